Context: an optimization exercise on an open-source flow, tuned for small area, a short achievable clock period and few clock cycles. The choices shown serve that exercise and are no tape-out recipe. RTL that was checked went through simulation tests only; none was proved equivalent to the original. Order is by start time. A run may have started before the one above it ended, and the first run may already hold edits. Some runs may be left out. An edit can pass the tests and still lose a function that they never use. For runs 3 to 7 and 9, only the layout was checked, not whether the RTL still works.

--- flow/config.mk ---
export PLATFORM = sky130hd
export DESIGN_NAME = mvm_accel
export DESIGN_NICKNAME = mvm_accel
export VERILOG_FILES = /design/flow/design.v
export SDC_FILE = /design/flow/constraint.sdc
export NUM_CORES = 4
export LEC_CHECK = 0
export CAP_MARGIN = 20
export CORE_MARGIN = 2
export CORE_UTILIZATION = 40
export SLEW_MARGIN = 20
--- flow/constraint.sdc ---
create_clock -name core_clock -period 12.0 [get_ports {clk_main_a0}]
set_input_delay 2.4000 -clock core_clock [delete_from_list [all_inputs] [get_ports {clk_main_a0}]]
set_output_delay 2.4000 -clock core_clock [all_outputs]
set_load 0.01 [all_outputs]
--- flow/design.v ---
`default_nettype none
package mvm_pkg;
  localparam int dim       = 16;
  localparam int elem_w    = 8;
  localparam int word_w    = 32;
  localparam int addr_w    = 32;
  localparam int mat_words = 64;
  localparam int vec_words = 4;
  localparam logic [addr_w-1:0] data_addr    = 32'h0000_0500;
  localparam logic [addr_w-1:0] status_addr  = 32'h0000_0504;
  localparam logic [addr_w-1:0] scratch_addr = 32'h0000_0548;
  localparam logic [word_w-1:0] unimpl_value = 32'hdead_beef;
  typedef logic [elem_w-1:0] elem_t;
  typedef elem_t [dim-1:0]   vec_t;
  typedef vec_t [dim-1:0]    mat_t;
  typedef union packed {
    elem_t [word_w/elem_w-1:0] lanes;
    logic [word_w-1:0]         count;
  } load_word_u;
  typedef struct packed {
    logic              awvalid;
    logic [addr_w-1:0] awaddr;
    logic              wvalid;
    logic [word_w-1:0] wdata;
    logic              bready;
    logic              arvalid;
    logic [addr_w-1:0] araddr;
    logic              rready;
  } axil_req_t;
  typedef struct packed {
    logic              awready;
    logic              wready;
    logic              bvalid;
    logic [1:0]        bresp;
    logic              arready;
    logic              rvalid;
    logic [word_w-1:0] rdata;
    logic [1:0]        rresp;
  } axil_rsp_t;
  typedef struct packed {
    logic       valid;
    load_word_u word;
  } load_wr_t;
endpackage
`default_nettype wire
`default_nettype none
module mvm_axil_slave (
  input  logic               clk_main_a0,
  input  logic               rst_main_n_sync,
  input  mvm_pkg::axil_req_t axil_req,
  output mvm_pkg::axil_rsp_t axil_rsp,
  input  logic               busy,
  input  logic [mvm_pkg::dim-1:0][mvm_pkg::elem_w-1:0]      result,
  output mvm_pkg::load_wr_t  load_wr
);
  logic                         wr_active;
  logic [mvm_pkg::addr_w-1:0]            wr_addr;
  logic                         wr_strobe;
  logic                         bvalid;
  logic                         arready;
  logic                         ar_accept;
  logic                         arvalid_q;
  logic [mvm_pkg::addr_w-1:0]            araddr_q;
  logic                         rvalid;
  logic [mvm_pkg::word_w-1:0]            rdata;
  logic [mvm_pkg::word_w-1:0]            rd_word;
  logic [$clog2(mvm_pkg::vec_words)-1:0] rd_ptr;
  logic [mvm_pkg::word_w-1:0]            scratch;
  always_ff @(posedge clk_main_a0) begin
    if (!rst_main_n_sync) begin
      wr_active <= 1'b0;
    end else if (wr_active && bvalid && axil_req.bready) begin
      wr_active <= 1'b0;
    end else if (!wr_active && axil_req.awvalid) begin
      wr_active <= 1'b1;
    end
  end
  always_ff @(posedge clk_main_a0) begin
    if (!wr_active && axil_req.awvalid) begin
      wr_addr <= axil_req.awaddr;
    end
  end
  assign wr_strobe = wr_active && axil_req.wvalid;
  always_ff @(posedge clk_main_a0) begin
    if (!rst_main_n_sync) begin
      bvalid <= 1'b0;
    end else if (bvalid && axil_req.bready) begin
      bvalid <= 1'b0;
    end else if (wr_strobe) begin
      bvalid <= 1'b1;
    end
  end
  always_ff @(posedge clk_main_a0) begin
    if (!rst_main_n_sync) begin
      scratch <= '0;
    end else if (wr_strobe && (wr_addr == mvm_pkg::scratch_addr)) begin
      scratch <= axil_req.wdata;
    end
  end
  assign load_wr.valid = wr_strobe && (wr_addr == mvm_pkg::data_addr);
  assign load_wr.word  = axil_req.wdata;
  assign arready   = !arvalid_q && !rvalid;
  assign ar_accept = axil_req.arvalid && arready;
  always_ff @(posedge clk_main_a0) begin
    if (!rst_main_n_sync) begin
      arvalid_q <= 1'b0;
    end else begin
      arvalid_q <= ar_accept;
    end
  end
  always_ff @(posedge clk_main_a0) begin
    if (ar_accept) begin
      araddr_q <= axil_req.araddr;
    end
  end
  always_comb begin
    case (araddr_q)
      mvm_pkg::data_addr:    rd_word = result[rd_ptr * (mvm_pkg::word_w / mvm_pkg::elem_w) +: (mvm_pkg::word_w / mvm_pkg::elem_w)];
      mvm_pkg::status_addr:  rd_word = {{(mvm_pkg::word_w - 1){1'b0}}, busy};
      mvm_pkg::scratch_addr: rd_word = scratch;
      default:      rd_word = mvm_pkg::unimpl_value;
    endcase
  end
  always_ff @(posedge clk_main_a0) begin
    if (!rst_main_n_sync) begin
      rvalid <= 1'b0;
      rd_ptr <= '0;
    end else if (rvalid && axil_req.rready) begin
      rvalid <= 1'b0;
    end else if (arvalid_q) begin
      rvalid <= 1'b1;
      if (araddr_q == mvm_pkg::data_addr) begin
        rd_ptr <= rd_ptr + 1'b1;
      end
    end
  end
  always_ff @(posedge clk_main_a0) begin
    if (arvalid_q) begin
      rdata <= rd_word;
    end
  end
  assign axil_rsp.awready = !wr_active;
  assign axil_rsp.wready  = wr_strobe;
  assign axil_rsp.bvalid  = bvalid;
  assign axil_rsp.bresp   = 2'b00;
  assign axil_rsp.arready = arready;
  assign axil_rsp.rvalid  = rvalid;
  assign axil_rsp.rdata   = rdata;
  assign axil_rsp.rresp   = 2'b00;
endmodule
`default_nettype wire
`default_nettype none
module mvm_operand_buffer (
  input  logic              clk_main_a0,
  input  logic              rst_main_n_sync,
  input  mvm_pkg::load_wr_t load_wr,
  input  logic              busy,
  output logic [mvm_pkg::dim-1:0][mvm_pkg::dim-1:0][mvm_pkg::elem_w-1:0]     mat,
  output logic [mvm_pkg::dim-1:0][mvm_pkg::elem_w-1:0]     vec,
  output logic              start,
  output logic [31:0]       iter_count
);
  logic [$clog2(mvm_pkg::mat_words + mvm_pkg::vec_words + 1)-1:0] load_idx;
  logic                                         load_en;
  logic                                         in_mat;
  logic                                         is_trig;
  logic [$clog2(mvm_pkg::dim)-1:0]                       row_sel;
  logic [$clog2(mvm_pkg::dim)-1:0]                       lane_base;
  assign load_en = load_wr.valid && !busy;
  assign in_mat  = load_idx < mvm_pkg::mat_words;
  assign is_trig = load_idx == (mvm_pkg::mat_words + mvm_pkg::vec_words);
  assign row_sel   = load_idx[$clog2(mvm_pkg::mat_words)-1:2];
  assign lane_base = {load_idx[1:0], 2'b00};
  always_ff @(posedge clk_main_a0) begin
    if (!rst_main_n_sync) begin
      load_idx <= '0;
      start    <= 1'b0;
    end else begin
      start <= 1'b0;
      if (load_en) begin
        if (is_trig) begin
          load_idx <= '0;
          start    <= 1'b1;
        end else begin
          load_idx <= load_idx + 1'b1;
        end
      end
    end
  end
  always_ff @(posedge clk_main_a0) begin
    if (load_en) begin
      if (in_mat) begin
        mat[row_sel][lane_base +: (mvm_pkg::word_w / mvm_pkg::elem_w)] <= load_wr.word.lanes;
      end else if (!is_trig) begin
        vec[lane_base +: (mvm_pkg::word_w / mvm_pkg::elem_w)] <= load_wr.word.lanes;
      end else begin
        iter_count <= load_wr.word.count;
      end
    end
  end
endmodule
`default_nettype wire
`default_nettype none
module mvm_engine (
  input  logic          clk_main_a0,
  input  logic          rst_main_n_sync,
  input  logic          start,
  input  logic [31:0]   iter_count,
  input  logic [mvm_pkg::dim-1:0][mvm_pkg::dim-1:0][mvm_pkg::elem_w-1:0] mat,
  input  logic [mvm_pkg::dim-1:0][mvm_pkg::elem_w-1:0] vec,
  output logic          busy,
  output logic [mvm_pkg::dim-1:0][mvm_pkg::elem_w-1:0] result
);
  logic [$clog2(mvm_pkg::dim)-1:0] row;
  logic [$clog2(mvm_pkg::dim)-1:0] col;
  logic [31:0]            iters_left;
  logic                   write_back;
  logic                   last_col;
  logic                   last_row;
  logic                   mac_step;
  logic                   launch;
  logic [mvm_pkg::dim-1:0][mvm_pkg::elem_w-1:0]                   work_vec;
  logic [mvm_pkg::dim-1:0][mvm_pkg::elem_w-1:0]                   next_vec;
  logic [mvm_pkg::elem_w-1:0]                  product;
  logic [mvm_pkg::elem_w-1:0]                  partial;
  assign launch   = start && !busy;
  assign last_col = col == (mvm_pkg::dim - 1);
  assign last_row = row == (mvm_pkg::dim - 1);
  assign mac_step = busy && !write_back && (iters_left != 0);
  assign product = work_vec[col] * mat[row][col];
  assign partial = (col == 0) ? product : next_vec[row] + product;
  always_ff @(posedge clk_main_a0) begin
    if (launch) begin
      work_vec <= vec;
    end else if (busy && write_back) begin
      work_vec <= next_vec;
    end
    if (mac_step) begin
      next_vec[row] <= partial;
    end
  end
  always_ff @(posedge clk_main_a0) begin
    if (!rst_main_n_sync) begin
      busy       <= 1'b0;
      write_back <= 1'b0;
      row        <= '0;
      col        <= '0;
      iters_left <= '0;
      result     <= '0;
    end else if (!busy) begin
      if (start) begin
        busy       <= 1'b1;
        write_back <= 1'b0;
        row        <= '0;
        col        <= '0;
        iters_left <= iter_count;
      end
    end else if (iters_left == 0) begin
      result <= work_vec;
      busy   <= 1'b0;
    end else if (write_back) begin
      write_back <= 1'b0;
      iters_left <= iters_left - 1'b1;
      if (iters_left == 1) begin
        result <= next_vec;
        busy   <= 1'b0;
      end
    end else begin
      col <= col + 1'b1;
      if (last_col) begin
        row <= row + 1'b1;
        if (last_row) begin
          write_back <= 1'b1;
        end
      end
    end
  end
endmodule
`default_nettype wire
`default_nettype none
module mvm_top (
  input  logic               clk_main_a0,
  input  logic               rst_main_n_sync,
  input  mvm_pkg::axil_req_t axil_req,
  output mvm_pkg::axil_rsp_t axil_rsp
);
  mvm_pkg::load_wr_t    load_wr;
  logic [mvm_pkg::dim-1:0][mvm_pkg::dim-1:0][mvm_pkg::elem_w-1:0]        mat;
  logic [mvm_pkg::dim-1:0][mvm_pkg::elem_w-1:0]        vec;
  logic        start;
  logic [31:0] iter_count;
  logic        busy;
  logic [mvm_pkg::dim-1:0][mvm_pkg::elem_w-1:0]        result;
  mvm_axil_slave u_slave (
    .clk_main_a0     (clk_main_a0),
    .rst_main_n_sync (rst_main_n_sync),
    .axil_req        (axil_req),
    .axil_rsp        (axil_rsp),
    .busy            (busy),
    .result          (result),
    .load_wr         (load_wr)
  );
  mvm_operand_buffer u_buffer (
    .clk_main_a0     (clk_main_a0),
    .rst_main_n_sync (rst_main_n_sync),
    .load_wr         (load_wr),
    .busy            (busy),
    .mat             (mat),
    .vec             (vec),
    .start           (start),
    .iter_count      (iter_count)
  );
  mvm_engine u_engine (
    .clk_main_a0     (clk_main_a0),
    .rst_main_n_sync (rst_main_n_sync),
    .start           (start),
    .iter_count      (iter_count),
    .mat             (mat),
    .vec             (vec),
    .busy            (busy),
    .result          (result)
  );
endmodule
`default_nettype wire
`default_nettype none
module mvm_accel (
  input  wire        clk_main_a0,
  input  wire        rst_main_n_sync,
  input  wire        awvalid,
  input  wire [31:0] awaddr,
  input  wire        wvalid,
  input  wire [31:0] wdata,
  input  wire        bready,
  input  wire        arvalid,
  input  wire [31:0] araddr,
  input  wire        rready,
  output wire        awready,
  output wire        wready,
  output wire        bvalid,
  output wire [1:0]  bresp,
  output wire        arready,
  output wire        rvalid,
  output wire [31:0] rdata,
  output wire [1:0]  rresp
);
  mvm_pkg::axil_req_t req;
  mvm_pkg::axil_rsp_t rsp;
  assign req.awvalid = awvalid;
  assign req.awaddr  = awaddr;
  assign req.wvalid  = wvalid;
  assign req.wdata   = wdata;
  assign req.bready  = bready;
  assign req.arvalid = arvalid;
  assign req.araddr  = araddr;
  assign req.rready  = rready;
  assign awready = rsp.awready;
  assign wready  = rsp.wready;
  assign bvalid  = rsp.bvalid;
  assign bresp   = rsp.bresp;
  assign arready = rsp.arready;
  assign rvalid  = rsp.rvalid;
  assign rdata   = rsp.rdata;
  assign rresp   = rsp.rresp;
  mvm_top u_top (
    .clk_main_a0     (clk_main_a0),
    .rst_main_n_sync (rst_main_n_sync),
    .axil_req        (req),
    .axil_rsp        (rsp)
  );
endmodule
`default_nettype wire
--- flow/run.sh ---
#!/bin/bash
# synth_recipe.tcl (not shown) runs the flow's synth.tcl, then flattens the netlist and writes it again
# the make line also repeats each setting of config.mk as NAME=value (left out here)
make -C /OpenROAD-flow-scripts/flow DESIGN_CONFIG=/design/flow/config.mk WORK_HOME=/design/flow/orfs CLKGATE_MAP_FILE= SYNTH_SCRIPT=/design/flow/synth_recipe.tcl finish
==> results.yml, run 1 <==
sta:
  setup_viol: 0
  fmax_ghz: 0.0994
  hold_viol: 0
  rsz0062_at_grt: "no"
  fin_crit_sh: 0.838
  finClkSkew_ns: 0.0594
  finalCriticalPeriod_ns: 10.06
  worstMarginPinSlew_ns: 1.22
  slew_viol_final: 0
  relSlewSlack: 0.181
  finalSetupTns_ns: 0
logic_synthesis:
  yosys_warnings: 3
  ys_seq_area_frac: 0.587
  synth_area_um2: 138000
  syn_area_per_cell_um2: 15.0
  ys_seq_elements: 2776
  ys_async_sr_fraction: 0
  synth_cell_type_count: 92
  synth-edff-count: 2560
  synthFlopType: "edfxtp_1"
  netlist_instances: 9197
clocking:
  clk_latency_ns: 0.93
  cts_tree: "done"
  cts_setup_buffers: 0
  post_cts_resized: 0
  cts_buffers: 312
  clk_pin_slew_ns: 0.06
  clock_path_buffers: 4
  cts-root-buf: "clkbuf_16"
  hold_buffers: 0
  clkSinkCount: 2776
  h-tree-depth: 5
global_routing:
  grt_start_max_net_pins: 237
  grt_pass1_vias: 84400
  overflow: 0
  grt_pass1_wl_um: 614000
  use_met1: 0.329
  grt_util_met3: 0.0375
  busiest_layer: "met2"
  grtUsageTotal: 0.239
  met2_usage: 0.380
  antenna_found_initial: 39
detailed_routing:
  drtIter0Drc: 10600
  wl_per_cell_um: 31.0
  drc: 0
  wl_um: 429000
  firstDrtPassIters: 6
  vias: 85700
  drtAntennaViolNets: 0
  vias_per_cell: 6.19
critical_path:
  startpoint_type: "flip-flop"
  path_max_fanout: 30
  slowest_stage: "a211oi_1"
  rrSetupSlack_ns: 1.94
  cp_data_arrival_time_ns: 10.68
  slowest_delay_ns: 0.99
  crit_path_start: "u_top.u_engine.col[0]"
  critPathKind: "reg2reg"
  rr_startpoint: "u_top.u_engine.col[0]"
  end_kind: "flip-flop"
  required_ns: 12.62
placement:
  dp_hpwl_um: 255000
  numPortBuffers: 139
  gp_congestion: 0.863
worst_hold_path:
  worstHoldStart: "u_top.u_engine.result[35]"
  min_path_type: "reg2reg"
job:
  cap_violations: 0
floorplan:
  fp.dieW_um: 592
  die_area_um2: 351000
  design.core.area_um2: 344000
  dieHeight_um: 592
  io_pins: 144
  rows: 215
  initial_utilization: 0.403
final_layout:
  drive_gt1_frac: 0.370
  fillers: 29900
  nets: 9200
  areaGrowthSynthToFinish_pct: 11.5
outcome:
  outcome: "timing/DRC/antenna clean"
==> state kept, by name (all words and copies together) (netlist names) <==
signal,cells
u_top.u_buffer.mat,2048
u_top.u_buffer.vec,128
u_top.u_engine.next_vec,128
u_top.u_engine.result,128
u_top.u_engine.work_vec,128
u_top.u_buffer.iter_count,32
u_top.u_engine.iters_left,32
u_top.u_slave.araddr_q,32
u_top.u_slave.rdata,32
u_top.u_slave.scratch,32
u_top.u_slave.wr_addr,32
u_top.u_buffer.load_idx,7
u_top.u_engine.col,4
u_top.u_engine.row,4
u_top.u_slave.rd_ptr,2
u_top.u_buffer.start,1
u_top.u_engine.busy,1
u_top.u_engine.write_back,1
u_top.u_slave.arvalid_q,1
u_top.u_slave.bvalid,1
u_top.u_slave.rvalid,1
u_top.u_slave.wr_active,1
==> placed cells by master, fill, tap and decap left out, types with 190 or more instances in the layout <==
cell	Yosys	routed
nand3_1	192	190
clkbuf_16	0	320
nor2_1	366	300
mux4_2	545	545
edfxtp_1	2560	2560
o21ai_0	391	391
nand2_1	634	628
dfxtp_1	216	207
mux2i_1	263	263
mux2_2	2064	2064
buf_4	58	208
==> worst paths after layout <==
check | to | depth (start not counted)
worst max-delay path | u_top.u_engine.next_vec[23] | 28
worst min-delay path | u_top.u_engine.result[35] | 2
worst max register to register | u_top.u_engine.next_vec[23] | 28
worst min register to register | u_top.u_engine.result[35] | 2
==> layout make-up <==
type	instances	area [µm²]	share of cell area
antenna	9	22.5	0.000146
clock buffer	402	8440	0.0547
clock inverter	154	1280	0.00830
inverter	184	702	0.00455
multi-input combinational	5387	53000	0.344
sequential	2776	81200	0.526
tap	4557	5700	0.0370
timing repair buffer	375	3910	0.0253
==> per-stage QoR <==
step                setup WS (ns)  instances  hold WS [ns]  utilization  area [µm²]
finish                       1.94      13800         0.498        0.449      154000
global route                 1.79      13800         0.510        0.449      154000
CTS                          2.05      13800         0.497        0.448      154000
detailed placement           2.12      13300         0.482        0.419      144000
global placement             1.94      13200         0.473        0.418      144000
floorplan                  -22.23       9200         0.459            -      138000
==> kinds of logic after synthesis <==
logic type | after synthesis | synth area share
mux | 2891 | 0.278
flops | 2776 | 0.587
simple gates | 1411 | 0.0440
buf+inv | 1037 | 0.0344
compound gates | 983 | 0.0474
fa+ha+maj | 61 | 0.00622
xor+xnor | 37 | 0.00265
other cells | 1 | 0.0000271
==> per-layer routing <==
metal	up-vias	part of all wire
met5	-	0.00016
met4	10	0.040
met3	766	0.083
met2	3840	0.46
met1	45500	0.41
li1	35600	-
==> worst max-delay path: cells and delay by family (launching register included) <==
family,cells,cell delay [ns]
AOI/OAI and AO/OA,4,1.65
buffers and inverters,5,1.61
xor gates and xnor gates,5,1.58
and+or+nand+nor,6,0.62
adders and majority gates,6,2.51
DFF,1,0.83
muxes,2,0.90
==> synthesized netlist by cell type, types with 7 or more instances <==
cell type | count | area share
edfxtp_1 | 2560 | 0.56
mux2_2 | 2064 | 0.17
clkbuf_1 | 636 | 0.017
nand2_1 | 634 | 0.017
mux4_2 | 545 | 0.089
o21ai_0 | 391 | 0.014
nor2_1 | 366 | 0.0099
mux2i_1 | 263 | 0.019
dfxtp_1 | 216 | 0.031
nand3_1 | 192 | 0.0069
inv_1 | 178 | 0.0048
a311oi_1 | 134 | 0.0085
a22oi_1 | 97 | 0.0053
a21oi_1 | 86 | 0.0031
buf_4 | 58 | 0.0031
buf_2 | 50 | 0.0018
ha_1 | 48 | 0.0043
nor3_1 | 48 | 0.0017
buf_1 | 47 | 0.0013
a22o_1 | 45 | 0.0028
buf_6 | 40 | 0.0033
o22ai_1 | 39 | 0.0018
nor4_1 | 31 | 0.0014
a221oi_1 | 26 | 0.0016
nor2b_1 | 26 | 0.0012
xnor2_1 | 26 | 0.0016
a221o_1 | 23 | 0.0017
nand4_1 | 22 | 0.00099
nand2b_1 | 19 | 0.00086
a31oi_1 | 18 | 0.00081
and2_1 | 18 | 0.00081
a32o_1 | 14 | 0.0010
a211oi_1 | 13 | 0.00071
and3_1 | 13 | 0.00059
fa_1 | 13 | 0.0019
buf_8 | 12 | 0.0013
buf_12 | 9 | 0.0013
a21o_1 | 8 | 0.00043
o221ai_1 | 8 | 0.00051
or3_1 | 8 | 0.00036
xor2_1 | 8 | 0.00051
o221a_2 | 7 | 0.00057
o32ai_1 | 7 | 0.00044
Testbench counts, summed over its fixed seeds: cycles 26,130.
Power of run 1 is not shown: the default activity estimate is doubtful for this run.
==> run 2: too many edits to list; what changed since run 1 <==
flow/design.v: 371 -> 3272 lines; modules unchanged: 0
  mvm_axil_slave: edited, 104 -> 105 lines
  mvm_operand_buffer: edited, 49 -> 20 lines
  mvm_engine: edited, 75 -> 77 lines
  mvm_dot: new, 2875 lines, shown in part
  mvm_top: edited, 43 -> 127 lines
  mvm_accel: edited, 45 -> 41 lines
  code outside the modules changed too, not shown
==> module mvm_axil_slave as of run 2 <==
module mvm_axil_slave (
  input  logic        clk_main_a0,
  input  logic        rst_main_n_sync,
  input  logic        awvalid,
  input  logic [31:0] awaddr,
  input  logic        wvalid,
  input  logic [31:0] wdata,
  input  logic        bready,
  input  logic        arvalid,
  input  logic [31:0] araddr,
  input  logic        rready,
  output logic        awready,
  output logic        wready,
  output logic        bvalid,
  output logic [1:0]  bresp,
  output logic        arready,
  output logic        rvalid,
  output logic [31:0] rdata,
  output logic [1:0]  rresp,
  input  logic        load_ok_next,
  output logic        wr_do,
  output logic        wr_data,
  output logic [31:0] wr_word,
  input  logic        busy_next,
  input  logic        result_zero,
  input  logic [127:0] result
);
  logic        aw_got, w_got;
  logic        aw_hs, w_hs;
  logic        aw_got_n, w_got_n, pair;
  logic        bvalid_n;
  logic        wr_scr;
  logic [31:0] scratch;
  logic [1:0]  rd_ptr;
  logic [31:0] rd_word;
  logic        rvalid_n;
  assign aw_hs    = awvalid && awready;
  assign w_hs     = wvalid && wready;
  assign aw_got_n = aw_got || aw_hs;
  assign w_got_n  = w_got || w_hs;
  assign pair     = aw_got_n && w_got_n;
  assign bvalid_n = pair || (bvalid && !bready);
  always_ff @(posedge clk_main_a0) begin
    if (!rst_main_n_sync) begin
      aw_got  <= 1'b0;
      w_got   <= 1'b0;
      bvalid  <= 1'b0;
      wr_do   <= 1'b0;
      awready <= 1'b1;
      wready  <= 1'b1;
    end else begin
      aw_got  <= aw_got_n && !pair;
      w_got   <= w_got_n && !pair;
      bvalid  <= bvalid_n;
      wr_do   <= pair;
      awready <= !(aw_got_n && !pair) && !bvalid_n && load_ok_next;
      wready  <= !(w_got_n && !pair) && !bvalid_n && load_ok_next;
    end
  end
  always_ff @(posedge clk_main_a0) begin
    if (aw_hs) begin
      wr_data <= awaddr == mvm_pkg::data_addr;
      wr_scr  <= awaddr == mvm_pkg::scratch_addr;
    end
    if (w_hs) begin
      wr_word <= wdata;
    end
  end
  always_ff @(posedge clk_main_a0) begin
    if (!rst_main_n_sync) begin
      scratch <= '0;
    end else if (wr_do && wr_scr) begin
      scratch <= wr_word;
    end
  end
  always_comb begin
    case (araddr)
      mvm_pkg::data_addr:    rd_word = result_zero ? 32'h0 : result[32*rd_ptr +: 32];
      mvm_pkg::status_addr:  rd_word = {31'h0, busy_next};
      mvm_pkg::scratch_addr: rd_word = scratch;
      default:               rd_word = mvm_pkg::unimpl_value;
    endcase
  end
  assign rvalid_n = (arvalid && arready) || (rvalid && !rready);
  always_ff @(posedge clk_main_a0) begin
    if (!rst_main_n_sync) begin
      rvalid  <= 1'b0;
      arready <= 1'b1;
      rd_ptr  <= '0;
    end else begin
      rvalid  <= rvalid_n;
      arready <= !rvalid_n;
      if (arvalid && arready && araddr == mvm_pkg::data_addr) begin
        rd_ptr <= rd_ptr + 1'b1;
      end
    end
  end
  always_ff @(posedge clk_main_a0) begin
    if (arvalid && arready) begin
      rdata <= rd_word;
    end
  end
  assign bresp = 2'b00;
  assign rresp = 2'b00;
endmodule
==> module mvm_operand_buffer as of run 2 <==
module mvm_operand_buffer (
  input  logic         clk_main_a0,
  input  logic [3:0]   lane_wr,
  input  logic [31:0]  word,
  output logic [127:0] tap
);
  logic [mvm_pkg::ring_len-1:0][127:0] ring;
  always_ff @(posedge clk_main_a0) begin
    for (int q = 0; q < mvm_pkg::ring_len; q++) begin
      for (int j = 0; j < 4; j++) begin
        if (q == 2 * j && lane_wr[j]) begin
          ring[q][32*j +: 32] <= word;
        end else begin
          ring[q][32*j +: 32] <= ring[(q + mvm_pkg::ring_len - 1) % mvm_pkg::ring_len][32*j +: 32];
        end
      end
    end
  end
  assign tap = ring[mvm_pkg::tap_pos];
endmodule
==> module mvm_engine as of run 2 <==
module mvm_engine (
  input  logic         clk_main_a0,
  input  logic         rst_main_n_sync,
  input  logic         trig,
  input  logic [31:0]  count,
  input  logic         bubble,
  input  logic [127:0] tap,
  output logic         busy,
  output logic         busy_next,
  output logic         result_zero,
  output logic [127:0] result
);
  logic              first;
  logic [31:0]       cnt;
  logic [127:0]      vcur;
  logic [14:0][7:0]  vsh;
  logic [15:0][7:0]  vnew;
  logic [7:0]        s;
  logic              load_vec;
  logic              load_new;
  mvm_dot u_dot (
    .clk_main_a0 (clk_main_a0),
    .a           (tap),
    .b           (vcur),
    .s           (s)
  );
  always_ff @(posedge clk_main_a0) begin
    vsh <= {vsh[13:0], s};
  end
  always_comb begin
    for (int r = 0; r < 16; r++) begin
      if (r == 1) begin
        vnew[r] = s;
      end else begin
        vnew[r] = vsh[((r + 14) * 9) % 17];
      end
    end
  end
  assign load_vec = bubble && (trig || (busy && first));
  assign load_new = bubble && busy && !first;
  always_ff @(posedge clk_main_a0) begin
    if (load_vec) begin
      vcur <= tap;
    end else if (load_new) begin
      vcur <= vnew;
    end
  end
  assign result = vcur;
  always_comb begin
    busy_next = busy;
    if (trig) begin
      busy_next = !(bubble && count == 32'd0);
    end else if (busy && bubble) begin
      busy_next = first ? (cnt != 32'd0) : (cnt != 32'd1);
    end
    if (!rst_main_n_sync) begin
      busy_next = 1'b0;
    end
  end
  always_ff @(posedge clk_main_a0) begin
    busy <= busy_next;
    if (!rst_main_n_sync) begin
      result_zero <= 1'b1;
    end else if (load_vec) begin
      result_zero <= 1'b0;
    end
    if (trig) begin
      first <= !bubble;
      cnt   <= count;
    end else if (busy && bubble) begin
      first <= 1'b0;
      if (!first) begin
        cnt <= cnt - 32'd1;
      end
    end
  end
endmodule
==> module mvm_dot as of run 2, first 124 of 2875 lines <==
module mvm_dot (
  input  logic         clk_main_a0,
  input  logic [127:0] a,
  input  logic [127:0] b,
  output logic [7:0]   s
);
  logic pp1;
  logic pp2;
  logic pp3;
  logic pp4;
  logic pp5;
  logic pp6;
  logic pp7;
  logic pp8;
  logic pp9;
  logic pp10;
  logic pp11;
  logic pp12;
  logic pp13;
  logic pp14;
  logic pp15;
  logic pp16;
  logic pp17;
  logic pp18;
  logic pp19;
  logic pp20;
  logic pp21;
  logic pp22;
  logic pp23;
  logic pp24;
  logic pp25;
  logic pp26;
  logic pp27;
  logic pp28;
  logic pp29;
  logic pp30;
  logic pp31;
  logic pp32;
  logic pp33;
  logic pp34;
  logic pp35;
  logic pp36;
  logic pp37;
  logic pp38;
  logic pp39;
  logic pp40;
  logic pp41;
  logic pp42;
  logic pp43;
  logic pp44;
  logic pp45;
  logic pp46;
  logic pp47;
  logic pp48;
  logic pp49;
  logic pp50;
  logic pp51;
  logic pp52;
  logic pp53;
  logic pp54;
  logic pp55;
  logic pp56;
  logic pp57;
  logic pp58;
  logic pp59;
  logic pp60;
  logic pp61;
  logic pp62;
  logic pp63;
  logic pp64;
  logic pp65;
  logic pp66;
  logic pp67;
  logic pp68;
  logic pp69;
  logic pp70;
  logic pp71;
  logic pp72;
  logic pp73;
  logic pp74;
  logic pp75;
  logic pp76;
  logic pp77;
  logic pp78;
  logic pp79;
  logic pp80;
  logic pp81;
  logic pp82;
  logic pp83;
  logic pp84;
  logic pp85;
  logic pp86;
  logic pp87;
  logic pp88;
  logic pp89;
  logic pp90;
  logic pp91;
  logic pp92;
  logic pp93;
  logic pp94;
  logic pp95;
  logic pp96;
  logic pp97;
  logic pp98;
  logic pp99;
  logic pp100;
  logic pp101;
  logic pp102;
  logic pp103;
  logic pp104;
  logic pp105;
  logic pp106;
  logic pp107;
  logic pp108;
  logic pp109;
  logic pp110;
  logic pp111;
  logic pp112;
  logic pp113;
  logic pp114;
  logic pp115;
  logic pp116;
  logic pp117;
  logic pp118;
==> module mvm_top as of run 2 <==
module mvm_top (
  input  logic        clk_main_a0,
  input  logic        rst_main_n_sync,
  input  logic        awvalid,
  input  logic [31:0] awaddr,
  input  logic        wvalid,
  input  logic [31:0] wdata,
  input  logic        bready,
  input  logic        arvalid,
  input  logic [31:0] araddr,
  input  logic        rready,
  output logic        awready,
  output logic        wready,
  output logic        bvalid,
  output logic [1:0]  bresp,
  output logic        arready,
  output logic        rvalid,
  output logic [31:0] rdata,
  output logic [1:0]  rresp
);
  logic         wr_do;
  logic         wr_data;
  logic [31:0]  wr_word;
  logic         load_ok_next;
  logic         busy, busy_next;
  logic         result_zero;
  logic [127:0] result;
  logic [127:0] tap;
  logic [4:0]   ph;         
  logic [6:0]   widx;       
  logic [4:0]   tgt;        
  logic [4:0]   btap;       
  logic         ld;
  logic         trig;
  logic [3:0]   lane_wr;
  logic [6:0]   widx_n;
  logic [4:0]   tgt_n;
  logic [4:0]   need;
  mvm_axil_slave u_slave (
    .clk_main_a0     (clk_main_a0),
    .rst_main_n_sync (rst_main_n_sync),
    .awvalid         (awvalid),
    .awaddr          (awaddr),
    .wvalid          (wvalid),
    .wdata           (wdata),
    .bready          (bready),
    .arvalid         (arvalid),
    .araddr          (araddr),
    .rready          (rready),
    .awready         (awready),
    .wready          (wready),
    .bvalid          (bvalid),
    .bresp           (bresp),
    .arready         (arready),
    .rvalid          (rvalid),
    .rdata           (rdata),
    .rresp           (rresp),
    .load_ok_next    (load_ok_next),
    .wr_do           (wr_do),
    .wr_data         (wr_data),
    .wr_word         (wr_word),
    .busy_next       (busy_next),
    .result_zero     (result_zero),
    .result          (result)
  );
  assign ld   = wr_do && wr_data && !busy;
  assign trig = ld && (widx == 7'd68);
  always_comb begin
    for (int j = 0; j < 4; j++) begin
      lane_wr[j] = ld && (widx != 7'd68) && (widx[1:0] == j[1:0]);
    end
  end
  always_comb begin
    widx_n = widx;
    tgt_n  = tgt;
    if (ld) begin
      widx_n = (widx == 7'd68) ? 7'd0 : widx + 7'd1;
      if (widx == 7'd0) begin
        tgt_n = mvm_pkg::add17(ph, 5'd1);
      end else if (widx[1:0] == 2'd3) begin
        tgt_n = mvm_pkg::add17(tgt, 5'd8);
      end
    end
    if (!rst_main_n_sync) begin
      widx_n = '0;
    end
  end
  always_comb begin
    case (widx_n[1:0])
      2'd0:    need = mvm_pkg::add17(ph, 5'd3);
      2'd1:    need = mvm_pkg::add17(ph, 5'd1);
      2'd2:    need = mvm_pkg::add17(ph, 5'd16);
      default: need = mvm_pkg::add17(ph, 5'd14);
    endcase
  end
  assign load_ok_next = (widx_n == 7'd0) || (widx_n == 7'd68) || (need == tgt_n);
  always_ff @(posedge clk_main_a0) begin
    if (!rst_main_n_sync) begin
      ph <= '0;
    end else begin
      ph <= (ph == 5'd16) ? 5'd0 : ph + 5'd1;
    end
    widx <= widx_n;
    tgt  <= tgt_n;
    if (ld && widx == 7'd67) begin
      btap <= mvm_pkg::add17(tgt, mvm_pkg::tap_pos);
    end
  end
  mvm_operand_buffer u_buffer (
    .clk_main_a0 (clk_main_a0),
    .lane_wr     (lane_wr),
    .word        (wr_word),
    .tap         (tap)
  );
  mvm_engine u_engine (
    .clk_main_a0     (clk_main_a0),
    .rst_main_n_sync (rst_main_n_sync),
    .trig            (trig),
    .count           (wr_word),
    .bubble          (ph == btap),
    .tap             (tap),
    .busy            (busy),
    .busy_next       (busy_next),
    .result_zero     (result_zero),
    .result          (result)
  );
endmodule
==> module mvm_accel as of run 2 <==
module mvm_accel (
  input  wire        clk_main_a0,
  input  wire        rst_main_n_sync,
  input  wire        awvalid,
  input  wire [31:0] awaddr,
  input  wire        wvalid,
  input  wire [31:0] wdata,
  input  wire        bready,
  input  wire        arvalid,
  input  wire [31:0] araddr,
  input  wire        rready,
  output wire        awready,
  output wire        wready,
  output wire        bvalid,
  output wire [1:0]  bresp,
  output wire        arready,
  output wire        rvalid,
  output wire [31:0] rdata,
  output wire [1:0]  rresp
);
  mvm_top u_top (
    .clk_main_a0     (clk_main_a0),
    .rst_main_n_sync (rst_main_n_sync),
    .awvalid         (awvalid),
    .awaddr          (awaddr),
    .wvalid          (wvalid),
    .wdata           (wdata),
    .bready          (bready),
    .arvalid         (arvalid),
    .araddr          (araddr),
    .rready          (rready),
    .awready         (awready),
    .wready          (wready),
    .bvalid          (bvalid),
    .bresp           (bresp),
    .arready         (arready),
    .rvalid          (rvalid),
    .rdata           (rdata),
    .rresp           (rresp)
  );
endmodule
==> results.yml, run 2 <==
outcome:
  outcome: "timing/DRC/antenna clean"
sta:
  worstMarginPinSlew_ns: 1.13
  finalCriticalPeriod_ns: 4.82
  relSlewSlack: 0.244
  slew_viol_final: 0
  setup_viol: 0
  hold_viol: 0
  rsz0062_at_grt: "no"
  finalSetupTns_ns: 0
  fin_crit_sh: 0.402
  finClkSkew_ns: 0.104
  fmax_ghz: 0.207
floorplan:
  die_area_um2: 197000
  rows: 161
  initial_utilization: 0.402
  design.core.area_um2: 192000
  dieHeight_um: 443
  io_pins: 144
  fp.dieW_um: 443
critical_path:
  path_buf_inv: 2
  path_max_fanout: 9
  cp.depth: 10
  cp_common_cell: "fa_1"
  startpoint_type: "flip-flop"
  crit_path_cell_trace: "and2_1 -> fa_1 -> inv_1 -> fa_1 -> fa_1 -> fa_1 -> fa_1 -> fa_1 -> inv_1 -> fa_1"
  rr_startpoint: "u_top.u_engine.vcur[0]"
  rr_worst_depth: 10
  required_ns: 12.73
  rrSetupSlack_ns: 7.18
  crit_path_start: "u_top.u_engine.vcur[0]"
  cp_top_family: "adder cells"
  end_kind: "flip-flop"
  crit_path_end: "u_top.u_engine.u_dot.q[61]"
  slowest_delay_ns: 0.69
  r2r_end: "u_top.u_engine.u_dot.q[61]"
  slowest_stage: "fa_1"
  cp_data_arrival_time_ns: 5.55
  critPathKind: "reg2reg"
global_routing:
  met2_usage: 0.303
  use_met1: 0.280
  grt_start_max_net_pins: 66
  grt_util_met3: 0.0554
  overflow: 0
  busiest_layer: "met2"
  grtUsageTotal: 0.202
  grt_pass1_vias: 39000
  grt_pass1_wl_um: 283000
  antenna_found_initial: 44
logic_synthesis:
  ys_async_sr_fraction: 0
  syn_area_per_cell_um2: 14.7
  synth_most_common_cell: "dfxtp_1"
  synth_cell_type_count: 74
  yosys_warnings: 5
  ys_seq_area_frac: 0.720
  netlist_instances: 5270
  yosys.area.top_type: "dfxtp_1"
  synth_area_um2: 77200
  synthFlopType: "dfxtp_1"
  synth_area_leaders: "dfxtp_1, edfxtp_1, fa_1"
  synthTopCellsByCount: "dfxtp_1, and2_1, inv_1, nand2_1, fa_1"
  ys_seq_elements: 2661
  synth_top_area_frac: 0.630
  synth-edff-count: 232
job:
  cap_violations: 0
detailed_routing:
  wl_um: 198000
  drc: 0
  vias_per_cell: 4.65
  wl_per_cell_um: 23.6
  drtIter0Drc: 3402
  drtAntennaViolNets: 0
  vias: 39100
  firstDrtPassIters: 5
final_layout:
  largest_reg_flops: 2176
  final_cell_mix: "dfxtp_1, and2_1, inv_1"
  fillers: 16800
  drive_gt1_frac: 0.136
  largest_register: "u_top.u_buffer.ring"
  areaGrowthSynthToFinish_pct: 17.4
  final_common_cell: "dfxtp_1"
  nets: 6156
  reg_top3: "u_top.u_buffer.ring: 2176 flops, u_top.u_engine.vcur: 128 flops, u_top.u_engine.vsh: 120 flops"
placement:
  dp_hpwl_um: 139000
  gp_congestion: 0.986
  numPortBuffers: 139
clocking:
  h-tree-depth: 4
  clkSinkCount: 2661
  hold_buffers: 0
  clock_path_buffers: 3
  clk_pin_slew_ns: 0.07
  cts_buffers: 241
  cts-root-buf: "clkbuf_16"
  cts_tree: "done"
  clk_latency_ns: 0.90
  cts_setup_buffers: 0
  post_cts_resized: 0
worst_hold_path:
  min_path_type: "reg2reg"
[run 2: kinds of logic (layout without fill, tap and decap cells)]
group / after synthesis / count (layout) / synth area share
buffers and inverters: 452 / 1049 / 0.0225
DFF: 2661 / 2661 / 0.720
other: 1 / 14 / 0.0000486
AOI/OAI and AO/OA: 198 / 198 / 0.0158
and+or+nand+nor: 989 / 989 / 0.0660
muxes: 293 / 293 / 0.0473
adders and majority gates: 385 / 385 / 0.0953
xor gates and xnor gates: 291 / 291 / 0.0330
[run 2: how the worst min path moves through the flow]
stage | slack, ns | from | end | cells past startpoint
global placement | 0.31 | u_top.u_buffer.ring[335] | u_top.u_buffer.ring[463] | 0
detailed placement | 0.31 | u_top.u_buffer.ring[1143] | u_top.u_buffer.ring[1271] | 0
finish | 0.25 | u_top.u_buffer.ring[1882] | u_top.u_buffer.ring[2010] | 0
floorplan | 0.31 | u_top.u_buffer.ring[872] | u_top.u_buffer.ring[1000] | 0
CTS | 0.25 | u_top.u_buffer.ring[1882] | u_top.u_buffer.ring[2010] | 0
global route | 0.26 | u_top.u_buffer.ring[1882] | u_top.u_buffer.ring[2010] | 0
[run 2: per-layer routing]
metal / share of wire / wire (µm)
met5: 0.00041 / 82
met2: 0.43 / 85700
met3: 0.089 / 17700
met4: 0.037 / 7390
met1: 0.44 / 87600
[run 2: cell type report]
| cell class | count | area (µm²) | share of cell area |
|---|---|---|---|
| clock inverters | 118 | 1410 | 0.0156 |
| flip-flops and latches | 2661 | 55600 | 0.613 |
| diodes | 10 | 25.0 | 0.000276 |
| repair buffers | 237 | 2130 | 0.0235 |
| inverters | 367 | 1380 | 0.0152 |
| clock buffers | 327 | 6960 | 0.0768 |
| multi-input cells | 2160 | 20000 | 0.220 |
| well taps | 2526 | 3160 | 0.0349 |
[run 2: stage by stage]
step / hold slack (ns) / area, µm² / util / setup WS, ns / cells
3_3_place_gp: 0.310 / 82200 / 0.428 / 6.64 / 7950
2_1_floorplan: 0.310 / 77200 / - / 6.74 / 5273
5_1_grt: 0.260 / 90600 / 0.471 / 6.98 / 8397
3_5_place_dp: 0.312 / 82200 / 0.428 / 6.59 / 7950
6_report: 0.252 / 90600 / 0.472 / 7.18 / 8406
4_1_cts: 0.247 / 90600 / 0.471 / 7.23 / 8395
Testbench counts for the RTL of run 2, summed over its fixed seeds: cycles 5,974.
Power of run 2 is not shown: the default activity estimate is doubtful for this run.
==> run 3: too many edits to list; what changed since run 2 <==
flow/design.v: 3272 -> 3218 lines; modules unchanged: 2
  mvm_operand_buffer: edited, 20 -> 22 lines
  mvm_engine: edited, 77 -> 85 lines
  mvm_dot: edited, 2875 -> 2808 lines, shown in part
  mvm_top: edited, 127 -> 130 lines
==> module mvm_operand_buffer, changes in run 3 <==
@@ -3,5 +3,6 @@
   input  logic [3:0]   lane_wr,
   input  logic [31:0]  word,
-  output logic [127:0] tap
+  output logic [127:0] tap,
+  output logic [7:0]   tap_late
 );
   logic [mvm_pkg::ring_len-1:0][127:0] ring;
@@ -17,4 +18,5 @@
     end
   end
-  assign tap = ring[mvm_pkg::tap_pos];
+  assign tap      = ring[mvm_pkg::tap_pos];
+  assign tap_late = ring[mvm_pkg::tap_pos + 1][15:8];
 endmodule
==> module mvm_engine as of run 3 <==
module mvm_engine (
  input  logic         clk_main_a0,
  input  logic         rst_main_n_sync,
  input  logic         trig,
  input  logic [31:0]  count,
  input  logic         bubble,
  input  logic [127:0] tap,
  input  logic [7:0]   tap_late,
  output logic         busy,
  output logic         busy_next,
  output logic         result_zero,
  output logic [127:0] result
);
  logic              first;
  logic [31:0]       cnt;
  logic [127:0]      vcur;
  logic [13:0][7:0]  vsh;
  logic              late;
  logic [15:0][7:0]  vnew;
  logic [7:0]        s;
  logic              load_vec;
  logic              load_new;
  mvm_dot u_dot (
    .clk_main_a0 (clk_main_a0),
    .a           (tap),
    .a2          (tap_late),
    .b           (vcur),
    .s           (s)
  );
  always_ff @(posedge clk_main_a0) begin
    vsh <= {vsh[12:0], s};
  end
  always_comb begin
    for (int r = 0; r < 16; r++) begin
      if (r == 3 || r == 1) begin
        vnew[r] = s;
      end else begin
        vnew[r] = vsh[((r + 12) * 9) % 17];
      end
    end
  end
  assign load_vec = bubble && (trig || (busy && first));
  assign load_new = bubble && busy && !first;
  always_ff @(posedge clk_main_a0) begin
    for (int r = 0; r < 16; r++) begin
      if (load_vec) begin
        vcur[8*r +: 8] <= tap[8*r +: 8];
      end else if (r != 1 && load_new) begin
        vcur[8*r +: 8] <= vnew[r];
      end else if (r == 1 && late) begin
        vcur[8*r +: 8] <= vnew[r];
      end
    end
  end
  assign result = vcur;
  always_comb begin
    busy_next = busy;
    if (trig) begin
      busy_next = !(bubble && count == 32'd0);
    end else if (busy && bubble) begin
      busy_next = first ? (cnt != 32'd0) : (cnt != 32'd1);
    end
    if (!rst_main_n_sync) begin
      busy_next = 1'b0;
    end
  end
  always_ff @(posedge clk_main_a0) begin
    busy <= busy_next;
    late <= rst_main_n_sync && load_new;
    if (!rst_main_n_sync) begin
      result_zero <= 1'b1;
    end else if (load_vec) begin
      result_zero <= 1'b0;
    end
    if (trig) begin
      first <= !bubble;
      cnt   <= count;
    end else if (busy && bubble) begin
      first <= 1'b0;
      if (!first) begin
        cnt <= cnt - 32'd1;
      end
    end
  end
endmodule
==> module mvm_dot as of run 3, first 131 of 2808 lines <==
module mvm_dot (
  input  logic         clk_main_a0,
  input  logic [127:0] a,    
  input  logic [7:0]   a2,   
  input  logic [127:0] b,
  output logic [7:0]   s
);
  logic p1;
  logic p2;
  logic p3;
  logic p4;
  logic p5;
  logic p6;
  logic p7;
  logic p8;
  logic p9;
  logic p10;
  logic p11;
  logic p12;
  logic p13;
  logic p14;
  logic p15;
  logic p16;
  logic p17;
  logic p18;
  logic p19;
  logic p20;
  logic p21;
  logic p22;
  logic p23;
  logic p24;
  logic p25;
  logic p26;
  logic p27;
  logic p28;
  logic p29;
  logic p30;
  logic p31;
  logic p32;
  logic p33;
  logic p34;
  logic p35;
  logic p36;
  logic p37;
  logic p38;
  logic p39;
  logic p40;
  logic p41;
  logic p42;
  logic p43;
  logic p44;
  logic p45;
  logic p46;
  logic p47;
  logic p48;
  logic p49;
  logic p50;
  logic p51;
  logic p52;
  logic p53;
  logic p54;
  logic p55;
  logic p56;
  logic p57;
  logic p58;
  logic p59;
  logic p60;
  logic p61;
  logic p62;
  logic p63;
  logic p64;
  logic p65;
  logic p66;
  logic p67;
  logic p68;
  logic p69;
  logic p70;
  logic p71;
  logic p72;
  logic p73;
  logic p74;
  logic p75;
  logic p76;
  logic p77;
  logic p78;
  logic p79;
  logic p80;
  logic p81;
  logic p82;
  logic p83;
  logic p84;
  logic p85;
  logic p86;
  logic p87;
  logic p88;
  logic p89;
  logic p90;
  logic p91;
  logic p92;
  logic p93;
  logic p94;
  logic p95;
  logic p96;
  logic p97;
  logic p98;
  logic p99;
  logic p100;
  logic p101;
  logic p102;
  logic p103;
  logic p104;
  logic p105;
  logic p106;
  logic p107;
  logic p108;
  logic p109;
  logic p110;
  logic p111;
  logic p112;
  logic p113;
  logic p114;
  logic p115;
  logic p116;
  logic p117;
  logic p118;
  logic p119;
  logic p120;
  logic p121;
  logic p122;
  logic p123;
  logic p124;
==> module mvm_top, changes in run 3 <==
@@ -27,4 +27,5 @@
   logic [127:0] result;
   logic [127:0] tap;
+  logic [7:0]   tap_late;
   logic [4:0]   ph;         
   logic [6:0]   widx;       
@@ -111,5 +112,6 @@
     .lane_wr     (lane_wr),
     .word        (wr_word),
-    .tap         (tap)
+    .tap         (tap),
+    .tap_late    (tap_late)
   );
   mvm_engine u_engine (
@@ -120,4 +122,5 @@
     .bubble          (ph == btap),
     .tap             (tap),
+    .tap_late        (tap_late),
     .busy            (busy),
     .busy_next       (busy_next),
==> results.yml, run 3 <==
placement:
  dp_hpwl_um: 140000
  numPortBuffers: 139
  gp_congestion: 0.993
  placedCellCount: 7968
sta:
  slew_viol_final: 0
  finalSetupTns_ns: 0
  fin_crit_sh: 0.392
  finalCriticalPeriod_ns: 4.70
  hold_viol: 0
  worstMarginPinSlew_ns: 1.18
  rsz0062_at_grt: "no"
  finClkSkew_ns: 0.0894
  relSlewSlack: 0.211
  fmax_ghz: 0.213
  setup_viol: 0
global_routing:
  overflow: 0
  grt_pass1_wl_um: 282000
  antenna_found_initial: 41
  grt_pass1_vias: 39600
  grtUsageTotal: 0.208
  grt_start_max_net_pins: 67
worst_hold_path:
  min_path_type: "reg2reg"
  worstHoldStart: "u_top.u_buffer.ring[1679]"
final_layout:
  reg_top3: "u_top.u_buffer.ring: 2176 flops, u_top.u_engine.vcur: 128 flops, u_top.u_engine.vsh: 112 flops"
  register_area_um2: 54800
  final_common_cell: "dfxtp_1"
  nets: 6183
  final_cell_mix: "dfxtp_1, nand2_1, fa_1"
  areaGrowthSynthToFinish_pct: 16.8
  multi_input_area_um2: 19600
  drive_gt1_frac: 0.107
  largest_reg_flops: 2176
  fillers: 16400
  largest_register: "u_top.u_buffer.ring"
  layoutNonFillerInstCount: 8423
logic_synthesis:
  syn_area_per_cell_um2: 14.1
  ys_seq_area_frac: 0.724
  synth_cell_type_count: 77
  synth_top_area_frac: 0.632
  yosys_warnings: 5
  synth_most_common_cell: "dfxtp_1"
  synthFlopType: "dfxtp_1"
  synth-edff-count: 232
  synth_area_um2: 75800
  synth_area_leaders: "dfxtp_1, edfxtp_1, fa_1"
  synthTopCellsByCount: "dfxtp_1, nand2_1, fa_1, inv_1, and2_1"
  yosys.area.top_type: "dfxtp_1"
  ys_async_sr_fraction: 0
  netlist_instances: 5384
  ys_seq_elements: 2623
detailed_routing:
  met3_length_um: 16100
  wl_per_cell_um: 23.7
  routed.top_layer: "met5"
  drc: 0
  met1Wirelength_um: 84000
  wl_um: 199000
  drtAntennaViolNets: 0
  vias: 39100
  drtIter0Drc: 3224
  vias_per_cell: 4.64
  route.met2.wl_um: 89300
  firstDrtPassIters: 6
critical_path:
  rr_startpoint: "u_top.u_buffer.ring[952]"
  required_ns: 12.70
  path_max_fanout: 10
  crit_path_cell_trace: "nand2_1 -> fa_1 -> inv_1 -> fa_1 -> fa_1 -> inv_1 -> fa_1 -> inv_1 -> fa_1 -> fa_1"
  rrSetupSlack_ns: 7.30
  slowest_stage: "dfxtp_1"
  critPathKind: "reg2reg"
  cp_common_cell: "fa_1"
  crit_path_start: "u_top.u_buffer.ring[952]"
  slowest_delay_ns: 1.07
  cp_data_arrival_time_ns: 5.40
  startpoint_type: "flip-flop"
  end_kind: "flip-flop"
clocking:
  h-tree-depth: 4
  cts_buffers: 233
  clock_path_buffers: 3
  post_cts_resized: 0
  cts_setup_buffers: 0
  clk_pin_slew_ns: 0.07
  clk_latency_ns: 0.89
  cts_tree: "done"
  hold_buffers: 0
  cts-root-buf: "clkbuf_16"
  clkSinkCount: 2623
outcome:
  outcome: "timing/DRC/antenna clean"
job:
  cap_violations: 0
floorplan:
  design.core.area_um2: 188000
  initial_utilization: 0.403
  rows: 159
  dieHeight_um: 439
  fp.dieW_um: 439
  io_pins: 144
  die_area_um2: 193000
run 3: through the flow:
step                worst slack [ns]  cell area (µm²)  hold WS [ns]  utilization
finish                          7.30            88500         0.278        0.471
global route                    7.20            88500         0.279        0.471
CTS                             7.37            88500         0.272        0.471
detailed placement              6.52            80400         0.312        0.428
global placement                6.63            80400         0.309        0.427
floorplan                       1.13            75800         0.310            -
run 3: final timing paths:
check | end | depth (start not counted)
setup / recovery | u_top.u_engine.u_dot.q1[2] | 10
hold / removal | u_top.u_buffer.ring[1807] | 0
setup reg to reg | u_top.u_engine.u_dot.q1[2] | 10
hold reg to reg | u_top.u_buffer.ring[1807] | 0
run 3: final cells by class:
cell class                 instances  area share
inverter                         287      0.0122
timing repair buffer             192      0.0204
antenna                           22    0.000622
sequential                      2623       0.619
multi-input combinational       2371       0.221
clock buffer                     343      0.0791
tap                             2495      0.0353
clock inverter                    90      0.0124
run 3: kinds of logic after synthesis:
family          count (synthesis)  synth area share
simple gates                 1348            0.0820
flops                        2623             0.724
mux                           164            0.0291
compound gates                196            0.0169
other cells                     1         0.0000495
xor+xnor                      287            0.0332
fa+ha+maj                     372            0.0955
buf+inv                       393            0.0197
run 3: critical path: cells and delay by family (launching register included):
| kind | cells | cell delay (ns) |
|---|---|---|
| buffers and inverters | 3 | 0.17 |
| flip-flops | 1 | 1.07 |
| AND/OR/NAND/NOR | 1 | 0.19 |
| adder cells (fa/ha/maj) | 6 | 3.07 |
run 3: routing by layer:
layer	up-vias	global-route usage
met5	-	0
li1	17700	-
met1	19400	0.273
met3	432	0.0498
met2	1572	0.323
met4	6	0.105
Power of run 3 is not shown: the default activity estimate is doubtful for this run.
==> run 4: changes to the inputs <==
==> flow/flow/run.sh (new file) <==
#!/bin/bash
# The standard layout, with timing repair asked to leave more setup slack
# than the clock period needs, so that it also shortens the paths that
# already meet the period.
set -euo pipefail
bash standard.sh SETUP_SLACK_MARGIN=8 finish > standard_flow.log 2>&1
==> flow/standard.sh (new file) <==
#!/bin/bash
# synth_recipe.tcl (not shown) runs the flow's synth.tcl, then flattens the netlist and writes it again
# the make line also repeats each setting of config.mk as NAME=value (left out here)
make -C /OpenROAD-flow-scripts/flow DESIGN_CONFIG=/design/flow/config.mk WORK_HOME=/design/flow/orfs CLKGATE_MAP_FILE= SYNTH_SCRIPT=/design/flow/synth_recipe.tcl "${@:-finish}"
removed: flow/run.sh
==> results.yml, run 4 <==
sta:
  rsz0062_at_grt: "yes"
  slew_viol_final: 0
  relSlewSlack: 0.331
  hold_viol: 0
  fin_crit_sh: 0.353
  finalSetupTns_ns: 0
  finClkSkew_ns: 0.0873
  setup_viol: 0
  worstMarginPinSlew_ns: 1.00
  finalCriticalPeriod_ns: 4.23
  hold-worst-slack_ns: 0.270
  fmax_ghz: 0.236
critical_path:
  startpoint_type: "flip-flop"
  path_max_fanout: 3
  required_ns: 12.82
  end_kind: "flip-flop"
  cp_data_arrival_time_ns: 5.06
  rr_worst_depth: 9
  critPathKind: "reg2reg"
logic_synthesis:
  synth_top_area_frac: 0.632
  synth_cell_type_count: 77
  synth-edff-count: 232
  ys_async_sr_fraction: 0
  synth_area_leaders: "dfxtp_1, edfxtp_1, fa_1"
  syn_area_per_cell_um2: 14.1
  yosys.area.top_type: "dfxtp_1"
  synth_area_um2: 75800
  yosys_warnings: 5
  ys_seq_area_frac: 0.724
  netlist_instances: 5384
  synthTopCellsByCount: "dfxtp_1, nand2_1, fa_1, inv_1, and2_1"
  synth_most_common_cell: "dfxtp_1"
  synthFlopType: "dfxtp_1"
  ys_seq_elements: 2623
clocking:
  clk_latency_ns: 0.92
  cts-root-buf: "clkbuf_16"
  cts_tree: "done"
  cts_buffers: 235
  clock_path_buffers: 3
  clkSinkCount: 2623
  h-tree-depth: 4
  clk_pin_slew_ns: 0.08
detailed_routing:
  wl_per_cell_um: 23.7
  drc: 0
  drtIter0Drc: 3086
  firstDrtPassIters: 5
  vias_per_cell: 4.66
  drtAntennaViolNets: 0
  vias: 40200
  wl_um: 205000
global_routing:
  grt_pass1_wl_um: 287000
  antenna_found_initial: 28
  grt_start_max_net_pins: 76
  grt_pass1_vias: 40100
  grtUsageTotal: 0.212
  overflow: 0
final_layout:
  fillers: 16200
  register_area_um2: 55000
  areaGrowthSynthToFinish_pct: 20.4
  multi_input_area_um2: 20000
  largest_reg_flops: 2176
  final_cell_mix: "dfxtp_1, nand2_1, fa_1"
  largest_register: "u_top.u_buffer.ring"
  nets: 6387
  final_common_cell: "dfxtp_1"
  reg_top3: "u_top.u_buffer.ring: 2176 flops, u_top.u_engine.vcur: 128 flops, u_top.u_engine.vsh: 112 flops"
  drive_gt1_frac: 0.175
job:
  cap_violations: 0
placement:
  gp_congestion: 0.990
  numPortBuffers: 139
  dp_hpwl_um: 141000
floorplan:
  fp.dieW_um: 439
  rows: 159
  dieHeight_um: 439
  die_area_um2: 193000
  initial_utilization: 0.403
  design.core.area_um2: 188000
  io_pins: 144
worst_hold_path:
  whs_path_depth: 0
  min_path_type: "reg2reg"
outcome:
  outcome: "timing/DRC/antenna clean"
run 4: cell counts after synthesis:
Identical to the previous run, type by type.
run 4: cells by family (layout without fill, tap and decap cells):
family                   Yosys count  count (layout)  synth area share
flip-flops                      2623            2623             0.724
adder cells (fa/ha/maj)          372             372            0.0955
multiplexers                     164             164            0.0291
buffers and inverters            393            1117            0.0197
AO/OA/AOI/OAI                    196             197            0.0169
XOR/XNOR                         287             287            0.0332
AND/OR/NAND/NOR                 1348            1350            0.0820
other                              1              15         0.0000495
run 4: path summary, 6_finish.rpt:
| kind | startpoint | endpoint | slack (ns) |
|---|---|---|---|
| worst max-delay path | u_top.u_engine.vcur[3] | u_top.u_engine.u_dot.q1[19] | 7.77 |
| worst min-delay path | u_top.u_buffer.ring[578] | u_top.u_buffer.ring[706] | 0.27 |
| worst max register to register | u_top.u_engine.vcur[3] | u_top.u_engine.u_dot.q1[19] | 7.77 |
| worst min register to register | u_top.u_buffer.ring[578] | u_top.u_buffer.ring[706] | 0.27 |
run 4: layout make-up:
type / count / area share
antenna: 11 / 0.000302
clock buffer: 339 / 0.0759
clock inverter: 100 / 0.0144
inverter: 287 / 0.0118
multi-input combinational: 2374 / 0.219
sequential: 2623 / 0.603
tap: 2495 / 0.0342
timing repair buffer: 391 / 0.0415
run 4: stage by stage:
stage	cells	instance area [µm²]	util	worst slack, ns
final	8620	91200	0.485	7.77
after global routing	8610	91200	0.485	7.75
after CTS	8590	90700	0.483	7.81
after detailed placement	7992	80600	0.429	5.76
after global placement	7991	80600	0.429	5.55
after floorplan	5387	75900	-	7.93
run 4: critical path, cell delays in order (launching register included):
cell      delay [ns]
edfxtp_1        0.56
and2_4          0.22
fa_2            0.63
inv_2           0.05
fa_1            0.49
fa_1            0.55
fa_1            0.46
fa_2            0.65
inv_2           0.05
fa_2            0.51
run 4: timing repair:
| item | CTS | global route |
|---|---|---|
| cloned | 3 | 1 |
| setup buffers | 156 | 18 |
| resized for setup | 351 | 98 |
| hold buffers | 0 | 0 |
| pin swaps | 56 | 72 |
| endpoints found under the setup margin | 148 | 159 |
run 4: routing by layer:
layer  GRT usage  vias up  part of all wire
met5           0        -           0.00020
met4       0.111        6             0.056
met3      0.0513      423             0.074
met2       0.321     1521              0.44
met1       0.281    20100              0.43
li1            -    18100                 -
Power of run 4 is not shown: the default activity estimate is doubtful for this run.
==> run 5: changes to the inputs <==
--- a/flow/design.v
+++ b/flow/design.v
@@ -1486,26 +1486,26 @@
   logic s1245;
   logic s1246;
-  logic s1247;
-  logic c1248;
-  logic s1249;
-  logic c1250;
-  logic s1251;
-  logic c1252;
-  logic s1253;
-  logic c1254;
-  logic s1255;
-  logic c1256;
-  logic s1257;
-  logic c1258;
-  logic s1259;
-  logic c1260;
-  logic s1261;
-  logic c1262;
-  logic s1263;
-  logic c1264;
-  logic s1265;
-  logic s1266;
-  logic s1267;
-  logic s1268;
+  logic p1247;
+  logic p1248;
+  logic p1249;
+  logic p1250;
+  logic p1251;
+  logic p1252;
+  logic p1253;
+  logic p1254;
+  logic p1255;
+  logic p1256;
+  logic p1257;
+  logic p1258;
+  logic p1259;
+  logic p1260;
+  logic p1261;
+  logic p1262;
+  logic p1263;
+  logic p1264;
+  logic p1265;
+  logic p1266;
+  logic p1267;
+  logic p1268;
   logic p1269;
   logic p1270;
@@ -1522,26 +1522,26 @@
   logic p1281;
   logic p1282;
-  logic p1283;
-  logic p1284;
-  logic p1285;
-  logic p1286;
-  logic p1287;
-  logic p1288;
-  logic p1289;
-  logic p1290;
-  logic p1291;
-  logic p1292;
-  logic p1293;
-  logic p1294;
-  logic p1295;
-  logic p1296;
-  logic p1297;
-  logic p1298;
-  logic p1299;
-  logic p1300;
-  logic p1301;
-  logic p1302;
-  logic p1303;
-  logic p1304;
+  logic s1283;
+  logic c1284;
+  logic s1285;
+  logic c1286;
+  logic s1287;
+  logic c1288;
+  logic s1289;
+  logic c1290;
+  logic s1291;
+  logic c1292;
+  logic s1293;
+  logic c1294;
+  logic s1295;
+  logic c1296;
+  logic s1297;
+  logic c1298;
+  logic s1299;
+  logic c1300;
+  logic s1301;
+  logic c1302;
+  logic s1303;
+  logic c1304;
   logic s1305;
   logic c1306;
@@ -1557,9 +1557,9 @@
   logic c1316;
   logic s1317;
-  logic c1318;
+  logic s1318;
   logic s1319;
-  logic c1320;
+  logic s1320;
   logic s1321;
-  logic c1322;
+  logic s1322;
   logic s1323;
   logic c1324;
@@ -1573,31 +1573,31 @@
   logic c1332;
   logic s1333;
-  logic s1334;
+  logic c1334;
   logic s1335;
-  logic s1336;
+  logic c1336;
   logic s1337;
-  logic s1338;
-  logic c1339;
-  logic s1340;
-  logic c1341;
-  logic s1342;
-  logic c1343;
-  logic s1344;
-  logic c1345;
+  logic c1338;
+  logic s1339;
+  logic c1340;
+  logic s1341;
+  logic c1342;
+  logic s1343;
+  logic c1344;
+  logic s1345;
   logic s1346;
-  logic c1347;
+  logic s1347;
   logic s1348;
-  logic c1349;
-  logic s1350;
-  logic c1351;
-  logic s1352;
-  logic c1353;
-  logic s1354;
-  logic c1355;
-  logic s1356;
+  logic s1349;
+  logic c1350;
+  logic s1351;
+  logic c1352;
+  logic s1353;
+  logic c1354;
+  logic s1355;
+  logic c1356;
   logic s1357;
-  logic s1358;
+  logic c1358;
   logic s1359;
-  logic c1360;
+  logic s1360;
   logic s1361;
   logic c1362;
@@ -1616,5 +1616,5 @@
   logic c1375;
   logic s1376;
-  logic [27:0] q1;
+  logic [43:0] q1;
   logic [12:0] q2;
   assign p1 = a[0] & b[0];
@@ -2864,173 +2864,189 @@
   assign s1245 = s1205 ^ s1206 ^ s1207;
   assign s1246 = s1208 ^ s1209 ^ s1210;
-  assign s1247 = s1211 ^ s887 ^ s599;
-  assign c1248 = (s1211 & s887) | (s1211 & s599) | (s887 & s599);
-  assign s1249 = c1212 ^ s1213 ^ s1215;
-  assign c1250 = (c1212 & s1213) | (c1212 & s1215) | (s1213 & s1215);
-  assign s1251 = c1214 ^ c1216 ^ s1217;
-  assign c1252 = (c1214 & c1216) | (c1214 & s1217) | (c1216 & s1217);
-  assign s1253 = s1219 ^ s1221 ^ s939;
-  assign c1254 = (s1219 & s1221) | (s1219 & s939) | (s1221 & s939);
-  assign s1255 = c1218 ^ c1220 ^ c1222;
-  assign c1256 = (c1218 & c1220) | (c1218 & c1222) | (c1220 & c1222);
-  assign s1257 = s1223 ^ s1225 ^ s1227;
-  assign c1258 = (s1223 & s1225) | (s1223 & s1227) | (s1225 & s1227);
-  assign s1259 = c1224 ^ c1226 ^ c1228;
-  assign c1260 = (c1224 & c1226) | (c1224 & c1228) | (c1226 & c1228);
-  assign s1261 = c1230 ^ s1231 ^ s1233;
-  assign c1262 = (c1230 & s1231) | (c1230 & s1233) | (s1231 & s1233);
-  assign s1263 = s1235 ^ s1237 ^ s1239;
-  assign c1264 = (s1235 & s1237) | (s1235 & s1239) | (s1237 & s1239);
-  assign s1265 = c1232 ^ c1234 ^ c1236;
-  assign s1266 = c1238 ^ c1240 ^ s1241;
-  assign s1267 = s1242 ^ s1243 ^ s1244;
-  assign s1268 = s1245 ^ s1246;
   always_ff @(posedge clk_main_a0) begin
     q1[0] <= s1044;
     q1[1] <= s1151;
-    q1[2] <= s1247;
-    q1[3] <= c1248;
-    q1[4] <= s1249;
-    q1[5] <= s1070;
-    q1[6] <= c1250;
-    q1[7] <= s1251;
-    q1[8] <= s1253;
-    q1[9] <= c1252;
-    q1[10] <= c1254;
-    q1[11] <= s1255;
-    q1[12] <= s1257;
-    q1[13] <= s1229;
-    q1[14] <= s749;
-    q1[15] <= c1256;
-    q1[16] <= c1258;
-    q1[17] <= s1259;
-    q1[18] <= s1261;
-    q1[19] <= s1263;
-    q1[20] <= s819;
-    q1[21] <= c1260;
-    q1[22] <= c1262;
-    q1[23] <= c1264;
-    q1[24] <= s1265;
-    q1[25] <= s1266;
-    q1[26] <= s1267;
-    q1[27] <= s1268;
+    q1[2] <= s1211;
+    q1[3] <= s887;
+    q1[4] <= s599;
+    q1[5] <= c1212;
+    q1[6] <= s1213;
+    q1[7] <= s1215;
+    q1[8] <= s1070;
+    q1[9] <= c1214;
+    q1[10] <= c1216;
+    q1[11] <= s1217;
+    q1[12] <= s1219;
+    q1[13] <= s1221;
+    q1[14] <= s939;
+    q1[15] <= c1218;
+    q1[16] <= c1220;
+    q1[17] <= c1222;
+    q1[18] <= s1223;
+    q1[19] <= s1225;
+    q1[20] <= s1227;
+    q1[21] <= s1229;
+    q1[22] <= s749;
+    q1[23] <= c1224;
+    q1[24] <= c1226;
+    q1[25] <= c1228;
+    q1[26] <= c1230;
+    q1[27] <= s1231;
+    q1[28] <= s1233;
+    q1[29] <= s1235;
+    q1[30] <= s1237;
+    q1[31] <= s1239;
+    q1[32] <= s819;
+    q1[33] <= c1232;
+    q1[34] <= c1234;
+    q1[35] <= c1236;
+    q1[36] <= c1238;
+    q1[37] <= c1240;
+    q1[38] <= s1241;
+    q1[39] <= s1242;
+    q1[40] <= s1243;
+    q1[41] <= s1244;
+    q1[42] <= s1245;
+    q1[43] <= s1246;
   end
-  assign p1269 = a2[0] & b[8];
-  assign p1270 = a2[0] & b[9];
-  assign p1271 = a2[0] & b[10];
-  assign p1272 = a2[0] & b[11];
-  assign p1273 = a2[0] & b[12];
-  assign p1274 = a2[0] & b[13];
-  assign p1275 = a2[0] & b[14];
-  assign p1276 = a2[0] & b[15];
-  assign p1277 = a2[1] & b[8];
-  assign p1278 = a2[1] & b[9];
-  assign p1279 = a2[1] & b[10];
-  assign p1280 = a2[1] & b[11];
-  assign p1281 = a2[1] & b[12];
-  assign p1282 = a2[1] & b[13];
-  assign p1283 = a2[1] & b[14];
-  assign p1284 = a2[2] & b[8];
-  assign p1285 = a2[2] & b[9];
-  assign p1286 = a2[2] & b[10];
-  assign p1287 = a2[2] & b[11];
-  assign p1288 = a2[2] & b[12];
-  assign p1289 = a2[2] & b[13];
-  assign p1290 = a2[3] & b[8];
-  assign p1291 = a2[3] & b[9];
-  assign p1292 = a2[3] & b[10];
-  assign p1293 = a2[3] & b[11];
-  assign p1294 = a2[3] & b[12];
-  assign p1295 = a2[4] & b[8];
-  assign p1296 = a2[4] & b[9];
-  assign p1297 = a2[4] & b[10];
-  assign p1298 = a2[4] & b[11];
-  assign p1299 = a2[5] & b[8];
-  assign p1300 = a2[5] & b[9];
-  assign p1301 = a2[5] & b[10];
-  assign p1302 = a2[6] & b[8];
-  assign p1303 = a2[6] & b[9];
-  assign p1304 = a2[7] & b[8];
-  assign s1305 = q1[1] ^ p1270 ^ p1277;
-  assign c1306 = (q1[1] & p1270) | (q1[1] & p1277) | (p1270 & p1277);
-  assign s1307 = q1[2] ^ p1271 ^ p1278;
-  assign c1308 = (q1[2] & p1271) | (q1[2] & p1278) | (p1271 & p1278);
-  assign s1309 = q1[3] ^ q1[4] ^ q1[5];
-  assign c1310 = (q1[3] & q1[4]) | (q1[3] & q1[5]) | (q1[4] & q1[5]);
-  assign s1311 = p1272 ^ p1279 ^ p1285;
-  assign c1312 = (p1272 & p1279) | (p1272 & p1285) | (p1279 & p1285);
-  assign s1313 = q1[6] ^ q1[7] ^ q1[8];
-  assign c1314 = (q1[6] & q1[7]) | (q1[6] & q1[8]) | (q1[7] & q1[8]);
-  assign s1315 = p1273 ^ p1280 ^ p1286;
-  assign c1316 = (p1273 & p1280) | (p1273 & p1286) | (p1280 & p1286);
-  assign s1317 = q1[9] ^ q1[10] ^ q1[11];
-  assign c1318 = (q1[9] & q1[10]) | (q1[9] & q1[11]) | (q1[10] & q1[11]);
-  assign s1319 = q1[12] ^ q1[13] ^ q1[14];
-  assign c1320 = (q1[12] & q1[13]) | (q1[12] & q1[14]) | (q1[13] & q1[14]);
-  assign s1321 = p1274 ^ p1281 ^ p1287;
-  assign c1322 = (p1274 & p1281) | (p1274 & p1287) | (p1281 & p1287);
-  assign s1323 = p1292 ^ p1296 ^ p1299;
-  assign c1324 = (p1292 & p1296) | (p1292 & p1299) | (p1296 & p1299);
-  assign s1325 = q1[15] ^ q1[16] ^ q1[17];
-  assign c1326 = (q1[15] & q1[16]) | (q1[15] & q1[17]) | (q1[16] & q1[17]);
-  assign s1327 = q1[18] ^ q1[19] ^ q1[20];
-  assign c1328 = (q1[18] & q1[19]) | (q1[18] & q1[20]) | (q1[19] & q1[20]);
-  assign s1329 = p1275 ^ p1282 ^ p1288;
-  assign c1330 = (p1275 & p1282) | (p1275 & p1288) | (p1282 & p1288);
-  assign s1331 = p1293 ^ p1297 ^ p1300;
-  assign c1332 = (p1293 & p1297) | (p1293 & p1300) | (p1297 & p1300);
-  assign s1333 = q1[21] ^ q1[22] ^ q1[23];
-  assign s1334 = q1[24] ^ q1[25] ^ q1[26];
-  assign s1335 = q1[27] ^ p1276 ^ p1283;
-  assign s1336 = p1289 ^ p1294 ^ p1298;
-  assign s1337 = p1301 ^ p1303 ^ p1304;
-  assign s1338 = c1306 ^ s1307 ^ p1284;
-  assign c1339 = (c1306 & s1307) | (c1306 & p1284) | (s1307 & p1284);
-  assign s1340 = c1308 ^ s1309 ^ s1311;
-  assign c1341 = (c1308 & s1309) | (c1308 & s1311) | (s1309 & s1311);
-  assign s1342 = c1310 ^ c1312 ^ s1313;
-  assign c1343 = (c1310 & c1312) | (c1310 & s1313) | (c1312 & s1313);
-  assign s1344 = s1315 ^ p1291 ^ p1295;
-  assign c1345 = (s1315 & p1291) | (s1315 & p1295) | (p1291 & p1295);
+  assign p1247 = a2[0] & b[8];
+  assign p1248 = a2[0] & b[9];
+  assign p1249 = a2[0] & b[10];
+  assign p1250 = a2[0] & b[11];
+  assign p1251 = a2[0] & b[12];
+  assign p1252 = a2[0] & b[13];
+  assign p1253 = a2[0] & b[14];
+  assign p1254 = a2[0] & b[15];
+  assign p1255 = a2[1] & b[8];
+  assign p1256 = a2[1] & b[9];
+  assign p1257 = a2[1] & b[10];
+  assign p1258 = a2[1] & b[11];
+  assign p1259 = a2[1] & b[12];
+  assign p1260 = a2[1] & b[13];
+  assign p1261 = a2[1] & b[14];
+  assign p1262 = a2[2] & b[8];
+  assign p1263 = a2[2] & b[9];
+  assign p1264 = a2[2] & b[10];
+  assign p1265 = a2[2] & b[11];
+  assign p1266 = a2[2] & b[12];
+  assign p1267 = a2[2] & b[13];
+  assign p1268 = a2[3] & b[8];
+  assign p1269 = a2[3] & b[9];
+  assign p1270 = a2[3] & b[10];
+  assign p1271 = a2[3] & b[11];
+  assign p1272 = a2[3] & b[12];
+  assign p1273 = a2[4] & b[8];
+  assign p1274 = a2[4] & b[9];
+  assign p1275 = a2[4] & b[10];
+  assign p1276 = a2[4] & b[11];
+  assign p1277 = a2[5] & b[8];
+  assign p1278 = a2[5] & b[9];
+  assign p1279 = a2[5] & b[10];
+  assign p1280 = a2[6] & b[8];
+  assign p1281 = a2[6] & b[9];
+  assign p1282 = a2[7] & b[8];
+  assign s1283 = q1[1] ^ p1248 ^ p1255;
+  assign c1284 = (q1[1] & p1248) | (q1[1] & p1255) | (p1248 & p1255);
+  assign s1285 = q1[2] ^ q1[3] ^ q1[4];
+  assign c1286 = (q1[2] & q1[3]) | (q1[2] & q1[4]) | (q1[3] & q1[4]);
+  assign s1287 = p1249 ^ p1256 ^ p1262;
+  assign c1288 = (p1249 & p1256) | (p1249 & p1262) | (p1256 & p1262);
+  assign s1289 = q1[5] ^ q1[6] ^ q1[7];
+  assign c1290 = (q1[5] & q1[6]) | (q1[5] & q1[7]) | (q1[6] & q1[7]);
+  assign s1291 = q1[8] ^ p1250 ^ p1257;
+  assign c1292 = (q1[8] & p1250) | (q1[8] & p1257) | (p1250 & p1257);
+  assign s1293 = q1[9] ^ q1[10] ^ q1[11];
+  assign c1294 = (q1[9] & q1[10]) | (q1[9] & q1[11]) | (q1[10] & q1[11]);
+  assign s1295 = q1[12] ^ q1[13] ^ q1[14];
+  assign c1296 = (q1[12] & q1[13]) | (q1[12] & q1[14]) | (q1[13] & q1[14]);
+  assign s1297 = p1251 ^ p1258 ^ p1264;
+  assign c1298 = (p1251 & p1258) | (p1251 & p1264) | (p1258 & p1264);
+  assign s1299 = q1[15] ^ q1[16] ^ q1[17];
+  assign c1300 = (q1[15] & q1[16]) | (q1[15] & q1[17]) | (q1[16] & q1[17]);
+  assign s1301 = q1[18] ^ q1[19] ^ q1[20];
+  assign c1302 = (q1[18] & q1[19]) | (q1[18] & q1[20]) | (q1[19] & q1[20]);
+  assign s1303 = q1[21] ^ q1[22] ^ p1252;
+  assign c1304 = (q1[21] & q1[22]) | (q1[21] & p1252) | (q1[22] & p1252);
+  assign s1305 = p1259 ^ p1265 ^ p1270;
+  assign c1306 = (p1259 & p1265) | (p1259 & p1270) | (p1265 & p1270);
+  assign s1307 = q1[23] ^ q1[24] ^ q1[25];
+  assign c1308 = (q1[23] & q1[24]) | (q1[23] & q1[25]) | (q1[24] & q1[25]);
+  assign s1309 = q1[26] ^ q1[27] ^ q1[28];
+  assign c1310 = (q1[26] & q1[27]) | (q1[26] & q1[28]) | (q1[27] & q1[28]);
+  assign s1311 = q1[29] ^ q1[30] ^ q1[31];
+  assign c1312 = (q1[29] & q1[30]) | (q1[29] & q1[31]) | (q1[30] & q1[31]);
+  assign s1313 = q1[32] ^ p1253 ^ p1260;
+  assign c1314 = (q1[32] & p1253) | (q1[32] & p1260) | (p1253 & p1260);
+  assign s1315 = p1266 ^ p1271 ^ p1275;
+  assign c1316 = (p1266 & p1271) | (p1266 & p1275) | (p1271 & p1275);
+  assign s1317 = q1[33] ^ q1[34] ^ q1[35];
+  assign s1318 = q1[36] ^ q1[37] ^ q1[38];
+  assign s1319 = q1[39] ^ q1[40] ^ q1[41];
+  assign s1320 = q1[42] ^ q1[43] ^ p1254;
+  assign s1321 = p1261 ^ p1267 ^ p1272;
+  assign s1322 = p1276 ^ p1279 ^ p1281;
+  assign s1323 = c1284 ^ s1285 ^ s1287;
+  assign c1324 = (c1284 & s1285) | (c1284 & s1287) | (s1285 & s1287);
+  assign s1325 = c1286 ^ c1288 ^ s1289;
+  assign c1326 = (c1286 & c1288) | (c1286 & s1289) | (c1288 & s1289);
+  assign s1327 = s1291 ^ p1263 ^ p1268;
+  assign c1328 = (s1291 & p1263) | (s1291 & p1268) | (p1263 & p1268);
+  assign s1329 = c1290 ^ c1292 ^ s1293;
+  assign c1330 = (c1290 & c1292) | (c1290 & s1293) | (c1292 & s1293);
+  assign s1331 = s1295 ^ s1297 ^ p1269;
+  assign c1332 = (s1295 & s1297) | (s1295 & p1269) | (s1297 & p1269);
+  assign s1333 = c1294 ^ c1296 ^ c1298;
+  assign c1334 = (c1294 & c1296) | (c1294 & c1298) | (c1296 & c1298);
+  assign s1335 = s1299 ^ s1301 ^ s1303;
+  assign c1336 = (s1299 & s1301) | (s1299 & s1303) | (s1301 & s1303);
+  assign s1337 = s1305 ^ p1274 ^ p1277;
+  assign c1338 = (s1305 & p1274) | (s1305 & p1277) | (p1274 & p1277);
+  assign s1339 = c1300 ^ c1302 ^ c1304;
+  assign c1340 = (c1300 & c1302) | (c1300 & c1304) | (c1302 & c1304);
+  assign s1341 = c1306 ^ s1307 ^ s1309;
+  assign c1342 = (c1306 & s1307) | (c1306 & s1309) | (s1307 & s1309);
+  assign s1343 = s1311 ^ s1313 ^ s1315;
+  assign c1344 = (s1311 & s1313) | (s1311 & s1315) | (s1313 & s1315);
+  assign s1345 = c1308 ^ c1310 ^ c1312;
   assign s1346 = c1314 ^ c1316 ^ s1317;
-  assign c1347 = (c1314 & c1316) | (c1314 & s1317) | (c1316 & s1317);
-  assign s1348 = s1319 ^ s1321 ^ s1323;
-  assign c1349 = (s1319 & s1321) | (s1319 & s1323) | (s1321 & s1323);
-  assign s1350 = c1318 ^ c1320 ^ c1322;
-  assign c1351 = (c1318 & c1320) | (c1318 & c1322) | (c1320 & c1322);
-  assign s1352 = c1324 ^ s1325 ^ s1327;
-  assign c1353 = (c1324 & s1325) | (c1324 & s1327) | (s1325 & s1327);
-  assign s1354 = s1329 ^ s1331 ^ p1302;
-  assign c1355 = (s1329 & s1331) | (s1329 & p1302) | (s1331 & p1302);
-  assign s1356 = c1326 ^ c1328 ^ c1330;
-  assign s1357 = c1332 ^ s1333 ^ s1334;
-  assign s1358 = s1335 ^ s1336 ^ s1337;
-  assign s1359 = c1339 ^ s1340 ^ p1290;
-  assign c1360 = (c1339 & s1340) | (c1339 & p1290) | (s1340 & p1290);
-  assign s1361 = c1341 ^ s1342 ^ s1344;
-  assign c1362 = (c1341 & s1342) | (c1341 & s1344) | (s1342 & s1344);
-  assign s1363 = c1343 ^ c1345 ^ s1346;
-  assign c1364 = (c1343 & c1345) | (c1343 & s1346) | (c1345 & s1346);
-  assign s1365 = c1347 ^ c1349 ^ s1350;
-  assign c1366 = (c1347 & c1349) | (c1347 & s1350) | (c1349 & s1350);
-  assign s1367 = c1351 ^ c1353 ^ c1355;
-  assign s1368 = s1356 ^ s1357 ^ s1358;
-  assign s1369 = c1362 ^ s1363 ^ s1348;
-  assign c1370 = (c1362 & s1363) | (c1362 & s1348) | (s1363 & s1348);
-  assign s1371 = c1364 ^ s1365 ^ s1352;
-  assign c1372 = (c1364 & s1365) | (c1364 & s1352) | (s1365 & s1352);
+  assign s1347 = s1318 ^ s1319 ^ s1320;
+  assign s1348 = s1321 ^ s1322 ^ p1282;
+  assign s1349 = c1324 ^ s1325 ^ s1327;
+  assign c1350 = (c1324 & s1325) | (c1324 & s1327) | (s1325 & s1327);
+  assign s1351 = c1326 ^ c1328 ^ s1329;
+  assign c1352 = (c1326 & c1328) | (c1326 & s1329) | (c1328 & s1329);
+  assign s1353 = c1330 ^ c1332 ^ s1333;
+  assign c1354 = (c1330 & c1332) | (c1330 & s1333) | (c1332 & s1333);
+  assign s1355 = c1334 ^ c1336 ^ c1338;
+  assign c1356 = (c1334 & c1336) | (c1334 & c1338) | (c1336 & c1338);
+  assign s1357 = s1339 ^ s1341 ^ s1343;
+  assign c1358 = (s1339 & s1341) | (s1339 & s1343) | (s1341 & s1343);
+  assign s1359 = c1340 ^ c1342 ^ c1344;
+  assign s1360 = s1345 ^ s1346 ^ s1347;
+  assign s1361 = c1350 ^ s1351 ^ s1331;
+  assign c1362 = (c1350 & s1351) | (c1350 & s1331) | (s1351 & s1331);
+  assign s1363 = c1352 ^ s1353 ^ s1335;
+  assign c1364 = (c1352 & s1353) | (c1352 & s1335) | (s1353 & s1335);
+  assign s1365 = c1354 ^ s1355 ^ s1357;
+  assign c1366 = (c1354 & s1355) | (c1354 & s1357) | (s1355 & s1357);
+  assign s1367 = c1356 ^ c1358 ^ s1359;
+  assign s1368 = s1360 ^ s1348;
+  assign s1369 = c1362 ^ s1363 ^ s1337;
+  assign c1370 = (c1362 & s1363) | (c1362 & s1337) | (s1363 & s1337);
+  assign s1371 = c1364 ^ s1365 ^ p1278;
+  assign c1372 = (c1364 & s1365) | (c1364 & p1278) | (s1365 & p1278);
   assign s1373 = c1366 ^ s1367 ^ s1368;
   always_ff @(posedge clk_main_a0) begin
     q2[0] <= q1[0];
-    q2[1] <= p1269;
-    q2[2] <= s1305;
-    q2[3] <= s1338;
-    q2[4] <= s1359;
-    q2[5] <= c1360;
-    q2[6] <= s1361;
+    q2[1] <= p1247;
+    q2[2] <= s1283;
+    q2[3] <= s1323;
+    q2[4] <= s1349;
+    q2[5] <= s1361;
+    q2[6] <= p1273;
     q2[7] <= s1369;
     q2[8] <= c1370;
     q2[9] <= s1371;
-    q2[10] <= s1354;
+    q2[10] <= p1280;
     q2[11] <= c1372;
     q2[12] <= s1373;
==> flow/flow/run.sh (replaced) <==
#!/bin/bash
# The standard layout, with timing repair asked to leave more setup slack
# than the clock period needs, so that it also shortens the paths that
# already meet the period, and plain buffers on the ports.
set -euo pipefail
export BUFFER_PORTS_ARGS="-buffer_cell sky130_fd_sc_hd__buf_2"
bash standard.sh SETUP_SLACK_MARGIN=8.3 finish > standard_flow.log 2>&1
--- a/flow/config.mk
+++ b/flow/config.mk
@@ -8,4 +8,6 @@
 export CAP_MARGIN = 20
 export CORE_MARGIN = 2
-export CORE_UTILIZATION = 40
+export CORE_UTILIZATION = 60
+export CTS_BUF_LIST = sky130_fd_sc_hd__clkbuf_8
+export CTS_CLUSTER_SIZE = 30
 export SLEW_MARGIN = 20
==> results.yml, run 5 <==
outcome:
  outcome: "timing/DRC/antenna clean"
detailed_routing:
  firstDrtPassIters: 5
  drtAntennaViolNets: 0
  wl_um: 193000
  drc: 0
  vias: 41100
  wl_per_cell_um: 24.0
  vias_per_cell: 5.11
  drtIter0Drc: 3831
placement:
  gp_congestion: 1.02
  numPortBuffers: 139
  dpl_cell_area_um2: 79300
  dp_hpwl_um: 130000
logic_synthesis:
  yosys.area.top_type: "dfxtp_1"
  syn_area_per_cell_um2: 14.0
  netlist_instances: 5455
  synth_top_area_frac: 0.630
  yosys_warnings: 5
  synth_area_leaders: "dfxtp_1, edfxtp_1, fa_1"
  ys_async_sr_fraction: 0
  synth_area_um2: 76500
  synthTopCellsByCount: "dfxtp_1, nand2_1, inv_1, fa_1, and2_1"
  synthFlopType: "dfxtp_1"
  ys_seq_area_frac: 0.721
  synth-edff-count: 232
  ys_seq_elements: 2639
  synth_cell_type_count: 86
  synth_most_common_cell: "dfxtp_1"
critical_path:
  crit_path_start: "u_top.u_slave.rdata[12]"
  cp_data_arrival_time_ns: 1.72
  path_buf_inv: 1
  startpoint_type: "flip-flop"
  slowest_delay_ns: 0.52
  rr_startpoint: "u_top.u_engine.vcur[40]"
  crit_path_cell_trace: "buf_6"
  cp_top_family: "flip-flops"
  end_kind: "output port"
  slowest_stage: "edfxtp_1"
  path_max_fanout: 1
  rrSetupSlack_ns: 8.23
  critPathKind: "reg2out"
  required_ns: 9.60
global_routing:
  grt_start_max_net_pins: 84
  antenna_found_initial: 39
  grt_pass1_wl_um: 273000
  met2_usage: 0.430
  overflow: 0
  grt_pass1_vias: 40500
  grtUsageTotal: 0.298
  busiest_layer: "met2"
  grt_util_met3: 0.0812
  use_met1: 0.417
worst_hold_path:
  worstHoldStart: "u_top.u_buffer.ring[799]"
  min_path_type: "reg2reg"
floorplan:
  dieHeight_um: 361
  initial_utilization: 0.602
  io_pins: 144
  rows: 131
  die_area_um2: 130000
  fp.dieW_um: 361
  design.core.area_um2: 127000
sta:
  fmax_ghz: 0.243
  worstMarginPinSlew_ns: 1.07
  rsz0062_at_grt: "yes"
  slew_viol_final: 0
  relSlewSlack: 0.286
  finClkSkew_ns: 0.140
  finalSetupTns_ns: 0
  fin_crit_sh: 0.343
  setup_viol: 0
  hold_viol: 0
  finalCriticalPeriod_ns: 4.12
final_layout:
  final_cell_mix: "dfxtp_1, nand2_1, inv_1"
  fillers: 8918
  reg_top3: "u_top.u_buffer.ring: 2176 flops, u_top.u_engine.vcur: 128 flops, u_top.u_engine.vsh: 112 flops"
  nets: 6583
  drive_gt1_frac: 0.189
  largest_register: "u_top.u_buffer.ring"
  final_area_um2: 88700
  areaGrowthSynthToFinish_pct: 15.9
  final_common_cell: "dfxtp_1"
  largest_reg_flops: 2176
clocking:
  cts_tree: "done"
  h-tree-depth: 5
  clk_latency_ns: 1.05
  clk_pin_slew_ns: 0.06
  clock_path_buffers: 4
  cts_buffers: 387
  clkSinkCount: 2639
  cts-root-buf: "clkbuf_8"
job:
  cap_violations: 0
==> run 5: changes by cell type in the layout (fill, tap and decap cells not counted), sizes merged, moves of 16 or more <==
cell	before	now
clkinv	61	31
buf	281	365
clkdlybuf4s50	101	0
inv	306	508
nand2	825	772
dfxtp	2391	2407
clkbuf	340	463
and2	283	336
==> run 5: path summary, 6_finish.rpt <==
kind | end | depth (start not counted)
min | u_top.u_buffer.ring[927] | 0
max | rdata[12] | 1
max reg2reg | u_top.u_engine.u_dot.q1[43] | 11
min reg2reg | u_top.u_buffer.ring[927] | 0
==> run 5: cell type report <==
class                      instances  area, µm²  share of cell area
sequential                      2639      55300               0.623
multi-input combinational       2355      19900               0.224
clock buffer                     463       6370              0.0718
timing repair buffer             365       2760              0.0311
tap                             1662       2080              0.0234
inverter                         360       1350              0.0153
clock inverter                   190        951              0.0107
antenna                           10       25.0            0.000282
==> run 5: cells by family after synthesis <==
| family | synth area share |
|---|---|
| xor gates and xnor gates | 0.0335 |
| adders and majority gates | 0.0946 |
| buffers and inverters | 0.0237 |
| other | 0.0000490 |
| DFF | 0.721 |
| AOI/OAI and AO/OA | 0.0164 |
| muxes | 0.0286 |
| and+or+nand+nor | 0.0825 |
==> run 5: metrics by stage <==
step / cells / worst slack [ns] / hold slack, ns / utilization
2_1_floorplan: 5458 / 7.95 / 0.310 / -
3_3_place_gp: 7197 / 6.41 / 0.309 / 0.625
3_5_place_dp: 7198 / 6.30 / 0.312 / 0.625
4_1_cts: 8001 / 7.76 / 0.237 / 0.694
5_1_grt: 8036 / 7.79 / 0.242 / 0.698
6_report: 8044 / 7.88 / 0.245 / 0.698
==> run 5: routing by layer <==
layer | vias to the layer above | share of wire | routed length [µm]
li1 | 18500 | - | -
met1 | 20100 | 0.43 | 83300
met2 | 1962 | 0.42 | 81300
met3 | 510 | 0.093 | 18000
met4 | 2 | 0.053 | 10300
met5 | - | 0.000036 | 7
==> run 5: what timing repair did <==
| action | 4_1_cts | 5_1_grt |
|---|---|---|
| gates cloned | 4 | 0 |
| hold buffers | 0 | 0 |
| pin swaps | 10 | 38 |
| endpoints found under the setup margin | 278 | 211 |
| setup buffers | 146 | 33 |
| resized for setup | 117 | 79 |
Power of run 5 is not shown: the default activity estimate is doubtful for this run.
==> run 6: changes to the inputs <==
==> flow/flow/run.sh (replaced) <==
#!/bin/bash
# The standard layout, with timing repair asked to leave more setup slack
# than the clock period needs, so that it also shortens the paths that
# already meet the period.
set -euo pipefail
bash standard.sh SETUP_SLACK_MARGIN=8.3 finish > standard_flow.log 2>&1
--- a/flow/config.mk
+++ b/flow/config.mk
@@ -9,5 +9,3 @@
 export CORE_MARGIN = 2
 export CORE_UTILIZATION = 60
-export CTS_BUF_LIST = sky130_fd_sc_hd__clkbuf_8
-export CTS_CLUSTER_SIZE = 30
 export SLEW_MARGIN = 20
==> results.yml, run 6 <==
outcome:
  outcome: "failed layout checks"
  failed_checks: "antenna rules"
floorplan:
  rows: 131
  io_pins: 144
  dieHeight_um: 361
  initial_utilization: 0.602
  design.core.area_um2: 127000
  fp.dieW_um: 361
  die_area_um2: 130000
sta:
  hold_viol: 0
  worstMarginPinSlew_ns: 1.10
  finClkSkew_ns: 0.108
  fmax_ghz: 0.253
  slew_viol_final: 0
  finalSetupTns_ns: 0
  relSlewSlack: 0.268
  fin_crit_sh: 0.329
  setup_viol: 0
  rsz0062_at_grt: "yes"
  finalCriticalPeriod_ns: 3.95
critical_path:
  cp_top_family: "flip-flops"
  required_ns: 9.60
  cp.depth: 1
  critPathKind: "reg2out"
  crit_path_cell_trace: "buf_6"
  path_buf_inv: 1
  cp_data_arrival_time_ns: 1.55
  rr_worst_depth: 10
  r2r_end: "u_top.u_engine.u_dot.q1[21]"
  slowest_delay_ns: 0.51
  startpoint_type: "flip-flop"
  crit_path_start: "u_top.u_slave.rdata[11]"
  rr_startpoint: "u_top.u_engine.vcur[25]"
  path_max_fanout: 1
  slowest_stage: "edfxtp_1"
  crit_path_end: "rdata[11]"
  end_kind: "output port"
  rrSetupSlack_ns: 8.17
placement:
  gp_congestion: 1.00
  dp_hpwl_um: 130000
  numPortBuffers: 139
final_layout:
  nets: 6405
  fillers: 8614
  reg_top3: "u_top.u_buffer.ring: 2176 flops, u_top.u_engine.vcur: 128 flops, u_top.u_engine.vsh: 112 flops"
  drive_gt1_frac: 0.164
  final_cell_mix: "dfxtp_1, nand2_1, inv_1"
  areaGrowthSynthToFinish_pct: 17.3
  largest_reg_flops: 2176
  largest_register: "u_top.u_buffer.ring"
  final_common_cell: "dfxtp_1"
global_routing:
  met2_usage: 0.457
  grt_start_max_net_pins: 79
  grtUsageTotal: 0.306
  use_met1: 0.417
  grt_util_met3: 0.0854
  antenna_found_initial: 44
  busiest_layer: "met2"
  grt_pass1_wl_um: 281000
  overflow: 0
  grt_pass1_vias: 41100
worst_hold_path:
  min_path_type: "reg2reg"
  whs_path_depth: 0
detailed_routing:
  drtIter0Drc: 3933
  drtAntennaViolNets: 1
  vias: 40400
  firstDrtPassIters: 6
  wl_per_cell_um: 25.3
  drc: 0
  wl_um: 197000
  vias_per_cell: 5.18
clocking:
  h-tree-depth: 4
  cts_tree: "done"
  cts-root-buf: "clkbuf_16"
  cts_buffers: 223
  clock_path_buffers: 3
  clkSinkCount: 2639
  clk_latency_ns: 0.87
  clk_pin_slew_ns: 0.07
  hold_buffers: 0
logic_synthesis:
  synthTopCellsByCount: "dfxtp_1, nand2_1, inv_1, fa_1, and2_1"
  ys_async_sr_fraction: 0
  netlist_instances: 5455
  synth_area_leaders: "dfxtp_1, edfxtp_1, fa_1"
  synthFlopType: "dfxtp_1"
  syn_area_per_cell_um2: 14.0
  synth-edff-count: 232
  synth_cell_type_count: 86
  ys_seq_area_frac: 0.721
  synth_most_common_cell: "dfxtp_1"
  synth_area_um2: 76500
  yosys_warnings: 5
  yosys.area.top_type: "dfxtp_1"
  ys_seq_elements: 2639
  synth_top_area_frac: 0.630
job:
  cap_violations: 0
-- run 6: what timing repair did --
item	4_1_cts	5_1_grt
gates resized for setup	305	136
setup endpoints to repair	250	204
hold endpoints to repair	0	0
setup buffers	142	28
gates cloned	5	1
pin swaps	25	57
-- run 6: worst min path at each step --
stage                                    startpoint                   endpoint
after floorplan            u_top.u_buffer.ring[872]  u_top.u_buffer.ring[1000]
after global placement    u_top.u_buffer.ring[1919]  u_top.u_buffer.ring[2047]
after detailed placement  u_top.u_buffer.ring[1116]  u_top.u_buffer.ring[1244]
after CTS                  u_top.u_buffer.ring[668]   u_top.u_buffer.ring[796]
after global routing       u_top.u_buffer.ring[793]   u_top.u_buffer.ring[921]
final                      u_top.u_buffer.ring[668]   u_top.u_buffer.ring[796]
-- run 6: kinds of logic after synthesis --
kind of cell,Yosys count,synth area share
flip-flops,2639,0.721
AND/OR/NAND/NOR,1335,0.0825
buffers and inverters,468,0.0237
adder cells (fa/ha/maj),372,0.0946
XOR/XNOR,293,0.0335
AO/OA/AOI/OAI,184,0.0164
multiplexers,163,0.0286
other,1,0.0000490
-- run 6: cell type report --
type / instances / area, µm² / share of cell area
antenna: 12 / 30.0 / 0.000335
clock buffer: 315 / 6590 / 0.0734
clock inverter: 106 / 1350 / 0.0150
inverter: 360 / 1350 / 0.0151
multi-input combinational: 2354 / 20000 / 0.222
sequential: 2639 / 55300 / 0.616
tap: 1662 / 2080 / 0.0232
timing repair buffer: 352 / 3100 / 0.0345
-- run 6: routing by layer --
layer  wire (µm)  vias up
met5          41        -
met3       19400      492
met1       82600    19900
li1            -    18100
met4        9950        6
met2       85300     1854
-- run 6: per-stage QoR --
stage / util / setup slack (ns) / instance area (µm²) / cells / hold slack (ns)
2_1_floorplan: - / 7.95 / 76600 / 5458 / 0.310
3_3_place_gp: 0.630 / 6.48 / 80000 / 7190 / 0.310
3_5_place_dp: 0.630 / 6.59 / 80000 / 7191 / 0.312
4_1_cts: 0.703 / 7.96 / 89200 / 7759 / 0.230
5_1_grt: 0.706 / 8.00 / 89700 / 7788 / 0.240
6_report: 0.707 / 8.05 / 89800 / 7800 / 0.233
Power of run 6 is not shown: the default activity estimate is doubtful for this run.
==> run 7: changes to the inputs <==
--- a/flow/design.v
+++ b/flow/design.v
@@ -52,4 +52,5 @@
   logic [1:0]  rd_ptr;
   logic [31:0] rd_word;
+  logic [31:0] rdata_hold;
   logic        rvalid_n;
   assign aw_hs    = awvalid && awready;
@@ -116,6 +117,7 @@
   always_ff @(posedge clk_main_a0) begin
     if (arvalid && arready) begin
-      rdata <= rd_word;
+      rdata_hold <= rd_word;
     end
+    rdata <= ((arvalid && arready) || !rvalid) ? rd_word : rdata_hold;
   end
   assign bresp = 2'b00;
@@ -128,4 +130,6 @@
   input  logic [3:0]   lane_wr,
   input  logic [31:0]  word,
+  input  logic [13:0]  res_wr,
+  input  logic [7:0]   res,
   output logic [127:0] tap,
   output logic [7:0]   tap_late
@@ -134,9 +138,13 @@
   always_ff @(posedge clk_main_a0) begin
     for (int q = 0; q < mvm_pkg::ring_len; q++) begin
-      for (int j = 0; j < 4; j++) begin
-        if (q == 2 * j && lane_wr[j]) begin
-          ring[q][32*j +: 32] <= word;
-        end else begin
-          ring[q][32*j +: 32] <= ring[(q + mvm_pkg::ring_len - 1) % mvm_pkg::ring_len][32*j +: 32];
+      for (int e = 0; e < 16; e++) begin
+        ring[q][8*e +: 8] <= ring[(q + mvm_pkg::ring_len - 1) % mvm_pkg::ring_len][8*e +: 8];
+        for (int k = 1; k <= 14; k++) begin
+          if (q == (10 + k) % 17 && e == (16 + 17 * 2 - 2 * k) % 17 && res_wr[k-1]) begin
+            ring[q][8*e +: 8] <= res;
+          end
+        end
+        if (q == 2 * (e / 4) && lane_wr[e / 4]) begin
+          ring[q][8*e +: 8] <= word[8*(e % 4) +: 8];
         end
       end
@@ -156,4 +164,6 @@
   input  logic [127:0] tap,
   input  logic [7:0]   tap_late,
+  output logic [13:0]  res_wr,
+  output logic [7:0]   res,
   output logic         busy,
   output logic         busy_next,
@@ -164,7 +174,6 @@
   logic [31:0]       cnt;
   logic [127:0]      vcur;
-  logic [13:0][7:0]  vsh;
   logic              late;
-  logic [15:0][7:0]  vnew;
+  logic [4:0]        jcnt;
   logic [7:0]        s;
   logic              load_vec;
@@ -178,15 +187,12 @@
   );
   always_ff @(posedge clk_main_a0) begin
-    vsh <= {vsh[12:0], s};
+    jcnt <= bubble ? 5'd1 : jcnt + 5'd1;
   end
   always_comb begin
-    for (int r = 0; r < 16; r++) begin
-      if (r == 3 || r == 1) begin
-        vnew[r] = s;
-      end else begin
-        vnew[r] = vsh[((r + 12) * 9) % 17];
-      end
+    for (int k = 1; k <= 14; k++) begin
+      res_wr[k-1] = busy && !first && (jcnt == k + 2);
     end
   end
+  assign res = s;
   assign load_vec = bubble && (trig || (busy && first));
   assign load_new = bubble && busy && !first;
@@ -195,8 +201,10 @@
       if (load_vec) begin
         vcur[8*r +: 8] <= tap[8*r +: 8];
-      end else if (r != 1 && load_new) begin
-        vcur[8*r +: 8] <= vnew[r];
+      end else if (r == 3 && load_new) begin
+        vcur[8*r +: 8] <= s;
       end else if (r == 1 && late) begin
-        vcur[8*r +: 8] <= vnew[r];
+        vcur[8*r +: 8] <= s;
+      end else if (r != 1 && r != 3 && load_new) begin
+        vcur[8*r +: 8] <= tap[8*r +: 8];
       end
     end
@@ -3088,4 +3096,6 @@
   logic [127:0] tap;
   logic [7:0]   tap_late;
+  logic [13:0]  res_wr;
+  logic [7:0]   res;
   logic [4:0]   ph;         
   logic [6:0]   widx;       
@@ -3172,4 +3182,6 @@
     .lane_wr     (lane_wr),
     .word        (wr_word),
+    .res_wr      (res_wr),
+    .res         (res),
     .tap         (tap),
     .tap_late    (tap_late)
@@ -3183,4 +3195,6 @@
     .tap             (tap),
     .tap_late        (tap_late),
+    .res_wr          (res_wr),
+    .res             (res),
     .busy            (busy),
     .busy_next       (busy_next),
==> flow/flow/run.sh (replaced) <==
#!/bin/bash
# The standard layout, with timing repair asked to leave more setup slack
# than the clock period needs, so that it also shortens the paths that
# already meet the period, and plain buffers on the ports.
set -euo pipefail
export BUFFER_PORTS_ARGS="-buffer_cell sky130_fd_sc_hd__buf_2"
bash standard.sh SETUP_SLACK_MARGIN=8.5 finish > standard_flow.log 2>&1
--- a/flow/config.mk
+++ b/flow/config.mk
@@ -9,3 +9,5 @@
 export CORE_MARGIN = 2
 export CORE_UTILIZATION = 60
+export CTS_CLUSTER_DIAMETER = 100
+export CTS_CLUSTER_SIZE = 30
 export SLEW_MARGIN = 20
==> results.yml, run 7 <==
final_layout:
  multi_input_area_um2: 21200
  post-route-util: 0.673
  areaGrowthSynthToFinish_pct: 11.7
  drive_gt1_frac: 0.171
  reg_top3: "u_top.u_buffer.ring: 2176 flops, u_top.u_engine.vcur: 128 flops, u_top.u_engine.u_dot.q1: 44 flops"
  largest_register: "u_top.u_buffer.ring"
  fillers: 9235
  largest_reg_flops: 2176
  register_area_um2: 53800
  final_cell_mix: "dfxtp_1, nand2_1, inv_1"
  nets: 6329
  final_common_cell: "dfxtp_1"
critical_path:
  required_ns: 12.70
  rr_worst_depth: 10
  cp_data_arrival_time_ns: 4.52
  r2r_end: "u_top.u_engine.u_dot.q1[31]"
  path_max_fanout: 8
  startpoint_type: "primary input"
  rrSetupSlack_ns: 8.18
  rr_startpoint: "u_top.u_engine.vcur[109]"
  end_kind: "flip-flop"
  critPathKind: "in2reg"
logic_synthesis:
  yosys_warnings: 5
  synthTopCellsByCount: "dfxtp_1, nand2_1, inv_1, fa_1, and2_1"
  synth_most_common_cell: "dfxtp_1"
  synth_top_area_frac: 0.617
  synth_cell_type_count: 77
  ys_seq_elements: 2564
  synth-edff-count: 232
  synthFlopType: "dfxtp_1"
  synth_area_um2: 75600
  yosys.area.top_type: "dfxtp_1"
  synth_area_leaders: "dfxtp_1, edfxtp_1, fa_1"
  syn_area_per_cell_um2: 13.8
  netlist_instances: 5480
  ys_seq_area_frac: 0.710
  ys_async_sr_fraction: 0
global_routing:
  grt_start_max_net_pins: 74
  grtUsageTotal: 0.307
  antenna_found_initial: 38
  grt_pass1_vias: 38500
  grt_pass1_wl_um: 276000
  overflow: 0
placement:
  gp_congestion: 1.01
  numPortBuffers: 139
  dp_hpwl_um: 134000
clocking:
  clkSinkCount: 2564
  hold_buffers: 0
  h-tree-depth: 3
  cts_tree: "done"
  clock_path_buffers: 3
  cts-root-buf: "clkbuf_16"
  cts_buffers: 99
  clk_latency_ns: 0.80
  clk_pin_slew_ns: 0.12
floorplan:
  die_area_um2: 129000
  fp.dieW_um: 359
  initial_utilization: 0.603
  rows: 130
  design.core.area_um2: 125000
  io_pins: 144
  dieHeight_um: 359
sta:
  fmax_ghz: 0.262
  fin_crit_sh: 0.318
  slew_viol_final: 0
  hold_viol: 0
  setup_viol: 0
  finalCriticalPeriod_ns: 3.82
  hold-worst-slack_ns: 0.272
  worstMarginPinSlew_ns: 1.11
  relSlewSlack: 0.263
  finClkSkew_ns: 0.0680
  rsz0062_at_grt: "yes"
  finalSetupTns_ns: 0
detailed_routing:
  wl_per_cell_um: 26.3
  wl_um: 198000
  vias_per_cell: 5.28
  firstDrtPassIters: 6
  vias: 39900
  drtIter0Drc: 3851
  drc: 0
  drtAntennaViolNets: 0
outcome:
  outcome: "timing/DRC/antenna clean"
worst_hold_path:
  worstHoldStart: "u_top.u_buffer.ring[1965]"
  whs_path_depth: 0
  hold_end: "u_top.u_buffer.ring[2093]"
  min_path_type: "reg2reg"
job:
  cap_violations: 0
-- run 7: metrics by stage --
step,cells,setup slack (ns),cell area (µm²)
after floorplan,5483,7.74,75800
after global placement,7204,6.60,78600
after detailed placement,7204,6.51,78600
after CTS,7501,8.21,83700
after global routing,7538,8.14,84400
final,7543,8.18,84400
-- run 7: how the worst max path moves through the flow --
stage                           from                       to  slack [ns]  cells past startpoint
after floorplan           araddr[31]   u_top.u_slave.rdata[1]        7.74                      8
after global placement    araddr[17]   u_top.u_slave.rdata[4]        6.60                      8
after detailed placement  araddr[17]   u_top.u_slave.rdata[4]        6.51                      8
after CTS                 araddr[18]   u_top.u_slave.rdata[7]        8.21                      9
after global routing      araddr[17]  u_top.u_slave.rdata[21]        8.14                      9
final                     araddr[17]  u_top.u_slave.rdata[21]        8.18                      9
-- run 7: kinds of logic (layout without fill, tap and decap cells) --
kind of cell / Yosys count / count (layout) / synth area share
flops: 2564 / 2564 / 0.710
simple gates: 1244 / 1248 / 0.0785
buf+inv: 511 / 910 / 0.0257
fa+ha+maj: 379 / 379 / 0.0969
compound gates: 297 / 299 / 0.0239
xor+xnor: 297 / 297 / 0.0344
mux: 187 / 187 / 0.0311
other cells: 1 / 9 / 0.0000496
-- run 7: timing repair --
action	CTS	global route
pin swaps	98	80
endpoints found under the setup margin	221	221
endpoints found under the hold margin	0	0
gates resized for setup	303	138
cloned	7	1
setup buffers	148	36
-- run 7: final cells by class --
type | count | share of cell area
inverters | 391 | 0.0175
clock inverters | 15 | 0.00394
diodes | 5 | 0.000148
flip-flops and latches | 2564 | 0.637
repair buffers | 377 | 0.0358
well taps | 1650 | 0.0245
multi-input cells | 2414 | 0.251
clock buffers | 127 | 0.0306
-- run 7: worst max-delay path, stage by stage --
cell and delay (ns):
buf_6 0.10, nor4_4 0.27, nand4_1 0.21, nor3_4 0.18
nor3b_4 0.32, buf_4 0.16, or3b_4 0.48, o22ai_2 0.22
mux2_4 0.16
-- run 7: layer usage --
layer | wire length, µm | track usage | share of wire
met5 | 27 | 0 | 0.00014
met4 | 9030 | 0.123 | 0.046
met3 | 19000 | 0.0795 | 0.096
met2 | 84600 | 0.452 | 0.43
met1 | 85500 | 0.436 | 0.43
Power of run 7 is not shown: the default activity estimate is doubtful for this run.
==> run 8: changes to the inputs <==
--- a/flow/design.v
+++ b/flow/design.v
@@ -52,5 +52,4 @@
   logic [1:0]  rd_ptr;
   logic [31:0] rd_word;
-  logic [31:0] rdata_hold;
   logic        rvalid_n;
   assign aw_hs    = awvalid && awready;
@@ -117,7 +116,6 @@
   always_ff @(posedge clk_main_a0) begin
     if (arvalid && arready) begin
-      rdata_hold <= rd_word;
+      rdata <= rd_word;
     end
-    rdata <= ((arvalid && arready) || !rvalid) ? rd_word : rdata_hold;
   end
   assign bresp = 2'b00;
--- a/flow/flow/run.sh
+++ b/flow/flow/run.sh
@@ -5,3 +5,3 @@
 set -euo pipefail
 export BUFFER_PORTS_ARGS="-buffer_cell sky130_fd_sc_hd__buf_2"
-bash standard.sh SETUP_SLACK_MARGIN=8.5 finish > standard_flow.log 2>&1
+bash standard.sh SETUP_SLACK_MARGIN=8.3 finish > standard_flow.log 2>&1
==> results.yml, run 8 <==
critical_path:
  path_max_fanout: 1
  startpoint_type: "flip-flop"
  critPathKind: "reg2out"
  r2r_end: "u_top.u_engine.u_dot.q1[31]"
  crit_path_cell_trace: "buf_6"
  cp_top_family: "flip-flops"
  end_kind: "output port"
  path_buf_inv: 1
  cp_data_arrival_time_ns: 1.55
  rrSetupSlack_ns: 8.22
  slowest_stage: "edfxtp_1"
  slowest_delay_ns: 0.56
  required_ns: 9.60
  rr_startpoint: "u_top.u_engine.vcur[68]"
  rr_worst_depth: 9
logic_synthesis:
  synth-edff-count: 232
  ys_async_sr_fraction: 0
  synth_top_area_frac: 0.618
  yosys.area.top_type: "dfxtp_1"
  synthFlopType: "dfxtp_1"
  syn_area_per_cell_um2: 13.9
  synth_cell_type_count: 83
  ys_seq_elements: 2532
  synthTopCellsByCount: "dfxtp_1, nand2_1, inv_1, fa_1, and2_1"
  synth_area_um2: 74500
  synth_most_common_cell: "dfxtp_1"
  synth_area_leaders: "dfxtp_1, edfxtp_1, fa_1"
  netlist_instances: 5368
  ys_seq_area_frac: 0.711
  yosys_warnings: 5
sta:
  relSlewSlack: 0.204
  fmax_ghz: 0.253
  finalSetupTns_ns: 0
  slew_viol_final: 0
  finalCriticalPeriod_ns: 3.95
  finClkSkew_ns: 0.0610
  fin_crit_sh: 0.329
  worstMarginPinSlew_ns: 1.19
  hold_viol: 0
  rsz0062_at_grt: "yes"
  setup_viol: 0
floorplan:
  rows: 129
  initial_utilization: 0.604
  design.core.area_um2: 123000
  dieHeight_um: 356
  io_pins: 144
  fp.dieW_um: 356
  die_area_um2: 127000
clocking:
  clkSinkCount: 2532
  cts_buffers: 97
  clk_pin_slew_ns: 0.12
  cts_tree: "done"
  h-tree-depth: 3
  cts-root-buf: "clkbuf_16"
  hold_buffers: 0
  clock_path_buffers: 3
  clk_latency_ns: 0.77
placement:
  dp_hpwl_um: 135000
  gp_congestion: 1.02
  numPortBuffers: 139
final_layout:
  final_cell_mix: "dfxtp_1, nand2_1, inv_1"
  largest_reg_flops: 2176
  final_common_cell: "dfxtp_1"
  drive_gt1_frac: 0.129
  largest_register: "u_top.u_buffer.ring"
  areaGrowthSynthToFinish_pct: 9.68
  nets: 6159
  reg_top3: "u_top.u_buffer.ring: 2176 flops, u_top.u_engine.vcur: 128 flops, u_top.u_engine.u_dot.q1: 44 flops"
  fillers: 9040
global_routing:
  use_met1: 0.441
  grt_pass1_wl_um: 268000
  grt_pass1_vias: 37300
  grt_util_met3: 0.0682
  overflow: 0
  busiest_layer: "met2"
  grtUsageTotal: 0.304
  grt_start_max_net_pins: 63
  antenna_found_initial: 26
  met2_usage: 0.450
detailed_routing:
  drtAntennaViolNets: 0
  wl_um: 192000
  drc: 0
  vias_per_cell: 5.22
  vias: 38400
  wl_per_cell_um: 26.1
  drtIter0Drc: 3900
  firstDrtPassIters: 5
job:
  cap_violations: 0
worst_hold_path:
  worstHoldStart: "u_top.u_buffer.ring[1669]"
  min_path_type: "reg2reg"
  hold_end: "u_top.u_buffer.ring[1797]"
  whs_path_depth: 0
outcome:
  outcome: "timing/DRC/antenna clean"
[run 8: worst max-delay path by stage]
| stage | startpoint | to | slack (ns) | cells after the start |
|---|---|---|---|---|
| finish | u_top.u_slave.rdata[19] | rdata[19] | 8.05 | 1 |
| detailed placement | araddr[23] | u_top.u_slave.rdata[9] | 7.01 | 10 |
| global route | u_top.u_slave.rdata[30] | rdata[30] | 8.03 | 1 |
| global placement | araddr[23] | u_top.u_slave.rdata[24] | 6.76 | 8 |
| CTS | u_top.u_slave.rdata[18] | rdata[18] | 8.01 | 1 |
| floorplan | araddr[31] | u_top.u_slave.rdata[0] | 7.94 | 8 |
[run 8: cells by family (layout without fill, tap and decap cells)]
group / after synthesis / count (layout) / synth area share
simple gates: 1235 / 1235 / 0.0796
mux: 148 / 148 / 0.0270
flops: 2532 / 2532 / 0.711
other cells: 1 / 10 / 0.0000503
buf+inv: 475 / 819 / 0.0246
fa+ha+maj: 379 / 379 / 0.0983
xor+xnor: 299 / 299 / 0.0351
compound gates: 299 / 301 / 0.0239
[run 8: per-stage QoR]
step / worst slack (ns) / utilization / area (µm²) / hold WS, ns / instances
after floorplan: 7.94 / - / 74700 / 0.310 / 5371
after global placement: 6.76 / 0.627 / 77400 / 0.309 / 7083
after detailed placement: 7.01 / 0.627 / 77400 / 0.312 / 7085
after CTS: 8.01 / 0.657 / 81200 / 0.293 / 7324
after global routing: 8.03 / 0.662 / 81700 / 0.299 / 7354
final: 8.05 / 0.662 / 81700 / 0.289 / 7360
[run 8: timing repair]
action,CTS,global route
endpoints found under the setup margin,155,156
gates cloned,2,4
setup buffers,98,26
gates resized for setup,93,79
pin swaps,14,28
[run 8: routing by layer]
| metal | vias up | wire [µm] |
|---|---|---|
| li1 | 17400 | - |
| met1 | 19100 | 83600 |
| met2 | 1581 | 82400 |
| met3 | 290 | 18000 |
| met4 | 6 | 7880 |
| met5 | - | 34 |
[run 8: layout make-up]
type	instances	area (µm²)	area share
antenna	6	15.0	0.000184
sequential	2532	53100	0.650
timing repair buffer	313	2270	0.0277
tap	1637	2050	0.0251
inverter	367	1390	0.0170
clock inverter	14	243	0.00297
multi-input combinational	2366	20100	0.246
clock buffer	125	2540	0.0311
Testbench counts for the RTL of run 8, summed over its fixed seeds: cycles 5,974.
Power of run 8 is not shown: the default activity estimate is doubtful for this run.
==> run 9: changes to the inputs <==
--- a/flow/design.v
+++ b/flow/design.v
@@ -52,4 +52,5 @@
   logic [1:0]  rd_ptr;
   logic [31:0] rd_word;
+  logic [31:0] rdata_hold;
   logic        rvalid_n;
   assign aw_hs    = awvalid && awready;
@@ -116,6 +117,7 @@
   always_ff @(posedge clk_main_a0) begin
     if (arvalid && arready) begin
-      rdata <= rd_word;
+      rdata_hold <= rd_word;
     end
+    rdata <= ((arvalid && arready) || !rvalid) ? rd_word : rdata_hold;
   end
   assign bresp = 2'b00;
==> flow/flow/run.sh (replaced) <==
#!/bin/bash
# The standard layout with two changes:
# - synthesis is the standard one (synth_recipe.tcl) except that Yosys's
#   generic "synth" command runs without its quick ABC pass, which otherwise
#   reshapes the full-adder logic so that extract_fa leaves an inverter
#   between most full adders; registers, their names and cells are the same;
# - timing repair is asked to leave more setup slack than the clock period
#   needs, so that it also shortens the paths that already meet it;
# and plain buffers on the ports.
set -euo pipefail
sed 's/yosys synth -nofsm -noshare {\*}\$args/yosys synth -nofsm -noshare -noabc {*}$args/' \
  synth_recipe.tcl > flow_synth.tcl
grep -q -- '-noabc' flow_synth.tcl
export BUFFER_PORTS_ARGS="-buffer_cell sky130_fd_sc_hd__buf_2"
bash standard.sh SYNTH_SCRIPT="$PWD/flow_synth.tcl" SETUP_SLACK_MARGIN=8.6 finish > standard_flow.log 2>&1
--- a/flow/config.mk
+++ b/flow/config.mk
@@ -9,5 +9,5 @@
 export CORE_MARGIN = 2
 export CORE_UTILIZATION = 60
-export CTS_CLUSTER_DIAMETER = 100
-export CTS_CLUSTER_SIZE = 30
+export CTS_CLUSTER_DIAMETER = 90
+export CTS_CLUSTER_SIZE = 25
 export SLEW_MARGIN = 20
==> results.yml, run 9 <==
clocking:
  hold_buffers: 0
  clkSinkCount: 2564
  clock_path_buffers: 3
  clk_latency_ns: 0.80
  cts_buffers: 115
  cts-root-buf: "clkbuf_16"
  h-tree-depth: 3
  cts_tree: "done"
  clk_pin_slew_ns: 0.09
critical_path:
  end_kind: "flip-flop"
  required_ns: 12.69
  cp_data_arrival_time_ns: 4.52
  startpoint_type: "primary input"
  path_max_fanout: 13
  critPathKind: "in2reg"
logic_synthesis:
  syn_area_per_cell_um2: 14.7
  ys_seq_area_frac: 0.720
  synth_most_common_cell: "dfxtp_1"
  yosys.area.top_type: "dfxtp_1"
  synth_cell_type_count: 79
  synthTopCellsByCount: "dfxtp_1, nand2_1, and2_1, fa_1, edfxtp_1"
  synth-edff-count: 232
  synth_top_area_frac: 0.626
  ys_seq_elements: 2564
  synth_area_um2: 74500
  synth_area_leaders: "dfxtp_1, edfxtp_1, fa_1"
  ys_async_sr_fraction: 0
  netlist_instances: 5088
  synthFlopType: "dfxtp_1"
  yosys_warnings: 5
detailed_routing:
  vias_per_cell: 5.37
  drtAntennaViolNets: 0
  wl_um: 199000
  firstDrtPassIters: 8
  vias: 38500
  drtIter0Drc: 3855
  wl_per_cell_um: 27.8
  drc: 0
final_layout:
  largest_register: "u_top.u_buffer.ring"
  reg_top3: "u_top.u_buffer.ring: 2176 flops, u_top.u_engine.vcur: 128 flops, u_top.u_engine.u_dot.q1: 44 flops"
  drive_gt1_frac: 0.189
  areaGrowthSynthToFinish_pct: 12.0
  final_common_cell: "dfxtp_1"
  final_cell_mix: "dfxtp_1, nand2_1, and2_1"
  largest_reg_flops: 2176
  nets: 5962
  fillers: 8753
floorplan:
  die_area_um2: 127000
  dieHeight_um: 356
  design.core.area_um2: 123000
  initial_utilization: 0.604
  rows: 129
  fp.dieW_um: 356
  io_pins: 144
sta:
  fmax_ghz: 0.261
  hold_viol: 0
  fin_crit_sh: 0.319
  rsz0062_at_grt: "yes"
  finalSetupTns_ns: 0
  relSlewSlack: 0.283
  finalCriticalPeriod_ns: 3.83
  worstMarginPinSlew_ns: 1.08
  slew_viol_final: 0
  setup_viol: 0
  finClkSkew_ns: 0.0579
placement:
  dp_hpwl_um: 135000
  gp_congestion: 0.992
  numPortBuffers: 139
job:
  cap_violations: 0
global_routing:
  grtUsageTotal: 0.314
  grt_pass1_vias: 37500
  antenna_found_initial: 25
  overflow: 0
  grt_pass1_wl_um: 276000
  grt_start_max_net_pins: 72
worst_hold_path:
  min_path_type: "reg2reg"
outcome:
  outcome: "timing/DRC/antenna clean"
## run 9: critical path: stages
cell and delay, ns:
buf_6 0.10, nor4_4 0.29, nand2_2 0.12, or4_4 0.53, or4_4 0.47, nor2_4 0.12, buf_12 0.15, a221o_1 0.18
mux2_2 0.15
## run 9: timing repair
| action | CTS | global route |
|---|---|---|
| gates resized for setup | 351 | 114 |
| pin swaps | 149 | 80 |
| cloned | 6 | 1 |
| endpoints found under the setup margin | 216 | 212 |
| setup buffers | 151 | 23 |
## run 9: cell families after synthesis
family	Yosys count	synth area share
DFF	2564	0.720
and+or+nand+nor	1247	0.0844
adders and majority gates	386	0.0994
AOI/OAI and AO/OA	296	0.0243
xor gates and xnor gates	294	0.0352
muxes	166	0.0298
buffers and inverters	134	0.00727
other	1	0.0000503
## run 9: path summary, 6_finish.rpt
kind	startpoint	end	slack, ns	cells after the start
hold / removal	u_top.u_buffer.ring[842]	u_top.u_buffer.ring[970]	0.30	0
hold reg to reg	u_top.u_buffer.ring[842]	u_top.u_buffer.ring[970]	0.30	0
setup reg to reg	u_top.u_engine.vcur[58]	u_top.u_engine.u_dot.q1[21]	8.39	6
setup / recovery	araddr[22]	u_top.u_slave.rdata[25]	8.17	9
## run 9: final cells by class
type                       instances  area (µm²)  share of cell area
clock buffer                     146        3020              0.0361
tap                             1637        2050              0.0245
sequential                      2564       53800               0.645
multi-input combinational       2395       21300               0.255
timing repair buffer             370        2910              0.0349
clock inverter                    13         255             0.00306
inverter                          28         131             0.00157
antenna                           10        25.0            0.000300
## run 9: layer usage
metal | track usage | share of wire | up-vias
li1 | - | - | 17200
met3 | 0.0681 | 0.080 | 355
met5 | 0 | 0.00023 | -
met4 | 0.136 | 0.046 | 8
met2 | 0.483 | 0.45 | 1583
met1 | 0.433 | 0.42 | 19400
## run 9: through the flow
stage               area, µm²  setup slack, ns  hold slack, ns  utilization  std cells
detailed placement      77400             7.26           0.312        0.627       6813
CTS                     82900             8.28           0.279        0.671       7129
global route            83500             8.15           0.284        0.676       7155
finish                  83500             8.17           0.301        0.676       7163
floorplan               74700             7.71           0.310            -       5091
global placement        77400             7.31           0.309        0.627       6813
Power of run 9 is not shown: the default activity estimate is doubtful for this run.
==> run 10: changes to the inputs <==
--- a/flow/design.v
+++ b/flow/design.v
@@ -52,4 +52,6 @@
   logic [1:0]  rd_ptr;
   logic [31:0] rd_word;
+  logic        rd_near;
+  logic [31:0] rd_low;
   logic [31:0] rdata_hold;
   logic        rvalid_n;
@@ -93,12 +95,18 @@
     end
   end
+  assign rd_near = (araddr & ~32'h0000_004c) == (mvm_pkg::data_addr & ~32'h0000_004c);
   always_comb begin
-    case (araddr)
-      mvm_pkg::data_addr:    rd_word = result_zero ? 32'h0 : result[32*rd_ptr +: 32];
-      mvm_pkg::status_addr:  rd_word = {31'h0, busy_next};
-      mvm_pkg::scratch_addr: rd_word = scratch;
-      default:               rd_word = mvm_pkg::unimpl_value;
+    case ({araddr[6], araddr[3], araddr[2]})
+      {mvm_pkg::data_addr[6], mvm_pkg::data_addr[3], mvm_pkg::data_addr[2]}:
+        rd_low = result_zero ? 32'h0 : result[32*rd_ptr +: 32];
+      {mvm_pkg::status_addr[6], mvm_pkg::status_addr[3], mvm_pkg::status_addr[2]}:
+        rd_low = {31'h0, busy_next};
+      {mvm_pkg::scratch_addr[6], mvm_pkg::scratch_addr[3], mvm_pkg::scratch_addr[2]}:
+        rd_low = scratch;
+      default:
+        rd_low = mvm_pkg::unimpl_value;
     endcase
   end
+  assign rd_word = rd_near ? rd_low : mvm_pkg::unimpl_value;
   assign rvalid_n = (arvalid && arready) || (rvalid && !rready);
   always_ff @(posedge clk_main_a0) begin
==> results.yml, run 10 <==
critical_path:
  r2r_end: "u_top.u_engine.u_dot.q2[12]"
  crit_path_cell_trace: "buf_6"
  slowest_delay_ns: 0.37
  critPathKind: "reg2out"
  required_ns: 9.60
  cp_data_arrival_time_ns: 1.28
  rrSetupSlack_ns: 8.35
  cp.depth: 1
  end_kind: "output port"
  startpoint_type: "flip-flop"
  path_max_fanout: 1
  rr_startpoint: "u_top.u_engine.vcur[14]"
  cp_top_family: "flip-flops"
  path_buf_inv: 1
  slowest_stage: "dfxtp_2"
  rr_worst_depth: 10
logic_synthesis:
  synth_cell_type_count: 79
  synth_top_area_frac: 0.626
  synth-xor-area-share: 0.0344
  synth_comb_area_leader: "adder cells"
  synthSimpleGateAreaFrac: 0.0809
  yosys.area.top_type: "dfxtp_1"
  syn_area_per_cell_um2: 14.8
  netlist_instances: 5043
  yosys_warnings: 5
  yosys-mux-area-fraction: 0.0344
  synth_area_leaders: "dfxtp_1, edfxtp_1, fa_1"
  synth_area_um2: 74500
  synth_most_common_cell: "dfxtp_1"
  synth-edff-count: 232
  synthFlopType: "dfxtp_1"
  ys_async_sr_fraction: 0
  synthTopCellsByCount: "dfxtp_1, and2_1, nand2_1, fa_1, edfxtp_1"
  ys_seq_elements: 2564
  ys_seq_area_frac: 0.720
  synth_compound_area_frac: 0.0240
  synthAdderAreaFrac: 0.0988
final_layout:
  drive_gt1_frac: 0.195
  nets: 5908
  largest_register: "u_top.u_buffer.ring"
  final_common_cell: "dfxtp_1"
  final_cell_mix: "dfxtp_1, and2_1, nand2_1"
  post-route-util: 0.677
  reg_top3: "u_top.u_buffer.ring: 2176 flops, u_top.u_engine.vcur: 128 flops, u_top.u_engine.u_dot.q1: 44 flops"
  largest_reg_flops: 2176
  fillers: 8752
  areaGrowthSynthToFinish_pct: 12.1
placement:
  gp_congestion: 1.01
  numPortBuffers: 139
  dp_hpwl_um: 131000
worst_hold_path:
  whs_path_depth: 0
  hold_end: "u_top.u_buffer.ring[165]"
  min_path_type: "reg2reg"
  worstHoldStart: "u_top.u_buffer.ring[37]"
clocking:
  clock_path_buffers: 3
  h-tree-depth: 3
  cts_tree: "done"
  cts_buffers: 115
  clkSinkCount: 2564
  cts-root-buf: "clkbuf_16"
  clk_latency_ns: 0.80
  clk_pin_slew_ns: 0.10
  hold_buffers: 0
detailed_routing:
  vias: 38000
  drc: 0
  firstDrtPassIters: 6
  wl_um: 189000
  wl_per_cell_um: 26.6
  vias_per_cell: 5.33
  drtAntennaViolNets: 0
  drtIter0Drc: 3788
floorplan:
  initial_utilization: 0.604
  die_area_um2: 127000
  rows: 129
  dieHeight_um: 356
  design.core.area_um2: 123000
  fp.dieW_um: 356
  io_pins: 144
sta:
  rsz0062_at_grt: "yes"
  worstMarginPinSlew_ns: 1.02
  finClkSkew_ns: 0.0720
  relSlewSlack: 0.321
  setup_viol: 0
  fmax_ghz: 0.272
  slew_viol_final: 0
  fin_crit_sh: 0.306
  finalCriticalPeriod_ns: 3.68
  hold-worst-slack_ns: 0.277
  finalSetupTns_ns: 0
  hold_viol: 0
global_routing:
  grtUsageTotal: 0.300
  overflow: 0
  antenna_found_initial: 29
  grt_pass1_vias: 37000
  grt_start_max_net_pins: 72
  grt_pass1_wl_um: 265000
job:
  cap_violations: 0
outcome:
  outcome: "timing/DRC/antenna clean"
run 10: cell count changes after synthesis, sizes merged, moves of 5 or more:
cell and change:
buf +6, inv -5, mux2 +29, a21oi +23
a22oi +10, nor4 -5, nand3 +5, nand3b -7
a21o -6, and3 +8, o21ai -15, nor2 +38
nand2 -112
run 10: cell families (layout without fill, tap and decap cells):
logic type	Yosys count	count (layout)
AO/OA/AOI/OAI	296	296
XOR/XNOR	292	292
adder cells (fa/ha/maj)	382	382
buffers and inverters	139	560
flip-flops	2564	2564
multiplexers	197	197
other	1	20
AND/OR/NAND/NOR	1172	1174
run 10: stage by stage:
step / cell area (µm²) / instances / setup WS (ns)
floorplan: 75000 / 5046 / 7.96
global placement: 77500 / 6759 / 7.40
detailed placement: 77500 / 6759 / 7.35
CTS: 82700 / 7066 / 8.27
global route: 83500 / 7107 / 8.28
finish: 83600 / 7122 / 8.32
run 10: metal layers:
| layer | GRT usage | vias to the layer above | part of all wire |
|---|---|---|---|
| li1 | - | 17100 | - |
| met1 | 0.420 | 19100 | 0.43 |
| met4 | 0.123 | 4 | 0.044 |
| met3 | 0.0616 | 337 | 0.080 |
| met5 | 0 | - | 0.00011 |
| met2 | 0.460 | 1499 | 0.45 |
run 10: how the worst max path moves through the flow:
stage / start / to / slack (ns)
3_5_place_dp: rst_main_n_sync / u_top.u_slave.awready / 7.35
2_1_floorplan: rst_main_n_sync / u_top.u_slave.awready / 7.96
4_1_cts: u_top.u_slave.rdata[9] / rdata[9] / 8.27
5_1_grt: u_top.u_slave.rdata[10] / rdata[10] / 8.28
3_3_place_gp: araddr[30] / u_top.u_slave.rdata[18] / 7.40
6_report: u_top.u_slave.rdata[9] / rdata[9] / 8.32
run 10: cell type report:
| cell class | count | area, µm² | area share |
|---|---|---|---|
| inverter | 23 | 101 | 0.00121 |
| timing repair buffer | 374 | 2890 | 0.0345 |
| antenna | 16 | 40.0 | 0.000479 |
| clock inverter | 14 | 289 | 0.00346 |
| multi-input combinational | 2345 | 21400 | 0.256 |
| tap | 1637 | 2050 | 0.0245 |
| clock buffer | 149 | 3010 | 0.0360 |
| sequential | 2564 | 53800 | 0.644 |
run 10: repair_timing:
item / 4_1_cts / 5_1_grt
setup buffers: 144 / 38
pin swaps: 115 / 99
resized for setup: 305 / 131
setup endpoints to repair: 176 / 145
gates cloned: 0 / 2
run 10: worst reg2reg max path, cell delays in order (launching register included):
cell and delay (ns):
edfxtp_1 0.49, and2_1 0.21, fa_1 0.48, fa_2 0.63, fa_1 0.44, fa_2 0.42
xnor2_2 0.16, xnor2_1 0.14, xnor2_1 0.25, xnor2_2 0.18, xnor2_1 0.12
Testbench counts for the RTL of run 10, summed over its fixed seeds: cycles 5,974.
Power of run 10 is not shown: the default activity estimate is doubtful for this run.
==> run 11: changes to the inputs <==
==> flow/flow/run.sh (replaced) <==
#!/bin/bash
# The standard layout, with timing repair asked to leave more setup slack
# than the clock period needs, so that it also shortens the paths that
# already meet the period, and plain buffers on the ports.
set -euo pipefail
export BUFFER_PORTS_ARGS="-buffer_cell sky130_fd_sc_hd__buf_2"
bash standard.sh SETUP_SLACK_MARGIN=8.35 finish > standard_flow.log 2>&1
==> results.yml, run 11 <==
sta:
  fmax_ghz: 0.269
  finalCriticalPeriod_ns: 3.72
  finalSetupTns_ns: 0
  hold_viol: 0
  rsz0062_at_grt: "yes"
  finClkSkew_ns: 0.0820
  setup_viol: 0
  fin_crit_sh: 0.310
  slew_viol_final: 0
  worstMarginPinSlew_ns: 1.15
  relSlewSlack: 0.233
logic_synthesis:
  yosys_warnings: 5
  synth_area_leaders: "dfxtp_1, edfxtp_1, fa_1"
  synth_area_um2: 75600
  syn_area_per_cell_um2: 14.0
  ys_seq_elements: 2564
  synth-edff-count: 232
  netlist_instances: 5410
  yosys.area.top_type: "dfxtp_1"
  synth_most_common_cell: "dfxtp_1"
  synthTopCellsByCount: "dfxtp_1, nand2_1, inv_1, fa_1, and2_1"
  synth_cell_type_count: 82
  ys_async_sr_fraction: 0
  ys_seq_area_frac: 0.710
  synthFlopType: "dfxtp_1"
  synth_top_area_frac: 0.618
floorplan:
  design.core.area_um2: 125000
  die_area_um2: 129000
  initial_utilization: 0.603
  io_pins: 144
  dieHeight_um: 359
  fp.dieW_um: 359
  rows: 130
outcome:
  outcome: "timing/DRC/antenna clean"
clocking:
  clock_path_buffers: 3
  clk_latency_ns: 0.82
  h-tree-depth: 3
  cts-root-buf: "clkbuf_16"
  cts_tree: "done"
  clkSinkCount: 2564
  clk_pin_slew_ns: 0.11
  cts_buffers: 116
critical_path:
  rrSetupSlack_ns: 8.28
  rr_worst_depth: 9
  end_kind: "flip-flop"
  rr_startpoint: "u_top.u_engine.vcur[67]"
  cp_data_arrival_time_ns: 4.41
  startpoint_type: "flip-flop"
  path_max_fanout: 5
  crit_path_start: "u_top.u_engine.vcur[67]"
  crit_path_end: "u_top.u_engine.u_dot.q1[31]"
  critPathKind: "reg2reg"
  r2r_end: "u_top.u_engine.u_dot.q1[31]"
  required_ns: 12.69
final_layout:
  largest_register: "u_top.u_buffer.ring"
  reg_top3: "u_top.u_buffer.ring: 2176 flops, u_top.u_engine.vcur: 128 flops, u_top.u_engine.u_dot.q1: 44 flops"
  areaGrowthSynthToFinish_pct: 11.0
  final_area_um2: 83900
  drive_gt1_frac: 0.154
  final_cell_mix: "dfxtp_1, nand2_1, inv_1"
  largest_reg_flops: 2176
  nets: 6268
  final_common_cell: "dfxtp_1"
detailed_routing:
  vias: 39800
  wl_um: 200000
  drtAntennaViolNets: 0
  vias_per_cell: 5.31
  firstDrtPassIters: 6
  drc: 0
  drtIter0Drc: 4225
  wl_per_cell_um: 26.7
global_routing:
  overflow: 0
  grt_start_max_net_pins: 74
  grt_pass1_vias: 39100
  grt_pass1_wl_um: 281000
  antenna_found_initial: 29
  grtUsageTotal: 0.312
placement:
  numPortBuffers: 139
  gp_congestion: 0.991
  dpl_cell_area_um2: 78500
  dp_hpwl_um: 136000
job:
  cap_violations: 0
worst_hold_path:
  min_path_type: "reg2reg"
[run 11: cell count changes in the layout (fill, tap and decap cells not counted), moves of 27 or more]
cell	before	now
buf_6	74	47
fa_1	215	310
nand2_1	403	631
a21oi_1	104	37
fa_2	129	34
nor2_1	122	70
a21boi_0	0	34
o21ai_0	96	126
and2_1	404	310
inv_1	20	349
[run 11: per-stage QoR]
step / setup WS [ns] / utilization / hold WS (ns) / instances
after floorplan: 7.97 / - / 0.310 / 5413
after global placement: 6.76 / 0.626 / 0.309 / 7139
after detailed placement: 6.79 / 0.626 / 0.312 / 7139
after CTS: 8.24 / 0.666 / 0.265 / 7454
after global routing: 8.23 / 0.669 / 0.283 / 7485
final: 8.28 / 0.670 / 0.283 / 7496
[run 11: worst max-delay path, cell delays in order, from the launching register on]
cell and delay (ns):
edfxtp_1 0.50, buf_4 0.23, and2_1 0.17, fa_1 0.51, inv_1 0.05, fa_2 0.61
fa_1 0.43, fa_1 0.56, inv_2 0.05, fa_2 0.51
[run 11: area by class of cell]
class                      count  area (µm²)
clock buffer                 147        3020
multi-input combinational   2366       20500
inverter                     371        1390
fill                        9056       41400
sequential                  2564       53800
tap                         1650        2060
timing repair buffer         366        2780
clock inverter                15         274
antenna                       17        42.5
[run 11: what timing repair did]
| action | in CTS | in global routing |
|---|---|---|
| gates cloned | 0 | 3 |
| resized for setup | 179 | 86 |
| endpoints found under the setup margin | 147 | 122 |
| pin swaps | 23 | 37 |
| hold buffers | 0 | 0 |
| setup buffers | 153 | 22 |
[run 11: worst min path at each step]
stage / from / endpoint / slack (ns) / cells after the start
after CTS: u_top.u_buffer.ring[1979] / u_top.u_buffer.ring[2107] / 0.26 / 0
after global placement: u_top.u_buffer.ring[891] / u_top.u_buffer.ring[1019] / 0.31 / 0
after floorplan: u_top.u_buffer.ring[872] / u_top.u_buffer.ring[1000] / 0.31 / 0
final: u_top.u_buffer.ring[1979] / u_top.u_buffer.ring[2107] / 0.28 / 0
after global routing: u_top.u_buffer.ring[1979] / u_top.u_buffer.ring[2107] / 0.28 / 0
after detailed placement: u_top.u_buffer.ring[1523] / u_top.u_buffer.ring[1651] / 0.31 / 0
[run 11: logic make-up (layout without fill, tap and decap cells)]
family | Yosys count | after routing | synth area share
flip-flops | 2564 | 2564 | 0.710
AND/OR/NAND/NOR | 1206 | 1206 | 0.0771
buffers and inverters | 483 | 899 | 0.0245
adder cells (fa/ha/maj) | 380 | 380 | 0.0971
AO/OA/AOI/OAI | 304 | 304 | 0.0261
XOR/XNOR | 297 | 297 | 0.0344
multiplexers | 175 | 175 | 0.0306
other | 1 | 21 | 0.0000496
[run 11: per-layer routing]
metal  track usage  part of all wire  up-vias
met1         0.440              0.42    19900
met4         0.150             0.053        6
met3        0.0677             0.092      393
li1              -                 -    17800
met5             0           0.00055        -
met2         0.463              0.43     1791
Power of run 11 is not shown: the default activity estimate is doubtful for this run.
==> run 12: changes to the inputs <==
--- a/flow/design.v
+++ b/flow/design.v
@@ -1466,76 +1466,76 @@
   logic s1209;
   logic s1210;
-  logic s1211;
-  logic c1212;
-  logic s1213;
-  logic c1214;
-  logic s1215;
-  logic c1216;
-  logic s1217;
-  logic c1218;
-  logic s1219;
-  logic c1220;
-  logic s1221;
-  logic c1222;
-  logic s1223;
-  logic c1224;
-  logic s1225;
-  logic c1226;
-  logic s1227;
-  logic c1228;
-  logic s1229;
-  logic c1230;
-  logic s1231;
-  logic c1232;
-  logic s1233;
-  logic c1234;
-  logic s1235;
-  logic c1236;
-  logic s1237;
-  logic c1238;
-  logic s1239;
-  logic c1240;
-  logic s1241;
-  logic s1242;
-  logic s1243;
-  logic s1244;
-  logic s1245;
-  logic s1246;
-  logic p1247;
-  logic p1248;
-  logic p1249;
-  logic p1250;
-  logic p1251;
-  logic p1252;
-  logic p1253;
-  logic p1254;
-  logic p1255;
-  logic p1256;
-  logic p1257;
-  logic p1258;
-  logic p1259;
-  logic p1260;
-  logic p1261;
-  logic p1262;
-  logic p1263;
-  logic p1264;
-  logic p1265;
-  logic p1266;
-  logic p1267;
-  logic p1268;
-  logic p1269;
-  logic p1270;
-  logic p1271;
-  logic p1272;
-  logic p1273;
-  logic p1274;
-  logic p1275;
-  logic p1276;
-  logic p1277;
-  logic p1278;
-  logic p1279;
-  logic p1280;
-  logic p1281;
-  logic p1282;
+  logic p1211;
+  logic p1212;
+  logic p1213;
+  logic p1214;
+  logic p1215;
+  logic p1216;
+  logic p1217;
+  logic p1218;
+  logic p1219;
+  logic p1220;
+  logic p1221;
+  logic p1222;
+  logic p1223;
+  logic p1224;
+  logic p1225;
+  logic p1226;
+  logic p1227;
+  logic p1228;
+  logic p1229;
+  logic p1230;
+  logic p1231;
+  logic p1232;
+  logic p1233;
+  logic p1234;
+  logic p1235;
+  logic p1236;
+  logic p1237;
+  logic p1238;
+  logic p1239;
+  logic p1240;
+  logic p1241;
+  logic p1242;
+  logic p1243;
+  logic p1244;
+  logic p1245;
+  logic p1246;
+  logic s1247;
+  logic c1248;
+  logic s1249;
+  logic c1250;
+  logic s1251;
+  logic c1252;
+  logic s1253;
+  logic c1254;
+  logic s1255;
+  logic c1256;
+  logic s1257;
+  logic c1258;
+  logic s1259;
+  logic c1260;
+  logic s1261;
+  logic c1262;
+  logic s1263;
+  logic c1264;
+  logic s1265;
+  logic c1266;
+  logic s1267;
+  logic c1268;
+  logic s1269;
+  logic c1270;
+  logic s1271;
+  logic c1272;
+  logic s1273;
+  logic c1274;
+  logic s1275;
+  logic c1276;
+  logic s1277;
+  logic c1278;
+  logic s1279;
+  logic c1280;
+  logic s1281;
+  logic c1282;
   logic s1283;
   logic c1284;
@@ -1551,45 +1551,45 @@
   logic c1294;
   logic s1295;
-  logic c1296;
+  logic s1296;
   logic s1297;
-  logic c1298;
+  logic s1298;
   logic s1299;
-  logic c1300;
+  logic s1300;
   logic s1301;
-  logic c1302;
+  logic s1302;
   logic s1303;
-  logic c1304;
-  logic s1305;
-  logic c1306;
-  logic s1307;
-  logic c1308;
-  logic s1309;
-  logic c1310;
-  logic s1311;
-  logic c1312;
-  logic s1313;
-  logic c1314;
-  logic s1315;
-  logic c1316;
-  logic s1317;
+  logic s1304;
+  logic c1305;
+  logic s1306;
+  logic c1307;
+  logic s1308;
+  logic c1309;
+  logic s1310;
+  logic c1311;
+  logic s1312;
+  logic c1313;
+  logic s1314;
+  logic c1315;
+  logic s1316;
+  logic c1317;
   logic s1318;
-  logic s1319;
+  logic c1319;
   logic s1320;
-  logic s1321;
+  logic c1321;
   logic s1322;
-  logic s1323;
-  logic c1324;
-  logic s1325;
-  logic c1326;
-  logic s1327;
-  logic c1328;
-  logic s1329;
-  logic c1330;
-  logic s1331;
-  logic c1332;
+  logic c1323;
+  logic s1324;
+  logic c1325;
+  logic s1326;
+  logic c1327;
+  logic s1328;
+  logic c1329;
+  logic s1330;
+  logic c1331;
+  logic s1332;
   logic s1333;
-  logic c1334;
+  logic s1334;
   logic s1335;
-  logic c1336;
+  logic s1336;
   logic s1337;
   logic c1338;
@@ -1601,7 +1601,7 @@
   logic c1344;
   logic s1345;
-  logic s1346;
+  logic c1346;
   logic s1347;
-  logic s1348;
+  logic c1348;
   logic s1349;
   logic c1350;
@@ -1611,9 +1611,9 @@
   logic c1354;
   logic s1355;
-  logic c1356;
+  logic s1356;
   logic s1357;
-  logic c1358;
+  logic s1358;
   logic s1359;
-  logic s1360;
+  logic c1360;
   logic s1361;
   logic c1362;
@@ -1632,6 +1632,6 @@
   logic c1375;
   logic s1376;
-  logic [43:0] q1;
-  logic [12:0] q2;
+  logic [70:0] q1;
+  logic [13:0] q2;
   assign p1 = a[0] & b[0];
   assign p2 = a[0] & b[1];
@@ -2844,231 +2844,259 @@
   assign s1209 = s1147 ^ s1148 ^ s1149;
   assign s1210 = s1150 ^ s1043;
-  assign s1211 = c1152 ^ s1153 ^ s1155;
-  assign c1212 = (c1152 & s1153) | (c1152 & s1155) | (s1153 & s1155);
-  assign s1213 = c1154 ^ c1156 ^ s1157;
-  assign c1214 = (c1154 & c1156) | (c1154 & s1157) | (c1156 & s1157);
-  assign s1215 = s1159 ^ s1161 ^ s1068;
-  assign c1216 = (s1159 & s1161) | (s1159 & s1068) | (s1161 & s1068);
-  assign s1217 = c1158 ^ c1160 ^ c1162;
-  assign c1218 = (c1158 & c1160) | (c1158 & c1162) | (c1160 & c1162);
-  assign s1219 = s1163 ^ s1165 ^ s1167;
-  assign c1220 = (s1163 & s1165) | (s1163 & s1167) | (s1165 & s1167);
-  assign s1221 = s1169 ^ s1171 ^ s937;
-  assign c1222 = (s1169 & s1171) | (s1169 & s937) | (s1171 & s937);
-  assign s1223 = c1164 ^ c1166 ^ c1168;
-  assign c1224 = (c1164 & c1166) | (c1164 & c1168) | (c1166 & c1168);
-  assign s1225 = c1170 ^ c1172 ^ s1173;
-  assign c1226 = (c1170 & c1172) | (c1170 & s1173) | (c1172 & s1173);
-  assign s1227 = s1175 ^ s1177 ^ s1179;
-  assign c1228 = (s1175 & s1177) | (s1175 & s1179) | (s1177 & s1179);
-  assign s1229 = s1181 ^ s1183 ^ s1108;
-  assign c1230 = (s1181 & s1183) | (s1181 & s1108) | (s1183 & s1108);
-  assign s1231 = c1174 ^ c1176 ^ c1178;
-  assign c1232 = (c1174 & c1176) | (c1174 & c1178) | (c1176 & c1178);
-  assign s1233 = c1180 ^ c1182 ^ c1184;
-  assign c1234 = (c1180 & c1182) | (c1180 & c1184) | (c1182 & c1184);
-  assign s1235 = s1185 ^ s1187 ^ s1189;
-  assign c1236 = (s1185 & s1187) | (s1185 & s1189) | (s1187 & s1189);
-  assign s1237 = s1191 ^ s1193 ^ s1195;
-  assign c1238 = (s1191 & s1193) | (s1191 & s1195) | (s1193 & s1195);
-  assign s1239 = s1197 ^ s1199 ^ s817;
-  assign c1240 = (s1197 & s1199) | (s1197 & s817) | (s1199 & s817);
-  assign s1241 = c1186 ^ c1188 ^ c1190;
-  assign s1242 = c1192 ^ c1194 ^ c1196;
-  assign s1243 = c1198 ^ c1200 ^ s1201;
-  assign s1244 = s1202 ^ s1203 ^ s1204;
-  assign s1245 = s1205 ^ s1206 ^ s1207;
-  assign s1246 = s1208 ^ s1209 ^ s1210;
   always_ff @(posedge clk_main_a0) begin
     q1[0] <= s1044;
     q1[1] <= s1151;
-    q1[2] <= s1211;
-    q1[3] <= s887;
-    q1[4] <= s599;
-    q1[5] <= c1212;
-    q1[6] <= s1213;
-    q1[7] <= s1215;
-    q1[8] <= s1070;
-    q1[9] <= c1214;
-    q1[10] <= c1216;
-    q1[11] <= s1217;
-    q1[12] <= s1219;
-    q1[13] <= s1221;
-    q1[14] <= s939;
-    q1[15] <= c1218;
-    q1[16] <= c1220;
-    q1[17] <= c1222;
-    q1[18] <= s1223;
-    q1[19] <= s1225;
-    q1[20] <= s1227;
-    q1[21] <= s1229;
-    q1[22] <= s749;
-    q1[23] <= c1224;
-    q1[24] <= c1226;
-    q1[25] <= c1228;
-    q1[26] <= c1230;
-    q1[27] <= s1231;
-    q1[28] <= s1233;
-    q1[29] <= s1235;
-    q1[30] <= s1237;
-    q1[31] <= s1239;
-    q1[32] <= s819;
-    q1[33] <= c1232;
-    q1[34] <= c1234;
-    q1[35] <= c1236;
-    q1[36] <= c1238;
-    q1[37] <= c1240;
-    q1[38] <= s1241;
-    q1[39] <= s1242;
-    q1[40] <= s1243;
-    q1[41] <= s1244;
-    q1[42] <= s1245;
-    q1[43] <= s1246;
+    q1[2] <= c1152;
+    q1[3] <= s1153;
+    q1[4] <= s1155;
+    q1[5] <= s887;
+    q1[6] <= s599;
+    q1[7] <= c1154;
+    q1[8] <= c1156;
+    q1[9] <= s1157;
+    q1[10] <= s1159;
+    q1[11] <= s1161;
+    q1[12] <= s1068;
+    q1[13] <= s1070;
+    q1[14] <= c1158;
+    q1[15] <= c1160;
+    q1[16] <= c1162;
+    q1[17] <= s1163;
+    q1[18] <= s1165;
+    q1[19] <= s1167;
+    q1[20] <= s1169;
+    q1[21] <= s1171;
+    q1[22] <= s937;
+    q1[23] <= s939;
+    q1[24] <= c1164;
+    q1[25] <= c1166;
+    q1[26] <= c1168;
+    q1[27] <= c1170;
+    q1[28] <= c1172;
+    q1[29] <= s1173;
+    q1[30] <= s1175;
+    q1[31] <= s1177;
+    q1[32] <= s1179;
+    q1[33] <= s1181;
+    q1[34] <= s1183;
+    q1[35] <= s1108;
+    q1[36] <= s749;
+    q1[37] <= c1174;
+    q1[38] <= c1176;
+    q1[39] <= c1178;
+    q1[40] <= c1180;
+    q1[41] <= c1182;
+    q1[42] <= c1184;
+    q1[43] <= s1185;
+    q1[44] <= s1187;
+    q1[45] <= s1189;
+    q1[46] <= s1191;
+    q1[47] <= s1193;
+    q1[48] <= s1195;
+    q1[49] <= s1197;
+    q1[50] <= s1199;
+    q1[51] <= s817;
+    q1[52] <= s819;
+    q1[53] <= c1186;
+    q1[54] <= c1188;
+    q1[55] <= c1190;
+    q1[56] <= c1192;
+    q1[57] <= c1194;
+    q1[58] <= c1196;
+    q1[59] <= c1198;
+    q1[60] <= c1200;
+    q1[61] <= s1201;
+    q1[62] <= s1202;
+    q1[63] <= s1203;
+    q1[64] <= s1204;
+    q1[65] <= s1205;
+    q1[66] <= s1206;
+    q1[67] <= s1207;
+    q1[68] <= s1208;
+    q1[69] <= s1209;
+    q1[70] <= s1210;
   end
-  assign p1247 = a2[0] & b[8];
-  assign p1248 = a2[0] & b[9];
-  assign p1249 = a2[0] & b[10];
-  assign p1250 = a2[0] & b[11];
-  assign p1251 = a2[0] & b[12];
-  assign p1252 = a2[0] & b[13];
-  assign p1253 = a2[0] & b[14];
-  assign p1254 = a2[0] & b[15];
-  assign p1255 = a2[1] & b[8];
-  assign p1256 = a2[1] & b[9];
-  assign p1257 = a2[1] & b[10];
-  assign p1258 = a2[1] & b[11];
-  assign p1259 = a2[1] & b[12];
-  assign p1260 = a2[1] & b[13];
-  assign p1261 = a2[1] & b[14];
-  assign p1262 = a2[2] & b[8];
-  assign p1263 = a2[2] & b[9];
-  assign p1264 = a2[2] & b[10];
-  assign p1265 = a2[2] & b[11];
-  assign p1266 = a2[2] & b[12];
-  assign p1267 = a2[2] & b[13];
-  assign p1268 = a2[3] & b[8];
-  assign p1269 = a2[3] & b[9];
-  assign p1270 = a2[3] & b[10];
-  assign p1271 = a2[3] & b[11];
-  assign p1272 = a2[3] & b[12];
-  assign p1273 = a2[4] & b[8];
-  assign p1274 = a2[4] & b[9];
-  assign p1275 = a2[4] & b[10];
-  assign p1276 = a2[4] & b[11];
-  assign p1277 = a2[5] & b[8];
-  assign p1278 = a2[5] & b[9];
-  assign p1279 = a2[5] & b[10];
-  assign p1280 = a2[6] & b[8];
-  assign p1281 = a2[6] & b[9];
-  assign p1282 = a2[7] & b[8];
-  assign s1283 = q1[1] ^ p1248 ^ p1255;
-  assign c1284 = (q1[1] & p1248) | (q1[1] & p1255) | (p1248 & p1255);
-  assign s1285 = q1[2] ^ q1[3] ^ q1[4];
-  assign c1286 = (q1[2] & q1[3]) | (q1[2] & q1[4]) | (q1[3] & q1[4]);
-  assign s1287 = p1249 ^ p1256 ^ p1262;
-  assign c1288 = (p1249 & p1256) | (p1249 & p1262) | (p1256 & p1262);
-  assign s1289 = q1[5] ^ q1[6] ^ q1[7];
-  assign c1290 = (q1[5] & q1[6]) | (q1[5] & q1[7]) | (q1[6] & q1[7]);
-  assign s1291 = q1[8] ^ p1250 ^ p1257;
-  assign c1292 = (q1[8] & p1250) | (q1[8] & p1257) | (p1250 & p1257);
-  assign s1293 = q1[9] ^ q1[10] ^ q1[11];
-  assign c1294 = (q1[9] & q1[10]) | (q1[9] & q1[11]) | (q1[10] & q1[11]);
-  assign s1295 = q1[12] ^ q1[13] ^ q1[14];
-  assign c1296 = (q1[12] & q1[13]) | (q1[12] & q1[14]) | (q1[13] & q1[14]);
-  assign s1297 = p1251 ^ p1258 ^ p1264;
-  assign c1298 = (p1251 & p1258) | (p1251 & p1264) | (p1258 & p1264);
-  assign s1299 = q1[15] ^ q1[16] ^ q1[17];
-  assign c1300 = (q1[15] & q1[16]) | (q1[15] & q1[17]) | (q1[16] & q1[17]);
-  assign s1301 = q1[18] ^ q1[19] ^ q1[20];
-  assign c1302 = (q1[18] & q1[19]) | (q1[18] & q1[20]) | (q1[19] & q1[20]);
-  assign s1303 = q1[21] ^ q1[22] ^ p1252;
-  assign c1304 = (q1[21] & q1[22]) | (q1[21] & p1252) | (q1[22] & p1252);
-  assign s1305 = p1259 ^ p1265 ^ p1270;
-  assign c1306 = (p1259 & p1265) | (p1259 & p1270) | (p1265 & p1270);
-  assign s1307 = q1[23] ^ q1[24] ^ q1[25];
-  assign c1308 = (q1[23] & q1[24]) | (q1[23] & q1[25]) | (q1[24] & q1[25]);
-  assign s1309 = q1[26] ^ q1[27] ^ q1[28];
-  assign c1310 = (q1[26] & q1[27]) | (q1[26] & q1[28]) | (q1[27] & q1[28]);
-  assign s1311 = q1[29] ^ q1[30] ^ q1[31];
-  assign c1312 = (q1[29] & q1[30]) | (q1[29] & q1[31]) | (q1[30] & q1[31]);
-  assign s1313 = q1[32] ^ p1253 ^ p1260;
-  assign c1314 = (q1[32] & p1253) | (q1[32] & p1260) | (p1253 & p1260);
-  assign s1315 = p1266 ^ p1271 ^ p1275;
-  assign c1316 = (p1266 & p1271) | (p1266 & p1275) | (p1271 & p1275);
-  assign s1317 = q1[33] ^ q1[34] ^ q1[35];
-  assign s1318 = q1[36] ^ q1[37] ^ q1[38];
-  assign s1319 = q1[39] ^ q1[40] ^ q1[41];
-  assign s1320 = q1[42] ^ q1[43] ^ p1254;
-  assign s1321 = p1261 ^ p1267 ^ p1272;
-  assign s1322 = p1276 ^ p1279 ^ p1281;
-  assign s1323 = c1284 ^ s1285 ^ s1287;
-  assign c1324 = (c1284 & s1285) | (c1284 & s1287) | (s1285 & s1287);
-  assign s1325 = c1286 ^ c1288 ^ s1289;
-  assign c1326 = (c1286 & c1288) | (c1286 & s1289) | (c1288 & s1289);
-  assign s1327 = s1291 ^ p1263 ^ p1268;
-  assign c1328 = (s1291 & p1263) | (s1291 & p1268) | (p1263 & p1268);
-  assign s1329 = c1290 ^ c1292 ^ s1293;
-  assign c1330 = (c1290 & c1292) | (c1290 & s1293) | (c1292 & s1293);
-  assign s1331 = s1295 ^ s1297 ^ p1269;
-  assign c1332 = (s1295 & s1297) | (s1295 & p1269) | (s1297 & p1269);
-  assign s1333 = c1294 ^ c1296 ^ c1298;
-  assign c1334 = (c1294 & c1296) | (c1294 & c1298) | (c1296 & c1298);
-  assign s1335 = s1299 ^ s1301 ^ s1303;
-  assign c1336 = (s1299 & s1301) | (s1299 & s1303) | (s1301 & s1303);
-  assign s1337 = s1305 ^ p1274 ^ p1277;
-  assign c1338 = (s1305 & p1274) | (s1305 & p1277) | (p1274 & p1277);
-  assign s1339 = c1300 ^ c1302 ^ c1304;
-  assign c1340 = (c1300 & c1302) | (c1300 & c1304) | (c1302 & c1304);
-  assign s1341 = c1306 ^ s1307 ^ s1309;
-  assign c1342 = (c1306 & s1307) | (c1306 & s1309) | (s1307 & s1309);
-  assign s1343 = s1311 ^ s1313 ^ s1315;
-  assign c1344 = (s1311 & s1313) | (s1311 & s1315) | (s1313 & s1315);
-  assign s1345 = c1308 ^ c1310 ^ c1312;
-  assign s1346 = c1314 ^ c1316 ^ s1317;
-  assign s1347 = s1318 ^ s1319 ^ s1320;
-  assign s1348 = s1321 ^ s1322 ^ p1282;
-  assign s1349 = c1324 ^ s1325 ^ s1327;
-  assign c1350 = (c1324 & s1325) | (c1324 & s1327) | (s1325 & s1327);
-  assign s1351 = c1326 ^ c1328 ^ s1329;
-  assign c1352 = (c1326 & c1328) | (c1326 & s1329) | (c1328 & s1329);
-  assign s1353 = c1330 ^ c1332 ^ s1333;
-  assign c1354 = (c1330 & c1332) | (c1330 & s1333) | (c1332 & s1333);
-  assign s1355 = c1334 ^ c1336 ^ c1338;
-  assign c1356 = (c1334 & c1336) | (c1334 & c1338) | (c1336 & c1338);
-  assign s1357 = s1339 ^ s1341 ^ s1343;
-  assign c1358 = (s1339 & s1341) | (s1339 & s1343) | (s1341 & s1343);
-  assign s1359 = c1340 ^ c1342 ^ c1344;
-  assign s1360 = s1345 ^ s1346 ^ s1347;
-  assign s1361 = c1350 ^ s1351 ^ s1331;
-  assign c1362 = (c1350 & s1351) | (c1350 & s1331) | (s1351 & s1331);
-  assign s1363 = c1352 ^ s1353 ^ s1335;
-  assign c1364 = (c1352 & s1353) | (c1352 & s1335) | (s1353 & s1335);
-  assign s1365 = c1354 ^ s1355 ^ s1357;
-  assign c1366 = (c1354 & s1355) | (c1354 & s1357) | (s1355 & s1357);
-  assign s1367 = c1356 ^ c1358 ^ s1359;
-  assign s1368 = s1360 ^ s1348;
-  assign s1369 = c1362 ^ s1363 ^ s1337;
-  assign c1370 = (c1362 & s1363) | (c1362 & s1337) | (s1363 & s1337);
-  assign s1371 = c1364 ^ s1365 ^ p1278;
-  assign c1372 = (c1364 & s1365) | (c1364 & p1278) | (s1365 & p1278);
+  assign p1211 = a2[0] & b[8];
+  assign p1212 = a2[0] & b[9];
+  assign p1213 = a2[0] & b[10];
+  assign p1214 = a2[0] & b[11];
+  assign p1215 = a2[0] & b[12];
+  assign p1216 = a2[0] & b[13];
+  assign p1217 = a2[0] & b[14];
+  assign p1218 = a2[0] & b[15];
+  assign p1219 = a2[1] & b[8];
+  assign p1220 = a2[1] & b[9];
+  assign p1221 = a2[1] & b[10];
+  assign p1222 = a2[1] & b[11];
+  assign p1223 = a2[1] & b[12];
+  assign p1224 = a2[1] & b[13];
+  assign p1225 = a2[1] & b[14];
+  assign p1226 = a2[2] & b[8];
+  assign p1227 = a2[2] & b[9];
+  assign p1228 = a2[2] & b[10];
+  assign p1229 = a2[2] & b[11];
+  assign p1230 = a2[2] & b[12];
+  assign p1231 = a2[2] & b[13];
+  assign p1232 = a2[3] & b[8];
+  assign p1233 = a2[3] & b[9];
+  assign p1234 = a2[3] & b[10];
+  assign p1235 = a2[3] & b[11];
+  assign p1236 = a2[3] & b[12];
+  assign p1237 = a2[4] & b[8];
+  assign p1238 = a2[4] & b[9];
+  assign p1239 = a2[4] & b[10];
+  assign p1240 = a2[4] & b[11];
+  assign p1241 = a2[5] & b[8];
+  assign p1242 = a2[5] & b[9];
+  assign p1243 = a2[5] & b[10];
+  assign p1244 = a2[6] & b[8];
+  assign p1245 = a2[6] & b[9];
+  assign p1246 = a2[7] & b[8];
+  assign s1247 = q1[1] ^ p1212 ^ p1219;
+  assign c1248 = (q1[1] & p1212) | (q1[1] & p1219) | (p1212 & p1219);
+  assign s1249 = q1[2] ^ q1[3] ^ q1[4];
+  assign c1250 = (q1[2] & q1[3]) | (q1[2] & q1[4]) | (q1[3] & q1[4]);
+  assign s1251 = q1[5] ^ q1[6] ^ p1213;
+  assign c1252 = (q1[5] & q1[6]) | (q1[5] & p1213) | (q1[6] & p1213);
+  assign s1253 = q1[7] ^ q1[8] ^ q1[9];
+  assign c1254 = (q1[7] & q1[8]) | (q1[7] & q1[9]) | (q1[8] & q1[9]);
+  assign s1255 = q1[10] ^ q1[11] ^ q1[12];
+  assign c1256 = (q1[10] & q1[11]) | (q1[10] & q1[12]) | (q1[11] & q1[12]);
+  assign s1257 = q1[13] ^ p1214 ^ p1221;
+  assign c1258 = (q1[13] & p1214) | (q1[13] & p1221) | (p1214 & p1221);
+  assign s1259 = q1[14] ^ q1[15] ^ q1[16];
+  assign c1260 = (q1[14] & q1[15]) | (q1[14] & q1[16]) | (q1[15] & q1[16]);
+  assign s1261 = q1[17] ^ q1[18] ^ q1[19];
+  assign c1262 = (q1[17] & q1[18]) | (q1[17] & q1[19]) | (q1[18] & q1[19]);
+  assign s1263 = q1[20] ^ q1[21] ^ q1[22];
+  assign c1264 = (q1[20] & q1[21]) | (q1[20] & q1[22]) | (q1[21] & q1[22]);
+  assign s1265 = q1[23] ^ p1215 ^ p1222;
+  assign c1266 = (q1[23] & p1215) | (q1[23] & p1222) | (p1215 & p1222);
+  assign s1267 = p1228 ^ p1233 ^ p1237;
+  assign c1268 = (p1228 & p1233) | (p1228 & p1237) | (p1233 & p1237);
+  assign s1269 = q1[24] ^ q1[25] ^ q1[26];
+  assign c1270 = (q1[24] & q1[25]) | (q1[24] & q1[26]) | (q1[25] & q1[26]);
+  assign s1271 = q1[27] ^ q1[28] ^ q1[29];
+  assign c1272 = (q1[27] & q1[28]) | (q1[27] & q1[29]) | (q1[28] & q1[29]);
+  assign s1273 = q1[30] ^ q1[31] ^ q1[32];
+  assign c1274 = (q1[30] & q1[31]) | (q1[30] & q1[32]) | (q1[31] & q1[32]);
+  assign s1275 = q1[33] ^ q1[34] ^ q1[35];
+  assign c1276 = (q1[33] & q1[34]) | (q1[33] & q1[35]) | (q1[34] & q1[35]);
+  assign s1277 = q1[36] ^ p1216 ^ p1223;
+  assign c1278 = (q1[36] & p1216) | (q1[36] & p1223) | (p1216 & p1223);
+  assign s1279 = p1229 ^ p1234 ^ p1238;
+  assign c1280 = (p1229 & p1234) | (p1229 & p1238) | (p1234 & p1238);
+  assign s1281 = q1[37] ^ q1[38] ^ q1[39];
+  assign c1282 = (q1[37] & q1[38]) | (q1[37] & q1[39]) | (q1[38] & q1[39]);
+  assign s1283 = q1[40] ^ q1[41] ^ q1[42];
+  assign c1284 = (q1[40] & q1[41]) | (q1[40] & q1[42]) | (q1[41] & q1[42]);
+  assign s1285 = q1[43] ^ q1[44] ^ q1[45];
+  assign c1286 = (q1[43] & q1[44]) | (q1[43] & q1[45]) | (q1[44] & q1[45]);
+  assign s1287 = q1[46] ^ q1[47] ^ q1[48];
+  assign c1288 = (q1[46] & q1[47]) | (q1[46] & q1[48]) | (q1[47] & q1[48]);
+  assign s1289 = q1[49] ^ q1[50] ^ q1[51];
+  assign c1290 = (q1[49] & q1[50]) | (q1[49] & q1[51]) | (q1[50] & q1[51]);
+  assign s1291 = q1[52] ^ p1217 ^ p1224;
+  assign c1292 = (q1[52] & p1217) | (q1[52] & p1224) | (p1217 & p1224);
+  assign s1293 = p1230 ^ p1235 ^ p1239;
+  assign c1294 = (p1230 & p1235) | (p1230 & p1239) | (p1235 & p1239);
+  assign s1295 = q1[53] ^ q1[54] ^ q1[55];
+  assign s1296 = q1[56] ^ q1[57] ^ q1[58];
+  assign s1297 = q1[59] ^ q1[60] ^ q1[61];
+  assign s1298 = q1[62] ^ q1[63] ^ q1[64];
+  assign s1299 = q1[65] ^ q1[66] ^ q1[67];
+  assign s1300 = q1[68] ^ q1[69] ^ q1[70];
+  assign s1301 = p1218 ^ p1225 ^ p1231;
+  assign s1302 = p1236 ^ p1240 ^ p1243;
+  assign s1303 = p1245 ^ p1246;
+  assign s1304 = c1248 ^ s1249 ^ s1251;
+  assign c1305 = (c1248 & s1249) | (c1248 & s1251) | (s1249 & s1251);
+  assign s1306 = c1250 ^ c1252 ^ s1253;
+  assign c1307 = (c1250 & c1252) | (c1250 & s1253) | (c1252 & s1253);
+  assign s1308 = s1255 ^ s1257 ^ p1227;
+  assign c1309 = (s1255 & s1257) | (s1255 & p1227) | (s1257 & p1227);
+  assign s1310 = c1254 ^ c1256 ^ c1258;
+  assign c1311 = (c1254 & c1256) | (c1254 & c1258) | (c1256 & c1258);
+  assign s1312 = s1259 ^ s1261 ^ s1263;
+  assign c1313 = (s1259 & s1261) | (s1259 & s1263) | (s1261 & s1263);
+  assign s1314 = c1260 ^ c1262 ^ c1264;
+  assign c1315 = (c1260 & c1262) | (c1260 & c1264) | (c1262 & c1264);
+  assign s1316 = c1266 ^ c1268 ^ s1269;
+  assign c1317 = (c1266 & c1268) | (c1266 & s1269) | (c1268 & s1269);
+  assign s1318 = s1271 ^ s1273 ^ s1275;
+  assign c1319 = (s1271 & s1273) | (s1271 & s1275) | (s1273 & s1275);
+  assign s1320 = s1277 ^ s1279 ^ p1241;
+  assign c1321 = (s1277 & s1279) | (s1277 & p1241) | (s1279 & p1241);
+  assign s1322 = c1270 ^ c1272 ^ c1274;
+  assign c1323 = (c1270 & c1272) | (c1270 & c1274) | (c1272 & c1274);
+  assign s1324 = c1276 ^ c1278 ^ c1280;
+  assign c1325 = (c1276 & c1278) | (c1276 & c1280) | (c1278 & c1280);
+  assign s1326 = s1281 ^ s1283 ^ s1285;
+  assign c1327 = (s1281 & s1283) | (s1281 & s1285) | (s1283 & s1285);
+  assign s1328 = s1287 ^ s1289 ^ s1291;
+  assign c1329 = (s1287 & s1289) | (s1287 & s1291) | (s1289 & s1291);
+  assign s1330 = s1293 ^ p1242 ^ p1244;
+  assign c1331 = (s1293 & p1242) | (s1293 & p1244) | (p1242 & p1244);
+  assign s1332 = c1282 ^ c1284 ^ c1286;
+  assign s1333 = c1288 ^ c1290 ^ c1292;
+  assign s1334 = c1294 ^ s1295 ^ s1296;
+  assign s1335 = s1297 ^ s1298 ^ s1299;
+  assign s1336 = s1300 ^ s1301 ^ s1302;
+  assign s1337 = s1304 ^ p1220 ^ p1226;
+  assign c1338 = (s1304 & p1220) | (s1304 & p1226) | (p1220 & p1226);
+  assign s1339 = c1305 ^ s1306 ^ s1308;
+  assign c1340 = (c1305 & s1306) | (c1305 & s1308) | (s1306 & s1308);
+  assign s1341 = c1307 ^ c1309 ^ s1310;
+  assign c1342 = (c1307 & c1309) | (c1307 & s1310) | (c1309 & s1310);
+  assign s1343 = s1312 ^ s1265 ^ s1267;
+  assign c1344 = (s1312 & s1265) | (s1312 & s1267) | (s1265 & s1267);
+  assign s1345 = c1311 ^ c1313 ^ s1314;
+  assign c1346 = (c1311 & c1313) | (c1311 & s1314) | (c1313 & s1314);
+  assign s1347 = s1316 ^ s1318 ^ s1320;
+  assign c1348 = (s1316 & s1318) | (s1316 & s1320) | (s1318 & s1320);
+  assign s1349 = c1315 ^ c1317 ^ c1319;
+  assign c1350 = (c1315 & c1317) | (c1315 & c1319) | (c1317 & c1319);
+  assign s1351 = c1321 ^ s1322 ^ s1324;
+  assign c1352 = (c1321 & s1322) | (c1321 & s1324) | (s1322 & s1324);
+  assign s1353 = s1326 ^ s1328 ^ s1330;
+  assign c1354 = (s1326 & s1328) | (s1326 & s1330) | (s1328 & s1330);
+  assign s1355 = c1323 ^ c1325 ^ c1327;
+  assign s1356 = c1329 ^ c1331 ^ s1332;
+  assign s1357 = s1333 ^ s1334 ^ s1335;
+  assign s1358 = s1336 ^ s1303;
+  assign s1359 = c1338 ^ s1339 ^ p1232;
+  assign c1360 = (c1338 & s1339) | (c1338 & p1232) | (s1339 & p1232);
+  assign s1361 = c1340 ^ s1341 ^ s1343;
+  assign c1362 = (c1340 & s1341) | (c1340 & s1343) | (s1341 & s1343);
+  assign s1363 = c1342 ^ c1344 ^ s1345;
+  assign c1364 = (c1342 & c1344) | (c1342 & s1345) | (c1344 & s1345);
+  assign s1365 = c1346 ^ c1348 ^ s1349;
+  assign c1366 = (c1346 & c1348) | (c1346 & s1349) | (c1348 & s1349);
+  assign s1367 = c1350 ^ c1352 ^ c1354;
+  assign s1368 = s1355 ^ s1356 ^ s1357;
+  assign s1369 = c1362 ^ s1363 ^ s1347;
+  assign c1370 = (c1362 & s1363) | (c1362 & s1347) | (s1363 & s1347);
+  assign s1371 = c1364 ^ s1365 ^ s1351;
+  assign c1372 = (c1364 & s1365) | (c1364 & s1351) | (s1365 & s1351);
   assign s1373 = c1366 ^ s1367 ^ s1368;
   always_ff @(posedge clk_main_a0) begin
     q2[0] <= q1[0];
-    q2[1] <= p1247;
-    q2[2] <= s1283;
-    q2[3] <= s1323;
-    q2[4] <= s1349;
-    q2[5] <= s1361;
-    q2[6] <= p1273;
+    q2[1] <= p1211;
+    q2[2] <= s1247;
+    q2[3] <= s1337;
+    q2[4] <= s1359;
+    q2[5] <= c1360;
+    q2[6] <= s1361;
     q2[7] <= s1369;
     q2[8] <= c1370;
     q2[9] <= s1371;
-    q2[10] <= p1280;
+    q2[10] <= s1353;
     q2[11] <= c1372;
     q2[12] <= s1373;
+    q2[13] <= s1358;
   end
   assign s1374 = q2[8] ^ q2[9] ^ q2[10];
   assign c1375 = (q2[8] & q2[9]) | (q2[8] & q2[10]) | (q2[9] & q2[10]);
-  assign s1376 = q2[11] ^ q2[12];
+  assign s1376 = q2[11] ^ q2[12] ^ q2[13];
   assign s = {c1375, s1374, q2[7], q2[5], q2[4], q2[3], q2[2], q2[0]} + {s1376, 1'b0, 1'b0, q2[6], 1'b0, 1'b0, 1'b0, q2[1]};
 endmodule
==> results.yml, run 12 <==
final_layout:
  final_cell_mix: "dfxtp_1, nand2_1, and2_1"
  final_common_cell: "dfxtp_1"
  reg_top3: "u_top.u_buffer.ring: 2176 flops, u_top.u_engine.vcur: 128 flops, u_top.u_engine.u_dot.q1: 71 flops"
  drive_gt1_frac: 0.109
  areaGrowthSynthToFinish_pct: 9.10
  nets: 6154
  largest_register: "u_top.u_buffer.ring"
  post-route-util: 0.661
  largest_reg_flops: 2176
critical_path:
  crit_path_cell_trace: "buf_6"
  end_kind: "output port"
  startpoint_type: "flip-flop"
  required_ns: 9.60
  cp_top_family: "flip-flops"
  slowest_delay_ns: 0.43
  rrSetupSlack_ns: 8.43
  cp_data_arrival_time_ns: 1.37
  slowest_stage: "dfxtp_4"
  critPathKind: "reg2out"
  path_buf_inv: 1
  path_max_fanout: 1
sta:
  slew_viol_final: 0
  worstMarginPinSlew_ns: 1.09
  finalCriticalPeriod_ns: 3.77
  setup_viol: 0
  rsz0062_at_grt: "yes"
  finClkSkew_ns: 0.0936
  fin_crit_sh: 0.314
  finalSetupTns_ns: 0
  relSlewSlack: 0.276
  hold_viol: 0
  fmax_ghz: 0.265
  hold-worst-slack_ns: 0.256
placement:
  numPortBuffers: 139
  gp_congestion: 0.998
  dp_hpwl_um: 133000
detailed_routing:
  wl_um: 191000
  met1Wirelength_um: 84000
  vias_per_cell: 5.29
  vias: 38900
  routed.top_layer: "met5"
  drtIter0Drc: 3984
  drc: 0
  route.met2.wl_um: 82500
  drtAntennaViolNets: 0
  met3_length_um: 16100
  wl_per_cell_um: 26.0
  firstDrtPassIters: 5
floorplan:
  dieHeight_um: 361
  design.core.area_um2: 126000
  rows: 130
  die_area_um2: 130000
  io_pins: 144
  fp.dieW_um: 361
  initial_utilization: 0.606
logic_synthesis:
  ys_seq_elements: 2592
  synth-edff-count: 232
  ys_seq_area_frac: 0.710
  synth_top_area_frac: 0.619
  synth_cell_type_count: 82
  yosys_warnings: 5
  syn_area_per_cell_um2: 14.0
  ys_async_sr_fraction: 0
  netlist_instances: 5441
  synth_most_common_cell: "dfxtp_1"
  synth_area_um2: 76300
  synth_area_leaders: "dfxtp_1, edfxtp_1, fa_1"
  synthFlopType: "dfxtp_1"
  yosys.area.top_type: "dfxtp_1"
  synthTopCellsByCount: "dfxtp_1, nand2_1, and2_1, inv_1, fa_1"
global_routing:
  overflow: 0
  grt_pass1_vias: 38300
  antenna_found_initial: 40
  grtUsageTotal: 0.297
  grt_pass1_wl_um: 271000
  grt_start_max_net_pins: 67
clocking:
  cts_buffers: 116
  clk_pin_slew_ns: 0.10
  clock_path_buffers: 3
  hold_buffers: 0
  clkSinkCount: 2592
  cts-root-buf: "clkbuf_16"
  h-tree-depth: 3
  cts_tree: "done"
  clk_latency_ns: 0.82
job:
  cap_violations: 0
outcome:
  outcome: "timing/DRC/antenna clean"
worst_hold_path:
  min_path_type: "reg2reg"
==> run 12: cell count changes in the layout (fill, tap and decap cells not counted), sizes merged, moves of 15 or more <==
cell   previous run  this run
xnor2           231       216
dfxtp          2332      2360
and2            340       407
buf             363       216
nor2             75        94
nand2           635       556
==> run 12: logic make-up (layout without fill, tap and decap cells) <==
family | count (synthesis) | after routing | synth area share
buffers and inverters | 487 | 754 | 0.0251
adders and majority gates | 380 | 380 | 0.0962
AOI/OAI and AO/OA | 300 | 300 | 0.0254
DFF | 2592 | 2592 | 0.710
other | 1 | 9 | 0.0000491
and+or+nand+nor | 1212 | 1212 | 0.0784
xor gates and xnor gates | 291 | 291 | 0.0335
muxes | 178 | 178 | 0.0308
==> run 12: per-layer routing <==
layer  vias up  global-route usage
met5         -                   0
met4        12               0.117
met3       366              0.0683
met2      1505               0.441
met1     19500               0.425
li1      17600                   -
==> run 12: metrics by stage <==
| step | instance area [µm²] | setup slack [ns] | instances |
|---|---|---|---|
| after floorplan | 76500 | 7.68 | 5444 |
| after global placement | 79200 | 6.70 | 7172 |
| after detailed placement | 79200 | 6.73 | 7173 |
| after CTS | 83000 | 8.20 | 7346 |
| after global routing | 83200 | 8.19 | 7361 |
| final | 83200 | 8.23 | 7366 |
==> run 12: final timing paths <==
path | start | end | cells after the start
worst max-delay path | u_top.u_slave.rdata[26] | rdata[26] | 1
worst min-delay path | u_top.u_buffer.ring[2157] | u_top.u_buffer.ring[109] | 0
worst max register to register | u_top.u_buffer.ring[961] | u_top.u_engine.u_dot.q1[50] | 7
worst min register to register | u_top.u_buffer.ring[2157] | u_top.u_buffer.ring[109] | 0
==> run 12: timing repair <==
action / in CTS / in global routing
cloned: 2 / 2
setup endpoints to repair: 107 / 113
pin swaps: 4 / 8
setup buffers: 13 / 13
gates resized for setup: 104 / 22
==> run 12: final cells by class <==
class	count	area [µm²]
inverter	376	1410
clock buffer	145	3030
clock inverter	13	265
fill	9193	42700
tap	1650	2060
timing repair buffer	220	1660
antenna	5	12.5
multi-input combinational	2365	20500
sequential	2592	54300
Testbench counts for the RTL of run 12, summed over its fixed seeds: cycles 5,974.
Power of run 12 is not shown: the default activity estimate is doubtful for this run.
==> run 13: changes to the inputs <==
--- a/flow/flow/run.sh
+++ b/flow/flow/run.sh
@@ -5,3 +5,3 @@
 set -euo pipefail
 export BUFFER_PORTS_ARGS="-buffer_cell sky130_fd_sc_hd__buf_2"
-bash standard.sh SETUP_SLACK_MARGIN=8.35 finish > standard_flow.log 2>&1
+bash standard.sh SETUP_SLACK_MARGIN=8.45 finish > standard_flow.log 2>&1
==> results.yml, run 13 <==
sta:
  slew_viol_final: 0
  hold_viol: 0
  relSlewSlack: 0.197
  finalCriticalPeriod_ns: 3.73
  rsz0062_at_grt: "yes"
  finalSetupTns_ns: 0
  worstMarginPinSlew_ns: 1.20
  finClkSkew_ns: 0.0554
  setup_ws_ns: 8.27
  fmax_ghz: 0.268
  setup_viol: 0
  fin_crit_sh: 0.311
floorplan:
  initial_utilization: 0.606
  die_area_um2: 130000
  io_pins: 144
  design.core.area_um2: 126000
  dieHeight_um: 361
  rows: 130
  fp.dieW_um: 361
placement:
  dp_hpwl_um: 133000
  numPortBuffers: 139
  dpl_cell_area_um2: 79200
  gp_congestion: 0.987
  place_ws_ns: 6.65
clocking:
  clk_pin_slew_ns: 0.10
  clkSinkCount: 2592
  hold_buffers: 0
  cts_buffers: 116
  cts_tree: "done"
  cts-root-buf: "clkbuf_16"
  h-tree-depth: 3
  clk_latency_ns: 0.79
  clock_path_buffers: 3
logic_synthesis:
  syn_area_per_cell_um2: 14.0
  yosys.area.top_type: "dfxtp_1"
  synth_area_leaders: "dfxtp_1, edfxtp_1, fa_1"
  synth_most_common_cell: "dfxtp_1"
  ys_seq_elements: 2592
  synth_area_um2: 76300
  ys_seq_area_frac: 0.710
  synth_top_area_frac: 0.619
  ys_async_sr_fraction: 0
  synth-edff-count: 232
  yosys_warnings: 5
  netlist_instances: 5441
  synthFlopType: "dfxtp_1"
  synthTopCellsByCount: "dfxtp_1, nand2_1, and2_1, inv_1, fa_1"
  synth_cell_type_count: 82
worst_hold_path:
  worstHoldStart: "u_top.u_buffer.ring[263]"
  min_path_type: "reg2reg"
critical_path:
  startpoint_type: "flip-flop"
  required_ns: 9.60
  crit_path_cell_trace: "buf_6"
  crit_path_start: "u_top.u_slave.rdata[23]"
  path_buf_inv: 1
  rr_startpoint: "u_top.ph[1]"
  cp_top_family: "flip-flops"
  critPathKind: "reg2out"
  slowest_stage: "dfxtp_4"
  slowest_delay_ns: 0.42
  cp_data_arrival_time_ns: 1.33
  end_kind: "output port"
  path_max_fanout: 1
final_layout:
  final_area_um2: 83200
  final_common_cell: "dfxtp_1"
  areaGrowthSynthToFinish_pct: 9.02
  drive_gt1_frac: 0.107
  largest_register: "u_top.u_buffer.ring"
  largest_reg_flops: 2176
  reg_top3: "u_top.u_buffer.ring: 2176 flops, u_top.u_engine.vcur: 128 flops, u_top.u_engine.u_dot.q1: 71 flops"
  final_cell_mix: "dfxtp_1, nand2_1, and2_1"
  nets: 6140
detailed_routing:
  drc: 0
  drtAntennaViolNets: 0
  wl_per_cell_um: 25.7
  vias: 38700
  firstDrtPassIters: 8
  wl_um: 189000
  drtIter0Drc: 3630
  vias_per_cell: 5.27
global_routing:
  grt_start_max_net_pins: 66
  met2_usage: 0.447
  overflow: 0
  antenna_found_initial: 32
  busiest_layer: "met2"
  grt_pass1_wl_um: 268000
  grt_pass1_vias: 38200
  grtUsageTotal: 0.293
  grt_util_met3: 0.0655
  use_met1: 0.415
job:
  cap_violations: 0
outcome:
  outcome: "timing/DRC/antenna clean"
-- run 13: per-layer routing --
layer,vias up,part of all wire
met3,344,0.083
met4,4,0.041
met5,-,0.00012
li1,17500,-
met2,1477,0.44
met1,19400,0.44
-- run 13: worst paths after layout --
check	endpoint	slack [ns]	depth (start not counted)
hold reg to reg	u_top.u_buffer.ring[391]	0.28	0
hold / removal	u_top.u_buffer.ring[391]	0.28	0
setup reg to reg	u_top.u_slave.awready	8.44	11
setup / recovery	rdata[23]	8.27	1
-- run 13: what timing repair did --
item / 4_1_cts / 5_1_grt
cloned: 3 / 0
resized for setup: 117 / 12
pin swaps: 10 / 2
setup buffers: 21 / 1
endpoints found under the setup margin: 105 / 120
-- run 13: through the flow --
stage / instances / util / hold WS [ns]
after floorplan: 5444 / - / 0.310
after global placement: 7164 / 0.629 / 0.309
after detailed placement: 7164 / 0.629 / 0.312
after CTS: 7347 / 0.660 / 0.272
after global routing: 7348 / 0.661 / 0.280
final: 7352 / 0.661 / 0.281
-- run 13: cell families after synthesis --
group | synth area share
flops | 0.710
simple gates | 0.0784
buf+inv | 0.0251
fa+ha+maj | 0.0962
compound gates | 0.0254
xor+xnor | 0.0335
mux | 0.0308
other cells | 0.0000491
-- run 13: layout make-up --
cell class / count / area [µm²]
Tap cell: 1650 / 2060
Clock buffer: 145 / 3030
Inverter: 376 / 1410
Clock inverter: 14 / 280
Fill cell: 9363 / 42700
Antenna cell: 4 / 10.0
Multi-Input combinational cell: 2365 / 20500
Timing Repair Buffer: 206 / 1560
Sequential cell: 2592 / 54300
Power of run 13 is not shown: the default activity estimate is doubtful for this run.
==> run 14: changes to the inputs <==
--- a/flow/flow/run.sh
+++ b/flow/flow/run.sh
@@ -5,3 +5,3 @@
 set -euo pipefail
 export BUFFER_PORTS_ARGS="-buffer_cell sky130_fd_sc_hd__buf_2"
-bash standard.sh SETUP_SLACK_MARGIN=8.45 finish > standard_flow.log 2>&1
+bash standard.sh SETUP_SLACK_MARGIN=8.35 finish > standard_flow.log 2>&1
--- a/flow/config.mk
+++ b/flow/config.mk
@@ -9,5 +9,5 @@
 export CORE_MARGIN = 2
 export CORE_UTILIZATION = 60
-export CTS_CLUSTER_DIAMETER = 90
-export CTS_CLUSTER_SIZE = 25
+export CTS_CLUSTER_DIAMETER = 100
+export CTS_CLUSTER_SIZE = 30
 export SLEW_MARGIN = 20
==> results.yml, run 14 <==
logic_synthesis:
  synthTopCellsByCount: "dfxtp_1, nand2_1, and2_1, inv_1, fa_1"
  yosys-mux-area-fraction: 0.0308
  ys_seq_area_frac: 0.710
  synth-xor-area-share: 0.0335
  ys_seq_elements: 2592
  synth_top_area_frac: 0.619
  synthAdderAreaFrac: 0.0962
  synth_most_common_cell: "dfxtp_1"
  synth-edff-count: 232
  synth_comb_area_leader: "adder cells"
  yosys_warnings: 5
  synthSimpleGateAreaFrac: 0.0784
  ys_async_sr_fraction: 0
  syn_area_per_cell_um2: 14.0
  synth_area_leaders: "dfxtp_1, edfxtp_1, fa_1"
  yosys.area.top_type: "dfxtp_1"
  synthFlopType: "dfxtp_1"
  synth_compound_area_frac: 0.0254
  netlist_instances: 5441
  synth_cell_type_count: 82
  synth_area_um2: 76300
final_layout:
  final_cell_mix: "dfxtp_1, nand2_1, and2_1"
  final_common_cell: "dfxtp_1"
  areaGrowthSynthToFinish_pct: 8.52
  layoutNonFillerInstCount: 7346
  nets: 6134
  fillers: 9273
  multi_input_area_um2: 20500
  largest_register: "u_top.u_buffer.ring"
  register_area_um2: 54300
  drive_gt1_frac: 0.106
  largest_reg_flops: 2176
  reg_top3: "u_top.u_buffer.ring: 2176 flops, u_top.u_engine.vcur: 128 flops, u_top.u_engine.u_dot.q1: 71 flops"
sta:
  fin_crit_sh: 0.311
  relSlewSlack: 0.281
  slew_viol_final: 0
  finalSetupTns_ns: 0
  rsz0062_at_grt: "yes"
  setup_viol: 0
  worstMarginPinSlew_ns: 1.08
  finClkSkew_ns: 0.0805
  finalCriticalPeriod_ns: 3.73
  setup_ws_ns: 8.27
  fmax_ghz: 0.268
  hold_viol: 0
clocking:
  h-tree-depth: 3
  hold_buffers: 0
  clk_latency_ns: 0.79
  cts_tree: "done"
  cts-root-buf: "clkbuf_16"
  cts_buffers: 99
  clock_path_buffers: 3
  clk_pin_slew_ns: 0.11
  clkSinkCount: 2592
global_routing:
  grtUsageTotal: 0.295
  grt_start_max_net_pins: 67
  grt_pass1_wl_um: 269000
  antenna_found_initial: 41
  overflow: 0
  grt_pass1_vias: 38000
placement:
  place_ws_ns: 6.73
  dp_hpwl_um: 133000
  gp_congestion: 0.998
  placedCellCount: 7173
  numPortBuffers: 139
critical_path:
  path_buf_inv: 1
  startpoint_type: "flip-flop"
  cp_top_family: "flip-flops"
  slowest_stage: "dfxtp_4"
  rr_startpoint: "u_top.u_buffer.ring[961]"
  rr_worst_depth: 7
  path_max_fanout: 1
  rrSetupSlack_ns: 8.40
  required_ns: 9.60
  crit_path_cell_trace: "buf_6"
  critPathKind: "reg2out"
  cp_data_arrival_time_ns: 1.33
  end_kind: "output port"
  slowest_delay_ns: 0.44
  crit_path_start: "u_top.u_slave.rdata[27]"
  r2r_end: "u_top.u_engine.u_dot.q1[50]"
worst_hold_path:
  whs_path_depth: 0
  min_path_type: "reg2reg"
  worstHoldStart: "u_top.u_buffer.ring[1134]"
  hold_end: "u_top.u_buffer.ring[1262]"
detailed_routing:
  drc: 0
  vias_per_cell: 5.28
  vias: 38800
  firstDrtPassIters: 6
  wl_per_cell_um: 25.9
  drtAntennaViolNets: 0
  drtIter0Drc: 3920
  wl_um: 190000
outcome:
  outcome: "timing/DRC/antenna clean"
floorplan:
  design.core.area_um2: 126000
  die_area_um2: 130000
  dieHeight_um: 361
  fp.dieW_um: 361
  io_pins: 144
  rows: 130
  initial_utilization: 0.606
job:
  cap_violations: 0
[run 14: layer usage]
metal,up-vias,part of all wire,GRT usage
met4,12,0.047,0.117
met5,-,0.00045,0
met2,1617,0.43,0.436
met3,360,0.091,0.0683
li1,17500,-,-
met1,19300,0.43,0.423
[run 14: cell type report]
type	instances	share of cell area
inverters	376	0.0171
multi-input cells	2365	0.247
diodes	9	0.000272
flip-flops and latches	2592	0.656
well taps	1650	0.0249
clock buffers	125	0.0315
clock inverters	12	0.00317
repair buffers	217	0.0198
[run 14: worst max path at each step]
stage	end	slack, ns	depth (start not counted)
after floorplan	u_top.u_slave.awready	7.68	9
after global placement	u_top.u_slave.awready	6.70	11
after detailed placement	u_top.u_slave.awready	6.73	11
after CTS	u_top.u_slave.awready	8.22	10
after global routing	rdata[26]	8.23	1
final	rdata[27]	8.27	1
[run 14: repair_timing]
| action | 4_1_cts | 5_1_grt |
|---|---|---|
| endpoints found under the setup margin | 103 | 119 |
| gates cloned | 2 | 2 |
| setup buffers | 13 | 10 |
| resized for setup | 105 | 20 |
| endpoints found under the hold margin | 0 | 0 |
| pin swaps | 4 | 8 |
[run 14: cells by family (layout without fill, tap and decap cells)]
group                    after synthesis  in the layout
adder cells (fa/ha/maj)              380            380
other                                  1             13
XOR/XNOR                             291            291
AND/OR/NAND/NOR                     1212           1212
AO/OA/AOI/OAI                        300            300
flip-flops                          2592           2592
multiplexers                         178            178
buffers and inverters                487            730
[run 14: stage by stage]
step                area [µm²]  hold WS (ns)   util
floorplan                76500         0.310      -
global placement         79200         0.309  0.629
detailed placement       79200         0.312  0.629
CTS                      82600         0.282  0.656
global route             82800         0.295  0.658
finish                   82800         0.284  0.658
Power of run 14 is not shown: the default activity estimate is doubtful for this run.

==> what the ideal ports hide <==
The results above use ideal ports. As a check the final layouts listed here were re-extracted and re-timed, cells and wires unchanged. Step 1 sets driving cells, clkbuf_16 on the clock port and buf_2 on the other inputs (assumed; they add their load-dependent delay and slew). Step 2 times the ports against the registers' clock, not the clock port: input delays grow and output delays shrink by t, the midpoint of the rising clock arrivals with the driver on. a / b / c = ideal ports / drivers / drivers and shift; a / b = the first two.
| run | shift t [ns] | setup WS [ns] | hold slack, ns | worst data-port slew with drivers (ns) | cell pins on the clock port's net |
|---|---|---|---|---|---|
| run 1 | 1.008 | 1.944 / 1.944 / 1.944 | 0.498 / 0.498 / 0.498 | 0.14 | 1 |
| run 2 | 0.933 | 7.177 / 7.177 / 6.796 | 0.252 / 0.252 / 0.252 | 0.10 | 1 |
| run 3 | 0.935 | 7.298 / 7.298 / 6.556 | 0.278 / 0.278 / 0.278 | 0.06 | 1 |
| run 4 | 0.956 | 7.769 / 7.769 / 7.158 | 0.270 / 0.270 / 0.270 | 0.10 | 1 |
| run 5 | 1.061 | 7.882 / 7.802 / 7.417 | 0.245 / 0.245 / 0.245 | 0.04 | 1 |
| run 6 | 0.894 | 8.052 / 7.975 / 7.453 | 0.233 / 0.233 / 0.233 | 0.06 | 1 |
| run 7 | 0.840 | 8.182 / 8.183 / 7.381 | 0.272 / 0.272 / 0.272 | 0.06 | 1 |
| run 8 | 0.820 | 8.049 / 7.972 / 7.472 | 0.289 / 0.289 / 0.289 | 0.09 | 1 |
| run 9 | 0.848 | 8.170 / 8.212 / 7.364 | 0.301 / 0.301 / 0.301 | 0.12 | 1 |
| run 10 | 0.850 | 8.324 / 8.244 / 7.735 | 0.277 / 0.277 / 0.277 | 0.07 | 1 |
| run 11 | 0.854 | 8.280 / 8.220 / 7.366 | 0.283 / 0.283 / 0.283 | 0.35 | 1 |
| run 12 | 0.848 | 8.233 / 8.156 / 7.519 | 0.256 / 0.256 / 0.256 | 0.07 | 1 |
| run 13 | 0.843 | 8.273 / 8.193 / 7.463 | 0.281 / 0.281 / 0.281 | 0.07 | 1 |
| run 14 | 0.831 | 8.267 / 8.189 / 7.543 | 0.284 / 0.284 / 0.284 | 0.07 | 1 |
The setup slack of run 11, which loses most, moves by -0.060 ns with the drivers and by -0.914 ns with both steps.
